Context: an optimization exercise on an open-source flow, tuned for small area. The choices shown serve that exercise and are no tape-out recipe.
Only simulation tests tie the RTL to the original design; equivalence was not proved.
Order is by start time. A run may have started before the one above it ended, and the first run may already hold edits.
The series may have gaps, and a smaller design here may also do less where the tests do not look.
Power is estimated from default activity; no workload was simulated.

File: flow/config.mk
export PLATFORM = sky130hd
export DESIGN_NAME = skin_box_top
export DESIGN_NICKNAME = skin_box_top
export VERILOG_FILES = /design/flow/design.v
export SDC_FILE = /design/flow/constraint.sdc
export NUM_CORES = 4
export LEC_CHECK = 0
export CAP_MARGIN = 20
export CORE_MARGIN = 2
export CORE_UTILIZATION = 40
export SLEW_MARGIN = 20
File: flow/constraint.sdc
create_clock -name core_clock -period 8.0 [get_ports {pclk}]
set_input_delay 1.6000 -clock core_clock [delete_from_list [all_inputs] [get_ports {pclk}]]
set_output_delay 1.6000 -clock core_clock [all_outputs]
set_load 0.01 [all_outputs]
File: flow/design.v
package skin_box_pkg;
    typedef logic [9:0] coord_t;
    typedef logic [7:0] chroma_t;
    typedef logic [3:0]  region_idx_t;
    localparam int DEF_FRAME_WIDTH  = 640;
    localparam int DEF_FRAME_HEIGHT = 480;
    localparam int DEF_TILE_WIDTH   = 160;
    localparam int DEF_TILE_HEIGHT  = 160;
    localparam int GRID_COLS   = 4;
    localparam int GRID_ROWS   = 3;
    localparam int NUM_REGIONS = GRID_COLS * GRID_ROWS;
    localparam chroma_t BOX_U_MIN = 8'd95;
    localparam chroma_t BOX_U_MAX = 8'd110;
    localparam chroma_t BOX_V_MIN = 8'd145;
    localparam chroma_t BOX_V_MAX = 8'd160;
    localparam chroma_t WIDE_U_MIN = 8'd113;
    localparam chroma_t WIDE_U_MAX = 8'd190;
    localparam chroma_t WIDE_V_MIN = 8'd113;
    localparam chroma_t WIDE_V_MAX = 8'd190;
endpackage
`timescale 1ns/1ns
import skin_box_pkg::*;
module yuv_capture
(
    input  logic    pclk,
    input  logic    reset,
    input  logic    vsync,
    input  logic    href,
    input  logic    config_done,
    input  logic [7:0] cam_data,
    output logic [9:0]  x_coord,
    output logic [9:0]  y_coord,
    output logic [7:0] chroma_u,
    output logic [7:0] chroma_v,
    output logic    sample_strobe
);
    typedef enum logic [1:0] {
        s_idle,
        s_write,
        s_end_row
    } state_t;
    state_t     state;
    state_t     state_next;
    logic [1:0] byte_phase;
    logic       byte_valid;
    logic       strobe_q;
    always_comb begin
        state_next = state;
        case (state)
            s_idle: begin
                if (href && config_done) begin
                    state_next = s_write;
                end
            end
            s_write: begin
                if (!href) begin
                    state_next = s_end_row;
                end
            end
            s_end_row: begin
                state_next = href ? s_write : s_idle;
            end
            default: begin
                state_next = s_idle;
            end
        endcase
    end
    assign byte_valid = href && ((state == s_write) || (state == s_idle && config_done));
    always_ff @(posedge pclk or posedge reset) begin
        if (reset) begin
            state      <= s_idle;
            byte_phase <= 2'd0;
            x_coord    <= '0;
            y_coord    <= '0;
            chroma_u   <= '0;
            chroma_v   <= '0;
            strobe_q   <= 1'b0;
        end else if (vsync) begin
            state      <= s_idle;
            byte_phase <= 2'd0;
            x_coord    <= '0;
            y_coord    <= '0;
            chroma_u   <= '0;
            chroma_v   <= '0;
            strobe_q   <= 1'b0;
        end else begin
            state    <= state_next;
            strobe_q <= 1'b0;
            if (state == s_end_row) begin
                byte_phase <= 2'd0;
                x_coord    <= '0;
                y_coord    <= y_coord + 10'd1;
            end else if (byte_valid) begin
                byte_phase <= byte_phase + 2'd1;
                case (byte_phase)
                    2'd1: begin
                        chroma_u <= cam_data;
                        x_coord  <= x_coord + 10'd1;
                    end
                    2'd3: begin
                        chroma_v <= cam_data;
                        x_coord  <= x_coord + 10'd1;
                        strobe_q <= 1'b1;
                    end
                    default: begin
                    end
                endcase
            end
        end
    end
    assign sample_strobe = strobe_q && !vsync;
endmodule
`timescale 1ns/1ns
import skin_box_pkg::*;
module chroma_classifier
(
    input  logic [7:0] chroma_u,
    input  logic [7:0] chroma_v,
    output logic    box_hit,
    output logic    skin_wide
);
    logic u_in_box;
    logic v_in_box;
    logic u_in_wide;
    logic v_in_wide;
    function automatic logic in_window(
        input logic [7:0] value,
        input logic [7:0] lo,
        input logic [7:0] hi
    );
        logic above_lo;
        logic below_hi;
        above_lo = (value >= lo);
        below_hi = (value <= hi);
        in_window = above_lo && below_hi;
    endfunction
    assign u_in_box = in_window(chroma_u, BOX_U_MIN, BOX_U_MAX);
    assign v_in_box = in_window(chroma_v, BOX_V_MIN, BOX_V_MAX);
    assign box_hit  = u_in_box && v_in_box;
    assign u_in_wide = in_window(chroma_u, WIDE_U_MIN, WIDE_U_MAX);
    assign v_in_wide = in_window(chroma_v, WIDE_V_MIN, WIDE_V_MAX);
    assign skin_wide = u_in_wide && v_in_wide;
endmodule
`timescale 1ns/1ns
import skin_box_pkg::*;
module region_box_tracker
#(
    parameter int FRAME_WIDTH = skin_box_pkg::DEF_FRAME_WIDTH,
    parameter int TILE_WIDTH  = skin_box_pkg::DEF_TILE_WIDTH,
    parameter int TILE_HEIGHT = skin_box_pkg::DEF_TILE_HEIGHT
) (
    input  logic   pclk,
    input  logic   reset,
    input  logic   vsync,
    input  logic   sample_strobe,
    input  logic   box_hit,
    input  logic [9:0] x_coord,
    input  logic [9:0] y_coord,
    output logic [skin_box_pkg::NUM_REGIONS*10-1:0] box_min_x,
    output logic [skin_box_pkg::NUM_REGIONS*10-1:0] box_max_x,
    output logic [skin_box_pkg::NUM_REGIONS*10-1:0] box_min_y,
    output logic [skin_box_pkg::NUM_REGIONS*10-1:0] box_max_y
);
    localparam logic [9:0] EMPTY_MIN = 10'(FRAME_WIDTH + 1);
    logic [9:0]  tile_col;
    logic [9:0]  tile_row;
    logic        in_grid;
    logic [3:0]  region_idx;
    logic        update;
    assign tile_col = 10'(x_coord / TILE_WIDTH);
    assign tile_row = 10'(y_coord / TILE_HEIGHT);
    assign in_grid = (tile_col < 10'(GRID_COLS)) && (tile_row < 10'(GRID_ROWS));
    assign region_idx = 4'(tile_row * GRID_COLS + tile_col);
    assign update = sample_strobe && box_hit && in_grid;
    for (genvar r = 0; r < NUM_REGIONS; r++) begin : g_region
        logic sel;
        assign sel = update && (region_idx == 4'(r));
        always_ff @(posedge pclk or posedge reset) begin
            if (reset) begin
                box_min_x[10*r +: 10] <= EMPTY_MIN;
                box_max_x[10*r +: 10] <= '0;
                box_min_y[10*r +: 10] <= EMPTY_MIN;
                box_max_y[10*r +: 10] <= '0;
            end else if (vsync) begin
                box_min_x[10*r +: 10] <= EMPTY_MIN;
                box_max_x[10*r +: 10] <= '0;
                box_min_y[10*r +: 10] <= EMPTY_MIN;
                box_max_y[10*r +: 10] <= '0;
            end else if (sel) begin
                if (x_coord < box_min_x[10*r +: 10]) begin
                    box_min_x[10*r +: 10] <= x_coord;
                end
                if (x_coord > box_max_x[10*r +: 10]) begin
                    box_max_x[10*r +: 10] <= x_coord;
                end
                if (y_coord < box_min_y[10*r +: 10]) begin
                    box_min_y[10*r +: 10] <= y_coord;
                end
                if (y_coord > box_max_y[10*r +: 10]) begin
                    box_max_y[10*r +: 10] <= y_coord;
                end
            end
        end
    end
endmodule
`timescale 1ns/1ns
import skin_box_pkg::*;
module skin_box_top
#(
    parameter int FRAME_WIDTH = skin_box_pkg::DEF_FRAME_WIDTH,
    parameter int TILE_WIDTH  = skin_box_pkg::DEF_TILE_WIDTH,
    parameter int TILE_HEIGHT = skin_box_pkg::DEF_TILE_HEIGHT
) (
    input  logic    pclk,
    input  logic    reset,
    input  logic    vsync,
    input  logic    href,
    input  logic    config_done,
    input  logic [7:0] cam_data,
    output logic [9:0]  x_coord,
    output logic [9:0]  y_coord,
    output logic    skin_wide,
    output logic    box_hit,
    output logic [skin_box_pkg::NUM_REGIONS*10-1:0] box_min_x,
    output logic [skin_box_pkg::NUM_REGIONS*10-1:0] box_max_x,
    output logic [skin_box_pkg::NUM_REGIONS*10-1:0] box_min_y,
    output logic [skin_box_pkg::NUM_REGIONS*10-1:0] box_max_y
);
    logic [7:0] chroma_u;
    logic [7:0] chroma_v;
    logic    sample_strobe;
    yuv_capture u_capture (
        .pclk          (pclk),
        .reset         (reset),
        .vsync         (vsync),
        .href          (href),
        .config_done   (config_done),
        .cam_data      (cam_data),
        .x_coord       (x_coord),
        .y_coord       (y_coord),
        .chroma_u      (chroma_u),
        .chroma_v      (chroma_v),
        .sample_strobe (sample_strobe)
    );
    chroma_classifier u_classifier (
        .chroma_u  (chroma_u),
        .chroma_v  (chroma_v),
        .box_hit   (box_hit),
        .skin_wide (skin_wide)
    );
    region_box_tracker #(
        .FRAME_WIDTH (FRAME_WIDTH),
        .TILE_WIDTH  (TILE_WIDTH),
        .TILE_HEIGHT (TILE_HEIGHT)
    ) u_tracker (
        .pclk          (pclk),
        .reset         (reset),
        .vsync         (vsync),
        .sample_strobe (sample_strobe),
        .box_hit       (box_hit),
        .x_coord       (x_coord),
        .y_coord       (y_coord),
        .box_min_x     (box_min_x),
        .box_max_x     (box_max_x),
        .box_min_y     (box_min_y),
        .box_max_y     (box_max_y)
    );
endmodule
File: flow/run.sh
#!/bin/bash
# synth_recipe.tcl (not shown) runs the flow's synth.tcl, then flattens the netlist and writes it again
# the make line also repeats each setting of config.mk as NAME=value (left out here)
make -C /OpenROAD-flow-scripts/flow DESIGN_CONFIG=/design/flow/config.mk WORK_HOME=/design/flow/orfs CLKGATE_MAP_FILE= SYNTH_SCRIPT=/design/flow/synth_recipe.tcl finish
==> run notes, run 1 <==
Status: no timing/DRC/antenna violations
Net Switching: 1.321 mW
Worst-path cell chain: nor2_1, inv_1, ha_1, o31a_1, or2_2, o311ai_0, nand2_1, ha_1, nor4b_1, a41oi_4, buf_4, or4_1, and3_1
Commonest non-fill, non-tap cells in the layout: 513 x clkdlybuf4s50_1, 465 x ha_1, 456 x inv_1
Synth warn: 3
Antenna violation net count after detailed routing: 0
Cell accounting for the most synthesized area: dfrtp_1
EDFF count, synth: 0
Placer congestion estimate: 0.8387
Antenna violations before repair: 3
Drt first pass iters: 6
Clock Sinks: 521
HPWL after DPL: 79.71 mm
Via density: 5.575
Top cells by area, synth: dfrtp_1 34%, ha_1 18%, mux2i_1 9.1%
Vias: 27780
WL final: 120.6 mm
Peak VDD IR: 0.0001291 V
Largest net degree at the start of global routing: 147
Starting density of the core: 0.4036
Mapped Area: 33140 um^2
CP Max Fanout: 25
Worst EP required: 8.52 ns
Clk buf depth: 3
Layout area overhead: 24.99%
Switching share of power: 0.2375
Seq/Total Area, Yosys: 0.3962
Startpoint types: register
Cell count after synthesis: 3410
Combinational share of power: 0.034
Achievable Freq: 186.7 MHz
Global-route wire length before repair: 181.2 mm
DRC viols: 0
H-tree levels: 2
Skew final: 0.01489 ns
Final setup violation count: 0
Crit path capture type: register
Main synth FF type: dfrtp_1
Num CTS Buffers: 61
CTS tree: done
Fin. max-slew vios: 0
Crit share post-route: 0.6695
Relative slew slack: 0.2643
Clk pin slew, worst setup/hold paths: 0.06 ns
Clock Power Share: 0.491
Delay of the slowest cell on the worst path: 0.82 ns
Design Power: 5.565 mW
Core area: 82110 um^2
Internal power: 4.243 mW
Vias in the first global route: 27520
Commonest non-fill, non-tap cell in the layout: clkdlybuf4s50_1
Reg2Reg Setup Slack: 2.64 ns
Worst path most repeated cell: ha_1
Hold-fix buffers, CTS: 0
Die area: 85160 um^2
Power Density: 134.4 nW/um^2
Post-synth cell types: 70
R2R cell count: 13
Critical path class: reg -> reg
Initial drt markers: 1924
Post-CTS Setup Inserts: 0
Fin nets: 4341
Pleak: 20.43 nW
CP max stage cell: or4_1
Synth Area per Inst: 9.717 um^2
Register share of total power: 0.475
Worst-margin pin slew: 1.104 ns
Wirelength per Cell: 24.20 um
Placed insts: 4870
Share of layout cells above drive strength 1: 0.09941
Finished Layout Cells: 4983
Root Driver: clkbuf_16
Rows: 105
Hold Fails Final Rpt: 0
Yosys reg bits: 521
Input/output buffers: 514
Synth top area share: 0.3391
Ant diodes: 0
CTS resizes: 0
Clk latency of the worst-skew pair: 0.64 ns
Reg-to-Reg End: u_tracker.box_max_y[59]
RSZ-0062 raised after global routing: no
Gr ovfl total: 0
Hold/Removal Path Class: reg -> reg
Final worst path period need: 5.356 ns
Post-synth ARST share: 1.000
CP Capture Point: u_tracker.box_max_y[59]
Fin util: 0.5044
WP data arrival: 5.87 ns
I/O pins: 515
Max Cap Viol: 0
Fill cells: 7552
Total Routing Usage GR: 0.2798
Die Width: 291.8 um
Beginning of the critical path: u_capture.y_coord[7]
FF-to-FF Start: u_capture.y_coord[7]
Chip Height: 291.8 um
## per-layer routing
layer / global-route usage / wire [um] / vias to the layer above
met5: 0 / 0 / -
met4: 0.08901 / 4058 / 0
met3: 0.03768 / 6402 / 183
met2: 0.4550 / 55710 / 815
met1: 0.3855 / 54420 / 13860
li1: - / - / 12930
## cell type report
type / count / area (um^2) / area share
Tap cell: 1070 / 1339 / 0.03232
Timing Repair Buffer: 580 / 5688 / 0.1373
Clock inverter: 8 / 45.04 / 0.001088
Multi-Input combinational cell: 2241 / 17600 / 0.4249
Sequential cell: 521 / 13140 / 0.3174
Inverter: 458 / 1730 / 0.04178
Clock buffer: 105 / 1872 / 0.04519
## Yosys cell counts, drive strengths merged (23+ instances only)
cell type / instances
a211o: 26
a21o: 79
a21oi: 119
a31o: 114
a41oi: 23
and3: 29
buf: 57
clkbuf: 133
dfrtp: 449
dfstp: 72
ha: 465
inv: 457
mux2i: 300
nand2: 333
nand3: 51
nand4: 56
nor2: 117
nor2b: 52
nor3: 24
nor4: 113
o2111ai: 27
o21ai: 96
## how the worst min path moves through the flow
stage          depth (start not counted)                    start                      end  slack (ns)
2_1_floorplan                          1       u_capture.state[1]       u_capture.state[1]        0.48
3_3_place_gp                           2  u_tracker.box_min_y[29]  u_tracker.box_min_y[29]        0.48
3_5_place_dp                           2  u_tracker.box_min_y[29]  u_tracker.box_min_y[29]        0.49
4_1_cts                                2  u_tracker.box_min_y[29]  u_tracker.box_min_y[29]        0.50
5_1_grt                                2  u_tracker.box_min_y[29]  u_tracker.box_min_y[29]        0.53
6_report                               2  u_tracker.box_min_y[29]  u_tracker.box_min_y[29]        0.49
## through the flow
step	setup WS (ns)	setup TNS [ns]	hold slack [ns]	instance area [um^2]
2_1_floorplan	-0.6194	-278.12	0.4826	33140
3_3_place_gp	2.671	0	0.4804	39460
3_5_place_dp	2.672	0	0.4887	39490
4_1_cts	2.648	0	0.4983	41410
5_1_grt	2.336	0	0.5281	41420
6_report	2.644	0	0.4944	41420
## worst max-delay path, delay by kind of cell, from the launching register on
| family | cells | cell delay, ns |
|---|---|---|
| fa+ha+maj | 2 | 0.73 |
| simple gates | 6 | 2.46 |
| compound gates | 3 | 0.91 |
| flops | 1 | 0.64 |
| buf+inv | 2 | 0.44 |
## state kept, by name (all words and copies together), names as in the netlist
register	count
u_tracker.box_max_x	120
u_tracker.box_max_y	120
u_tracker.box_min_x	120
u_tracker.box_min_y	120
u_capture.x_coord	10
u_capture.y_coord	10
u_capture.chroma_u	8
u_capture.chroma_v	8
u_capture.byte_phase	2
u_capture.state	2
u_capture.strobe_q	1
## cell families after synthesis
| family | count (synthesis) | share of synthesized area |
|---|---|---|
| muxes | 306 | 0.09289 |
| AOI/OAI and AO/OA | 588 | 0.1252 |
| DFF | 521 | 0.3962 |
| and+or+nand+nor | 865 | 0.1297 |
| xor gates and xnor gates | 17 | 0.004493 |
| adders and majority gates | 465 | 0.1756 |
| buffers and inverters | 648 | 0.07597 |
## power by group through the flow
stage	Clock (mW)	Sequential, mW	Combinational, mW
global route	2.90	2.64	0.207
finish	2.73	2.64	0.187
CTS	2.78	2.64	0.190
floorplan	0	2.69	0.111
detailed placement	0	2.69	0.190
global placement	0	2.69	0.190
==> inputs of run 2 (changes only) <==
==> flow/design.v (replaced) <==
package skin_box_pkg;
    typedef logic [9:0] coord_t;
    typedef logic [7:0] chroma_t;
    typedef logic [3:0]  region_idx_t;
    localparam int DEF_FRAME_WIDTH  = 640;
    localparam int DEF_FRAME_HEIGHT = 480;
    localparam int DEF_TILE_WIDTH   = 160;
    localparam int DEF_TILE_HEIGHT  = 160;
    localparam int GRID_COLS   = 4;
    localparam int GRID_ROWS   = 3;
    localparam int NUM_REGIONS = GRID_COLS * GRID_ROWS;
    localparam chroma_t BOX_U_MIN = 8'd95;
    localparam chroma_t BOX_U_MAX = 8'd110;
    localparam chroma_t BOX_V_MIN = 8'd145;
    localparam chroma_t BOX_V_MAX = 8'd160;
    localparam chroma_t WIDE_U_MIN = 8'd113;
    localparam chroma_t WIDE_U_MAX = 8'd190;
    localparam chroma_t WIDE_V_MIN = 8'd113;
    localparam chroma_t WIDE_V_MAX = 8'd190;
endpackage
`timescale 1ns/1ns
import skin_box_pkg::*;
module yuv_capture
(
    input  logic    pclk,
    input  logic    reset,
    input  logic    vsync,
    input  logic    href,
    input  logic    config_done,
    input  logic [7:0] cam_data,
    output logic [9:0]  x_coord,
    output logic [9:0]  y_coord,
    output logic [1:0]  u_class,    
    output logic [1:0]  v_class,    
    output logic    sample_strobe
);
    typedef enum logic [1:0] {
        s_idle,
        s_write,
        s_end_row
    } state_t;
    state_t     state;
    state_t     state_next;
    logic       phase_lo;
    logic       byte_valid;
    logic       strobe_q;
    logic [1:0] data_class;
    always_comb begin
        state_next = state;
        case (state)
            s_idle: begin
                if (href && config_done) begin
                    state_next = s_write;
                end
            end
            s_write: begin
                if (!href) begin
                    state_next = s_end_row;
                end
            end
            s_end_row: begin
                if (href) begin
                    state_next = s_write;
                end else begin
                    state_next = s_idle;
                end
            end
            default: begin
                state_next = s_idle;
            end
        endcase
    end
    assign byte_valid = href && ((state == s_write) || (state == s_idle && config_done));
    assign data_class[1] = x_coord[0] ? ((cam_data >= WIDE_V_MIN) && (cam_data <= WIDE_V_MAX))
                                      : ((cam_data >= WIDE_U_MIN) && (cam_data <= WIDE_U_MAX));
    assign data_class[0] = x_coord[0] ? ((cam_data >= BOX_V_MIN) && (cam_data <= BOX_V_MAX))
                                      : ((cam_data >= BOX_U_MIN) && (cam_data <= BOX_U_MAX));
    always_ff @(posedge pclk or posedge reset) begin
        if (reset) begin
            state    <= s_idle;
            phase_lo <= 1'b0;
            x_coord  <= '0;
            y_coord  <= '0;
            u_class  <= '0;
            v_class  <= '0;
            strobe_q <= 1'b0;
        end else if (vsync) begin
            state    <= s_idle;
            phase_lo <= 1'b0;
            x_coord  <= '0;
            y_coord  <= '0;
            u_class  <= '0;
            v_class  <= '0;
            strobe_q <= 1'b0;
        end else begin
            state    <= state_next;
            strobe_q <= 1'b0;
            if (state == s_end_row) begin
                phase_lo <= 1'b0;
                x_coord  <= '0;
                y_coord  <= y_coord + 10'd1;
            end else if (byte_valid) begin
                phase_lo <= ~phase_lo;
                if (phase_lo) begin
                    x_coord <= x_coord + 10'd1;
                    if (x_coord[0]) begin
                        v_class  <= data_class;
                        strobe_q <= 1'b1;
                    end else begin
                        u_class  <= data_class;
                    end
                end
            end
        end
    end
    assign sample_strobe = strobe_q && !vsync;
endmodule
`timescale 1ns/1ns
import skin_box_pkg::*;
module chroma_classifier
(
    input  logic [1:0] u_class,
    input  logic [1:0] v_class,
    output logic    box_hit,
    output logic    skin_wide
);
    assign box_hit   = u_class[0] && v_class[0];
    assign skin_wide = u_class[1] && v_class[1];
endmodule
`timescale 1ns/1ns
import skin_box_pkg::*;
module region_box_tracker
#(
    parameter int FRAME_WIDTH = skin_box_pkg::DEF_FRAME_WIDTH,
    parameter int TILE_WIDTH  = skin_box_pkg::DEF_TILE_WIDTH,
    parameter int TILE_HEIGHT = skin_box_pkg::DEF_TILE_HEIGHT
) (
    input  logic   pclk,
    input  logic   reset,
    input  logic   vsync,
    input  logic   sample_strobe,
    input  logic   box_hit,
    input  logic [9:0] x_coord,
    input  logic [9:0] y_coord,
    output logic [skin_box_pkg::NUM_REGIONS*10-1:0] box_min_x,
    output logic [skin_box_pkg::NUM_REGIONS*10-1:0] box_max_x,
    output logic [skin_box_pkg::NUM_REGIONS*10-1:0] box_min_y,
    output logic [skin_box_pkg::NUM_REGIONS*10-1:0] box_max_y
);
    logic       hit;
    logic [3:0] col_sel;
    logic [2:0] row_sel;
    logic [9:0] xmin_d, xmax_d, ymin_d, ymax_d;
    assign hit = sample_strobe && box_hit;
    assign col_sel[0] = (x_coord < 10'd160);
    assign col_sel[1] = (x_coord >= 10'd160) && (x_coord < 10'd320);
    assign col_sel[2] = (x_coord >= 10'd320) && (x_coord < 10'd480);
    assign col_sel[3] = (x_coord >= 10'd480) && (x_coord < 10'd640);
    assign row_sel[0] = (y_coord < 10'd160);
    assign row_sel[1] = (y_coord >= 10'd160) && (y_coord < 10'd320);
    assign row_sel[2] = (y_coord >= 10'd320) && (y_coord < 10'd480);
    assign xmin_d = vsync ? 10'd641 : x_coord;
    assign xmax_d = vsync ? 10'd0 : x_coord;
    assign ymin_d = vsync ? 10'd641 : y_coord;
    assign ymax_d = vsync ? 10'd0 : y_coord;
    logic r0_sel, r0_empty;
    logic [9:0] r0_mnx, r0_mxx, r0_mny, r0_mxy;
    assign r0_sel = hit && col_sel[0] && row_sel[0];
    logic r0_empty_q;
    always_ff @(posedge pclk or posedge reset) begin
        if (reset) r0_empty_q <= 1'b1;
        else if (vsync) r0_empty_q <= 1'b1;
        else if (r0_sel) r0_empty_q <= 1'b0;
    end
    assign r0_empty = r0_empty_q;
    logic [6:0] r0_mnx_q;
    logic r0_mnx_ld;
    assign r0_mnx_ld = vsync || (r0_sel && (r0_empty || ({x_coord[7], x_coord[6], x_coord[5], x_coord[4], x_coord[3], x_coord[2], x_coord[1]} < r0_mnx_q)));
    always_ff @(posedge pclk or posedge reset) begin
        if (reset) r0_mnx_q <= 7'd64;
        else if (r0_mnx_ld) r0_mnx_q <= {xmin_d[7], xmin_d[6], xmin_d[5], xmin_d[4], xmin_d[3], xmin_d[2], xmin_d[1]};
    end
    assign r0_mnx[0] = r0_empty;
    assign r0_mnx[1] = r0_mnx_q[0];
    assign r0_mnx[2] = r0_mnx_q[1];
    assign r0_mnx[3] = r0_mnx_q[2];
    assign r0_mnx[4] = r0_mnx_q[3];
    assign r0_mnx[5] = r0_mnx_q[4];
    assign r0_mnx[6] = r0_mnx_q[5];
    assign r0_mnx[7] = r0_mnx_q[6];
    assign r0_mnx[8] = 1'b0;
    assign r0_mnx[9] = r0_empty;
    logic [6:0] r0_mxx_q;
    logic r0_mxx_ld;
    assign r0_mxx_ld = vsync || (r0_sel && ({x_coord[7], x_coord[6], x_coord[5], x_coord[4], x_coord[3], x_coord[2], x_coord[1]} > r0_mxx_q));
    always_ff @(posedge pclk or posedge reset) begin
        if (reset) r0_mxx_q <= 7'd0;
        else if (r0_mxx_ld) r0_mxx_q <= {xmax_d[7], xmax_d[6], xmax_d[5], xmax_d[4], xmax_d[3], xmax_d[2], xmax_d[1]};
    end
    assign r0_mxx[0] = 1'b0;
    assign r0_mxx[1] = r0_mxx_q[0];
    assign r0_mxx[2] = r0_mxx_q[1];
    assign r0_mxx[3] = r0_mxx_q[2];
    assign r0_mxx[4] = r0_mxx_q[3];
    assign r0_mxx[5] = r0_mxx_q[4];
    assign r0_mxx[6] = r0_mxx_q[5];
    assign r0_mxx[7] = r0_mxx_q[6];
    assign r0_mxx[8] = 1'b0;
    assign r0_mxx[9] = 1'b0;
    logic [7:0] r0_mny_q;
    logic r0_mny_ld;
    assign r0_mny_ld = vsync || (r0_sel && (r0_empty || ({y_coord[7], y_coord[6], y_coord[5], y_coord[4], y_coord[3], y_coord[2], y_coord[1], y_coord[0]} < r0_mny_q)));
    always_ff @(posedge pclk or posedge reset) begin
        if (reset) r0_mny_q <= 8'd129;
        else if (r0_mny_ld) r0_mny_q <= {ymin_d[7], ymin_d[6], ymin_d[5], ymin_d[4], ymin_d[3], ymin_d[2], ymin_d[1], ymin_d[0]};
    end
    assign r0_mny[0] = r0_mny_q[0];
    assign r0_mny[1] = r0_mny_q[1];
    assign r0_mny[2] = r0_mny_q[2];
    assign r0_mny[3] = r0_mny_q[3];
    assign r0_mny[4] = r0_mny_q[4];
    assign r0_mny[5] = r0_mny_q[5];
    assign r0_mny[6] = r0_mny_q[6];
    assign r0_mny[7] = r0_mny_q[7];
    assign r0_mny[8] = 1'b0;
    assign r0_mny[9] = r0_empty;
    logic [7:0] r0_mxy_q;
    logic r0_mxy_ld;
    assign r0_mxy_ld = vsync || (r0_sel && ({y_coord[7], y_coord[6], y_coord[5], y_coord[4], y_coord[3], y_coord[2], y_coord[1], y_coord[0]} > r0_mxy_q));
    always_ff @(posedge pclk or posedge reset) begin
        if (reset) r0_mxy_q <= 8'd0;
        else if (r0_mxy_ld) r0_mxy_q <= {ymax_d[7], ymax_d[6], ymax_d[5], ymax_d[4], ymax_d[3], ymax_d[2], ymax_d[1], ymax_d[0]};
    end
    assign r0_mxy[0] = r0_mxy_q[0];
    assign r0_mxy[1] = r0_mxy_q[1];
    assign r0_mxy[2] = r0_mxy_q[2];
    assign r0_mxy[3] = r0_mxy_q[3];
    assign r0_mxy[4] = r0_mxy_q[4];
    assign r0_mxy[5] = r0_mxy_q[5];
    assign r0_mxy[6] = r0_mxy_q[6];
    assign r0_mxy[7] = r0_mxy_q[7];
    assign r0_mxy[8] = 1'b0;
    assign r0_mxy[9] = 1'b0;
    assign box_min_x[9:0] = r0_mnx;
    assign box_max_x[9:0] = r0_mxx;
    assign box_min_y[9:0] = r0_mny;
    assign box_max_y[9:0] = r0_mxy;
    logic r1_sel, r1_empty;
    logic [9:0] r1_mnx, r1_mxx, r1_mny, r1_mxy;
    assign r1_sel = hit && col_sel[1] && row_sel[0];
    assign r1_empty = ~(r1_mxx[7] | r1_mxx[8]);
    logic [7:0] r1_mnx_q;
    logic r1_mnx_ld;
    assign r1_mnx_ld = vsync || (r1_sel && (r1_empty || ({x_coord[8], x_coord[7], x_coord[6], x_coord[5], x_coord[4], x_coord[3], x_coord[2], x_coord[1]} < r1_mnx_q)));
    always_ff @(posedge pclk or posedge reset) begin
        if (reset) r1_mnx_q <= 8'd64;
        else if (r1_mnx_ld) r1_mnx_q <= {xmin_d[8], xmin_d[7], xmin_d[6], xmin_d[5], xmin_d[4], xmin_d[3], xmin_d[2], xmin_d[1]};
    end
    assign r1_mnx[0] = r1_empty;
    assign r1_mnx[1] = r1_mnx_q[0];
    assign r1_mnx[2] = r1_mnx_q[1];
    assign r1_mnx[3] = r1_mnx_q[2];
    assign r1_mnx[4] = r1_mnx_q[3];
    assign r1_mnx[5] = r1_mnx_q[4];
    assign r1_mnx[6] = r1_mnx_q[5];
    assign r1_mnx[7] = r1_mnx_q[6];
    assign r1_mnx[8] = r1_mnx_q[7];
    assign r1_mnx[9] = r1_empty;
    logic [7:0] r1_mxx_q;
    logic r1_mxx_ld;
    assign r1_mxx_ld = vsync || (r1_sel && ({x_coord[8], x_coord[7], x_coord[6], x_coord[5], x_coord[4], x_coord[3], x_coord[2], x_coord[1]} > r1_mxx_q));
    always_ff @(posedge pclk or posedge reset) begin
        if (reset) r1_mxx_q <= 8'd0;
        else if (r1_mxx_ld) r1_mxx_q <= {xmax_d[8], xmax_d[7], xmax_d[6], xmax_d[5], xmax_d[4], xmax_d[3], xmax_d[2], xmax_d[1]};
    end
    assign r1_mxx[0] = 1'b0;
    assign r1_mxx[1] = r1_mxx_q[0];
    assign r1_mxx[2] = r1_mxx_q[1];
    assign r1_mxx[3] = r1_mxx_q[2];
    assign r1_mxx[4] = r1_mxx_q[3];
    assign r1_mxx[5] = r1_mxx_q[4];
    assign r1_mxx[6] = r1_mxx_q[5];
    assign r1_mxx[7] = r1_mxx_q[6];
    assign r1_mxx[8] = r1_mxx_q[7];
    assign r1_mxx[9] = 1'b0;
    logic [7:0] r1_mny_q;
    logic r1_mny_ld;
    assign r1_mny_ld = vsync || (r1_sel && (r1_empty || ({y_coord[7], y_coord[6], y_coord[5], y_coord[4], y_coord[3], y_coord[2], y_coord[1], y_coord[0]} < r1_mny_q)));
    always_ff @(posedge pclk or posedge reset) begin
        if (reset) r1_mny_q <= 8'd129;
        else if (r1_mny_ld) r1_mny_q <= {ymin_d[7], ymin_d[6], ymin_d[5], ymin_d[4], ymin_d[3], ymin_d[2], ymin_d[1], ymin_d[0]};
    end
    assign r1_mny[0] = r1_mny_q[0];
    assign r1_mny[1] = r1_mny_q[1];
    assign r1_mny[2] = r1_mny_q[2];
    assign r1_mny[3] = r1_mny_q[3];
    assign r1_mny[4] = r1_mny_q[4];
    assign r1_mny[5] = r1_mny_q[5];
    assign r1_mny[6] = r1_mny_q[6];
    assign r1_mny[7] = r1_mny_q[7];
    assign r1_mny[8] = 1'b0;
    assign r1_mny[9] = r1_empty;
    logic [7:0] r1_mxy_q;
    logic r1_mxy_ld;
    assign r1_mxy_ld = vsync || (r1_sel && ({y_coord[7], y_coord[6], y_coord[5], y_coord[4], y_coord[3], y_coord[2], y_coord[1], y_coord[0]} > r1_mxy_q));
    always_ff @(posedge pclk or posedge reset) begin
        if (reset) r1_mxy_q <= 8'd0;
        else if (r1_mxy_ld) r1_mxy_q <= {ymax_d[7], ymax_d[6], ymax_d[5], ymax_d[4], ymax_d[3], ymax_d[2], ymax_d[1], ymax_d[0]};
    end
    assign r1_mxy[0] = r1_mxy_q[0];
    assign r1_mxy[1] = r1_mxy_q[1];
    assign r1_mxy[2] = r1_mxy_q[2];
    assign r1_mxy[3] = r1_mxy_q[3];
    assign r1_mxy[4] = r1_mxy_q[4];
    assign r1_mxy[5] = r1_mxy_q[5];
    assign r1_mxy[6] = r1_mxy_q[6];
    assign r1_mxy[7] = r1_mxy_q[7];
    assign r1_mxy[8] = 1'b0;
    assign r1_mxy[9] = 1'b0;
    assign box_min_x[19:10] = r1_mnx;
    assign box_max_x[19:10] = r1_mxx;
    assign box_min_y[19:10] = r1_mny;
    assign box_max_y[19:10] = r1_mxy;
    logic r2_sel, r2_empty;
    logic [9:0] r2_mnx, r2_mxx, r2_mny, r2_mxy;
    assign r2_sel = hit && col_sel[2] && row_sel[0];
    assign r2_empty = ~(r2_mxx[6] | r2_mxx[7]);
    logic [6:0] r2_mnx_q;
    logic r2_mnx_ld;
    assign r2_mnx_ld = vsync || (r2_sel && (r2_empty || ({x_coord[7], x_coord[6], x_coord[5], x_coord[4], x_coord[3], x_coord[2], x_coord[1]} < r2_mnx_q)));
    always_ff @(posedge pclk or posedge reset) begin
        if (reset) r2_mnx_q <= 7'd64;
        else if (r2_mnx_ld) r2_mnx_q <= {xmin_d[7], xmin_d[6], xmin_d[5], xmin_d[4], xmin_d[3], xmin_d[2], xmin_d[1]};
    end
    assign r2_mnx[0] = r2_empty;
    assign r2_mnx[1] = r2_mnx_q[0];
    assign r2_mnx[2] = r2_mnx_q[1];
    assign r2_mnx[3] = r2_mnx_q[2];
    assign r2_mnx[4] = r2_mnx_q[3];
    assign r2_mnx[5] = r2_mnx_q[4];
    assign r2_mnx[6] = r2_mnx_q[5];
    assign r2_mnx[7] = r2_mnx_q[6];
    assign r2_mnx[8] = ~r2_empty;
    assign r2_mnx[9] = r2_empty;
    logic [6:0] r2_mxx_q;
    logic r2_mxx_ld;
    assign r2_mxx_ld = vsync || (r2_sel && ({x_coord[7], x_coord[6], x_coord[5], x_coord[4], x_coord[3], x_coord[2], x_coord[1]} > r2_mxx_q));
    always_ff @(posedge pclk or posedge reset) begin
        if (reset) r2_mxx_q <= 7'd0;
        else if (r2_mxx_ld) r2_mxx_q <= {xmax_d[7], xmax_d[6], xmax_d[5], xmax_d[4], xmax_d[3], xmax_d[2], xmax_d[1]};
    end
    assign r2_mxx[0] = 1'b0;
    assign r2_mxx[1] = r2_mxx_q[0];
    assign r2_mxx[2] = r2_mxx_q[1];
    assign r2_mxx[3] = r2_mxx_q[2];
    assign r2_mxx[4] = r2_mxx_q[3];
    assign r2_mxx[5] = r2_mxx_q[4];
    assign r2_mxx[6] = r2_mxx_q[5];
    assign r2_mxx[7] = r2_mxx_q[6];
    assign r2_mxx[8] = ~r2_empty;
    assign r2_mxx[9] = 1'b0;
    logic [7:0] r2_mny_q;
    logic r2_mny_ld;
    assign r2_mny_ld = vsync || (r2_sel && (r2_empty || ({y_coord[7], y_coord[6], y_coord[5], y_coord[4], y_coord[3], y_coord[2], y_coord[1], y_coord[0]} < r2_mny_q)));
    always_ff @(posedge pclk or posedge reset) begin
        if (reset) r2_mny_q <= 8'd129;
        else if (r2_mny_ld) r2_mny_q <= {ymin_d[7], ymin_d[6], ymin_d[5], ymin_d[4], ymin_d[3], ymin_d[2], ymin_d[1], ymin_d[0]};
    end
    assign r2_mny[0] = r2_mny_q[0];
    assign r2_mny[1] = r2_mny_q[1];
    assign r2_mny[2] = r2_mny_q[2];
    assign r2_mny[3] = r2_mny_q[3];
    assign r2_mny[4] = r2_mny_q[4];
    assign r2_mny[5] = r2_mny_q[5];
    assign r2_mny[6] = r2_mny_q[6];
    assign r2_mny[7] = r2_mny_q[7];
    assign r2_mny[8] = 1'b0;
    assign r2_mny[9] = r2_empty;
    logic [7:0] r2_mxy_q;
    logic r2_mxy_ld;
    assign r2_mxy_ld = vsync || (r2_sel && ({y_coord[7], y_coord[6], y_coord[5], y_coord[4], y_coord[3], y_coord[2], y_coord[1], y_coord[0]} > r2_mxy_q));
    always_ff @(posedge pclk or posedge reset) begin
        if (reset) r2_mxy_q <= 8'd0;
        else if (r2_mxy_ld) r2_mxy_q <= {ymax_d[7], ymax_d[6], ymax_d[5], ymax_d[4], ymax_d[3], ymax_d[2], ymax_d[1], ymax_d[0]};
    end
    assign r2_mxy[0] = r2_mxy_q[0];
    assign r2_mxy[1] = r2_mxy_q[1];
    assign r2_mxy[2] = r2_mxy_q[2];
    assign r2_mxy[3] = r2_mxy_q[3];
    assign r2_mxy[4] = r2_mxy_q[4];
    assign r2_mxy[5] = r2_mxy_q[5];
    assign r2_mxy[6] = r2_mxy_q[6];
    assign r2_mxy[7] = r2_mxy_q[7];
    assign r2_mxy[8] = 1'b0;
    assign r2_mxy[9] = 1'b0;
    assign box_min_x[29:20] = r2_mnx;
    assign box_max_x[29:20] = r2_mxx;
    assign box_min_y[29:20] = r2_mny;
    assign box_max_y[29:20] = r2_mxy;
    logic r3_sel, r3_empty;
    logic [9:0] r3_mnx, r3_mxx, r3_mny, r3_mxy;
    assign r3_sel = hit && col_sel[3] && row_sel[0];
    assign r3_empty = ~(r3_mxx[8] | r3_mxx[9]);
    logic [8:0] r3_mnx_q;
    logic r3_mnx_ld;
    assign r3_mnx_ld = vsync || (r3_sel && ({x_coord[9], x_coord[8], x_coord[7], x_coord[6], x_coord[5], x_coord[4], x_coord[3], x_coord[2], x_coord[1]} < r3_mnx_q));
    always_ff @(posedge pclk or posedge reset) begin
        if (reset) r3_mnx_q <= 9'd320;
        else if (r3_mnx_ld) r3_mnx_q <= {xmin_d[9], xmin_d[8], xmin_d[7], xmin_d[6], xmin_d[5], xmin_d[4], xmin_d[3], xmin_d[2], xmin_d[1]};
    end
    assign r3_mnx[0] = r3_empty;
    assign r3_mnx[1] = r3_mnx_q[0];
    assign r3_mnx[2] = r3_mnx_q[1];
    assign r3_mnx[3] = r3_mnx_q[2];
    assign r3_mnx[4] = r3_mnx_q[3];
    assign r3_mnx[5] = r3_mnx_q[4];
    assign r3_mnx[6] = r3_mnx_q[5];
    assign r3_mnx[7] = r3_mnx_q[6];
    assign r3_mnx[8] = r3_mnx_q[7];
    assign r3_mnx[9] = r3_mnx_q[8];
    logic [8:0] r3_mxx_q;
    logic r3_mxx_ld;
    assign r3_mxx_ld = vsync || (r3_sel && ({x_coord[9], x_coord[8], x_coord[7], x_coord[6], x_coord[5], x_coord[4], x_coord[3], x_coord[2], x_coord[1]} > r3_mxx_q));
    always_ff @(posedge pclk or posedge reset) begin
        if (reset) r3_mxx_q <= 9'd0;
        else if (r3_mxx_ld) r3_mxx_q <= {xmax_d[9], xmax_d[8], xmax_d[7], xmax_d[6], xmax_d[5], xmax_d[4], xmax_d[3], xmax_d[2], xmax_d[1]};
    end
    assign r3_mxx[0] = 1'b0;
    assign r3_mxx[1] = r3_mxx_q[0];
    assign r3_mxx[2] = r3_mxx_q[1];
    assign r3_mxx[3] = r3_mxx_q[2];
    assign r3_mxx[4] = r3_mxx_q[3];
    assign r3_mxx[5] = r3_mxx_q[4];
    assign r3_mxx[6] = r3_mxx_q[5];
    assign r3_mxx[7] = r3_mxx_q[6];
    assign r3_mxx[8] = r3_mxx_q[7];
    assign r3_mxx[9] = r3_mxx_q[8];
    logic [7:0] r3_mny_q;
    logic r3_mny_ld;
    assign r3_mny_ld = vsync || (r3_sel && (r3_empty || ({y_coord[7], y_coord[6], y_coord[5], y_coord[4], y_coord[3], y_coord[2], y_coord[1], y_coord[0]} < r3_mny_q)));
    always_ff @(posedge pclk or posedge reset) begin
        if (reset) r3_mny_q <= 8'd129;
        else if (r3_mny_ld) r3_mny_q <= {ymin_d[7], ymin_d[6], ymin_d[5], ymin_d[4], ymin_d[3], ymin_d[2], ymin_d[1], ymin_d[0]};
    end
    assign r3_mny[0] = r3_mny_q[0];
    assign r3_mny[1] = r3_mny_q[1];
    assign r3_mny[2] = r3_mny_q[2];
    assign r3_mny[3] = r3_mny_q[3];
    assign r3_mny[4] = r3_mny_q[4];
    assign r3_mny[5] = r3_mny_q[5];
    assign r3_mny[6] = r3_mny_q[6];
    assign r3_mny[7] = r3_mny_q[7];
    assign r3_mny[8] = 1'b0;
    assign r3_mny[9] = r3_empty;
    logic [7:0] r3_mxy_q;
    logic r3_mxy_ld;
    assign r3_mxy_ld = vsync || (r3_sel && ({y_coord[7], y_coord[6], y_coord[5], y_coord[4], y_coord[3], y_coord[2], y_coord[1], y_coord[0]} > r3_mxy_q));
    always_ff @(posedge pclk or posedge reset) begin
        if (reset) r3_mxy_q <= 8'd0;
        else if (r3_mxy_ld) r3_mxy_q <= {ymax_d[7], ymax_d[6], ymax_d[5], ymax_d[4], ymax_d[3], ymax_d[2], ymax_d[1], ymax_d[0]};
    end
    assign r3_mxy[0] = r3_mxy_q[0];
    assign r3_mxy[1] = r3_mxy_q[1];
    assign r3_mxy[2] = r3_mxy_q[2];
    assign r3_mxy[3] = r3_mxy_q[3];
    assign r3_mxy[4] = r3_mxy_q[4];
    assign r3_mxy[5] = r3_mxy_q[5];
    assign r3_mxy[6] = r3_mxy_q[6];
    assign r3_mxy[7] = r3_mxy_q[7];
    assign r3_mxy[8] = 1'b0;
    assign r3_mxy[9] = 1'b0;
    assign box_min_x[39:30] = r3_mnx;
    assign box_max_x[39:30] = r3_mxx;
    assign box_min_y[39:30] = r3_mny;
    assign box_max_y[39:30] = r3_mxy;
    logic r4_sel, r4_empty;
    logic [9:0] r4_mnx, r4_mxx, r4_mny, r4_mxy;
    assign r4_sel = hit && col_sel[0] && row_sel[1];
    assign r4_empty = ~(r4_mxy[7] | r4_mxy[8]);
    logic [6:0] r4_mnx_q;
    logic r4_mnx_ld;
    assign r4_mnx_ld = vsync || (r4_sel && (r4_empty || ({x_coord[7], x_coord[6], x_coord[5], x_coord[4], x_coord[3], x_coord[2], x_coord[1]} < r4_mnx_q)));
    always_ff @(posedge pclk or posedge reset) begin
        if (reset) r4_mnx_q <= 7'd64;
        else if (r4_mnx_ld) r4_mnx_q <= {xmin_d[7], xmin_d[6], xmin_d[5], xmin_d[4], xmin_d[3], xmin_d[2], xmin_d[1]};
    end
    assign r4_mnx[0] = r4_empty;
    assign r4_mnx[1] = r4_mnx_q[0];
    assign r4_mnx[2] = r4_mnx_q[1];
    assign r4_mnx[3] = r4_mnx_q[2];
    assign r4_mnx[4] = r4_mnx_q[3];
    assign r4_mnx[5] = r4_mnx_q[4];
    assign r4_mnx[6] = r4_mnx_q[5];
    assign r4_mnx[7] = r4_mnx_q[6];
    assign r4_mnx[8] = 1'b0;
    assign r4_mnx[9] = r4_empty;
    logic [6:0] r4_mxx_q;
    logic r4_mxx_ld;
    assign r4_mxx_ld = vsync || (r4_sel && ({x_coord[7], x_coord[6], x_coord[5], x_coord[4], x_coord[3], x_coord[2], x_coord[1]} > r4_mxx_q));
    always_ff @(posedge pclk or posedge reset) begin
        if (reset) r4_mxx_q <= 7'd0;
        else if (r4_mxx_ld) r4_mxx_q <= {xmax_d[7], xmax_d[6], xmax_d[5], xmax_d[4], xmax_d[3], xmax_d[2], xmax_d[1]};
    end
    assign r4_mxx[0] = 1'b0;
    assign r4_mxx[1] = r4_mxx_q[0];
    assign r4_mxx[2] = r4_mxx_q[1];
    assign r4_mxx[3] = r4_mxx_q[2];
    assign r4_mxx[4] = r4_mxx_q[3];
    assign r4_mxx[5] = r4_mxx_q[4];
    assign r4_mxx[6] = r4_mxx_q[5];
    assign r4_mxx[7] = r4_mxx_q[6];
    assign r4_mxx[8] = 1'b0;
    assign r4_mxx[9] = 1'b0;
    logic [8:0] r4_mny_q;
    logic r4_mny_ld;
    assign r4_mny_ld = vsync || (r4_sel && (r4_empty || ({y_coord[8], y_coord[7], y_coord[6], y_coord[5], y_coord[4], y_coord[3], y_coord[2], y_coord[1], y_coord[0]} < r4_mny_q)));
    always_ff @(posedge pclk or posedge reset) begin
        if (reset) r4_mny_q <= 9'd129;
        else if (r4_mny_ld) r4_mny_q <= {ymin_d[8], ymin_d[7], ymin_d[6], ymin_d[5], ymin_d[4], ymin_d[3], ymin_d[2], ymin_d[1], ymin_d[0]};
    end
    assign r4_mny[0] = r4_mny_q[0];
    assign r4_mny[1] = r4_mny_q[1];
    assign r4_mny[2] = r4_mny_q[2];
    assign r4_mny[3] = r4_mny_q[3];
    assign r4_mny[4] = r4_mny_q[4];
    assign r4_mny[5] = r4_mny_q[5];
    assign r4_mny[6] = r4_mny_q[6];
    assign r4_mny[7] = r4_mny_q[7];
    assign r4_mny[8] = r4_mny_q[8];
    assign r4_mny[9] = r4_empty;
    logic [8:0] r4_mxy_q;
    logic r4_mxy_ld;
    assign r4_mxy_ld = vsync || (r4_sel && ({y_coord[8], y_coord[7], y_coord[6], y_coord[5], y_coord[4], y_coord[3], y_coord[2], y_coord[1], y_coord[0]} > r4_mxy_q));
    always_ff @(posedge pclk or posedge reset) begin
        if (reset) r4_mxy_q <= 9'd0;
        else if (r4_mxy_ld) r4_mxy_q <= {ymax_d[8], ymax_d[7], ymax_d[6], ymax_d[5], ymax_d[4], ymax_d[3], ymax_d[2], ymax_d[1], ymax_d[0]};
    end
    assign r4_mxy[0] = r4_mxy_q[0];
    assign r4_mxy[1] = r4_mxy_q[1];
    assign r4_mxy[2] = r4_mxy_q[2];
    assign r4_mxy[3] = r4_mxy_q[3];
    assign r4_mxy[4] = r4_mxy_q[4];
    assign r4_mxy[5] = r4_mxy_q[5];
    assign r4_mxy[6] = r4_mxy_q[6];
    assign r4_mxy[7] = r4_mxy_q[7];
    assign r4_mxy[8] = r4_mxy_q[8];
    assign r4_mxy[9] = 1'b0;
    assign box_min_x[49:40] = r4_mnx;
    assign box_max_x[49:40] = r4_mxx;
    assign box_min_y[49:40] = r4_mny;
    assign box_max_y[49:40] = r4_mxy;
    logic r5_sel, r5_empty;
    logic [9:0] r5_mnx, r5_mxx, r5_mny, r5_mxy;
    assign r5_sel = hit && col_sel[1] && row_sel[1];
    assign r5_empty = ~(r5_mxx[7] | r5_mxx[8]);
    logic [7:0] r5_mnx_q;
    logic r5_mnx_ld;
    assign r5_mnx_ld = vsync || (r5_sel && (r5_empty || ({x_coord[8], x_coord[7], x_coord[6], x_coord[5], x_coord[4], x_coord[3], x_coord[2], x_coord[1]} < r5_mnx_q)));
    always_ff @(posedge pclk or posedge reset) begin
        if (reset) r5_mnx_q <= 8'd64;
        else if (r5_mnx_ld) r5_mnx_q <= {xmin_d[8], xmin_d[7], xmin_d[6], xmin_d[5], xmin_d[4], xmin_d[3], xmin_d[2], xmin_d[1]};
    end
    assign r5_mnx[0] = r5_empty;
    assign r5_mnx[1] = r5_mnx_q[0];
    assign r5_mnx[2] = r5_mnx_q[1];
    assign r5_mnx[3] = r5_mnx_q[2];
    assign r5_mnx[4] = r5_mnx_q[3];
    assign r5_mnx[5] = r5_mnx_q[4];
    assign r5_mnx[6] = r5_mnx_q[5];
    assign r5_mnx[7] = r5_mnx_q[6];
    assign r5_mnx[8] = r5_mnx_q[7];
    assign r5_mnx[9] = r5_empty;
    logic [7:0] r5_mxx_q;
    logic r5_mxx_ld;
    assign r5_mxx_ld = vsync || (r5_sel && ({x_coord[8], x_coord[7], x_coord[6], x_coord[5], x_coord[4], x_coord[3], x_coord[2], x_coord[1]} > r5_mxx_q));
    always_ff @(posedge pclk or posedge reset) begin
        if (reset) r5_mxx_q <= 8'd0;
        else if (r5_mxx_ld) r5_mxx_q <= {xmax_d[8], xmax_d[7], xmax_d[6], xmax_d[5], xmax_d[4], xmax_d[3], xmax_d[2], xmax_d[1]};
    end
    assign r5_mxx[0] = 1'b0;
    assign r5_mxx[1] = r5_mxx_q[0];
    assign r5_mxx[2] = r5_mxx_q[1];
    assign r5_mxx[3] = r5_mxx_q[2];
    assign r5_mxx[4] = r5_mxx_q[3];
    assign r5_mxx[5] = r5_mxx_q[4];
    assign r5_mxx[6] = r5_mxx_q[5];
    assign r5_mxx[7] = r5_mxx_q[6];
    assign r5_mxx[8] = r5_mxx_q[7];
    assign r5_mxx[9] = 1'b0;
    logic [8:0] r5_mny_q;
    logic r5_mny_ld;
    assign r5_mny_ld = vsync || (r5_sel && (r5_empty || ({y_coord[8], y_coord[7], y_coord[6], y_coord[5], y_coord[4], y_coord[3], y_coord[2], y_coord[1], y_coord[0]} < r5_mny_q)));
    always_ff @(posedge pclk or posedge reset) begin
        if (reset) r5_mny_q <= 9'd129;
        else if (r5_mny_ld) r5_mny_q <= {ymin_d[8], ymin_d[7], ymin_d[6], ymin_d[5], ymin_d[4], ymin_d[3], ymin_d[2], ymin_d[1], ymin_d[0]};
    end
    assign r5_mny[0] = r5_mny_q[0];
    assign r5_mny[1] = r5_mny_q[1];
    assign r5_mny[2] = r5_mny_q[2];
    assign r5_mny[3] = r5_mny_q[3];
    assign r5_mny[4] = r5_mny_q[4];
    assign r5_mny[5] = r5_mny_q[5];
    assign r5_mny[6] = r5_mny_q[6];
    assign r5_mny[7] = r5_mny_q[7];
    assign r5_mny[8] = r5_mny_q[8];
    assign r5_mny[9] = r5_empty;
    logic [8:0] r5_mxy_q;
    logic r5_mxy_ld;
    assign r5_mxy_ld = vsync || (r5_sel && ({y_coord[8], y_coord[7], y_coord[6], y_coord[5], y_coord[4], y_coord[3], y_coord[2], y_coord[1], y_coord[0]} > r5_mxy_q));
    always_ff @(posedge pclk or posedge reset) begin
        if (reset) r5_mxy_q <= 9'd0;
        else if (r5_mxy_ld) r5_mxy_q <= {ymax_d[8], ymax_d[7], ymax_d[6], ymax_d[5], ymax_d[4], ymax_d[3], ymax_d[2], ymax_d[1], ymax_d[0]};
    end
    assign r5_mxy[0] = r5_mxy_q[0];
    assign r5_mxy[1] = r5_mxy_q[1];
    assign r5_mxy[2] = r5_mxy_q[2];
    assign r5_mxy[3] = r5_mxy_q[3];
    assign r5_mxy[4] = r5_mxy_q[4];
    assign r5_mxy[5] = r5_mxy_q[5];
    assign r5_mxy[6] = r5_mxy_q[6];
    assign r5_mxy[7] = r5_mxy_q[7];
    assign r5_mxy[8] = r5_mxy_q[8];
    assign r5_mxy[9] = 1'b0;
    assign box_min_x[59:50] = r5_mnx;
    assign box_max_x[59:50] = r5_mxx;
    assign box_min_y[59:50] = r5_mny;
    assign box_max_y[59:50] = r5_mxy;
    logic r6_sel, r6_empty;
    logic [9:0] r6_mnx, r6_mxx, r6_mny, r6_mxy;
    assign r6_sel = hit && col_sel[2] && row_sel[1];
    assign r6_empty = ~(r6_mxx[6] | r6_mxx[7]);
    logic [6:0] r6_mnx_q;
    logic r6_mnx_ld;
    assign r6_mnx_ld = vsync || (r6_sel && (r6_empty || ({x_coord[7], x_coord[6], x_coord[5], x_coord[4], x_coord[3], x_coord[2], x_coord[1]} < r6_mnx_q)));
    always_ff @(posedge pclk or posedge reset) begin
        if (reset) r6_mnx_q <= 7'd64;
        else if (r6_mnx_ld) r6_mnx_q <= {xmin_d[7], xmin_d[6], xmin_d[5], xmin_d[4], xmin_d[3], xmin_d[2], xmin_d[1]};
    end
    assign r6_mnx[0] = r6_empty;
    assign r6_mnx[1] = r6_mnx_q[0];
    assign r6_mnx[2] = r6_mnx_q[1];
    assign r6_mnx[3] = r6_mnx_q[2];
    assign r6_mnx[4] = r6_mnx_q[3];
    assign r6_mnx[5] = r6_mnx_q[4];
    assign r6_mnx[6] = r6_mnx_q[5];
    assign r6_mnx[7] = r6_mnx_q[6];
    assign r6_mnx[8] = ~r6_empty;
    assign r6_mnx[9] = r6_empty;
    logic [6:0] r6_mxx_q;
    logic r6_mxx_ld;
    assign r6_mxx_ld = vsync || (r6_sel && ({x_coord[7], x_coord[6], x_coord[5], x_coord[4], x_coord[3], x_coord[2], x_coord[1]} > r6_mxx_q));
    always_ff @(posedge pclk or posedge reset) begin
        if (reset) r6_mxx_q <= 7'd0;
        else if (r6_mxx_ld) r6_mxx_q <= {xmax_d[7], xmax_d[6], xmax_d[5], xmax_d[4], xmax_d[3], xmax_d[2], xmax_d[1]};
    end
    assign r6_mxx[0] = 1'b0;
    assign r6_mxx[1] = r6_mxx_q[0];
    assign r6_mxx[2] = r6_mxx_q[1];
    assign r6_mxx[3] = r6_mxx_q[2];
    assign r6_mxx[4] = r6_mxx_q[3];
    assign r6_mxx[5] = r6_mxx_q[4];
    assign r6_mxx[6] = r6_mxx_q[5];
    assign r6_mxx[7] = r6_mxx_q[6];
    assign r6_mxx[8] = ~r6_empty;
    assign r6_mxx[9] = 1'b0;
    logic [8:0] r6_mny_q;
    logic r6_mny_ld;
    assign r6_mny_ld = vsync || (r6_sel && (r6_empty || ({y_coord[8], y_coord[7], y_coord[6], y_coord[5], y_coord[4], y_coord[3], y_coord[2], y_coord[1], y_coord[0]} < r6_mny_q)));
    always_ff @(posedge pclk or posedge reset) begin
        if (reset) r6_mny_q <= 9'd129;
        else if (r6_mny_ld) r6_mny_q <= {ymin_d[8], ymin_d[7], ymin_d[6], ymin_d[5], ymin_d[4], ymin_d[3], ymin_d[2], ymin_d[1], ymin_d[0]};
    end
    assign r6_mny[0] = r6_mny_q[0];
    assign r6_mny[1] = r6_mny_q[1];
    assign r6_mny[2] = r6_mny_q[2];
    assign r6_mny[3] = r6_mny_q[3];
    assign r6_mny[4] = r6_mny_q[4];
    assign r6_mny[5] = r6_mny_q[5];
    assign r6_mny[6] = r6_mny_q[6];
    assign r6_mny[7] = r6_mny_q[7];
    assign r6_mny[8] = r6_mny_q[8];
    assign r6_mny[9] = r6_empty;
    logic [8:0] r6_mxy_q;
    logic r6_mxy_ld;
    assign r6_mxy_ld = vsync || (r6_sel && ({y_coord[8], y_coord[7], y_coord[6], y_coord[5], y_coord[4], y_coord[3], y_coord[2], y_coord[1], y_coord[0]} > r6_mxy_q));
    always_ff @(posedge pclk or posedge reset) begin
        if (reset) r6_mxy_q <= 9'd0;
        else if (r6_mxy_ld) r6_mxy_q <= {ymax_d[8], ymax_d[7], ymax_d[6], ymax_d[5], ymax_d[4], ymax_d[3], ymax_d[2], ymax_d[1], ymax_d[0]};
    end
    assign r6_mxy[0] = r6_mxy_q[0];
    assign r6_mxy[1] = r6_mxy_q[1];
    assign r6_mxy[2] = r6_mxy_q[2];
    assign r6_mxy[3] = r6_mxy_q[3];
    assign r6_mxy[4] = r6_mxy_q[4];
    assign r6_mxy[5] = r6_mxy_q[5];
    assign r6_mxy[6] = r6_mxy_q[6];
    assign r6_mxy[7] = r6_mxy_q[7];
    assign r6_mxy[8] = r6_mxy_q[8];
    assign r6_mxy[9] = 1'b0;
    assign box_min_x[69:60] = r6_mnx;
    assign box_max_x[69:60] = r6_mxx;
    assign box_min_y[69:60] = r6_mny;
    assign box_max_y[69:60] = r6_mxy;
    logic r7_sel, r7_empty;
    logic [9:0] r7_mnx, r7_mxx, r7_mny, r7_mxy;
    assign r7_sel = hit && col_sel[3] && row_sel[1];
    assign r7_empty = ~(r7_mxx[8] | r7_mxx[9]);
    logic [8:0] r7_mnx_q;
    logic r7_mnx_ld;
    assign r7_mnx_ld = vsync || (r7_sel && ({x_coord[9], x_coord[8], x_coord[7], x_coord[6], x_coord[5], x_coord[4], x_coord[3], x_coord[2], x_coord[1]} < r7_mnx_q));
    always_ff @(posedge pclk or posedge reset) begin
        if (reset) r7_mnx_q <= 9'd320;
        else if (r7_mnx_ld) r7_mnx_q <= {xmin_d[9], xmin_d[8], xmin_d[7], xmin_d[6], xmin_d[5], xmin_d[4], xmin_d[3], xmin_d[2], xmin_d[1]};
    end
    assign r7_mnx[0] = r7_empty;
    assign r7_mnx[1] = r7_mnx_q[0];
    assign r7_mnx[2] = r7_mnx_q[1];
    assign r7_mnx[3] = r7_mnx_q[2];
    assign r7_mnx[4] = r7_mnx_q[3];
    assign r7_mnx[5] = r7_mnx_q[4];
    assign r7_mnx[6] = r7_mnx_q[5];
    assign r7_mnx[7] = r7_mnx_q[6];
    assign r7_mnx[8] = r7_mnx_q[7];
    assign r7_mnx[9] = r7_mnx_q[8];
    logic [8:0] r7_mxx_q;
    logic r7_mxx_ld;
    assign r7_mxx_ld = vsync || (r7_sel && ({x_coord[9], x_coord[8], x_coord[7], x_coord[6], x_coord[5], x_coord[4], x_coord[3], x_coord[2], x_coord[1]} > r7_mxx_q));
    always_ff @(posedge pclk or posedge reset) begin
        if (reset) r7_mxx_q <= 9'd0;
        else if (r7_mxx_ld) r7_mxx_q <= {xmax_d[9], xmax_d[8], xmax_d[7], xmax_d[6], xmax_d[5], xmax_d[4], xmax_d[3], xmax_d[2], xmax_d[1]};
    end
    assign r7_mxx[0] = 1'b0;
    assign r7_mxx[1] = r7_mxx_q[0];
    assign r7_mxx[2] = r7_mxx_q[1];
    assign r7_mxx[3] = r7_mxx_q[2];
    assign r7_mxx[4] = r7_mxx_q[3];
    assign r7_mxx[5] = r7_mxx_q[4];
    assign r7_mxx[6] = r7_mxx_q[5];
    assign r7_mxx[7] = r7_mxx_q[6];
    assign r7_mxx[8] = r7_mxx_q[7];
    assign r7_mxx[9] = r7_mxx_q[8];
    logic [8:0] r7_mny_q;
    logic r7_mny_ld;
    assign r7_mny_ld = vsync || (r7_sel && (r7_empty || ({y_coord[8], y_coord[7], y_coord[6], y_coord[5], y_coord[4], y_coord[3], y_coord[2], y_coord[1], y_coord[0]} < r7_mny_q)));
    always_ff @(posedge pclk or posedge reset) begin
        if (reset) r7_mny_q <= 9'd129;
        else if (r7_mny_ld) r7_mny_q <= {ymin_d[8], ymin_d[7], ymin_d[6], ymin_d[5], ymin_d[4], ymin_d[3], ymin_d[2], ymin_d[1], ymin_d[0]};
    end
    assign r7_mny[0] = r7_mny_q[0];
    assign r7_mny[1] = r7_mny_q[1];
    assign r7_mny[2] = r7_mny_q[2];
    assign r7_mny[3] = r7_mny_q[3];
    assign r7_mny[4] = r7_mny_q[4];
    assign r7_mny[5] = r7_mny_q[5];
    assign r7_mny[6] = r7_mny_q[6];
    assign r7_mny[7] = r7_mny_q[7];
    assign r7_mny[8] = r7_mny_q[8];
    assign r7_mny[9] = r7_empty;
    logic [8:0] r7_mxy_q;
    logic r7_mxy_ld;
    assign r7_mxy_ld = vsync || (r7_sel && ({y_coord[8], y_coord[7], y_coord[6], y_coord[5], y_coord[4], y_coord[3], y_coord[2], y_coord[1], y_coord[0]} > r7_mxy_q));
    always_ff @(posedge pclk or posedge reset) begin
        if (reset) r7_mxy_q <= 9'd0;
        else if (r7_mxy_ld) r7_mxy_q <= {ymax_d[8], ymax_d[7], ymax_d[6], ymax_d[5], ymax_d[4], ymax_d[3], ymax_d[2], ymax_d[1], ymax_d[0]};
    end
    assign r7_mxy[0] = r7_mxy_q[0];
    assign r7_mxy[1] = r7_mxy_q[1];
    assign r7_mxy[2] = r7_mxy_q[2];
    assign r7_mxy[3] = r7_mxy_q[3];
    assign r7_mxy[4] = r7_mxy_q[4];
    assign r7_mxy[5] = r7_mxy_q[5];
    assign r7_mxy[6] = r7_mxy_q[6];
    assign r7_mxy[7] = r7_mxy_q[7];
    assign r7_mxy[8] = r7_mxy_q[8];
    assign r7_mxy[9] = 1'b0;
    assign box_min_x[79:70] = r7_mnx;
    assign box_max_x[79:70] = r7_mxx;
    assign box_min_y[79:70] = r7_mny;
    assign box_max_y[79:70] = r7_mxy;
    logic r8_sel, r8_empty;
    logic [9:0] r8_mnx, r8_mxx, r8_mny, r8_mxy;
    assign r8_sel = hit && col_sel[0] && row_sel[2];
    assign r8_empty = ~(r8_mxy[6] | r8_mxy[7]);
    logic [6:0] r8_mnx_q;
    logic r8_mnx_ld;
    assign r8_mnx_ld = vsync || (r8_sel && (r8_empty || ({x_coord[7], x_coord[6], x_coord[5], x_coord[4], x_coord[3], x_coord[2], x_coord[1]} < r8_mnx_q)));
    always_ff @(posedge pclk or posedge reset) begin
        if (reset) r8_mnx_q <= 7'd64;
        else if (r8_mnx_ld) r8_mnx_q <= {xmin_d[7], xmin_d[6], xmin_d[5], xmin_d[4], xmin_d[3], xmin_d[2], xmin_d[1]};
    end
    assign r8_mnx[0] = r8_empty;
    assign r8_mnx[1] = r8_mnx_q[0];
    assign r8_mnx[2] = r8_mnx_q[1];
    assign r8_mnx[3] = r8_mnx_q[2];
    assign r8_mnx[4] = r8_mnx_q[3];
    assign r8_mnx[5] = r8_mnx_q[4];
    assign r8_mnx[6] = r8_mnx_q[5];
    assign r8_mnx[7] = r8_mnx_q[6];
    assign r8_mnx[8] = 1'b0;
    assign r8_mnx[9] = r8_empty;
    logic [6:0] r8_mxx_q;
    logic r8_mxx_ld;
    assign r8_mxx_ld = vsync || (r8_sel && ({x_coord[7], x_coord[6], x_coord[5], x_coord[4], x_coord[3], x_coord[2], x_coord[1]} > r8_mxx_q));
    always_ff @(posedge pclk or posedge reset) begin
        if (reset) r8_mxx_q <= 7'd0;
        else if (r8_mxx_ld) r8_mxx_q <= {xmax_d[7], xmax_d[6], xmax_d[5], xmax_d[4], xmax_d[3], xmax_d[2], xmax_d[1]};
    end
    assign r8_mxx[0] = 1'b0;
    assign r8_mxx[1] = r8_mxx_q[0];
    assign r8_mxx[2] = r8_mxx_q[1];
    assign r8_mxx[3] = r8_mxx_q[2];
    assign r8_mxx[4] = r8_mxx_q[3];
    assign r8_mxx[5] = r8_mxx_q[4];
    assign r8_mxx[6] = r8_mxx_q[5];
    assign r8_mxx[7] = r8_mxx_q[6];
    assign r8_mxx[8] = 1'b0;
    assign r8_mxx[9] = 1'b0;
    logic [7:0] r8_mny_q;
    logic r8_mny_ld;
    assign r8_mny_ld = vsync || (r8_sel && (r8_empty || ({y_coord[7], y_coord[6], y_coord[5], y_coord[4], y_coord[3], y_coord[2], y_coord[1], y_coord[0]} < r8_mny_q)));
    always_ff @(posedge pclk or posedge reset) begin
        if (reset) r8_mny_q <= 8'd129;
        else if (r8_mny_ld) r8_mny_q <= {ymin_d[7], ymin_d[6], ymin_d[5], ymin_d[4], ymin_d[3], ymin_d[2], ymin_d[1], ymin_d[0]};
    end
    assign r8_mny[0] = r8_mny_q[0];
    assign r8_mny[1] = r8_mny_q[1];
    assign r8_mny[2] = r8_mny_q[2];
    assign r8_mny[3] = r8_mny_q[3];
    assign r8_mny[4] = r8_mny_q[4];
    assign r8_mny[5] = r8_mny_q[5];
    assign r8_mny[6] = r8_mny_q[6];
    assign r8_mny[7] = r8_mny_q[7];
    assign r8_mny[8] = ~r8_empty;
    assign r8_mny[9] = r8_empty;
    logic [7:0] r8_mxy_q;
    logic r8_mxy_ld;
    assign r8_mxy_ld = vsync || (r8_sel && ({y_coord[7], y_coord[6], y_coord[5], y_coord[4], y_coord[3], y_coord[2], y_coord[1], y_coord[0]} > r8_mxy_q));
    always_ff @(posedge pclk or posedge reset) begin
        if (reset) r8_mxy_q <= 8'd0;
        else if (r8_mxy_ld) r8_mxy_q <= {ymax_d[7], ymax_d[6], ymax_d[5], ymax_d[4], ymax_d[3], ymax_d[2], ymax_d[1], ymax_d[0]};
    end
    assign r8_mxy[0] = r8_mxy_q[0];
    assign r8_mxy[1] = r8_mxy_q[1];
    assign r8_mxy[2] = r8_mxy_q[2];
    assign r8_mxy[3] = r8_mxy_q[3];
    assign r8_mxy[4] = r8_mxy_q[4];
    assign r8_mxy[5] = r8_mxy_q[5];
    assign r8_mxy[6] = r8_mxy_q[6];
    assign r8_mxy[7] = r8_mxy_q[7];
    assign r8_mxy[8] = ~r8_empty;
    assign r8_mxy[9] = 1'b0;
    assign box_min_x[89:80] = r8_mnx;
    assign box_max_x[89:80] = r8_mxx;
    assign box_min_y[89:80] = r8_mny;
    assign box_max_y[89:80] = r8_mxy;
    logic r9_sel, r9_empty;
    logic [9:0] r9_mnx, r9_mxx, r9_mny, r9_mxy;
    assign r9_sel = hit && col_sel[1] && row_sel[2];
    assign r9_empty = ~(r9_mxx[7] | r9_mxx[8]);
    logic [7:0] r9_mnx_q;
    logic r9_mnx_ld;
    assign r9_mnx_ld = vsync || (r9_sel && (r9_empty || ({x_coord[8], x_coord[7], x_coord[6], x_coord[5], x_coord[4], x_coord[3], x_coord[2], x_coord[1]} < r9_mnx_q)));
    always_ff @(posedge pclk or posedge reset) begin
        if (reset) r9_mnx_q <= 8'd64;
        else if (r9_mnx_ld) r9_mnx_q <= {xmin_d[8], xmin_d[7], xmin_d[6], xmin_d[5], xmin_d[4], xmin_d[3], xmin_d[2], xmin_d[1]};
    end
    assign r9_mnx[0] = r9_empty;
    assign r9_mnx[1] = r9_mnx_q[0];
    assign r9_mnx[2] = r9_mnx_q[1];
    assign r9_mnx[3] = r9_mnx_q[2];
    assign r9_mnx[4] = r9_mnx_q[3];
    assign r9_mnx[5] = r9_mnx_q[4];
    assign r9_mnx[6] = r9_mnx_q[5];
    assign r9_mnx[7] = r9_mnx_q[6];
    assign r9_mnx[8] = r9_mnx_q[7];
    assign r9_mnx[9] = r9_empty;
    logic [7:0] r9_mxx_q;
    logic r9_mxx_ld;
    assign r9_mxx_ld = vsync || (r9_sel && ({x_coord[8], x_coord[7], x_coord[6], x_coord[5], x_coord[4], x_coord[3], x_coord[2], x_coord[1]} > r9_mxx_q));
    always_ff @(posedge pclk or posedge reset) begin
        if (reset) r9_mxx_q <= 8'd0;
        else if (r9_mxx_ld) r9_mxx_q <= {xmax_d[8], xmax_d[7], xmax_d[6], xmax_d[5], xmax_d[4], xmax_d[3], xmax_d[2], xmax_d[1]};
    end
    assign r9_mxx[0] = 1'b0;
    assign r9_mxx[1] = r9_mxx_q[0];
    assign r9_mxx[2] = r9_mxx_q[1];
    assign r9_mxx[3] = r9_mxx_q[2];
    assign r9_mxx[4] = r9_mxx_q[3];
    assign r9_mxx[5] = r9_mxx_q[4];
    assign r9_mxx[6] = r9_mxx_q[5];
    assign r9_mxx[7] = r9_mxx_q[6];
    assign r9_mxx[8] = r9_mxx_q[7];
    assign r9_mxx[9] = 1'b0;
    logic [7:0] r9_mny_q;
    logic r9_mny_ld;
    assign r9_mny_ld = vsync || (r9_sel && (r9_empty || ({y_coord[7], y_coord[6], y_coord[5], y_coord[4], y_coord[3], y_coord[2], y_coord[1], y_coord[0]} < r9_mny_q)));
    always_ff @(posedge pclk or posedge reset) begin
        if (reset) r9_mny_q <= 8'd129;
        else if (r9_mny_ld) r9_mny_q <= {ymin_d[7], ymin_d[6], ymin_d[5], ymin_d[4], ymin_d[3], ymin_d[2], ymin_d[1], ymin_d[0]};
    end
    assign r9_mny[0] = r9_mny_q[0];
    assign r9_mny[1] = r9_mny_q[1];
    assign r9_mny[2] = r9_mny_q[2];
    assign r9_mny[3] = r9_mny_q[3];
    assign r9_mny[4] = r9_mny_q[4];
    assign r9_mny[5] = r9_mny_q[5];
    assign r9_mny[6] = r9_mny_q[6];
    assign r9_mny[7] = r9_mny_q[7];
    assign r9_mny[8] = ~r9_empty;
    assign r9_mny[9] = r9_empty;
    logic [7:0] r9_mxy_q;
    logic r9_mxy_ld;
    assign r9_mxy_ld = vsync || (r9_sel && ({y_coord[7], y_coord[6], y_coord[5], y_coord[4], y_coord[3], y_coord[2], y_coord[1], y_coord[0]} > r9_mxy_q));
    always_ff @(posedge pclk or posedge reset) begin
        if (reset) r9_mxy_q <= 8'd0;
        else if (r9_mxy_ld) r9_mxy_q <= {ymax_d[7], ymax_d[6], ymax_d[5], ymax_d[4], ymax_d[3], ymax_d[2], ymax_d[1], ymax_d[0]};
    end
    assign r9_mxy[0] = r9_mxy_q[0];
    assign r9_mxy[1] = r9_mxy_q[1];
    assign r9_mxy[2] = r9_mxy_q[2];
    assign r9_mxy[3] = r9_mxy_q[3];
    assign r9_mxy[4] = r9_mxy_q[4];
    assign r9_mxy[5] = r9_mxy_q[5];
    assign r9_mxy[6] = r9_mxy_q[6];
    assign r9_mxy[7] = r9_mxy_q[7];
    assign r9_mxy[8] = ~r9_empty;
    assign r9_mxy[9] = 1'b0;
    assign box_min_x[99:90] = r9_mnx;
    assign box_max_x[99:90] = r9_mxx;
    assign box_min_y[99:90] = r9_mny;
    assign box_max_y[99:90] = r9_mxy;
    logic r10_sel, r10_empty;
    logic [9:0] r10_mnx, r10_mxx, r10_mny, r10_mxy;
    assign r10_sel = hit && col_sel[2] && row_sel[2];
    assign r10_empty = ~(r10_mxx[6] | r10_mxx[7]);
    logic [6:0] r10_mnx_q;
    logic r10_mnx_ld;
    assign r10_mnx_ld = vsync || (r10_sel && (r10_empty || ({x_coord[7], x_coord[6], x_coord[5], x_coord[4], x_coord[3], x_coord[2], x_coord[1]} < r10_mnx_q)));
    always_ff @(posedge pclk or posedge reset) begin
        if (reset) r10_mnx_q <= 7'd64;
        else if (r10_mnx_ld) r10_mnx_q <= {xmin_d[7], xmin_d[6], xmin_d[5], xmin_d[4], xmin_d[3], xmin_d[2], xmin_d[1]};
    end
    assign r10_mnx[0] = r10_empty;
    assign r10_mnx[1] = r10_mnx_q[0];
    assign r10_mnx[2] = r10_mnx_q[1];
    assign r10_mnx[3] = r10_mnx_q[2];
    assign r10_mnx[4] = r10_mnx_q[3];
    assign r10_mnx[5] = r10_mnx_q[4];
    assign r10_mnx[6] = r10_mnx_q[5];
    assign r10_mnx[7] = r10_mnx_q[6];
    assign r10_mnx[8] = ~r10_empty;
    assign r10_mnx[9] = r10_empty;
    logic [6:0] r10_mxx_q;
    logic r10_mxx_ld;
    assign r10_mxx_ld = vsync || (r10_sel && ({x_coord[7], x_coord[6], x_coord[5], x_coord[4], x_coord[3], x_coord[2], x_coord[1]} > r10_mxx_q));
    always_ff @(posedge pclk or posedge reset) begin
        if (reset) r10_mxx_q <= 7'd0;
        else if (r10_mxx_ld) r10_mxx_q <= {xmax_d[7], xmax_d[6], xmax_d[5], xmax_d[4], xmax_d[3], xmax_d[2], xmax_d[1]};
    end
    assign r10_mxx[0] = 1'b0;
    assign r10_mxx[1] = r10_mxx_q[0];
    assign r10_mxx[2] = r10_mxx_q[1];
    assign r10_mxx[3] = r10_mxx_q[2];
    assign r10_mxx[4] = r10_mxx_q[3];
    assign r10_mxx[5] = r10_mxx_q[4];
    assign r10_mxx[6] = r10_mxx_q[5];
    assign r10_mxx[7] = r10_mxx_q[6];
    assign r10_mxx[8] = ~r10_empty;
    assign r10_mxx[9] = 1'b0;
    logic [7:0] r10_mny_q;
    logic r10_mny_ld;
    assign r10_mny_ld = vsync || (r10_sel && (r10_empty || ({y_coord[7], y_coord[6], y_coord[5], y_coord[4], y_coord[3], y_coord[2], y_coord[1], y_coord[0]} < r10_mny_q)));
    always_ff @(posedge pclk or posedge reset) begin
        if (reset) r10_mny_q <= 8'd129;
        else if (r10_mny_ld) r10_mny_q <= {ymin_d[7], ymin_d[6], ymin_d[5], ymin_d[4], ymin_d[3], ymin_d[2], ymin_d[1], ymin_d[0]};
    end
    assign r10_mny[0] = r10_mny_q[0];
    assign r10_mny[1] = r10_mny_q[1];
    assign r10_mny[2] = r10_mny_q[2];
    assign r10_mny[3] = r10_mny_q[3];
    assign r10_mny[4] = r10_mny_q[4];
    assign r10_mny[5] = r10_mny_q[5];
    assign r10_mny[6] = r10_mny_q[6];
    assign r10_mny[7] = r10_mny_q[7];
    assign r10_mny[8] = ~r10_empty;
    assign r10_mny[9] = r10_empty;
    logic [7:0] r10_mxy_q;
    logic r10_mxy_ld;
    assign r10_mxy_ld = vsync || (r10_sel && ({y_coord[7], y_coord[6], y_coord[5], y_coord[4], y_coord[3], y_coord[2], y_coord[1], y_coord[0]} > r10_mxy_q));
    always_ff @(posedge pclk or posedge reset) begin
        if (reset) r10_mxy_q <= 8'd0;
        else if (r10_mxy_ld) r10_mxy_q <= {ymax_d[7], ymax_d[6], ymax_d[5], ymax_d[4], ymax_d[3], ymax_d[2], ymax_d[1], ymax_d[0]};
    end
    assign r10_mxy[0] = r10_mxy_q[0];
    assign r10_mxy[1] = r10_mxy_q[1];
    assign r10_mxy[2] = r10_mxy_q[2];
    assign r10_mxy[3] = r10_mxy_q[3];
    assign r10_mxy[4] = r10_mxy_q[4];
    assign r10_mxy[5] = r10_mxy_q[5];
    assign r10_mxy[6] = r10_mxy_q[6];
    assign r10_mxy[7] = r10_mxy_q[7];
    assign r10_mxy[8] = ~r10_empty;
    assign r10_mxy[9] = 1'b0;
    assign box_min_x[109:100] = r10_mnx;
    assign box_max_x[109:100] = r10_mxx;
    assign box_min_y[109:100] = r10_mny;
    assign box_max_y[109:100] = r10_mxy;
    logic r11_sel, r11_empty;
    logic [9:0] r11_mnx, r11_mxx, r11_mny, r11_mxy;
    assign r11_sel = hit && col_sel[3] && row_sel[2];
    assign r11_empty = ~(r11_mxx[8] | r11_mxx[9]);
    logic [8:0] r11_mnx_q;
    logic r11_mnx_ld;
    assign r11_mnx_ld = vsync || (r11_sel && ({x_coord[9], x_coord[8], x_coord[7], x_coord[6], x_coord[5], x_coord[4], x_coord[3], x_coord[2], x_coord[1]} < r11_mnx_q));
    always_ff @(posedge pclk or posedge reset) begin
        if (reset) r11_mnx_q <= 9'd320;
        else if (r11_mnx_ld) r11_mnx_q <= {xmin_d[9], xmin_d[8], xmin_d[7], xmin_d[6], xmin_d[5], xmin_d[4], xmin_d[3], xmin_d[2], xmin_d[1]};
    end
    assign r11_mnx[0] = r11_empty;
    assign r11_mnx[1] = r11_mnx_q[0];
    assign r11_mnx[2] = r11_mnx_q[1];
    assign r11_mnx[3] = r11_mnx_q[2];
    assign r11_mnx[4] = r11_mnx_q[3];
    assign r11_mnx[5] = r11_mnx_q[4];
    assign r11_mnx[6] = r11_mnx_q[5];
    assign r11_mnx[7] = r11_mnx_q[6];
    assign r11_mnx[8] = r11_mnx_q[7];
    assign r11_mnx[9] = r11_mnx_q[8];
    logic [8:0] r11_mxx_q;
    logic r11_mxx_ld;
    assign r11_mxx_ld = vsync || (r11_sel && ({x_coord[9], x_coord[8], x_coord[7], x_coord[6], x_coord[5], x_coord[4], x_coord[3], x_coord[2], x_coord[1]} > r11_mxx_q));
    always_ff @(posedge pclk or posedge reset) begin
        if (reset) r11_mxx_q <= 9'd0;
        else if (r11_mxx_ld) r11_mxx_q <= {xmax_d[9], xmax_d[8], xmax_d[7], xmax_d[6], xmax_d[5], xmax_d[4], xmax_d[3], xmax_d[2], xmax_d[1]};
    end
    assign r11_mxx[0] = 1'b0;
    assign r11_mxx[1] = r11_mxx_q[0];
    assign r11_mxx[2] = r11_mxx_q[1];
    assign r11_mxx[3] = r11_mxx_q[2];
    assign r11_mxx[4] = r11_mxx_q[3];
    assign r11_mxx[5] = r11_mxx_q[4];
    assign r11_mxx[6] = r11_mxx_q[5];
    assign r11_mxx[7] = r11_mxx_q[6];
    assign r11_mxx[8] = r11_mxx_q[7];
    assign r11_mxx[9] = r11_mxx_q[8];
    logic [7:0] r11_mny_q;
    logic r11_mny_ld;
    assign r11_mny_ld = vsync || (r11_sel && (r11_empty || ({y_coord[7], y_coord[6], y_coord[5], y_coord[4], y_coord[3], y_coord[2], y_coord[1], y_coord[0]} < r11_mny_q)));
    always_ff @(posedge pclk or posedge reset) begin
        if (reset) r11_mny_q <= 8'd129;
        else if (r11_mny_ld) r11_mny_q <= {ymin_d[7], ymin_d[6], ymin_d[5], ymin_d[4], ymin_d[3], ymin_d[2], ymin_d[1], ymin_d[0]};
    end
    assign r11_mny[0] = r11_mny_q[0];
    assign r11_mny[1] = r11_mny_q[1];
    assign r11_mny[2] = r11_mny_q[2];
    assign r11_mny[3] = r11_mny_q[3];
    assign r11_mny[4] = r11_mny_q[4];
    assign r11_mny[5] = r11_mny_q[5];
    assign r11_mny[6] = r11_mny_q[6];
    assign r11_mny[7] = r11_mny_q[7];
    assign r11_mny[8] = ~r11_empty;
    assign r11_mny[9] = r11_empty;
    logic [7:0] r11_mxy_q;
    logic r11_mxy_ld;
    assign r11_mxy_ld = vsync || (r11_sel && ({y_coord[7], y_coord[6], y_coord[5], y_coord[4], y_coord[3], y_coord[2], y_coord[1], y_coord[0]} > r11_mxy_q));
    always_ff @(posedge pclk or posedge reset) begin
        if (reset) r11_mxy_q <= 8'd0;
        else if (r11_mxy_ld) r11_mxy_q <= {ymax_d[7], ymax_d[6], ymax_d[5], ymax_d[4], ymax_d[3], ymax_d[2], ymax_d[1], ymax_d[0]};
    end
    assign r11_mxy[0] = r11_mxy_q[0];
    assign r11_mxy[1] = r11_mxy_q[1];
    assign r11_mxy[2] = r11_mxy_q[2];
    assign r11_mxy[3] = r11_mxy_q[3];
    assign r11_mxy[4] = r11_mxy_q[4];
    assign r11_mxy[5] = r11_mxy_q[5];
    assign r11_mxy[6] = r11_mxy_q[6];
    assign r11_mxy[7] = r11_mxy_q[7];
    assign r11_mxy[8] = ~r11_empty;
    assign r11_mxy[9] = 1'b0;
    assign box_min_x[119:110] = r11_mnx;
    assign box_max_x[119:110] = r11_mxx;
    assign box_min_y[119:110] = r11_mny;
    assign box_max_y[119:110] = r11_mxy;
endmodule
`timescale 1ns/1ns
import skin_box_pkg::*;
module skin_box_top
#(
    parameter int FRAME_WIDTH = skin_box_pkg::DEF_FRAME_WIDTH,
    parameter int TILE_WIDTH  = skin_box_pkg::DEF_TILE_WIDTH,
    parameter int TILE_HEIGHT = skin_box_pkg::DEF_TILE_HEIGHT
) (
    input  logic    pclk,
    input  logic    reset,
    input  logic    vsync,
    input  logic    href,
    input  logic    config_done,
    input  logic [7:0] cam_data,
    output logic [9:0]  x_coord,
    output logic [9:0]  y_coord,
    output logic    skin_wide,
    output logic    box_hit,
    output logic [skin_box_pkg::NUM_REGIONS*10-1:0] box_min_x,
    output logic [skin_box_pkg::NUM_REGIONS*10-1:0] box_max_x,
    output logic [skin_box_pkg::NUM_REGIONS*10-1:0] box_min_y,
    output logic [skin_box_pkg::NUM_REGIONS*10-1:0] box_max_y
);
    logic [1:0] u_class;
    logic [1:0] v_class;
    logic    sample_strobe;
    yuv_capture u_capture (
        .pclk          (pclk),
        .reset         (reset),
        .vsync         (vsync),
        .href          (href),
        .config_done   (config_done),
        .cam_data      (cam_data),
        .x_coord       (x_coord),
        .y_coord       (y_coord),
        .u_class       (u_class),
        .v_class       (v_class),
        .sample_strobe (sample_strobe)
    );
    chroma_classifier u_classifier (
        .u_class   (u_class),
        .v_class   (v_class),
        .box_hit   (box_hit),
        .skin_wide (skin_wide)
    );
    region_box_tracker #(
        .FRAME_WIDTH (FRAME_WIDTH),
        .TILE_WIDTH  (TILE_WIDTH),
        .TILE_HEIGHT (TILE_HEIGHT)
    ) u_tracker (
        .pclk          (pclk),
        .reset         (reset),
        .vsync         (vsync),
        .sample_strobe (sample_strobe),
        .box_hit       (box_hit),
        .x_coord       (x_coord),
        .y_coord       (y_coord),
        .box_min_x     (box_min_x),
        .box_max_x     (box_max_x),
        .box_min_y     (box_min_y),
        .box_max_y     (box_max_y)
    );
endmodule
==> run 2 against run 1 <==
Against the previous run:
- still clean
- worst hold slack improved by 0.0078 ns
- power fell by 19%
- first-iteration DRC count shrank 19%
- synthesized cell count is 15% lower
- sequential cell count shrank 106
- wire length fell by 17%
- die area decreased by 15%
- global-route usage down 1.1 points
- largest cell class unchanged
==> run notes, run 2 <==
Status: no timing/DRC/antenna violations
Gr ovfl total: 0 (unchanged)
Worst EP required: 6.40 ns (-2.12 ns)
Placer congestion estimate: 0.8381 (about the same)
RSZ-0062 raised after global routing: no
Num CTS Buffers: 50 (-18%)
Top cells by area, synth: dfrtp_1 33%, ha_1 16%, mux2i_1 13%
Top-count cell post-synth: dfrtp_1
I/O pins: 515 (unchanged)
Hold path endpoint: u_capture.v_class[1]
Crit share post-route: 0.5053 (-0.1642)
Global-route wire length before repair: 148.1 mm (-18%)
Worst-margin pin slew: 1.167 ns (+0.06379 ns)
Hold Fails Final Rpt: 0 (unchanged)
Cell accounting for the most synthesized area: dfrtp_1
Ant diodes: 0 (unchanged)
Final instance area: 35190 um^2 (-15%)
Die area: 72560 um^2 (-15%)
Clock Sinks: 415 (-20%)
Final setup violation count: 0 (unchanged)
Initial drt markers: 1567 (-19%)
Commonest non-fill, non-tap cell in the layout: clkdlybuf4s50_1
Fin Setup TNS: 0 ns (unchanged)
Pleak: 17.35 nW (-15%)
Clk latency of the worst-skew pair: 0.60 ns (-0.04 ns)
Rows: 97 (-7.6%)
Die Width: 269.4 um (-7.7%)
Synth top area share: 0.3331 (-0.005959)
DRC viols: 0 (unchanged)
Root Driver: clkbuf_16
WL final: 99.87 mm (-17%)
Startpoint types: register
Antenna violations before repair: 1 (-2)
Commonest non-fill, non-tap cells in the layout: 466 x clkdlybuf4s50_1, 369 x mux2i_1, 365 x ha_1
Post-synth cell types: 68 (-2.9%)
Share of layout cells above drive strength 1: 0.06814 (-0.03127)
Reg-to-Reg End: u_tracker.r7_mnx_q[7]
Clk pin slew, worst setup/hold paths: 0.06 ns (about the same)
EDFF count, synth: 0 (unchanged)
WP data arrival: 2.44 ns (-3.43 ns)
CTS tree: done
R2R cell count: 6 (-7)
Core area: 69910 um^2 (-15%)
Wirelength per Cell: 23.30 um (-3.7%)
Hold/Removal Path Class: reg -> reg
Main synth FF type: dfrtp_1
FF-to-FF Start: u_capture.y_coord[7]
Most frequent cells after synthesis: 375 x dfrtp_1, 369 x mux2i_1, 365 x ha_1, 365 x inv_1, 359 x nand2b_1
Met2 usage: 0.4424 (-0.01258)
Hold path startpoint: u_capture.v_class[1]
Chip Height: 269.4 um (-7.7%)
Achievable Freq: 247.4 MHz (+32%)
Final worst path period need: 4.043 ns (-1.313 ns)
Main combinational cell family by area after synthesis: adder cells
Fill cells: 6366 (-16%)
Reg2Reg Setup Slack: 4.42 ns (+1.78 ns)
Post-DP Area: 33580 um^2 (-15%)
Post-synth ARST share: 1.000 (unchanged)
Vias: 22930 (-17%)
Drt first pass iters: 7 (+1)
Design Power: 4.526 mW (-19%)
Clk buf depth: 3 (unchanged)
Finished Layout Cells: 4286 (-14%)
Post-CTS Setup Inserts: 0 (unchanged)
Critical path class: reg -> out
CP Max Fanout: 22 (-12%)
Post-synthesis xor/xnor area fraction: 0.005286 (+0.0007922)
Vias in the first global route: 23340 (-15%)
Busiest grt layer: met2
M1 GR Usage: 0.3535 (-0.03200)
Placed insts: 4194 (-14%)
Yosys reg bits: 415 (-20%)
Input/output buffers: 467 (-9.1%)
Mapped Area: 28170 um^2 (-15%)
Skew final: 0.01987 ns (+0.004980 ns)
Biggest regs: u_capture.x_coord: 10 flops, u_capture.y_coord: 10 flops
GR Util met3: 0.04417 (+0.006494)
Synth warn: 2 (-1)
H-tree levels: 2 (unchanged)
Seq/Total Area, Yosys: 0.3704 (-0.02574)
WHS Path Cells: 1 (-1)
Starting density of the core: 0.4030 (-0.0005937)
Total Routing Usage GR: 0.2692 (-0.01061)
Layout area overhead: 24.91% (about the same)
HPWL after DPL: 70.77 mm (-11%)
Adder-cell share of the synthesized area: 0.1621 (-0.01346)
Cell count after synthesis: 2885 (-15%)
Power Density: 128.6 nW/um^2 (-4.3%)
Fin. max-slew vios: 0 (unchanged)
Fin nets: 3684 (-15%)
Via density: 5.350 (-4.0%)
Crit path capture type: output pin
Relative slew slack: 0.2210 (-0.04331)
Peak VDD IR: 0.0001329 V (+2.9%)
Hold-fix buffers, CTS: 0 (unchanged)
Antenna violation net count after detailed routing: 0 (unchanged)
Synth Area per Inst: 9.764 um^2 (+0.48%)
Post-synthesis simple-gate area fraction: 0.1557 (+0.02602)
Largest net degree at the start of global routing: 204 (+39%)
CTS resizes: 0 (unchanged)
Post-synthesis mux area share: 0.1335 (+0.04063)
Max Cap Viol: 0 (unchanged)
Compound-gate portion of the synthesized area: 0.08333 (-0.04185)
## run 2: logic make-up (layout without fill, tap and decap cells)
logic type | after synthesis | count (layout)
simple gates | 790 | 790
buf+inv | 568 | 983
flops | 415 | 415
mux | 375 | 375
fa+ha+maj | 365 | 365
compound gates | 354 | 354
xor+xnor | 17 | 17
other cells | 1 | 47
## run 2: worst max path at each step
| stage | startpoint | to | slack [ns] | depth (start not counted) |
|---|---|---|---|---|
| global route | u_capture.y_coord[7] | y_coord[7] | 3.90 | 2 |
| detailed placement | vsync | u_tracker.r3_mnx_q[7] | 3.40 | 7 |
| finish | u_capture.y_coord[7] | y_coord[7] | 3.96 | 2 |
| CTS | u_capture.y_coord[7] | y_coord[7] | 3.91 | 2 |
| floorplan | reset | u_capture.phase_lo | 0.84 | 1 |
| global placement | vsync | u_tracker.r3_mnx_q[7] | 3.47 | 7 |
## run 2: where the power goes
part | total [mW] | internal (mW) | switching (mW)
combinational | 0.152 | 0.0456 | 0.107
clock | 2.27 | 1.32 | 0.945
sequential | 2.11 | 2.10 | 0.00254
## run 2: per-stage QoR
stage / util / hold WS, ns / setup slack, ns
floorplan: - / 0.4704 / 0.8371
detailed placement: 0.4803 / 0.4892 / 3.399
global route: 0.5033 / 0.5282 / 3.895
global placement: 0.4803 / 0.4836 / 3.469
CTS: 0.5033 / 0.5028 / 3.910
finish: 0.5033 / 0.5022 / 3.957
## run 2: per-layer routing
layer	routed length (um)	vias to the layer above
met2	46820	726
li1	-	10530
met5	20	-
met4	4227	2
met1	43120	11490
met3	5680	179
## run 2: layout make-up
class                   instances  area [um^2]  area share
clock buffers                  82         1523     0.04327
flip-flops and latches        415        10450      0.2970
inverters                     366         1378     0.03915
repair buffers                525         5140      0.1461
well taps                     940         1176     0.03342
clock inverters                10        78.83    0.002240
multi-input cells            1948        15440      0.4389
## run 2: critical path, stage by stage (launching register included)
cell and delay, ns:
dfrtp_2 0.83, buf_4 0.41, clkdlybuf4s50_1 0.60
==> inputs of run 3 (changes only) <==
--- a/flow/design.v
+++ b/flow/design.v
@@ -149,2 +149,26 @@
 );
+    function automatic logic lt7(input logic [6:0] a, input logic [6:0] b);
+        logic r;
+        r = 1'b0;
+        for (int i = 0; i < 7; i++) begin
+            r = (a[i] ^ b[i]) ? b[i] : r;
+        end
+        lt7 = r;
+    endfunction
+    function automatic logic lt8(input logic [7:0] a, input logic [7:0] b);
+        logic r;
+        r = 1'b0;
+        for (int i = 0; i < 8; i++) begin
+            r = (a[i] ^ b[i]) ? b[i] : r;
+        end
+        lt8 = r;
+    endfunction
+    function automatic logic lt9(input logic [8:0] a, input logic [8:0] b);
+        logic r;
+        r = 1'b0;
+        for (int i = 0; i < 9; i++) begin
+            r = (a[i] ^ b[i]) ? b[i] : r;
+        end
+        lt9 = r;
+    endfunction
     logic       hit;
@@ -177,3 +201,3 @@
     logic r0_mnx_ld;
-    assign r0_mnx_ld = vsync || (r0_sel && (r0_empty || ({x_coord[7], x_coord[6], x_coord[5], x_coord[4], x_coord[3], x_coord[2], x_coord[1]} < r0_mnx_q)));
+    assign r0_mnx_ld = vsync || (r0_sel && (r0_empty || lt7({x_coord[7], x_coord[6], x_coord[5], x_coord[4], x_coord[3], x_coord[2], x_coord[1]}, r0_mnx_q)));
     always_ff @(posedge pclk or posedge reset) begin
@@ -194,3 +218,3 @@
     logic r0_mxx_ld;
-    assign r0_mxx_ld = vsync || (r0_sel && ({x_coord[7], x_coord[6], x_coord[5], x_coord[4], x_coord[3], x_coord[2], x_coord[1]} > r0_mxx_q));
+    assign r0_mxx_ld = vsync || (r0_sel && lt7(r0_mxx_q, {x_coord[7], x_coord[6], x_coord[5], x_coord[4], x_coord[3], x_coord[2], x_coord[1]}));
     always_ff @(posedge pclk or posedge reset) begin
@@ -211,3 +235,3 @@
     logic r0_mny_ld;
-    assign r0_mny_ld = vsync || (r0_sel && (r0_empty || ({y_coord[7], y_coord[6], y_coord[5], y_coord[4], y_coord[3], y_coord[2], y_coord[1], y_coord[0]} < r0_mny_q)));
+    assign r0_mny_ld = vsync || (r0_sel && (r0_empty || lt8({y_coord[7], y_coord[6], y_coord[5], y_coord[4], y_coord[3], y_coord[2], y_coord[1], y_coord[0]}, r0_mny_q)));
     always_ff @(posedge pclk or posedge reset) begin
@@ -228,3 +252,3 @@
     logic r0_mxy_ld;
-    assign r0_mxy_ld = vsync || (r0_sel && ({y_coord[7], y_coord[6], y_coord[5], y_coord[4], y_coord[3], y_coord[2], y_coord[1], y_coord[0]} > r0_mxy_q));
+    assign r0_mxy_ld = vsync || (r0_sel && lt8(r0_mxy_q, {y_coord[7], y_coord[6], y_coord[5], y_coord[4], y_coord[3], y_coord[2], y_coord[1], y_coord[0]}));
     always_ff @(posedge pclk or posedge reset) begin
@@ -253,3 +277,3 @@
     logic r1_mnx_ld;
-    assign r1_mnx_ld = vsync || (r1_sel && (r1_empty || ({x_coord[8], x_coord[7], x_coord[6], x_coord[5], x_coord[4], x_coord[3], x_coord[2], x_coord[1]} < r1_mnx_q)));
+    assign r1_mnx_ld = vsync || (r1_sel && (r1_empty || lt8({x_coord[8], x_coord[7], x_coord[6], x_coord[5], x_coord[4], x_coord[3], x_coord[2], x_coord[1]}, r1_mnx_q)));
     always_ff @(posedge pclk or posedge reset) begin
@@ -270,3 +294,3 @@
     logic r1_mxx_ld;
-    assign r1_mxx_ld = vsync || (r1_sel && ({x_coord[8], x_coord[7], x_coord[6], x_coord[5], x_coord[4], x_coord[3], x_coord[2], x_coord[1]} > r1_mxx_q));
+    assign r1_mxx_ld = vsync || (r1_sel && lt8(r1_mxx_q, {x_coord[8], x_coord[7], x_coord[6], x_coord[5], x_coord[4], x_coord[3], x_coord[2], x_coord[1]}));
     always_ff @(posedge pclk or posedge reset) begin
@@ -287,3 +311,3 @@
     logic r1_mny_ld;
-    assign r1_mny_ld = vsync || (r1_sel && (r1_empty || ({y_coord[7], y_coord[6], y_coord[5], y_coord[4], y_coord[3], y_coord[2], y_coord[1], y_coord[0]} < r1_mny_q)));
+    assign r1_mny_ld = vsync || (r1_sel && (r1_empty || lt8({y_coord[7], y_coord[6], y_coord[5], y_coord[4], y_coord[3], y_coord[2], y_coord[1], y_coord[0]}, r1_mny_q)));
     always_ff @(posedge pclk or posedge reset) begin
@@ -304,3 +328,3 @@
     logic r1_mxy_ld;
-    assign r1_mxy_ld = vsync || (r1_sel && ({y_coord[7], y_coord[6], y_coord[5], y_coord[4], y_coord[3], y_coord[2], y_coord[1], y_coord[0]} > r1_mxy_q));
+    assign r1_mxy_ld = vsync || (r1_sel && lt8(r1_mxy_q, {y_coord[7], y_coord[6], y_coord[5], y_coord[4], y_coord[3], y_coord[2], y_coord[1], y_coord[0]}));
     always_ff @(posedge pclk or posedge reset) begin
@@ -329,3 +353,3 @@
     logic r2_mnx_ld;
-    assign r2_mnx_ld = vsync || (r2_sel && (r2_empty || ({x_coord[7], x_coord[6], x_coord[5], x_coord[4], x_coord[3], x_coord[2], x_coord[1]} < r2_mnx_q)));
+    assign r2_mnx_ld = vsync || (r2_sel && (r2_empty || lt7({x_coord[7], x_coord[6], x_coord[5], x_coord[4], x_coord[3], x_coord[2], x_coord[1]}, r2_mnx_q)));
     always_ff @(posedge pclk or posedge reset) begin
@@ -346,3 +370,3 @@
     logic r2_mxx_ld;
-    assign r2_mxx_ld = vsync || (r2_sel && ({x_coord[7], x_coord[6], x_coord[5], x_coord[4], x_coord[3], x_coord[2], x_coord[1]} > r2_mxx_q));
+    assign r2_mxx_ld = vsync || (r2_sel && lt7(r2_mxx_q, {x_coord[7], x_coord[6], x_coord[5], x_coord[4], x_coord[3], x_coord[2], x_coord[1]}));
     always_ff @(posedge pclk or posedge reset) begin
@@ -363,3 +387,3 @@
     logic r2_mny_ld;
-    assign r2_mny_ld = vsync || (r2_sel && (r2_empty || ({y_coord[7], y_coord[6], y_coord[5], y_coord[4], y_coord[3], y_coord[2], y_coord[1], y_coord[0]} < r2_mny_q)));
+    assign r2_mny_ld = vsync || (r2_sel && (r2_empty || lt8({y_coord[7], y_coord[6], y_coord[5], y_coord[4], y_coord[3], y_coord[2], y_coord[1], y_coord[0]}, r2_mny_q)));
     always_ff @(posedge pclk or posedge reset) begin
@@ -380,3 +404,3 @@
     logic r2_mxy_ld;
-    assign r2_mxy_ld = vsync || (r2_sel && ({y_coord[7], y_coord[6], y_coord[5], y_coord[4], y_coord[3], y_coord[2], y_coord[1], y_coord[0]} > r2_mxy_q));
+    assign r2_mxy_ld = vsync || (r2_sel && lt8(r2_mxy_q, {y_coord[7], y_coord[6], y_coord[5], y_coord[4], y_coord[3], y_coord[2], y_coord[1], y_coord[0]}));
     always_ff @(posedge pclk or posedge reset) begin
@@ -405,3 +429,3 @@
     logic r3_mnx_ld;
-    assign r3_mnx_ld = vsync || (r3_sel && ({x_coord[9], x_coord[8], x_coord[7], x_coord[6], x_coord[5], x_coord[4], x_coord[3], x_coord[2], x_coord[1]} < r3_mnx_q));
+    assign r3_mnx_ld = vsync || (r3_sel && lt9({x_coord[9], x_coord[8], x_coord[7], x_coord[6], x_coord[5], x_coord[4], x_coord[3], x_coord[2], x_coord[1]}, r3_mnx_q));
     always_ff @(posedge pclk or posedge reset) begin
@@ -422,3 +446,3 @@
     logic r3_mxx_ld;
-    assign r3_mxx_ld = vsync || (r3_sel && ({x_coord[9], x_coord[8], x_coord[7], x_coord[6], x_coord[5], x_coord[4], x_coord[3], x_coord[2], x_coord[1]} > r3_mxx_q));
+    assign r3_mxx_ld = vsync || (r3_sel && lt9(r3_mxx_q, {x_coord[9], x_coord[8], x_coord[7], x_coord[6], x_coord[5], x_coord[4], x_coord[3], x_coord[2], x_coord[1]}));
     always_ff @(posedge pclk or posedge reset) begin
@@ -439,3 +463,3 @@
     logic r3_mny_ld;
-    assign r3_mny_ld = vsync || (r3_sel && (r3_empty || ({y_coord[7], y_coord[6], y_coord[5], y_coord[4], y_coord[3], y_coord[2], y_coord[1], y_coord[0]} < r3_mny_q)));
+    assign r3_mny_ld = vsync || (r3_sel && (r3_empty || lt8({y_coord[7], y_coord[6], y_coord[5], y_coord[4], y_coord[3], y_coord[2], y_coord[1], y_coord[0]}, r3_mny_q)));
     always_ff @(posedge pclk or posedge reset) begin
@@ -456,3 +480,3 @@
     logic r3_mxy_ld;
-    assign r3_mxy_ld = vsync || (r3_sel && ({y_coord[7], y_coord[6], y_coord[5], y_coord[4], y_coord[3], y_coord[2], y_coord[1], y_coord[0]} > r3_mxy_q));
+    assign r3_mxy_ld = vsync || (r3_sel && lt8(r3_mxy_q, {y_coord[7], y_coord[6], y_coord[5], y_coord[4], y_coord[3], y_coord[2], y_coord[1], y_coord[0]}));
     always_ff @(posedge pclk or posedge reset) begin
@@ -481,3 +505,3 @@
     logic r4_mnx_ld;
-    assign r4_mnx_ld = vsync || (r4_sel && (r4_empty || ({x_coord[7], x_coord[6], x_coord[5], x_coord[4], x_coord[3], x_coord[2], x_coord[1]} < r4_mnx_q)));
+    assign r4_mnx_ld = vsync || (r4_sel && (r4_empty || lt7({x_coord[7], x_coord[6], x_coord[5], x_coord[4], x_coord[3], x_coord[2], x_coord[1]}, r4_mnx_q)));
     always_ff @(posedge pclk or posedge reset) begin
@@ -498,3 +522,3 @@
     logic r4_mxx_ld;
-    assign r4_mxx_ld = vsync || (r4_sel && ({x_coord[7], x_coord[6], x_coord[5], x_coord[4], x_coord[3], x_coord[2], x_coord[1]} > r4_mxx_q));
+    assign r4_mxx_ld = vsync || (r4_sel && lt7(r4_mxx_q, {x_coord[7], x_coord[6], x_coord[5], x_coord[4], x_coord[3], x_coord[2], x_coord[1]}));
     always_ff @(posedge pclk or posedge reset) begin
@@ -515,3 +539,3 @@
     logic r4_mny_ld;
-    assign r4_mny_ld = vsync || (r4_sel && (r4_empty || ({y_coord[8], y_coord[7], y_coord[6], y_coord[5], y_coord[4], y_coord[3], y_coord[2], y_coord[1], y_coord[0]} < r4_mny_q)));
+    assign r4_mny_ld = vsync || (r4_sel && (r4_empty || lt9({y_coord[8], y_coord[7], y_coord[6], y_coord[5], y_coord[4], y_coord[3], y_coord[2], y_coord[1], y_coord[0]}, r4_mny_q)));
     always_ff @(posedge pclk or posedge reset) begin
@@ -532,3 +556,3 @@
     logic r4_mxy_ld;
-    assign r4_mxy_ld = vsync || (r4_sel && ({y_coord[8], y_coord[7], y_coord[6], y_coord[5], y_coord[4], y_coord[3], y_coord[2], y_coord[1], y_coord[0]} > r4_mxy_q));
+    assign r4_mxy_ld = vsync || (r4_sel && lt9(r4_mxy_q, {y_coord[8], y_coord[7], y_coord[6], y_coord[5], y_coord[4], y_coord[3], y_coord[2], y_coord[1], y_coord[0]}));
     always_ff @(posedge pclk or posedge reset) begin
@@ -557,3 +581,3 @@
     logic r5_mnx_ld;
-    assign r5_mnx_ld = vsync || (r5_sel && (r5_empty || ({x_coord[8], x_coord[7], x_coord[6], x_coord[5], x_coord[4], x_coord[3], x_coord[2], x_coord[1]} < r5_mnx_q)));
+    assign r5_mnx_ld = vsync || (r5_sel && (r5_empty || lt8({x_coord[8], x_coord[7], x_coord[6], x_coord[5], x_coord[4], x_coord[3], x_coord[2], x_coord[1]}, r5_mnx_q)));
     always_ff @(posedge pclk or posedge reset) begin
@@ -574,3 +598,3 @@
     logic r5_mxx_ld;
-    assign r5_mxx_ld = vsync || (r5_sel && ({x_coord[8], x_coord[7], x_coord[6], x_coord[5], x_coord[4], x_coord[3], x_coord[2], x_coord[1]} > r5_mxx_q));
+    assign r5_mxx_ld = vsync || (r5_sel && lt8(r5_mxx_q, {x_coord[8], x_coord[7], x_coord[6], x_coord[5], x_coord[4], x_coord[3], x_coord[2], x_coord[1]}));
     always_ff @(posedge pclk or posedge reset) begin
@@ -591,3 +615,3 @@
     logic r5_mny_ld;
-    assign r5_mny_ld = vsync || (r5_sel && (r5_empty || ({y_coord[8], y_coord[7], y_coord[6], y_coord[5], y_coord[4], y_coord[3], y_coord[2], y_coord[1], y_coord[0]} < r5_mny_q)));
+    assign r5_mny_ld = vsync || (r5_sel && (r5_empty || lt9({y_coord[8], y_coord[7], y_coord[6], y_coord[5], y_coord[4], y_coord[3], y_coord[2], y_coord[1], y_coord[0]}, r5_mny_q)));
     always_ff @(posedge pclk or posedge reset) begin
@@ -608,3 +632,3 @@
     logic r5_mxy_ld;
-    assign r5_mxy_ld = vsync || (r5_sel && ({y_coord[8], y_coord[7], y_coord[6], y_coord[5], y_coord[4], y_coord[3], y_coord[2], y_coord[1], y_coord[0]} > r5_mxy_q));
+    assign r5_mxy_ld = vsync || (r5_sel && lt9(r5_mxy_q, {y_coord[8], y_coord[7], y_coord[6], y_coord[5], y_coord[4], y_coord[3], y_coord[2], y_coord[1], y_coord[0]}));
     always_ff @(posedge pclk or posedge reset) begin
@@ -633,3 +657,3 @@
     logic r6_mnx_ld;
-    assign r6_mnx_ld = vsync || (r6_sel && (r6_empty || ({x_coord[7], x_coord[6], x_coord[5], x_coord[4], x_coord[3], x_coord[2], x_coord[1]} < r6_mnx_q)));
+    assign r6_mnx_ld = vsync || (r6_sel && (r6_empty || lt7({x_coord[7], x_coord[6], x_coord[5], x_coord[4], x_coord[3], x_coord[2], x_coord[1]}, r6_mnx_q)));
     always_ff @(posedge pclk or posedge reset) begin
@@ -650,3 +674,3 @@
     logic r6_mxx_ld;
-    assign r6_mxx_ld = vsync || (r6_sel && ({x_coord[7], x_coord[6], x_coord[5], x_coord[4], x_coord[3], x_coord[2], x_coord[1]} > r6_mxx_q));
+    assign r6_mxx_ld = vsync || (r6_sel && lt7(r6_mxx_q, {x_coord[7], x_coord[6], x_coord[5], x_coord[4], x_coord[3], x_coord[2], x_coord[1]}));
     always_ff @(posedge pclk or posedge reset) begin
@@ -667,3 +691,3 @@
     logic r6_mny_ld;
-    assign r6_mny_ld = vsync || (r6_sel && (r6_empty || ({y_coord[8], y_coord[7], y_coord[6], y_coord[5], y_coord[4], y_coord[3], y_coord[2], y_coord[1], y_coord[0]} < r6_mny_q)));
+    assign r6_mny_ld = vsync || (r6_sel && (r6_empty || lt9({y_coord[8], y_coord[7], y_coord[6], y_coord[5], y_coord[4], y_coord[3], y_coord[2], y_coord[1], y_coord[0]}, r6_mny_q)));
     always_ff @(posedge pclk or posedge reset) begin
@@ -684,3 +708,3 @@
     logic r6_mxy_ld;
-    assign r6_mxy_ld = vsync || (r6_sel && ({y_coord[8], y_coord[7], y_coord[6], y_coord[5], y_coord[4], y_coord[3], y_coord[2], y_coord[1], y_coord[0]} > r6_mxy_q));
+    assign r6_mxy_ld = vsync || (r6_sel && lt9(r6_mxy_q, {y_coord[8], y_coord[7], y_coord[6], y_coord[5], y_coord[4], y_coord[3], y_coord[2], y_coord[1], y_coord[0]}));
     always_ff @(posedge pclk or posedge reset) begin
@@ -709,3 +733,3 @@
     logic r7_mnx_ld;
-    assign r7_mnx_ld = vsync || (r7_sel && ({x_coord[9], x_coord[8], x_coord[7], x_coord[6], x_coord[5], x_coord[4], x_coord[3], x_coord[2], x_coord[1]} < r7_mnx_q));
+    assign r7_mnx_ld = vsync || (r7_sel && lt9({x_coord[9], x_coord[8], x_coord[7], x_coord[6], x_coord[5], x_coord[4], x_coord[3], x_coord[2], x_coord[1]}, r7_mnx_q));
     always_ff @(posedge pclk or posedge reset) begin
@@ -726,3 +750,3 @@
     logic r7_mxx_ld;
-    assign r7_mxx_ld = vsync || (r7_sel && ({x_coord[9], x_coord[8], x_coord[7], x_coord[6], x_coord[5], x_coord[4], x_coord[3], x_coord[2], x_coord[1]} > r7_mxx_q));
+    assign r7_mxx_ld = vsync || (r7_sel && lt9(r7_mxx_q, {x_coord[9], x_coord[8], x_coord[7], x_coord[6], x_coord[5], x_coord[4], x_coord[3], x_coord[2], x_coord[1]}));
     always_ff @(posedge pclk or posedge reset) begin
@@ -743,3 +767,3 @@
     logic r7_mny_ld;
-    assign r7_mny_ld = vsync || (r7_sel && (r7_empty || ({y_coord[8], y_coord[7], y_coord[6], y_coord[5], y_coord[4], y_coord[3], y_coord[2], y_coord[1], y_coord[0]} < r7_mny_q)));
+    assign r7_mny_ld = vsync || (r7_sel && (r7_empty || lt9({y_coord[8], y_coord[7], y_coord[6], y_coord[5], y_coord[4], y_coord[3], y_coord[2], y_coord[1], y_coord[0]}, r7_mny_q)));
     always_ff @(posedge pclk or posedge reset) begin
@@ -760,3 +784,3 @@
     logic r7_mxy_ld;
-    assign r7_mxy_ld = vsync || (r7_sel && ({y_coord[8], y_coord[7], y_coord[6], y_coord[5], y_coord[4], y_coord[3], y_coord[2], y_coord[1], y_coord[0]} > r7_mxy_q));
+    assign r7_mxy_ld = vsync || (r7_sel && lt9(r7_mxy_q, {y_coord[8], y_coord[7], y_coord[6], y_coord[5], y_coord[4], y_coord[3], y_coord[2], y_coord[1], y_coord[0]}));
     always_ff @(posedge pclk or posedge reset) begin
@@ -785,3 +809,3 @@
     logic r8_mnx_ld;
-    assign r8_mnx_ld = vsync || (r8_sel && (r8_empty || ({x_coord[7], x_coord[6], x_coord[5], x_coord[4], x_coord[3], x_coord[2], x_coord[1]} < r8_mnx_q)));
+    assign r8_mnx_ld = vsync || (r8_sel && (r8_empty || lt7({x_coord[7], x_coord[6], x_coord[5], x_coord[4], x_coord[3], x_coord[2], x_coord[1]}, r8_mnx_q)));
     always_ff @(posedge pclk or posedge reset) begin
@@ -802,3 +826,3 @@
     logic r8_mxx_ld;
-    assign r8_mxx_ld = vsync || (r8_sel && ({x_coord[7], x_coord[6], x_coord[5], x_coord[4], x_coord[3], x_coord[2], x_coord[1]} > r8_mxx_q));
+    assign r8_mxx_ld = vsync || (r8_sel && lt7(r8_mxx_q, {x_coord[7], x_coord[6], x_coord[5], x_coord[4], x_coord[3], x_coord[2], x_coord[1]}));
     always_ff @(posedge pclk or posedge reset) begin
@@ -819,3 +843,3 @@
     logic r8_mny_ld;
-    assign r8_mny_ld = vsync || (r8_sel && (r8_empty || ({y_coord[7], y_coord[6], y_coord[5], y_coord[4], y_coord[3], y_coord[2], y_coord[1], y_coord[0]} < r8_mny_q)));
+    assign r8_mny_ld = vsync || (r8_sel && (r8_empty || lt8({y_coord[7], y_coord[6], y_coord[5], y_coord[4], y_coord[3], y_coord[2], y_coord[1], y_coord[0]}, r8_mny_q)));
     always_ff @(posedge pclk or posedge reset) begin
@@ -836,3 +860,3 @@
     logic r8_mxy_ld;
-    assign r8_mxy_ld = vsync || (r8_sel && ({y_coord[7], y_coord[6], y_coord[5], y_coord[4], y_coord[3], y_coord[2], y_coord[1], y_coord[0]} > r8_mxy_q));
+    assign r8_mxy_ld = vsync || (r8_sel && lt8(r8_mxy_q, {y_coord[7], y_coord[6], y_coord[5], y_coord[4], y_coord[3], y_coord[2], y_coord[1], y_coord[0]}));
     always_ff @(posedge pclk or posedge reset) begin
@@ -861,3 +885,3 @@
     logic r9_mnx_ld;
-    assign r9_mnx_ld = vsync || (r9_sel && (r9_empty || ({x_coord[8], x_coord[7], x_coord[6], x_coord[5], x_coord[4], x_coord[3], x_coord[2], x_coord[1]} < r9_mnx_q)));
+    assign r9_mnx_ld = vsync || (r9_sel && (r9_empty || lt8({x_coord[8], x_coord[7], x_coord[6], x_coord[5], x_coord[4], x_coord[3], x_coord[2], x_coord[1]}, r9_mnx_q)));
     always_ff @(posedge pclk or posedge reset) begin
@@ -878,3 +902,3 @@
     logic r9_mxx_ld;
-    assign r9_mxx_ld = vsync || (r9_sel && ({x_coord[8], x_coord[7], x_coord[6], x_coord[5], x_coord[4], x_coord[3], x_coord[2], x_coord[1]} > r9_mxx_q));
+    assign r9_mxx_ld = vsync || (r9_sel && lt8(r9_mxx_q, {x_coord[8], x_coord[7], x_coord[6], x_coord[5], x_coord[4], x_coord[3], x_coord[2], x_coord[1]}));
     always_ff @(posedge pclk or posedge reset) begin
@@ -895,3 +919,3 @@
     logic r9_mny_ld;
-    assign r9_mny_ld = vsync || (r9_sel && (r9_empty || ({y_coord[7], y_coord[6], y_coord[5], y_coord[4], y_coord[3], y_coord[2], y_coord[1], y_coord[0]} < r9_mny_q)));
+    assign r9_mny_ld = vsync || (r9_sel && (r9_empty || lt8({y_coord[7], y_coord[6], y_coord[5], y_coord[4], y_coord[3], y_coord[2], y_coord[1], y_coord[0]}, r9_mny_q)));
     always_ff @(posedge pclk or posedge reset) begin
@@ -912,3 +936,3 @@
     logic r9_mxy_ld;
-    assign r9_mxy_ld = vsync || (r9_sel && ({y_coord[7], y_coord[6], y_coord[5], y_coord[4], y_coord[3], y_coord[2], y_coord[1], y_coord[0]} > r9_mxy_q));
+    assign r9_mxy_ld = vsync || (r9_sel && lt8(r9_mxy_q, {y_coord[7], y_coord[6], y_coord[5], y_coord[4], y_coord[3], y_coord[2], y_coord[1], y_coord[0]}));
     always_ff @(posedge pclk or posedge reset) begin
@@ -937,3 +961,3 @@
     logic r10_mnx_ld;
-    assign r10_mnx_ld = vsync || (r10_sel && (r10_empty || ({x_coord[7], x_coord[6], x_coord[5], x_coord[4], x_coord[3], x_coord[2], x_coord[1]} < r10_mnx_q)));
+    assign r10_mnx_ld = vsync || (r10_sel && (r10_empty || lt7({x_coord[7], x_coord[6], x_coord[5], x_coord[4], x_coord[3], x_coord[2], x_coord[1]}, r10_mnx_q)));
     always_ff @(posedge pclk or posedge reset) begin
@@ -954,3 +978,3 @@
     logic r10_mxx_ld;
-    assign r10_mxx_ld = vsync || (r10_sel && ({x_coord[7], x_coord[6], x_coord[5], x_coord[4], x_coord[3], x_coord[2], x_coord[1]} > r10_mxx_q));
+    assign r10_mxx_ld = vsync || (r10_sel && lt7(r10_mxx_q, {x_coord[7], x_coord[6], x_coord[5], x_coord[4], x_coord[3], x_coord[2], x_coord[1]}));
     always_ff @(posedge pclk or posedge reset) begin
@@ -971,3 +995,3 @@
     logic r10_mny_ld;
-    assign r10_mny_ld = vsync || (r10_sel && (r10_empty || ({y_coord[7], y_coord[6], y_coord[5], y_coord[4], y_coord[3], y_coord[2], y_coord[1], y_coord[0]} < r10_mny_q)));
+    assign r10_mny_ld = vsync || (r10_sel && (r10_empty || lt8({y_coord[7], y_coord[6], y_coord[5], y_coord[4], y_coord[3], y_coord[2], y_coord[1], y_coord[0]}, r10_mny_q)));
     always_ff @(posedge pclk or posedge reset) begin
@@ -988,3 +1012,3 @@
     logic r10_mxy_ld;
-    assign r10_mxy_ld = vsync || (r10_sel && ({y_coord[7], y_coord[6], y_coord[5], y_coord[4], y_coord[3], y_coord[2], y_coord[1], y_coord[0]} > r10_mxy_q));
+    assign r10_mxy_ld = vsync || (r10_sel && lt8(r10_mxy_q, {y_coord[7], y_coord[6], y_coord[5], y_coord[4], y_coord[3], y_coord[2], y_coord[1], y_coord[0]}));
     always_ff @(posedge pclk or posedge reset) begin
@@ -1013,3 +1037,3 @@
     logic r11_mnx_ld;
-    assign r11_mnx_ld = vsync || (r11_sel && ({x_coord[9], x_coord[8], x_coord[7], x_coord[6], x_coord[5], x_coord[4], x_coord[3], x_coord[2], x_coord[1]} < r11_mnx_q));
+    assign r11_mnx_ld = vsync || (r11_sel && lt9({x_coord[9], x_coord[8], x_coord[7], x_coord[6], x_coord[5], x_coord[4], x_coord[3], x_coord[2], x_coord[1]}, r11_mnx_q));
     always_ff @(posedge pclk or posedge reset) begin
@@ -1030,3 +1054,3 @@
     logic r11_mxx_ld;
-    assign r11_mxx_ld = vsync || (r11_sel && ({x_coord[9], x_coord[8], x_coord[7], x_coord[6], x_coord[5], x_coord[4], x_coord[3], x_coord[2], x_coord[1]} > r11_mxx_q));
+    assign r11_mxx_ld = vsync || (r11_sel && lt9(r11_mxx_q, {x_coord[9], x_coord[8], x_coord[7], x_coord[6], x_coord[5], x_coord[4], x_coord[3], x_coord[2], x_coord[1]}));
     always_ff @(posedge pclk or posedge reset) begin
@@ -1047,3 +1071,3 @@
     logic r11_mny_ld;
-    assign r11_mny_ld = vsync || (r11_sel && (r11_empty || ({y_coord[7], y_coord[6], y_coord[5], y_coord[4], y_coord[3], y_coord[2], y_coord[1], y_coord[0]} < r11_mny_q)));
+    assign r11_mny_ld = vsync || (r11_sel && (r11_empty || lt8({y_coord[7], y_coord[6], y_coord[5], y_coord[4], y_coord[3], y_coord[2], y_coord[1], y_coord[0]}, r11_mny_q)));
     always_ff @(posedge pclk or posedge reset) begin
@@ -1064,3 +1088,3 @@
     logic r11_mxy_ld;
-    assign r11_mxy_ld = vsync || (r11_sel && ({y_coord[7], y_coord[6], y_coord[5], y_coord[4], y_coord[3], y_coord[2], y_coord[1], y_coord[0]} > r11_mxy_q));
+    assign r11_mxy_ld = vsync || (r11_sel && lt8(r11_mxy_q, {y_coord[7], y_coord[6], y_coord[5], y_coord[4], y_coord[3], y_coord[2], y_coord[1], y_coord[0]}));
     always_ff @(posedge pclk or posedge reset) begin
==> run 3 against run 2 <==
Against the previous run:
- utilization increased by 0.23 points
- combinational power fell by 7%
- sequential share of layout area rose by 3.9 points
- area after synthesis is 12% lower
- non-clock buffer count shrank 14
- register-to-register slack lost 0.41 ns
- via count grew 1.7%
- final area decreased by 12%
- die area is 12% lower
- synthesized cell count down 6.7%
- critical path type unchanged
- largest cell class unchanged
- highest routed layer is now met4
==> run notes, run 3 <==
Area occupied by multi-input gates: 12490 um^2 (-19%)
Placer congestion estimate: 0.8663 (+3.4%)
Drt first pass iters: 7 (unchanged)
Mapped Area: 24690 um^2 (-12%)
CTS tree: done
Global-route wire length before repair: 147.3 mm (-0.57%)
Antenna violation net count after detailed routing: 0 (unchanged)
Clock Sinks: 415 (unchanged)
Ant diodes: 0 (unchanged)
Reg2Reg Setup Slack: 4.01 ns (-0.41 ns)
EDFF count, synth: 0 (unchanged)
Clk buf depth: 3 (unchanged)
Post-synth ARST share: 1.000 (unchanged)
R2R cell count: 7 (+1)
Switching share of power: 0.2358 (+0.002879)
Hold/Removal Path Class: reg -> reg
H-tree levels: 2 (unchanged)
Num CTS Buffers: 49 (-2.0%)
Die area: 63730 um^2 (-12%)
WHS Path Cells: 1 (unchanged)
Register share of total power: 0.469 (+0.004)
Cell count after synthesis: 2692 (-6.7%)
Achievable Freq: 228.8 MHz (-7.5%)
Final setup violation count: 0 (unchanged)
Synth top area share: 0.3801 (+0.04697)
Final worst setup slack: 3.629 ns (-0.3279 ns)
Post-synthesis simple-gate area fraction: 0.1787 (+0.02302)
Post-CTS Setup Inserts: 0 (unchanged)
Peak VDD IR: 0.0001393 V (+4.8%)
Root Driver: clkbuf_16
Relative slew slack: 0.2766 (+0.05555)
Fin nets: 3026 (-18%)
Final worst path period need: 4.371 ns (+0.3280 ns)
Adder-cell share of the synthesized area: 0.04257 (-0.1196)
Main synth FF type: dfrtp_1
Skew final: 0.02059 ns (+0.0007153 ns)
Crit share post-route: 0.5463 (+0.04099)
Hold-fix buffers, CTS: 0 (unchanged)
Total Routing Usage GR: 0.3059 (+0.03673)
Die Width: 252.4 um (-6.3%)
Clk latency of the worst-skew pair: 0.60 ns (about the same)
Beginning of the critical path: u_tracker.r2_mxx_q[5]
Core area: 61370 um^2 (-12%)
Gr ovfl total: 0 (unchanged)
Via density: 6.071 (+13%)
WP data arrival: 2.77 ns (+0.33 ns)
Main combinational cell family by area after synthesis: compound AO/OA/AOI/OAI gates
Startpoint types: register
FF-to-FF Start: u_capture.x_coord[8]
Commonest non-fill, non-tap cells in the layout: 466 x clkdlybuf4s50_1, 371 x dfrtp_1, 255 x nand2_1
CTS resizes: 0 (unchanged)
Antenna violations before repair: 0 (-1)
Post-synthesis mux area share: 0.07972 (-0.05380)
Chip Height: 252.4 um (-6.3%)
Fin. max-slew vios: 0 (unchanged)
Post-synth cell types: 101 (+49%)
Top cells by area, synth: dfrtp_1 38%, mux2i_1 7.7%, dfstp_2 4.3%
Commonest non-fill, non-tap cell in the layout: clkdlybuf4s50_1
Starting density of the core: 0.4023 (-0.0006652)
DRC viols: 0 (unchanged)
Combinational share of power: 0.032 (-0.002)
Worst EP required: 6.40 ns (about the same)
FF/Latch Area: 10440 um^2 (about the same)
Vias: 23320 (+1.7%)
Max Cap Viol: 0 (unchanged)
Clock Power Share: 0.500 (about the same)
WL final: 99.77 mm (-0.11%)
CP Max Fanout: 7 (-68%)
Internal power: 3.431 mW (-1.2%)
Synth warn: 2 (unchanged)
Pleak: 12.86 nW (-26%)
Fill cells: 5644 (-11%)
Net Switching: 1.059 mW (+0.42%)
CP Capture Point: box_max_x[28]
Reg-to-Reg End: u_tracker.r4_mny_q[6]
Input/output buffers: 467 (unchanged)
Initial drt markers: 2150 (+37%)
I/O pins: 515 (unchanged)
HPWL after DPL: 66.98 mm (-5.3%)
Synth Area per Inst: 9.171 um^2 (-6.1%)
Compound-gate portion of the synthesized area: 0.1908 (+0.1075)
Clk pin slew, worst setup/hold paths: 0.06 ns (about the same)
Rows: 91 (-6.2%)
Power Density: 144.7 nW/um^2 (+12%)
Worst-margin pin slew: 1.078 ns (-0.08938 ns)
Share of layout cells above drive strength 1: 0.08292 (+0.01478)
Critical path class: reg -> out
Layout area overhead: 25.69%
RSZ-0062 raised after global routing: no
Biggest regs: u_capture.x_coord: 10 flops, u_capture.y_coord: 10 flops
Largest net degree at the start of global routing: 152 (-25%)
Most frequent cells after synthesis: 375 x dfrtp_1, 255 x nand2_1, 214 x nor2_1
Wirelength per Cell: 25.97 um (+11%)
Top-count cell post-synth: dfrtp_1
Place WS: 3.220 ns (-0.1791 ns)
Cell accounting for the most synthesized area: dfrtp_1
Crit path capture type: output pin
Yosys reg bits: 415 (unchanged)
Hold Fails Final Rpt: 0 (unchanged)
Vias in the first global route: 22370 (-4.2%)
Fin Setup TNS: 0 ns (unchanged)
Status: no timing/DRC/antenna violations
Post-synthesis xor/xnor area fraction: 0.006386 (+0.001100)
Seq/Total Area, Yosys: 0.4227 (+0.05223)
-- run 3: changes by cell type in the layout (fill, tap and decap cells not counted), sizes merged, moves of 53 or more --
cell	delta
mux2i	-178
nand2b	-255
maj3	+99
inv	-249
nor2	+103
nor2b	+53
ha	-362
nand2	+159
-- run 3: how the worst min path moves through the flow --
stage                              start  slack (ns)                    to
finish              u_capture.v_class[1]        0.51  u_capture.v_class[1]
global route        u_capture.v_class[1]        0.53  u_capture.v_class[1]
CTS                 u_capture.v_class[1]        0.51  u_capture.v_class[1]
detailed placement  u_capture.v_class[1]        0.50  u_capture.v_class[1]
global placement    u_capture.v_class[1]        0.48  u_capture.v_class[1]
floorplan           u_capture.v_class[1]        0.47  u_capture.v_class[1]
-- run 3: area by class of cell --
| type | count | share of cell area |
|---|---|---|
| clock inverter | 6 | 0.001169 |
| multi-input combinational | 1906 | 0.4024 |
| sequential | 415 | 0.3364 |
| inverter | 127 | 0.01573 |
| tap | 790 | 0.03185 |
| timing repair buffer | 511 | 0.1625 |
| clock buffer | 86 | 0.04988 |
-- run 3: layer usage --
metal  GRT usage  up-vias  routed length, um
met5           0        -                  0
met3     0.05561      225               7978
met1      0.4154    11750              41870
met4      0.1336        0               4412
li1            -    10200                  -
met2      0.4776     1137              45500
-- run 3: logic make-up after synthesis --
logic type,after synthesis
and+or+nand+nor,903
adders and majority gates,102
DFF,415
muxes,196
AOI/OAI and AO/OA,640
xor gates and xnor gates,18
other,1
buffers and inverters,417
-- run 3: critical path: stages (launching register included) --
cell and delay [ns]:
dfrtp_1 0.42, nor2_1 0.81, inv_1 0.34, clkdlybuf4s50_1 0.61
-- run 3: per-stage QoR --
stage          cells  total power, mW  cell area, um^2  hold slack, ns  utilization
2_1_floorplan   2738            2.256            24870          0.4704            -
3_3_place_gp    3749            2.282            29440          0.4833       0.4797
3_5_place_dp    3749            2.284            29440          0.4958       0.4797
4_1_cts         3841            4.517            31020          0.5085       0.5055
5_1_grt         3841            4.621            31030          0.5321       0.5056
6_report        3841            4.490            31030          0.5069       0.5056
-- run 3: power by group through the flow --
| stage | registers, mW | logic [mW] | clock network (mW) |
|---|---|---|---|
| floorplan | 2.14 | 0.113 | 0 |
| global placement | 2.14 | 0.140 | 0 |
| detailed placement | 2.14 | 0.142 | 0 |
| CTS | 2.10 | 0.142 | 2.27 |
| global route | 2.10 | 0.157 | 2.36 |
| finish | 2.10 | 0.142 | 2.24 |
==> inputs of run 4 (changes only) <==
==> flow/flow/run.sh (new file) <==
#!/bin/bash
# Standard ORFS layout; the port buffers use the smallest buffer cell.
set -euo pipefail
bash standard.sh BUFFER_PORTS_ARGS="-buffer_cell sky130_fd_sc_hd__buf_1" finish > flow_make.log 2>&1
==> flow/standard.sh (new file) <==
#!/bin/bash
# synth_recipe.tcl (not shown) runs the flow's synth.tcl, then flattens the netlist and writes it again
# the make line also repeats each setting of config.mk as NAME=value (left out here)
make -C /OpenROAD-flow-scripts/flow DESIGN_CONFIG=/design/flow/config.mk WORK_HOME=/design/flow/orfs CLKGATE_MAP_FILE= SYNTH_SCRIPT=/design/flow/synth_recipe.tcl "${@:-finish}"
removed: flow/run.sh
==> run 4 against run 3 <==
Against the previous run:
- fmax increased by 8.5%
- setup slack improved by 0.34 ns
- die area unchanged
- via count decreased by 0.20%
- non-clock buffer count increased by 6
- count of clock-buffer cells in the layout decreased by 2
- sequential cell count unchanged
- first-iteration DRC count increased by 18%
- clock skew decreased by 0.0057 ns
- clock power increased by 6%
- critical endpoint is now u_tracker.r3_mxy_q[2]
==> run notes, run 4 <==
FF-to-FF Start: u_capture.y_coord[6]
Commonest non-fill, non-tap cell in the layout: buf_1
Pleak: 11.85 nW (-7.9%)
Yosys reg bits: 415 (unchanged)
WL final: 99.21 mm (-0.56%)
Crit path capture type: register
Hold-fix buffers, CTS: 0 (unchanged)
Beginning of the critical path: u_capture.y_coord[6]
Rows: 91 (unchanged)
Top-count cell post-synth: dfrtp_1
Top cells by area, synth: dfrtp_1 38%, mux2i_1 7.7%, dfstp_2 4.3%
Crit share post-route: 0.5036 (-0.04274)
Most frequent cells after synthesis: 375 x dfrtp_1, 255 x nand2_1, 214 x nor2_1
Biggest regs: u_capture.x_coord: 10 flops, u_capture.y_coord: 10 flops
Reg-to-Reg End: u_tracker.r3_mxy_q[2]
Skew final: 0.01485 ns (-0.005740 ns)
Main synth FF type: dfrtp_1
Num CTS Buffers: 50 (+2.0%)
Cell count after synthesis: 2692 (unchanged)
H-tree levels: 2 (unchanged)
Final worst path period need: 4.029 ns (-0.3420 ns)
DRC viols: 0 (unchanged)
Chip Height: 252.4 um (unchanged)
Fin nets: 3033 (+0.23%)
Worst-margin pin slew: 1.004 ns (-0.07360 ns)
Hold path startpoint: u_capture.u_class[1]
Total Routing Usage GR: 0.3033 (-0.002574)
R2R cell count: 7 (unchanged)
Antenna violations before repair: 1 (+1)
Commonest non-fill, non-tap cells in the layout: 466 x buf_1, 370 x dfrtp_1, 255 x nand2_1
Fin. max-slew vios: 0 (unchanged)
Mapped Area: 24690 um^2 (unchanged)
Core area: 61370 um^2 (unchanged)
Post-synth cell types: 101 (unchanged)
Vias in the first global route: 22390 (+0.11%)
CTS tree: done
Hold path endpoint: u_capture.u_class[1]
WP data arrival: 4.46 ns (+1.69 ns)
Clk latency of the worst-skew pair: 0.60 ns (about the same)
Placer congestion estimate: 0.9087 (+4.9%)
HPWL after DPL: 67.84 mm (+1.3%)
Die area: 63730 um^2 (unchanged)
Clk pin slew, worst setup/hold paths: 0.06 ns (about the same)
Clock Sinks: 415 (unchanged)
Share of layout cells above drive strength 1: 0.08892 (+0.005994)
Placed insts: 3755 (+0.16%)
CTS resizes: 0 (unchanged)
RSZ-0062 raised after global routing: no
I/O pins: 515 (unchanged)
Critical path class: reg -> reg
Power Density: 163.6 nW/um^2 (+13%)
Initial drt markers: 2528 (+18%)
Via density: 6.045 (-0.43%)
Status: no timing/DRC/antenna violations
Vias: 23270 (-0.20%)
Drt first pass iters: 6 (-1)
Synth top area share: 0.3801 (unchanged)
Cell accounting for the most synthesized area: dfrtp_1
Input/output buffers: 467 (unchanged)
Reg2Reg Setup Slack: 3.97 ns (-0.04 ns)
Post-CTS Setup Inserts: 0 (unchanged)
Peak VDD IR: 0.0001449 V (+4.0%)
WHS Path Cells: 1 (unchanged)
Relative slew slack: 0.3301 (+0.05351)
Fin Setup TNS: 0 ns (unchanged)
Antenna violation net count after detailed routing: 0 (unchanged)
Global-route wire length before repair: 146.5 mm (-0.53%)
Starting density of the core: 0.4023 (unchanged)
CP Max Fanout: 26 (+19)
Seq/Total Area, Yosys: 0.4227 (unchanged)
Fill cells: 5915 (+4.8%)
Synth Area per Inst: 9.171 um^2 (unchanged)
Final setup violation count: 0 (unchanged)
Die Width: 252.4 um (unchanged)
Hold/Removal Path Class: reg -> reg
Startpoint types: register
Gr ovfl total: 0 (unchanged)
Largest net degree at the start of global routing: 138 (-9.2%)
Worst EP required: 8.44 ns (+2.04 ns)
Synth warn: 2 (unchanged)
Max Cap Viol: 0 (unchanged)
Wirelength per Cell: 25.77 um (-0.79%)
Layout area overhead: 14.61%
Root Driver: clkbuf_16
EDFF count, synth: 0 (unchanged)
Finished Layout Cells: 3850 (+0.23%)
Hold Fails Final Rpt: 0 (unchanged)
Clk buf depth: 3 (unchanged)
Post-synth ARST share: 1.000 (unchanged)
Achievable Freq: 248.2 MHz (+8.5%)
==> run 4: cell counts after synthesis <==
Identical to the previous run, type by type.
==> run 4: layer usage <==
layer / share of wire / track usage / vias up
li1: - / - / 10190
met1: 0.42 / 0.4073 / 11730
met2: 0.46 / 0.4733 / 1123
met3: 0.081 / 0.06498 / 225
met4: 0.043 / 0.1288 / 0
met5: 0 / 0 / -
==> run 4: logic make-up after synthesis <==
family / share of synthesized area
XOR/XNOR: 0.006386
multiplexers: 0.07972
buffers and inverters: 0.07896
adder cells (fa/ha/maj): 0.04257
flip-flops: 0.4227
other: 0.0001519
AO/OA/AOI/OAI: 0.1908
AND/OR/NAND/NOR: 0.1787
==> run 4: final cells by class <==
type / count / area [um^2] / area share
Sequential cell: 415 / 10440 / 0.3690
Clock inverter: 10 / 102.6 / 0.003626
Timing Repair Buffer: 517 / 2157 / 0.07624
Multi-Input combinational cell: 1906 / 12500 / 0.4419
Antenna cell: 1 / 2.502 / 0.00008844
Clock buffer: 84 / 1613 / 0.05700
Inverter: 127 / 488.0 / 0.01725
Tap cell: 790 / 988.4 / 0.03493
==> run 4: worst max path at each step <==
stage                            endpoint
finish              u_tracker.r3_mxy_q[2]
detailed placement  u_tracker.r2_mnx_q[4]
floorplan              u_capture.phase_lo
global placement    u_tracker.r1_mxx_q[3]
CTS                         box_max_x[28]
global route        u_tracker.r8_mxx_q[1]
==> run 4: report_power, final <==
group | switching (mW) | leakage (nW) | internal, mW | total [mW]
registers | 0.00235 | 5.65 | 2.10 | 2.10
logic | 0.117 | 5.35 | 0.0214 | 0.139
clock network | 0.956 | 0.848 | 1.43 | 2.38
==> run 4: worst max-delay path: stages (launching register included) <==
cell,delay [ns]
dfrtp_1,0.62
buf_4,0.38
o21a_1,0.25
nor3_1,0.59
nand3_1,0.82
a21oi_1,0.61
nand2_1,0.37
mux2i_1,0.20
==> run 4: stage by stage <==
step / setup slack, ns / hold slack (ns) / util / power [mW] / instance area [um^2]
floorplan: 0.8371 / 0.4704 / - / 2.256 / 24870
global placement: 3.517 / 0.4835 / 0.4326 / 2.278 / 26550
detailed placement: 3.550 / 0.4911 / 0.4328 / 2.281 / 26560
CTS: 3.756 / 0.5040 / 0.4607 / 4.664 / 28270
global route: 3.803 / 0.5096 / 0.4610 / 4.753 / 28290
finish: 3.971 / 0.4999 / 0.4610 / 4.628 / 28290
==> inputs of run 5 (changes only) <==
--- a/flow/design.v
+++ b/flow/design.v
@@ -149,25 +149,9 @@
 );
-    function automatic logic lt7(input logic [6:0] a, input logic [6:0] b);
+    function automatic logic lt10(input logic [9:0] a, input logic [9:0] b);
         logic r;
         r = 1'b0;
-        for (int i = 0; i < 7; i++) begin
+        for (int i = 0; i < 10; i++) begin
             r = (a[i] ^ b[i]) ? b[i] : r;
         end
-        lt7 = r;
-    endfunction
-    function automatic logic lt8(input logic [7:0] a, input logic [7:0] b);
-        logic r;
-        r = 1'b0;
-        for (int i = 0; i < 8; i++) begin
-            r = (a[i] ^ b[i]) ? b[i] : r;
-        end
-        lt8 = r;
-    endfunction
-    function automatic logic lt9(input logic [8:0] a, input logic [8:0] b);
-        logic r;
-        r = 1'b0;
-        for (int i = 0; i < 9; i++) begin
-            r = (a[i] ^ b[i]) ? b[i] : r;
-        end
-        lt9 = r;
+        lt10 = r;
     endfunction
@@ -177,2 +161,5 @@
     logic [9:0] xmin_d, xmax_d, ymin_d, ymax_d;
+    logic [11:0] pos;
+    logic [9:0] mnx_cur, mxx_cur, mny_cur, mxy_cur;
+    logic mnx_grow, mxx_grow, mny_grow, mxy_grow;
     assign hit = sample_strobe && box_hit;
@@ -185,2 +172,21 @@
     assign row_sel[2] = (y_coord >= 10'd320) && (y_coord < 10'd480);
+    for (genvar r = 0; r < 12; r++) begin : g_pos
+        assign pos[r] = col_sel[r % 4] && row_sel[r / 4];
+    end
+    always_comb begin
+        mnx_cur = '0;
+        mxx_cur = '0;
+        mny_cur = '0;
+        mxy_cur = '0;
+        for (int r = 0; r < 12; r++) begin
+            mnx_cur = mnx_cur | (box_min_x[10*r +: 10] & {10{pos[r]}});
+            mxx_cur = mxx_cur | (box_max_x[10*r +: 10] & {10{pos[r]}});
+            mny_cur = mny_cur | (box_min_y[10*r +: 10] & {10{pos[r]}});
+            mxy_cur = mxy_cur | (box_max_y[10*r +: 10] & {10{pos[r]}});
+        end
+    end
+    assign mnx_grow = lt10(x_coord, mnx_cur);
+    assign mxx_grow = lt10(mxx_cur, x_coord);
+    assign mny_grow = lt10(y_coord, mny_cur);
+    assign mxy_grow = lt10(mxy_cur, y_coord);
     assign xmin_d = vsync ? 10'd641 : x_coord;
@@ -191,3 +197,3 @@
     logic [9:0] r0_mnx, r0_mxx, r0_mny, r0_mxy;
-    assign r0_sel = hit && col_sel[0] && row_sel[0];
+    assign r0_sel = hit && pos[0];
     logic r0_empty_q;
@@ -201,3 +207,3 @@
     logic r0_mnx_ld;
-    assign r0_mnx_ld = vsync || (r0_sel && (r0_empty || lt7({x_coord[7], x_coord[6], x_coord[5], x_coord[4], x_coord[3], x_coord[2], x_coord[1]}, r0_mnx_q)));
+    assign r0_mnx_ld = vsync || (r0_sel && mnx_grow);
     always_ff @(posedge pclk or posedge reset) begin
@@ -218,3 +224,3 @@
     logic r0_mxx_ld;
-    assign r0_mxx_ld = vsync || (r0_sel && lt7(r0_mxx_q, {x_coord[7], x_coord[6], x_coord[5], x_coord[4], x_coord[3], x_coord[2], x_coord[1]}));
+    assign r0_mxx_ld = vsync || (r0_sel && mxx_grow);
     always_ff @(posedge pclk or posedge reset) begin
@@ -235,3 +241,3 @@
     logic r0_mny_ld;
-    assign r0_mny_ld = vsync || (r0_sel && (r0_empty || lt8({y_coord[7], y_coord[6], y_coord[5], y_coord[4], y_coord[3], y_coord[2], y_coord[1], y_coord[0]}, r0_mny_q)));
+    assign r0_mny_ld = vsync || (r0_sel && mny_grow);
     always_ff @(posedge pclk or posedge reset) begin
@@ -252,3 +258,3 @@
     logic r0_mxy_ld;
-    assign r0_mxy_ld = vsync || (r0_sel && lt8(r0_mxy_q, {y_coord[7], y_coord[6], y_coord[5], y_coord[4], y_coord[3], y_coord[2], y_coord[1], y_coord[0]}));
+    assign r0_mxy_ld = vsync || (r0_sel && mxy_grow);
     always_ff @(posedge pclk or posedge reset) begin
@@ -273,3 +279,3 @@
     logic [9:0] r1_mnx, r1_mxx, r1_mny, r1_mxy;
-    assign r1_sel = hit && col_sel[1] && row_sel[0];
+    assign r1_sel = hit && pos[1];
     assign r1_empty = ~(r1_mxx[7] | r1_mxx[8]);
@@ -277,3 +283,3 @@
     logic r1_mnx_ld;
-    assign r1_mnx_ld = vsync || (r1_sel && (r1_empty || lt8({x_coord[8], x_coord[7], x_coord[6], x_coord[5], x_coord[4], x_coord[3], x_coord[2], x_coord[1]}, r1_mnx_q)));
+    assign r1_mnx_ld = vsync || (r1_sel && mnx_grow);
     always_ff @(posedge pclk or posedge reset) begin
@@ -294,3 +300,3 @@
     logic r1_mxx_ld;
-    assign r1_mxx_ld = vsync || (r1_sel && lt8(r1_mxx_q, {x_coord[8], x_coord[7], x_coord[6], x_coord[5], x_coord[4], x_coord[3], x_coord[2], x_coord[1]}));
+    assign r1_mxx_ld = vsync || (r1_sel && mxx_grow);
     always_ff @(posedge pclk or posedge reset) begin
@@ -311,3 +317,3 @@
     logic r1_mny_ld;
-    assign r1_mny_ld = vsync || (r1_sel && (r1_empty || lt8({y_coord[7], y_coord[6], y_coord[5], y_coord[4], y_coord[3], y_coord[2], y_coord[1], y_coord[0]}, r1_mny_q)));
+    assign r1_mny_ld = vsync || (r1_sel && mny_grow);
     always_ff @(posedge pclk or posedge reset) begin
@@ -328,3 +334,3 @@
     logic r1_mxy_ld;
-    assign r1_mxy_ld = vsync || (r1_sel && lt8(r1_mxy_q, {y_coord[7], y_coord[6], y_coord[5], y_coord[4], y_coord[3], y_coord[2], y_coord[1], y_coord[0]}));
+    assign r1_mxy_ld = vsync || (r1_sel && mxy_grow);
     always_ff @(posedge pclk or posedge reset) begin
@@ -349,3 +355,3 @@
     logic [9:0] r2_mnx, r2_mxx, r2_mny, r2_mxy;
-    assign r2_sel = hit && col_sel[2] && row_sel[0];
+    assign r2_sel = hit && pos[2];
     assign r2_empty = ~(r2_mxx[6] | r2_mxx[7]);
@@ -353,3 +359,3 @@
     logic r2_mnx_ld;
-    assign r2_mnx_ld = vsync || (r2_sel && (r2_empty || lt7({x_coord[7], x_coord[6], x_coord[5], x_coord[4], x_coord[3], x_coord[2], x_coord[1]}, r2_mnx_q)));
+    assign r2_mnx_ld = vsync || (r2_sel && mnx_grow);
     always_ff @(posedge pclk or posedge reset) begin
@@ -370,3 +376,3 @@
     logic r2_mxx_ld;
-    assign r2_mxx_ld = vsync || (r2_sel && lt7(r2_mxx_q, {x_coord[7], x_coord[6], x_coord[5], x_coord[4], x_coord[3], x_coord[2], x_coord[1]}));
+    assign r2_mxx_ld = vsync || (r2_sel && mxx_grow);
     always_ff @(posedge pclk or posedge reset) begin
@@ -387,3 +393,3 @@
     logic r2_mny_ld;
-    assign r2_mny_ld = vsync || (r2_sel && (r2_empty || lt8({y_coord[7], y_coord[6], y_coord[5], y_coord[4], y_coord[3], y_coord[2], y_coord[1], y_coord[0]}, r2_mny_q)));
+    assign r2_mny_ld = vsync || (r2_sel && mny_grow);
     always_ff @(posedge pclk or posedge reset) begin
@@ -404,3 +410,3 @@
     logic r2_mxy_ld;
-    assign r2_mxy_ld = vsync || (r2_sel && lt8(r2_mxy_q, {y_coord[7], y_coord[6], y_coord[5], y_coord[4], y_coord[3], y_coord[2], y_coord[1], y_coord[0]}));
+    assign r2_mxy_ld = vsync || (r2_sel && mxy_grow);
     always_ff @(posedge pclk or posedge reset) begin
@@ -425,3 +431,3 @@
     logic [9:0] r3_mnx, r3_mxx, r3_mny, r3_mxy;
-    assign r3_sel = hit && col_sel[3] && row_sel[0];
+    assign r3_sel = hit && pos[3];
     assign r3_empty = ~(r3_mxx[8] | r3_mxx[9]);
@@ -429,3 +435,3 @@
     logic r3_mnx_ld;
-    assign r3_mnx_ld = vsync || (r3_sel && lt9({x_coord[9], x_coord[8], x_coord[7], x_coord[6], x_coord[5], x_coord[4], x_coord[3], x_coord[2], x_coord[1]}, r3_mnx_q));
+    assign r3_mnx_ld = vsync || (r3_sel && mnx_grow);
     always_ff @(posedge pclk or posedge reset) begin
@@ -446,3 +452,3 @@
     logic r3_mxx_ld;
-    assign r3_mxx_ld = vsync || (r3_sel && lt9(r3_mxx_q, {x_coord[9], x_coord[8], x_coord[7], x_coord[6], x_coord[5], x_coord[4], x_coord[3], x_coord[2], x_coord[1]}));
+    assign r3_mxx_ld = vsync || (r3_sel && mxx_grow);
     always_ff @(posedge pclk or posedge reset) begin
@@ -463,3 +469,3 @@
     logic r3_mny_ld;
-    assign r3_mny_ld = vsync || (r3_sel && (r3_empty || lt8({y_coord[7], y_coord[6], y_coord[5], y_coord[4], y_coord[3], y_coord[2], y_coord[1], y_coord[0]}, r3_mny_q)));
+    assign r3_mny_ld = vsync || (r3_sel && mny_grow);
     always_ff @(posedge pclk or posedge reset) begin
@@ -480,3 +486,3 @@
     logic r3_mxy_ld;
-    assign r3_mxy_ld = vsync || (r3_sel && lt8(r3_mxy_q, {y_coord[7], y_coord[6], y_coord[5], y_coord[4], y_coord[3], y_coord[2], y_coord[1], y_coord[0]}));
+    assign r3_mxy_ld = vsync || (r3_sel && mxy_grow);
     always_ff @(posedge pclk or posedge reset) begin
@@ -501,3 +507,3 @@
     logic [9:0] r4_mnx, r4_mxx, r4_mny, r4_mxy;
-    assign r4_sel = hit && col_sel[0] && row_sel[1];
+    assign r4_sel = hit && pos[4];
     assign r4_empty = ~(r4_mxy[7] | r4_mxy[8]);
@@ -505,3 +511,3 @@
     logic r4_mnx_ld;
-    assign r4_mnx_ld = vsync || (r4_sel && (r4_empty || lt7({x_coord[7], x_coord[6], x_coord[5], x_coord[4], x_coord[3], x_coord[2], x_coord[1]}, r4_mnx_q)));
+    assign r4_mnx_ld = vsync || (r4_sel && mnx_grow);
     always_ff @(posedge pclk or posedge reset) begin
@@ -522,3 +528,3 @@
     logic r4_mxx_ld;
-    assign r4_mxx_ld = vsync || (r4_sel && lt7(r4_mxx_q, {x_coord[7], x_coord[6], x_coord[5], x_coord[4], x_coord[3], x_coord[2], x_coord[1]}));
+    assign r4_mxx_ld = vsync || (r4_sel && mxx_grow);
     always_ff @(posedge pclk or posedge reset) begin
@@ -539,3 +545,3 @@
     logic r4_mny_ld;
-    assign r4_mny_ld = vsync || (r4_sel && (r4_empty || lt9({y_coord[8], y_coord[7], y_coord[6], y_coord[5], y_coord[4], y_coord[3], y_coord[2], y_coord[1], y_coord[0]}, r4_mny_q)));
+    assign r4_mny_ld = vsync || (r4_sel && mny_grow);
     always_ff @(posedge pclk or posedge reset) begin
@@ -556,3 +562,3 @@
     logic r4_mxy_ld;
-    assign r4_mxy_ld = vsync || (r4_sel && lt9(r4_mxy_q, {y_coord[8], y_coord[7], y_coord[6], y_coord[5], y_coord[4], y_coord[3], y_coord[2], y_coord[1], y_coord[0]}));
+    assign r4_mxy_ld = vsync || (r4_sel && mxy_grow);
     always_ff @(posedge pclk or posedge reset) begin
@@ -577,3 +583,3 @@
     logic [9:0] r5_mnx, r5_mxx, r5_mny, r5_mxy;
-    assign r5_sel = hit && col_sel[1] && row_sel[1];
+    assign r5_sel = hit && pos[5];
     assign r5_empty = ~(r5_mxx[7] | r5_mxx[8]);
@@ -581,3 +587,3 @@
     logic r5_mnx_ld;
-    assign r5_mnx_ld = vsync || (r5_sel && (r5_empty || lt8({x_coord[8], x_coord[7], x_coord[6], x_coord[5], x_coord[4], x_coord[3], x_coord[2], x_coord[1]}, r5_mnx_q)));
+    assign r5_mnx_ld = vsync || (r5_sel && mnx_grow);
     always_ff @(posedge pclk or posedge reset) begin
@@ -598,3 +604,3 @@
     logic r5_mxx_ld;
-    assign r5_mxx_ld = vsync || (r5_sel && lt8(r5_mxx_q, {x_coord[8], x_coord[7], x_coord[6], x_coord[5], x_coord[4], x_coord[3], x_coord[2], x_coord[1]}));
+    assign r5_mxx_ld = vsync || (r5_sel && mxx_grow);
     always_ff @(posedge pclk or posedge reset) begin
@@ -615,3 +621,3 @@
     logic r5_mny_ld;
-    assign r5_mny_ld = vsync || (r5_sel && (r5_empty || lt9({y_coord[8], y_coord[7], y_coord[6], y_coord[5], y_coord[4], y_coord[3], y_coord[2], y_coord[1], y_coord[0]}, r5_mny_q)));
+    assign r5_mny_ld = vsync || (r5_sel && mny_grow);
     always_ff @(posedge pclk or posedge reset) begin
@@ -632,3 +638,3 @@
     logic r5_mxy_ld;
-    assign r5_mxy_ld = vsync || (r5_sel && lt9(r5_mxy_q, {y_coord[8], y_coord[7], y_coord[6], y_coord[5], y_coord[4], y_coord[3], y_coord[2], y_coord[1], y_coord[0]}));
+    assign r5_mxy_ld = vsync || (r5_sel && mxy_grow);
     always_ff @(posedge pclk or posedge reset) begin
@@ -653,3 +659,3 @@
     logic [9:0] r6_mnx, r6_mxx, r6_mny, r6_mxy;
-    assign r6_sel = hit && col_sel[2] && row_sel[1];
+    assign r6_sel = hit && pos[6];
     assign r6_empty = ~(r6_mxx[6] | r6_mxx[7]);
@@ -657,3 +663,3 @@
     logic r6_mnx_ld;
-    assign r6_mnx_ld = vsync || (r6_sel && (r6_empty || lt7({x_coord[7], x_coord[6], x_coord[5], x_coord[4], x_coord[3], x_coord[2], x_coord[1]}, r6_mnx_q)));
+    assign r6_mnx_ld = vsync || (r6_sel && mnx_grow);
     always_ff @(posedge pclk or posedge reset) begin
@@ -674,3 +680,3 @@
     logic r6_mxx_ld;
-    assign r6_mxx_ld = vsync || (r6_sel && lt7(r6_mxx_q, {x_coord[7], x_coord[6], x_coord[5], x_coord[4], x_coord[3], x_coord[2], x_coord[1]}));
+    assign r6_mxx_ld = vsync || (r6_sel && mxx_grow);
     always_ff @(posedge pclk or posedge reset) begin
@@ -691,3 +697,3 @@
     logic r6_mny_ld;
-    assign r6_mny_ld = vsync || (r6_sel && (r6_empty || lt9({y_coord[8], y_coord[7], y_coord[6], y_coord[5], y_coord[4], y_coord[3], y_coord[2], y_coord[1], y_coord[0]}, r6_mny_q)));
+    assign r6_mny_ld = vsync || (r6_sel && mny_grow);
     always_ff @(posedge pclk or posedge reset) begin
@@ -708,3 +714,3 @@
     logic r6_mxy_ld;
-    assign r6_mxy_ld = vsync || (r6_sel && lt9(r6_mxy_q, {y_coord[8], y_coord[7], y_coord[6], y_coord[5], y_coord[4], y_coord[3], y_coord[2], y_coord[1], y_coord[0]}));
+    assign r6_mxy_ld = vsync || (r6_sel && mxy_grow);
     always_ff @(posedge pclk or posedge reset) begin
@@ -729,3 +735,3 @@
     logic [9:0] r7_mnx, r7_mxx, r7_mny, r7_mxy;
-    assign r7_sel = hit && col_sel[3] && row_sel[1];
+    assign r7_sel = hit && pos[7];
     assign r7_empty = ~(r7_mxx[8] | r7_mxx[9]);
@@ -733,3 +739,3 @@
     logic r7_mnx_ld;
-    assign r7_mnx_ld = vsync || (r7_sel && lt9({x_coord[9], x_coord[8], x_coord[7], x_coord[6], x_coord[5], x_coord[4], x_coord[3], x_coord[2], x_coord[1]}, r7_mnx_q));
+    assign r7_mnx_ld = vsync || (r7_sel && mnx_grow);
     always_ff @(posedge pclk or posedge reset) begin
@@ -750,3 +756,3 @@
     logic r7_mxx_ld;
-    assign r7_mxx_ld = vsync || (r7_sel && lt9(r7_mxx_q, {x_coord[9], x_coord[8], x_coord[7], x_coord[6], x_coord[5], x_coord[4], x_coord[3], x_coord[2], x_coord[1]}));
+    assign r7_mxx_ld = vsync || (r7_sel && mxx_grow);
     always_ff @(posedge pclk or posedge reset) begin
@@ -767,3 +773,3 @@
     logic r7_mny_ld;
-    assign r7_mny_ld = vsync || (r7_sel && (r7_empty || lt9({y_coord[8], y_coord[7], y_coord[6], y_coord[5], y_coord[4], y_coord[3], y_coord[2], y_coord[1], y_coord[0]}, r7_mny_q)));
+    assign r7_mny_ld = vsync || (r7_sel && mny_grow);
     always_ff @(posedge pclk or posedge reset) begin
@@ -784,3 +790,3 @@
     logic r7_mxy_ld;
-    assign r7_mxy_ld = vsync || (r7_sel && lt9(r7_mxy_q, {y_coord[8], y_coord[7], y_coord[6], y_coord[5], y_coord[4], y_coord[3], y_coord[2], y_coord[1], y_coord[0]}));
+    assign r7_mxy_ld = vsync || (r7_sel && mxy_grow);
     always_ff @(posedge pclk or posedge reset) begin
@@ -805,3 +811,3 @@
     logic [9:0] r8_mnx, r8_mxx, r8_mny, r8_mxy;
-    assign r8_sel = hit && col_sel[0] && row_sel[2];
+    assign r8_sel = hit && pos[8];
     assign r8_empty = ~(r8_mxy[6] | r8_mxy[7]);
@@ -809,3 +815,3 @@
     logic r8_mnx_ld;
-    assign r8_mnx_ld = vsync || (r8_sel && (r8_empty || lt7({x_coord[7], x_coord[6], x_coord[5], x_coord[4], x_coord[3], x_coord[2], x_coord[1]}, r8_mnx_q)));
+    assign r8_mnx_ld = vsync || (r8_sel && mnx_grow);
     always_ff @(posedge pclk or posedge reset) begin
@@ -826,3 +832,3 @@
     logic r8_mxx_ld;
-    assign r8_mxx_ld = vsync || (r8_sel && lt7(r8_mxx_q, {x_coord[7], x_coord[6], x_coord[5], x_coord[4], x_coord[3], x_coord[2], x_coord[1]}));
+    assign r8_mxx_ld = vsync || (r8_sel && mxx_grow);
     always_ff @(posedge pclk or posedge reset) begin
@@ -843,3 +849,3 @@
     logic r8_mny_ld;
-    assign r8_mny_ld = vsync || (r8_sel && (r8_empty || lt8({y_coord[7], y_coord[6], y_coord[5], y_coord[4], y_coord[3], y_coord[2], y_coord[1], y_coord[0]}, r8_mny_q)));
+    assign r8_mny_ld = vsync || (r8_sel && mny_grow);
     always_ff @(posedge pclk or posedge reset) begin
@@ -860,3 +866,3 @@
     logic r8_mxy_ld;
-    assign r8_mxy_ld = vsync || (r8_sel && lt8(r8_mxy_q, {y_coord[7], y_coord[6], y_coord[5], y_coord[4], y_coord[3], y_coord[2], y_coord[1], y_coord[0]}));
+    assign r8_mxy_ld = vsync || (r8_sel && mxy_grow);
     always_ff @(posedge pclk or posedge reset) begin
@@ -881,3 +887,3 @@
     logic [9:0] r9_mnx, r9_mxx, r9_mny, r9_mxy;
-    assign r9_sel = hit && col_sel[1] && row_sel[2];
+    assign r9_sel = hit && pos[9];
     assign r9_empty = ~(r9_mxx[7] | r9_mxx[8]);
@@ -885,3 +891,3 @@
     logic r9_mnx_ld;
-    assign r9_mnx_ld = vsync || (r9_sel && (r9_empty || lt8({x_coord[8], x_coord[7], x_coord[6], x_coord[5], x_coord[4], x_coord[3], x_coord[2], x_coord[1]}, r9_mnx_q)));
+    assign r9_mnx_ld = vsync || (r9_sel && mnx_grow);
     always_ff @(posedge pclk or posedge reset) begin
@@ -902,3 +908,3 @@
     logic r9_mxx_ld;
-    assign r9_mxx_ld = vsync || (r9_sel && lt8(r9_mxx_q, {x_coord[8], x_coord[7], x_coord[6], x_coord[5], x_coord[4], x_coord[3], x_coord[2], x_coord[1]}));
+    assign r9_mxx_ld = vsync || (r9_sel && mxx_grow);
     always_ff @(posedge pclk or posedge reset) begin
@@ -919,3 +925,3 @@
     logic r9_mny_ld;
-    assign r9_mny_ld = vsync || (r9_sel && (r9_empty || lt8({y_coord[7], y_coord[6], y_coord[5], y_coord[4], y_coord[3], y_coord[2], y_coord[1], y_coord[0]}, r9_mny_q)));
+    assign r9_mny_ld = vsync || (r9_sel && mny_grow);
     always_ff @(posedge pclk or posedge reset) begin
@@ -936,3 +942,3 @@
     logic r9_mxy_ld;
-    assign r9_mxy_ld = vsync || (r9_sel && lt8(r9_mxy_q, {y_coord[7], y_coord[6], y_coord[5], y_coord[4], y_coord[3], y_coord[2], y_coord[1], y_coord[0]}));
+    assign r9_mxy_ld = vsync || (r9_sel && mxy_grow);
     always_ff @(posedge pclk or posedge reset) begin
@@ -957,3 +963,3 @@
     logic [9:0] r10_mnx, r10_mxx, r10_mny, r10_mxy;
-    assign r10_sel = hit && col_sel[2] && row_sel[2];
+    assign r10_sel = hit && pos[10];
     assign r10_empty = ~(r10_mxx[6] | r10_mxx[7]);
@@ -961,3 +967,3 @@
     logic r10_mnx_ld;
-    assign r10_mnx_ld = vsync || (r10_sel && (r10_empty || lt7({x_coord[7], x_coord[6], x_coord[5], x_coord[4], x_coord[3], x_coord[2], x_coord[1]}, r10_mnx_q)));
+    assign r10_mnx_ld = vsync || (r10_sel && mnx_grow);
     always_ff @(posedge pclk or posedge reset) begin
@@ -978,3 +984,3 @@
     logic r10_mxx_ld;
-    assign r10_mxx_ld = vsync || (r10_sel && lt7(r10_mxx_q, {x_coord[7], x_coord[6], x_coord[5], x_coord[4], x_coord[3], x_coord[2], x_coord[1]}));
+    assign r10_mxx_ld = vsync || (r10_sel && mxx_grow);
     always_ff @(posedge pclk or posedge reset) begin
@@ -995,3 +1001,3 @@
     logic r10_mny_ld;
-    assign r10_mny_ld = vsync || (r10_sel && (r10_empty || lt8({y_coord[7], y_coord[6], y_coord[5], y_coord[4], y_coord[3], y_coord[2], y_coord[1], y_coord[0]}, r10_mny_q)));
+    assign r10_mny_ld = vsync || (r10_sel && mny_grow);
     always_ff @(posedge pclk or posedge reset) begin
@@ -1012,3 +1018,3 @@
     logic r10_mxy_ld;
-    assign r10_mxy_ld = vsync || (r10_sel && lt8(r10_mxy_q, {y_coord[7], y_coord[6], y_coord[5], y_coord[4], y_coord[3], y_coord[2], y_coord[1], y_coord[0]}));
+    assign r10_mxy_ld = vsync || (r10_sel && mxy_grow);
     always_ff @(posedge pclk or posedge reset) begin
@@ -1033,3 +1039,3 @@
     logic [9:0] r11_mnx, r11_mxx, r11_mny, r11_mxy;
-    assign r11_sel = hit && col_sel[3] && row_sel[2];
+    assign r11_sel = hit && pos[11];
     assign r11_empty = ~(r11_mxx[8] | r11_mxx[9]);
@@ -1037,3 +1043,3 @@
     logic r11_mnx_ld;
-    assign r11_mnx_ld = vsync || (r11_sel && lt9({x_coord[9], x_coord[8], x_coord[7], x_coord[6], x_coord[5], x_coord[4], x_coord[3], x_coord[2], x_coord[1]}, r11_mnx_q));
+    assign r11_mnx_ld = vsync || (r11_sel && mnx_grow);
     always_ff @(posedge pclk or posedge reset) begin
@@ -1054,3 +1060,3 @@
     logic r11_mxx_ld;
-    assign r11_mxx_ld = vsync || (r11_sel && lt9(r11_mxx_q, {x_coord[9], x_coord[8], x_coord[7], x_coord[6], x_coord[5], x_coord[4], x_coord[3], x_coord[2], x_coord[1]}));
+    assign r11_mxx_ld = vsync || (r11_sel && mxx_grow);
     always_ff @(posedge pclk or posedge reset) begin
@@ -1071,3 +1077,3 @@
     logic r11_mny_ld;
-    assign r11_mny_ld = vsync || (r11_sel && (r11_empty || lt8({y_coord[7], y_coord[6], y_coord[5], y_coord[4], y_coord[3], y_coord[2], y_coord[1], y_coord[0]}, r11_mny_q)));
+    assign r11_mny_ld = vsync || (r11_sel && mny_grow);
     always_ff @(posedge pclk or posedge reset) begin
@@ -1088,3 +1094,3 @@
     logic r11_mxy_ld;
-    assign r11_mxy_ld = vsync || (r11_sel && lt8(r11_mxy_q, {y_coord[7], y_coord[6], y_coord[5], y_coord[4], y_coord[3], y_coord[2], y_coord[1], y_coord[0]}));
+    assign r11_mxy_ld = vsync || (r11_sel && mxy_grow);
     always_ff @(posedge pclk or posedge reset) begin
==> flow/flow/run.sh (replaced) <==
#!/bin/bash
# Layout flow: the standard synthesis, then its combinational gates are re-mapped
# for area (flow/resynth.tcl; flip-flops untouched), then the standard ORFS
# flow from floorplan on, with the port buffers in the smallest buffer cell.
set -euo pipefail
W=$(pwd)
R=$W/orfs/results/$FLOW_PLATFORM/skin_box_top/base
bash standard.sh synth > make_synth.log 2>&1
cp "$R/1_2_yosys.v" "$W/std_1_2_yosys.v"
RESYN_LIB=$FLOW_HOME/platforms/sky130hd/lib/sky130_fd_sc_hd__tt_025C_1v80.lib \
RESYN_IN=$W/std_1_2_yosys.v RESYN_OUT=$R/1_2_yosys.v RESYN_TOP=$FLOW_TOP \
RESYN_DIR=$W RESYN_ABC=$W/flow/area.abc \
  "${YOSYS_EXE:-yosys}" -c flow/resynth.tcl > resynth.log 2>&1
rm -f "$R/1_synth.odb" "$R/1_synth.sdc"
bash standard.sh BUFFER_PORTS_ARGS="-buffer_cell sky130_fd_sc_hd__buf_1" finish > make_finish.log 2>&1
==> flow/flow/area.abc (new file) <==
strash
&get -n
&st
&dch
&nf -R 1000
&put
==> flow/flow/resynth.tcl (new file) <==
# Re-map the combinational logic of the standard synthesis netlist for area.
# The flip-flops are kept as they are (same instances, names and cells);
# only the gates between them are rebuilt by ABC with an area-oriented script.
yosys -import
set lib $::env(RESYN_LIB)
set in  $::env(RESYN_IN)
set out $::env(RESYN_OUT)
read_liberty -ignore_miss_func $lib
# sequential and special cells stay black boxes
blackbox sky130_fd_sc_hd__df* sky130_fd_sc_hd__sdf* sky130_fd_sc_hd__edf* sky130_fd_sc_hd__sedf* sky130_fd_sc_hd__dl*
read_verilog $in
hierarchy -top $::env(RESYN_TOP)
flatten
# the pins of the flattened gates must not name the nets
yosys rename -hide w:_*_.*
opt -purge
tee -o $::env(RESYN_DIR)/stat_before.txt stat -liberty $lib
set dont_use {}
foreach p {sky130_fd_sc_hd__fa_* sky130_fd_sc_hd__ha_* sky130_fd_sc_hd__fah* sky130_fd_sc_hd__probe_p_8 sky130_fd_sc_hd__probec_p_8 sky130_fd_sc_hd__lpflow_*} { lappend dont_use -dont_use $p }
abc -script $::env(RESYN_ABC) -liberty $lib {*}$dont_use
read_liberty -lib -ignore_redef $lib
opt_clean -purge
splitnets
opt_clean -purge
hilomap -hicell sky130_fd_sc_hd__conb_1 HI -locell sky130_fd_sc_hd__conb_1 LO
opt_clean -purge
insbuf -buf sky130_fd_sc_hd__buf_1 A X
tee -o $::env(RESYN_DIR)/stat_after.txt stat -liberty $lib
check -assert
write_verilog -noattr -nohex -nodec $out
==> run 5 against run 4 <==
Against the previous run:
- die area decreased by 23%
- sequential share of layout area increased by 8.1 points
- cell count decreased by 18%
- non-clock buffer count increased by 5
- synthesized cell count decreased by 26%
- count of clock-buffer cells in the layout decreased by 11
- power decreased by 6.2%
- critical path type unchanged
- critical endpoint is now u_tracker.r9_mnx_q[7]
- highest routed layer unchanged
==> run notes, run 5 <==
Status: no timing/DRC/antenna violations
Worst-margin pin slew: 1.134 ns (+0.1294 ns)
Clock Sinks: 415 (unchanged)
Final setup violation count: 0 (unchanged)
R2R cell count: 23 (+16)
Biggest regs: u_capture.x_coord: 10 flops, u_capture.y_coord: 10 flops
Total Routing Usage GR: 0.3589 (+0.05553)
Input/output buffers: 467 (unchanged)
Global-route wire length before repair: 131.4 mm (-10%)
Worst-path cell chain: clkinv_1, a21oi_1, nor2_1, a21oi_1, nand2b_1, buf_4, nor2_2, a22oi_1, and3_1, nand3_1, a21oi_1, a221oi_1, nor2_1, a221oi_1, o21ai_0, o21ai_0, nor2_1, nor2_1, a211oi_1, buf_4, nor2_1, o21ai_0, and2_0
Hold-fix buffers, CTS: 0 (unchanged)
WHS Path Cells: 2 (+1)
I/O pins: 515 (unchanged)
Crit share post-route: 0.8781 (+0.3745)
Num CTS Buffers: 46 (-8.0%)
Placed insts: 3071 (-18%)
Rows: 79 (-13%)
Starting density of the core: 0.4052 (+0.002906)
Largest net degree at the start of global routing: 170 (+23%)
Commonest non-fill, non-tap cell in the layout: buf_1
RSZ-0062 raised after global routing: no
Hold Fails Final Rpt: 0 (unchanged)
Placer congestion estimate: 0.9232 (+1.6%)
Synth Area per Inst: 9.423 um^2 (+2.7%)
Critical path class: reg -> reg
Clk buf depth: 3 (unchanged)
Fill cells: 4485 (-24%)
Relative slew slack: 0.2414 (-0.08868)
Fin. max-slew vios: 0 (unchanged)
DRC viols: 0 (unchanged)
CTS resizes: 0 (unchanged)
Finished Layout Cells: 3157 (-18%)
Worst path most repeated cell: nor2_1
Antenna violations before repair: 0 (-1)
Cell count after synthesis: 2002 (-26%)
Hold/Removal Path Class: reg -> reg
Chip Height: 221.2 um (-12%)
Startpoint types: register
Fin Setup TNS: 0 ns (unchanged)
Die area: 48910 um^2 (-23%)
Power Density: 187.3 nW/um^2 (+15%)
Skew final: 0.03304 ns (+0.01820 ns)
Vias in the first global route: 18670 (-17%)
Initial drt markers: 2921 (+16%)
Layout area overhead: 22.83%
Fin util: 0.4977 (+0.03665)
Mapped Area: 18860 um^2 (-24%)
CP Max Fanout: 17 (-35%)
Gr ovfl total: 0 (unchanged)
Fin nets: 2525 (-17%)
Clk pin slew, worst setup/hold paths: 0.06 ns (about the same)
Share of layout cells above drive strength 1: 0.07451 (-0.01441)
Ant diodes: 0 (-1)
Design Power: 4.340 mW (-6.2%)
Synth warn: 2 (unchanged)
HPWL after DPL: 63.67 mm (-6.2%)
Root Driver: clkbuf_16
Via density: 6.422 (+6.2%)
Crit path capture type: register
Antenna violation net count after detailed routing: 0 (unchanged)
Delay of the slowest cell on the worst path: 0.86 ns (+0.04 ns)
CP max stage cell: nor2_1
WP data arrival: 7.52 ns (+3.06 ns)
Commonest non-fill, non-tap cells in the layout: 466 x buf_1, 375 x dfrtp_1, 309 x o21ai_0
Peak VDD IR: 0.0002010 V (+39%)
Final worst path period need: 7.025 ns (+2.996 ns)
CTS tree: done
Vias: 20270 (-13%)
Achievable Freq: 142.3 MHz (-43%)
Core area: 46560 um^2 (-24%)
Die Width: 221.2 um (-12%)
WL final: 91.35 mm (-7.9%)
Pleak: 9.698 nW (-18%)
Worst EP required: 8.49 ns (+0.05 ns)
Wirelength per Cell: 28.94 um (+12%)
H-tree levels: 2 (unchanged)
Max Cap Viol: 0 (unchanged)
Post-CTS Setup Inserts: 0 (unchanged)
Clk latency of the worst-skew pair: 0.61 ns (about the same)
Drt first pass iters: 10 (+4)
run 5: final timing paths:
check                                       from  slack (ns)                    end
max reg2reg                 u_capture.y_coord[7]        0.98  u_tracker.r9_mnx_q[7]
min                        u_tracker.r3_mnx_q[8]        0.49  u_tracker.r3_mnx_q[8]
max                         u_capture.y_coord[7]        0.98  u_tracker.r9_mnx_q[7]
min reg2reg                u_tracker.r3_mnx_q[8]        0.49  u_tracker.r3_mnx_q[8]
min in group asynchronous                  reset        1.16  u_tracker.r3_mny_q[4]
max in group asynchronous                  reset        5.38  u_tracker.r6_mxx_q[5]
run 5: per-stage QoR:
stage	hold slack [ns]	area (um^2)	setup slack, ns
after floorplan	0.4640	18870	0.02104
after global placement	0.4611	21650	1.143
after detailed placement	0.4613	21680	1.298
after CTS	0.4713	23160	1.283
after global routing	0.4994	23170	0.5475
final	0.4865	23170	0.9750
run 5: report_power, final:
group | switching (mW) | internal, mW | leakage (nW) | total, mW
clock | 0.922 | 1.20 | 0.739 | 2.12
sequential | 0.00241 | 2.10 | 5.66 | 2.10
combinational | 0.105 | 0.0127 | 3.30 | 0.118
total | 1.03 | 3.31 | 9.70 | 4.34
run 5: layout make-up:
| class | count | area, um^2 | area share |
|---|---|---|---|
| Clock inverter | 13 | 87.58 | 0.003780 |
| Sequential cell | 415 | 10440 | 0.4503 |
| Tap cell | 607 | 759.5 | 0.03278 |
| Clock buffer | 73 | 1394 | 0.06015 |
| Timing Repair Buffer | 522 | 2186 | 0.09434 |
| Multi-Input combinational cell | 1494 | 8162 | 0.3522 |
| Inverter | 33 | 147.6 | 0.006372 |
run 5: worst max-delay path, delay by kind of cell (launching register included):
family / cells / cell delay (ns)
AOI/OAI and AO/OA: 10 / 2.18
buffers and inverters: 3 / 0.95
DFF: 1 / 0.78
and+or+nand+nor: 10 / 2.99
run 5: routing by layer:
layer / track usage / vias up / wire (um)
met3: 0.09560 / 278 / 11010
met4: 0.1611 / 0 / 4566
met2: 0.5452 / 1456 / 41000
met1: 0.4819 / 10120 / 34770
li1: - / 8423 / -
met5: 0 / - / 0
==> inputs of run 6 (changes only) <==
==> flow/flow/area.abc (replaced) <==
strash
&get -n
&st
&dc2
&dch
&nf -R 1000
&put
strash
&get -n
&dch
&nf -R 1000
&put
--- a/flow/config.mk
+++ b/flow/config.mk
@@ -10,2 +10,3 @@
 export CORE_UTILIZATION = 40
+export CTS_BUF_LIST = sky130_fd_sc_hd__clkbuf_4
 export SLEW_MARGIN = 20
==> run 6 against run 5 <==
Against the previous run:
- power shrank 5.3%
- still clean on timing, DRC and antenna
- first-iteration DRC count shrank 2.8%
- final area shrank 0.90%
- largest power group is now registers
- synthesized cell count shrank 0.90%
- count of clock-buffer cells in the layout grew 102
==> run notes, run 6 <==
Clock Sinks: 415 (unchanged)
Vias: 20080 (-0.96%)
Fin nets: 2584 (+2.3%)
CTS tree: done
Gr ovfl total: 0 (unchanged)
Drt first pass iters: 11 (+1)
Critical path class: reg -> reg
Hold Slack: 0.4642 ns (-0.02238 ns)
Synth warn: 2 (unchanged)
Antenna violations before repair: 2 (+2)
WL final: 87.70 mm (-4.0%)
Core area: 46260 um^2 (-0.64%)
Mapped Area: 18610 um^2 (-1.4%)
Power Density: 178.9 nW/um^2 (-4.5%)
Wirelength per Cell: 26.89 um (-7.1%)
Initial drt markers: 2838 (-2.8%)
Commonest non-fill, non-tap cells in the layout: 466 x buf_1, 375 x dfrtp_1, 293 x o21ai_0
Clk buf depth: 3 (unchanged)
Vias in the first global route: 18810 (+0.77%)
Hold path startpoint: u_capture.state[1]
Fin util: 0.4964 (-0.001326)
Total Routing Usage GR: 0.3551 (-0.003744)
Reg-to-Reg End: u_tracker.r4_mxy_q[4]
Final worst path period need: 7.078 ns (+0.05283 ns)
Die area: 48260 um^2 (-1.3%)
Cell count after synthesis: 1984 (-0.90%)
Share of layout cells above drive strength 1: 0.1168 (+0.04234)
Hold/Removal Path Class: reg -> reg
Post-CTS Setup Inserts: 0 (unchanged)
CTS resizes: 0 (unchanged)
Clk pin slew, worst setup/hold paths: 0.07 ns (about the same)
Global-route wire length before repair: 126.2 mm (-4.0%)
Fin Setup TNS: 0 ns (unchanged)
Peak VDD IR: 0.00008477 V (-58%)
Biggest regs: u_capture.x_coord: 10 flops, u_capture.y_coord: 10 flops
Crit path capture type: register
Via density: 6.157 (-4.1%)
Hold-fix buffers, CTS: 0 (unchanged)
Starting density of the core: 0.4022 (-0.002974)
Hold path endpoint: u_capture.state[1]
Commonest non-fill, non-tap cell in the layout: buf_1
HPWL after DPL: 59.42 mm (-6.7%)
Status: no timing/DRC/antenna violations
Die Width: 219.7 um (-0.67%)
WHS Path Cells: 1 (-1)
Synth Area per Inst: 9.378 um^2 (-0.47%)
Root Driver: clkbuf_4
Rows: 79 (unchanged)
Crit share post-route: 0.8847 (+0.006603)
Final setup violation count: 0 (unchanged)
Max Cap Viol: 0 (unchanged)
Chip Height: 219.7 um (-0.67%)
Design Power: 4.109 mW (-5.3%)
Reg2Reg Setup Slack: 0.92 ns (-0.05 ns)
Largest net degree at the start of global routing: 185 (+8.8%)
Final worst setup slack: 0.9222 ns (-0.05283 ns)
FF-to-FF Start: u_capture.x_coord[6]
Relative slew slack: 0.2239 (-0.01748)
DRC viols: 0 (unchanged)
Place WS: 1.043 ns (-0.2553 ns)
Pleak: 9.741 nW (+0.44%)
R2R cell count: 21 (-8.7%)
Input/output buffers: 467 (unchanged)
Fill cells: 4576 (+2.0%)
WP data arrival: 7.84 ns (+0.32 ns)
Num CTS Buffers: 108 (+130%)
Hold Fails Final Rpt: 0 (unchanged)
Fin. max-slew vios: 0 (unchanged)
CP Max Fanout: 19 (+2)
Startpoint types: register
Skew final: 0.05895 ns (+0.02591 ns)
RSZ-0062 raised after global routing: no
Antenna violation net count after detailed routing: 0 (unchanged)
Achievable Freq: 141.3 MHz (-0.75%)
Worst EP required: 8.76 ns (+0.27 ns)
Clk latency of the worst-skew pair: 0.87 ns (+0.26 ns)
Placer congestion estimate: 0.9325 (+1.0%)
I/O pins: 515 (unchanged)
Layout area overhead: 23.41%
Worst-margin pin slew: 1.159 ns (+0.02530 ns)
H-tree levels: 3 (+1)
-- run 6: changes by cell type in the layout (fill, tap and decap cells not counted), moves of 13 or more --
cell       before  now
nand2_1       215  258
buf_4          53   66
o21ai_0       309  293
a21oi_1       129  244
nand3_1       220  117
a211oi_1       22    7
mux2i_1        44   11
a222oi_1       54   76
clkbuf_1       14    0
nor2b_1         4   34
clkbuf_16      47    0
clkbuf_4        1  175
nor2_1        158  127
-- run 6: stage by stage --
stage               cell area (um^2)  std cells
finish                         22960       3261
floorplan                      18610       1984
global route                   22960       3261
CTS                            22960       3260
global placement               21580       3068
detailed placement             21580       3068
-- run 6: worst max-delay path by stage --
stage,slack (ns),to,start
6_report,0.92,u_tracker.r4_mxy_q[4],u_capture.x_coord[6]
5_1_grt,0.43,u_tracker.r4_mxy_q[5],u_capture.x_coord[6]
4_1_cts,1.01,u_tracker.r4_mxy_q[4],u_capture.x_coord[6]
3_5_place_dp,1.04,u_tracker.r4_mxy_q[8],u_capture.x_coord[6]
3_3_place_gp,1.19,u_tracker.r4_mxy_q[8],u_capture.x_coord[6]
2_1_floorplan,1.63,u_capture.phase_lo,reset
-- run 6: power breakdown --
| group | switching (mW) | internal (mW) |
|---|---|---|
| clock | 0.912 | 0.978 |
| combinational | 0.102 | 0.0134 |
| sequential | 0.00257 | 2.10 |
| total | 1.02 | 3.09 |
-- run 6: cell type report --
class                      instances  area (um^2)  share of cell area
antenna                            1        2.502           0.0001090
clock buffer                     175         1314             0.05721
clock inverter                    17        65.06            0.002833
inverter                          27        125.1            0.005449
multi-input combinational       1482         7940              0.3458
sequential                       415        10440              0.4544
tap                              607        759.5             0.03308
timing repair buffer             537         2321              0.1011
-- run 6: routing by layer --
metal / share of wire / global-route usage
met5: 0 / 0
met4: 0.056 / 0.1949
met3: 0.11 / 0.08061
met2: 0.44 / 0.5211
met1: 0.40 / 0.4872
-- run 6: worst max-delay path, stage by stage (launching register included) --
cell and delay [ns]:
dfrtp_1 0.76, clkinv_1 0.45, o21ai_0 0.27, buf_4 0.19
and2_0 0.46, nor2b_2 0.71, buf_4 0.43, a21boi_0 0.18
o21ai_0 0.22, nor2_1 0.11, a32oi_1 0.15, o21ai_0 0.11
maj3_1 0.37, o21ai_0 0.09, a21oi_1 0.10, a221o_1 0.26
o221ai_1 0.09, a21boi_0 0.89, nor2_1 0.20, nor2_1 0.70
nand2_1 0.11, o21ai_0 0.10
==> inputs of run 7 (changes only) <==
--- a/flow/flow/run.sh
+++ b/flow/flow/run.sh
@@ -14,2 +14,2 @@
 rm -f "$R/1_synth.odb" "$R/1_synth.sdc"
-bash standard.sh BUFFER_PORTS_ARGS="-buffer_cell sky130_fd_sc_hd__buf_1" finish > make_finish.log 2>&1
+bash standard.sh BUFFER_PORTS_ARGS="-buffer_cell sky130_fd_sc_hd__buf_1" CTS_ARGS="-sink_clustering_enable -repair_clock_nets -sink_clustering_size 8 -sink_clustering_max_diameter 50 -buf_list sky130_fd_sc_hd__clkbuf_4 -dont_use_dummy_load" finish > make_finish.log 2>&1
--- a/flow/flow/resynth.tcl
+++ b/flow/flow/resynth.tcl
@@ -26,3 +26,2 @@
 opt_clean -purge
-insbuf -buf sky130_fd_sc_hd__buf_1 A X
 tee -o $::env(RESYN_DIR)/stat_after.txt stat -liberty $lib
--- a/flow/config.mk
+++ b/flow/config.mk
@@ -7,6 +7,5 @@
 export LEC_CHECK = 0
-export CAP_MARGIN = 20
+export CAP_MARGIN = 0
 export CORE_MARGIN = 2
 export CORE_UTILIZATION = 40
-export CTS_BUF_LIST = sky130_fd_sc_hd__clkbuf_4
-export SLEW_MARGIN = 20
+export SLEW_MARGIN = 0
==> run 7 against run 6 <==
Against the previous run:
- highest routed layer unchanged
- first-iteration DRC count grew 11%
- critical path type unchanged
- clock power down 42%
- sequential power is essentially flat
- largest cell class unchanged
- synthesized cell count fell by 3.0%
- die area is 1.2% lower
- register-to-register slack better by 0.33 ns
- power fell by 19%
- sequential share of layout area grew 1.9 points
- final area decreased by 4.1%
- still clean
- via count down 1.7%
- non-clock buffer count rose by 1
- worst hold slack better by 0.0090 ns
==> run notes, run 7 <==
Status: no timing/DRC/antenna violations
Combinational share of power: 0.035 (+0.007)
Wirelength per Cell: 27.95 um (+3.9%)
Vias: 19730 (-1.7%)
DRC viols: 0 (unchanged)
CP Max Fanout: 17 (-2)
Startpoint types: register
Via density: 6.312 (+2.5%)
Reg-to-Reg End: u_tracker.r3_mxx_q[6]
Worst EP required: 8.66 ns (-0.10 ns)
Num CTS Buffers: 59 (-45%)
Power Density: 150.5 nW/um^2 (-16%)
CP Capture Point: u_tracker.r3_mxx_q[6]
Pleak: 9.161 nW (-6.0%)
Net Switching: 0.8665 mW (-15%)
Fin util: 0.4852 (-0.01118)
H-tree levels: 2 (-1)
Rows: 78 (-1.3%)
Antenna violations before repair: 4 (+2)
WL final: 87.38 mm (-0.36%)
Commonest non-fill, non-tap cells in the layout: 466 x buf_1, 375 x dfrtp_1, 294 x o21ai_0
Chip Height: 218.4 um (-0.60%)
Design Power: 3.314 mW (-19%)
Final worst path period need: 6.752 ns (-0.3256 ns)
Input/output buffers: 467 (unchanged)
Final instance area: 22020 um^2 (-4.1%)
Crit share post-route: 0.8440 (-0.04070)
Critical path class: reg -> reg
Root Driver: clkbuf_4
Synth Area per Inst: 9.554 um^2 (+1.9%)
Fin nets: 2536 (-1.9%)
Beginning of the critical path: u_capture.x_coord[5]
Placer congestion estimate: 0.9092 (-2.5%)
Switching share of power: 0.2614 (+0.01405)
Peak VDD IR: 0.00006869 V (-19%)
Global-route wire length before repair: 125.8 mm (-0.34%)
RSZ-0062 raised after global routing: no
R2R cell count: 17 (-19%)
Gr ovfl total: 0 (unchanged)
Biggest regs: u_capture.x_coord: 10 flops, u_capture.y_coord: 10 flops
Relative slew slack: 0.1592 (-0.06469)
Antenna violation net count after detailed routing: 0 (unchanged)
Cell count after synthesis: 1924 (-3.0%)
Post-DP Area: 21560 um^2 (about the same)
Core area: 45380 um^2 (-1.9%)
Layout area overhead: 19.79%
HPWL after DPL: 59.92 mm (+0.86%)
Clk latency of the worst-skew pair: 0.89 ns (+0.02 ns)
Crit path capture type: register
Reg2Reg Setup Slack: 1.25 ns (+0.33 ns)
Fin. max-slew vios: 0 (unchanged)
Post-CTS Setup Inserts: 0 (unchanged)
Max Cap Viol: 0 (unchanged)
CTS tree: done
Drt first pass iters: 6 (-5)
Achievable Freq: 148.1 MHz (+4.8%)
FF-to-FF Start: u_capture.x_coord[5]
Clk buf depth: 3 (unchanged)
Internal power: 2.448 mW (-21%)
Clk pin slew, worst setup/hold paths: 0.10 ns (+0.03 ns)
Synth warn: 2 (unchanged)
Clock Sinks: 415 (unchanged)
Vias in the first global route: 18380 (-2.3%)
Starting density of the core: 0.4050 (+0.002822)
Fin Setup TNS: 0 ns (unchanged)
Final setup violation count: 0 (unchanged)
Initial drt markers: 3157 (+11%)
Share of layout cells above drive strength 1: 0.07457 (-0.04228)
Hold-fix buffers, CTS: 0 (unchanged)
Worst-margin pin slew: 1.256 ns (+0.09661 ns)
Die Width: 218.4 um (-0.60%)
Total Routing Usage GR: 0.3575 (+0.002389)
Commonest non-fill, non-tap cell in the layout: buf_1
Hold Fails Final Rpt: 0 (unchanged)
Hold/Removal Path Class: reg -> reg
Die area: 47680 um^2 (-1.2%)
WP data arrival: 7.41 ns (-0.43 ns)
Register share of total power: 0.634 (+0.122)
Skew final: 0.09306 ns (+0.03410 ns)
Largest net degree at the start of global routing: 178 (-3.8%)
Mapped Area: 18380 um^2 (-1.2%)
CTS resizes: 0 (unchanged)
Hold Slack: 0.4731 ns (+0.008958 ns)
I/O pins: 515 (unchanged)
Clock Power Share: 0.331 (-0.129)
## run 7: cell count changes in the layout (fill, tap and decap cells not counted), sizes merged
cell    change
clkbuf    -116
clkinv     -11
inv         -6
diode       +4
buf         +1
## run 7: per-stage QoR
| stage | worst slack, ns | cells |
|---|---|---|
| 6_report | 1.248 | 3126 |
| 5_1_grt | 0.8167 | 3124 |
| 3_5_place_dp | 1.482 | 3062 |
| 3_3_place_gp | 1.501 | 3062 |
| 4_1_cts | 1.437 | 3121 |
| 2_1_floorplan | 1.628 | 1924 |
## run 7: critical path, stage by stage, from the launching register on
cell and delay [ns]:
dfrtp_1 0.93, nand3_1 0.30, or3_1 0.55, nand2_1 0.78
buf_4 0.43, a222oi_1 0.21, o21ai_0 0.32, a221oi_1 0.09
and3_1 0.26, a22oi_1 0.16, o21ai_0 0.13, a222oi_1 0.40
a2bb2oi_1 0.22, maj3_1 0.41, nor2_1 0.15, o21ai_0 0.25
or2_0 0.75, o21ai_0 0.21
## run 7: how the worst min path moves through the flow
stage | cells after the start | slack (ns) | start | end
floorplan | 1 | 0.42 | u_capture.state[1] | u_capture.state[1]
global placement | 1 | 0.44 | u_capture.state[1] | u_capture.state[1]
detailed placement | 1 | 0.46 | u_capture.state[1] | u_capture.state[1]
CTS | 1 | 0.47 | u_capture.state[1] | u_capture.state[1]
global route | 1 | 0.50 | u_capture.state[1] | u_capture.state[1]
finish | 1 | 0.47 | u_capture.state[1] | u_capture.state[1]
## run 7: routing by layer
metal  share of wire  routed length, um  track usage
met3            0.11               9988      0.08337
met5               0                  0            0
met4           0.052               4510       0.1592
met2            0.44              38490       0.5296
met1            0.39              34390       0.4990
## run 7: layout make-up
| class | instances | area, um^2 |
|---|---|---|
| Tap cell | 600 | 750.7 |
| Fill cell | 4436 | 23360 |
| Antenna cell | 5 | 12.51 |
| Clock buffer | 59 | 442.9 |
| Sequential cell | 415 | 10440 |
| Inverter | 27 | 125.1 |
| Multi-Input combinational cell | 1482 | 7940 |
| Timing Repair Buffer | 538 | 2312 |
## run 7: power groups by stage
stage               sequential (mW)  combinational [mW]  clock [mW]
floorplan                      2.14              0.0708           0
global placement               2.14               0.115           0
detailed placement             2.14               0.116           0
CTS                            2.10               0.116        1.10
global route                   2.10               0.129        1.19
finish                         2.10               0.115        1.10
==> inputs of run 8 (changes only) <==
==> flow/flow/area.abc (replaced) <==
strash
&get -n
&st
&deepsyn -T 120
&dch
&nf -R 1000
&put
strash
&get -n
&dch
&nf -R 1000
&put
==> run 8 against run 7 <==
Against the previous run:
- sequential power barely moved
- critical endpoint is now u_tracker.r11_mxx_q[4]
- wire length fell by 12%
- still clean on timing, DRC and antenna
- first-iteration DRC count fell by 29%
- critical path type unchanged
- largest power group unchanged
==> run notes, run 8 <==
H-tree levels: 2 (unchanged)
Final worst setup slack: 1.425 ns (+0.1771 ns)
Fin Setup TNS: 0 ns (unchanged)
Drt first pass iters: 8 (+2)
Final setup violation count: 0 (unchanged)
Max Cap Viol: 0 (unchanged)
Worst path most repeated cell: maj3_1
Num CTS Buffers: 61 (+3.4%)
Antenna violations before repair: 2 (-2)
I/O pins: 515 (unchanged)
DRC viols: 0 (unchanged)
Status: no timing/DRC/antenna violations
Crit path buffers/inverters: 0 (-1)
Mapped Area: 17290 um^2 (-5.9%)
Clk latency of the worst-skew pair: 0.86 ns (-0.03 ns)
Biggest regs: u_capture.x_coord: 10 flops, u_capture.y_coord: 10 flops
Clk pin slew, worst setup/hold paths: 0.07 ns (-0.03 ns)
Root Driver: clkbuf_4
Antenna violation net count after detailed routing: 0 (unchanged)
Post-DP Area: 20260 um^2 (-6.0%)
Skew final: 0.08424 ns (-0.008812 ns)
Placer congestion estimate: 0.8924 (-1.8%)
Cell count after synthesis: 1447 (-25%)
WP data arrival: 7.30 ns (-0.11 ns)
Layout area overhead: 19.85% (about the same)
Worst-path cell chain: o21ai_0, or3_1, nor2_2, a221oi_1, nand2_1, o21ai_0, maj3_1, maj3_1, maj3_1, maj3_1, maj3_1, maj3_1, maj3_1, and3_1, nor2_1, a22o_1
Hold/Removal Path Class: reg -> reg
Clock Sinks: 415 (unchanged)
Power Density: 159.4 nW/um^2 (+5.9%)
Relative slew slack: 0.2520 (+0.09277)
Startpoint types: register
Commonest non-fill, non-tap cells in the layout: 466 x buf_1, 375 x dfrtp_1, 347 x a22o_1
Crit path capture type: register
CP max stage cell: dfrtp_1
Vias in the first global route: 15880 (-14%)
Input/output buffers: 467 (unchanged)
Gr ovfl total: 0 (unchanged)
Die Width: 211.9 um (-3.0%)
Total Routing Usage GR: 0.3341 (-0.02335)
Fin nets: 2043 (-19%)
Synth Area per Inst: 11.95 um^2 (+25%)
Top delay family on crit path: adder cells
Rows: 76 (-2.6%)
Clk buf depth: 3 (unchanged)
Fin. max-slew vios: 0 (unchanged)
Via density: 6.304 (-0.12%)
Commonest non-fill, non-tap cell in the layout: buf_1
Critical path class: reg -> reg
Share of layout cells above drive strength 1: 0.08333 (+0.008760)
Starting density of the core: 0.4032 (-0.001848)
RSZ-0062 raised after global routing: no
Fin util: 0.4832 (-0.001970)
Place WS: 1.554 ns (+0.07248 ns)
CTS tree: done
CP Max Fanout: 21 (+4)
Peak VDD IR: 0.00009330 V (+36%)
Vias: 16480 (-16%)
Chip Height: 211.9 um (-3.0%)
Area occupied by multi-input gates: 6748 um^2 (-15%)
Global-route wire length before repair: 109.4 mm (-13%)
Synth warn: 2 (unchanged)
Achievable Freq: 152.1 MHz (+2.7%)
Crit share post-route: 0.8219 (-0.02214)
Core area: 42890 um^2 (-5.5%)
Delay of the slowest cell on the worst path: 0.78 ns (-0.15 ns)
Wirelength per Cell: 29.27 um (+4.7%)
Pleak: 9.041 nW (-1.3%)
Final worst path period need: 6.575 ns (-0.1771 ns)
Fill cells: 4180 (-5.8%)
FF/Latch Area: 10440 um^2 (unchanged)
Die area: 44910 um^2 (-5.8%)
Initial drt markers: 2244 (-29%)
Largest net degree at the start of global routing: 176 (-1.1%)
CTS resizes: 0 (unchanged)
Hold Fails Final Rpt: 0 (unchanged)
Worst EP required: 8.72 ns (+0.06 ns)
Worst-margin pin slew: 1.122 ns (-0.1336 ns)
HPWL after DPL: 52.79 mm (-12%)
Hold-fix buffers, CTS: 0 (unchanged)
WL final: 76.52 mm (-12%)
Post-CTS Setup Inserts: 0 (unchanged)
Final instance area: 20720 um^2 (-5.9%)
-- run 8: path summary, 6_finish.rpt --
path / endpoint / startpoint / slack (ns) / cells after the start
worst min-delay path: u_capture.state[1] / u_capture.state[1] / 0.46 / 1
worst max-delay path: u_tracker.r11_mxx_q[4] / u_capture.y_coord[7] / 1.42 / 16
max in group asynchronous: u_tracker.r11_mxx_q[5] / reset / 5.57 / 3
worst max register to register: u_tracker.r11_mxx_q[4] / u_capture.y_coord[7] / 1.42 / 16
min in group asynchronous: u_tracker.r11_mny_q[3] / reset / 0.92 / 2
worst min register to register: u_capture.state[1] / u_capture.state[1] / 0.46 / 1
-- run 8: report_power, final --
part | switching (mW) | leakage [nW] | internal, mW
registers | 0.00160 | 5.66 | 2.10
clock network | 0.740 | 0.281 | 0.346
logic | 0.103 | 3.10 | 0.0133
-- run 8: through the flow --
stage	hold slack (ns)	total power, mW	std cells
floorplan	0.4236	2.214	1447
global placement	0.4393	2.256	2552
detailed placement	0.4546	2.258	2552
CTS	0.4632	3.320	2613
global route	0.4775	3.411	2614
finish	0.4625	3.302	2614
-- run 8: layer usage --
metal,global-route usage,vias up,wire (um)
met5,0,-,13
met2,0.4997,1155,34530
li1,-,6838,-
met1,0.4717,8315,30980
met3,0.06779,169,8062
met4,0.1447,2,2930
-- run 8: final cells by class --
class / instances / area share
Antenna cell: 1 / 0.0001208
Tap cell: 585 / 0.03532
Clock buffer: 61 / 0.02210
Multi-Input combinational cell: 988 / 0.3256
Timing Repair Buffer: 520 / 0.1046
Inverter: 44 / 0.008754
Sequential cell: 415 / 0.5035
==> inputs of run 9 (changes only) <==
--- a/flow/config.mk
+++ b/flow/config.mk
@@ -9,3 +9,3 @@
 export CORE_MARGIN = 2
-export CORE_UTILIZATION = 40
+export CORE_UTILIZATION = 55
 export SLEW_MARGIN = 0
==> run 9 against run 8 <==
Against the previous run:
- highest routed layer is now met4
- sequential cell count unchanged
- register-to-register slack got worse by 0.03 ns
- largest cell class unchanged
- clock power decreased by 6%
- die area decreased by 27%
- count of clock-buffer cells in the layout decreased by 3
- via count increased by 2.4%
- final area decreased by 1.5%
- non-clock buffer count decreased by 5
- critical endpoint is now u_tracker.r7_mxx_q[1]
==> run notes, run 9 <==
WL final: 70.73 mm (-7.6%)
Die area: 32870 um^2 (-27%)
Drt first pass iters: 9 (+1)
Fill cells: 2539 (-39%)
Total Routing Usage GR: 0.4228 (+0.08870)
Final worst path period need: 6.604 ns (+0.02882 ns)
Fin nets: 2035 (-0.39%)
Critical path class: reg -> reg
Pleak: 8.996 nW (-0.50%)
Power Density: 158.9 nW/um^2 (-0.28%)
Mapped Area: 17290 um^2 (unchanged)
Synth warn: 2 (unchanged)
H-tree levels: 2 (unchanged)
Root Driver: clkbuf_4
WHS Path Cells: 2 (+1)
CTS resizes: 0 (unchanged)
Commonest non-fill, non-tap cell in the layout: buf_1
Rows: 64 (-16%)
Antenna violations before repair: 1 (-1)
Max Cap Viol: 0 (unchanged)
Biggest regs: u_capture.x_coord: 10 flops, u_capture.y_coord: 10 flops
Worst EP required: 8.67 ns (-0.05 ns)
Cell count after synthesis: 1447 (unchanged)
Via density: 6.981 (+11%)
Post-CTS Setup Inserts: 0 (unchanged)
Worst-margin pin slew: 1.067 ns (-0.05510 ns)
CP Max Fanout: 21 (unchanged)
Core area: 30750 um^2 (-28%)
Fin. max-slew vios: 0 (unchanged)
Hold-fix buffers, CTS: 0 (unchanged)
CP Capture Point: u_tracker.r7_mxx_q[1]
Initial drt markers: 2467 (+9.9%)
Skew final: 0.05688 ns (-0.02736 ns)
Wirelength per Cell: 29.27 um (about the same)
R2R cell count: 16 (unchanged)
Vias: 16870 (+2.4%)
DRC viols: 0 (unchanged)
Status: no timing/DRC/antenna violations
Layout area overhead: 18.06%
Share of layout cells above drive strength 1: 0.07970 (-0.003630)
Starting density of the core: 0.5623 (+0.1591)
Antenna violation net count after detailed routing: 0 (unchanged)
Global-route wire length before repair: 104.4 mm (-4.6%)
Crit share post-route: 0.8255 (+0.003602)
RSZ-0062 raised after global routing: no
Largest net degree at the start of global routing: 160 (-9.1%)
Achievable Freq: 151.4 MHz (-0.44%)
Clk latency of the worst-skew pair: 0.75 ns (-0.11 ns)
Crit path capture type: register
Vias in the first global route: 15710 (-1.1%)
Startpoint types: register
Synth Area per Inst: 11.95 um^2 (unchanged)
Num CTS Buffers: 58 (-4.9%)
Hold Slack: 0.4699 ns (+0.007393 ns)
FF-to-FF Start: u_capture.y_coord[7]
Placer congestion estimate: 0.9136 (+2.4%)
WP data arrival: 7.28 ns (-0.02 ns)
Gr ovfl total: 0 (unchanged)
Clk buf depth: 3 (unchanged)
Input/output buffers: 467 (unchanged)
I/O pins: 515 (unchanged)
CTS tree: done
Clock Sinks: 415 (unchanged)
Hold Fails Final Rpt: 0 (unchanged)
Die Width: 181.3 um (-14%)
Relative slew slack: 0.2832 (+0.03126)
Final setup violation count: 0 (unchanged)
Chip Height: 181.3 um (-14%)
Clk pin slew, worst setup/hold paths: 0.10 ns (+0.03 ns)
Area occupied by multi-input gates: 6748 um^2 (unchanged)
Hold/Removal Path Class: reg -> reg
Peak VDD IR: 0.00009302 V (-0.31%)
Fin Setup TNS: 0 ns (unchanged)
FF/Latch Area: 10440 um^2 (unchanged)
Beginning of the critical path: u_capture.y_coord[7]
Reg-to-Reg End: u_tracker.r7_mxx_q[1]
HPWL after DPL: 48.96 mm (-7.3%)
Reg2Reg Setup Slack: 1.40 ns (-0.03 ns)
Commonest non-fill, non-tap cells in the layout: 466 x buf_1, 375 x dfrtp_1, 347 x a22o_1
[run 9: changes by cell type in the layout (fill, tap and decap cells not counted), sizes merged]
cell    delta
buf        -5
clkbuf     -3
[run 9: worst max-delay path: stages (launching register included)]
cell and delay, ns:
dfrtp_1 0.84, o21ai_0 0.37, or3_1 0.59, nor2_4 0.70
a222oi_1 0.19, nand3_1 0.14, o21ai_0 0.10, maj3_1 0.37
maj3_1 0.36, maj3_1 0.34, maj3_1 0.36, maj3_1 0.37
maj3_1 0.38, maj3_1 0.41, and3_1 0.32, nor2_1 0.46
a22o_1 0.21
[run 9: final cells by class]
class | count | share of cell area
Timing Repair Buffer | 515 | 0.1037
Sequential cell | 415 | 0.5112
Clock buffer | 58 | 0.02133
Inverter | 44 | 0.008887
Tap cell | 396 | 0.02427
Multi-Input combinational cell | 988 | 0.3305
Antenna cell | 1 | 0.0001226
[run 9: worst min path at each step]
| stage | startpoint | to | slack [ns] |
|---|---|---|---|
| after floorplan | u_capture.state[1] | u_capture.state[1] | 0.42 |
| after CTS | u_tracker.r3_mny_q[0] | u_tracker.r3_mny_q[0] | 0.47 |
| after global placement | u_capture.state[1] | u_capture.state[1] | 0.44 |
| after detailed placement | u_tracker.r3_mny_q[0] | u_tracker.r3_mny_q[0] | 0.45 |
| after global routing | u_tracker.r5_mny_q[7] | u_tracker.r5_mny_q[7] | 0.49 |
| final | u_tracker.r3_mny_q[0] | u_tracker.r3_mny_q[0] | 0.47 |
[run 9: through the flow]
step                      worst slack (ns)  total power [mW]  cell area (um^2)  cells  utilization
after global routing                 1.043             3.331             20410   2417       0.6639
final                                1.396             3.244             20410   2417       0.6639
after global placement               1.810             2.253             19980   2358       0.6497
after floorplan                      1.091             2.214             17290   1447            -
after detailed placement             1.580             2.254             19980   2358       0.6497
after CTS                            1.522             3.231             20410   2416       0.6638
[run 9: layer usage]
layer / vias to the layer above / global-route usage / wire [um]
met5: - / 0 / 0
met4: 0 / 0.1694 / 3290
met3: 228 / 0.09615 / 8736
met2: 1434 / 0.6426 / 31790
met1: 8380 / 0.5942 / 26920
li1: 6830 / - / -
[run 9: report_power, final]
part,switching (mW),internal [mW]
Combinational,0.101,0.0130
Sequential,0.00226,2.10
Clock,0.699,0.330
Total,0.802,2.44
==> inputs of run 10 (changes only) <==
--- a/flow/flow/run.sh
+++ b/flow/flow/run.sh
@@ -14,2 +14,2 @@
 rm -f "$R/1_synth.odb" "$R/1_synth.sdc"
-bash standard.sh BUFFER_PORTS_ARGS="-buffer_cell sky130_fd_sc_hd__buf_1" CTS_ARGS="-sink_clustering_enable -repair_clock_nets -sink_clustering_size 8 -sink_clustering_max_diameter 50 -buf_list sky130_fd_sc_hd__clkbuf_4 -dont_use_dummy_load" finish > make_finish.log 2>&1
+bash standard.sh DONT_USE_CELLS="sky130_fd_sc_hd__probe_p_8 sky130_fd_sc_hd__probec_p_8 sky130_fd_sc_hd__lpflow_bleeder_1 sky130_fd_sc_hd__lpflow_clkbufkapwr_1 sky130_fd_sc_hd__lpflow_clkbufkapwr_16 sky130_fd_sc_hd__lpflow_clkbufkapwr_2 sky130_fd_sc_hd__lpflow_clkbufkapwr_4 sky130_fd_sc_hd__lpflow_clkbufkapwr_8 sky130_fd_sc_hd__lpflow_clkinvkapwr_1 sky130_fd_sc_hd__lpflow_clkinvkapwr_16 sky130_fd_sc_hd__lpflow_clkinvkapwr_2 sky130_fd_sc_hd__lpflow_clkinvkapwr_4 sky130_fd_sc_hd__lpflow_clkinvkapwr_8 sky130_fd_sc_hd__lpflow_decapkapwr_12 sky130_fd_sc_hd__lpflow_decapkapwr_3 sky130_fd_sc_hd__lpflow_decapkapwr_4 sky130_fd_sc_hd__lpflow_decapkapwr_6 sky130_fd_sc_hd__lpflow_decapkapwr_8 sky130_fd_sc_hd__lpflow_inputiso0n_1 sky130_fd_sc_hd__lpflow_inputiso0p_1 sky130_fd_sc_hd__lpflow_inputiso1n_1 sky130_fd_sc_hd__lpflow_inputiso1p_1 sky130_fd_sc_hd__lpflow_inputisolatch_1 sky130_fd_sc_hd__lpflow_isobufsrc_1 sky130_fd_sc_hd__lpflow_isobufsrc_16 sky130_fd_sc_hd__lpflow_isobufsrc_2 sky130_fd_sc_hd__lpflow_isobufsrc_4 sky130_fd_sc_hd__lpflow_isobufsrc_8 sky130_fd_sc_hd__lpflow_isobufsrckapwr_16 sky130_fd_sc_hd__lpflow_lsbuf_lh_hl_isowell_tap_1 sky130_fd_sc_hd__lpflow_lsbuf_lh_hl_isowell_tap_2 sky130_fd_sc_hd__lpflow_lsbuf_lh_hl_isowell_tap_4 sky130_fd_sc_hd__lpflow_lsbuf_lh_isowell_4 sky130_fd_sc_hd__lpflow_lsbuf_lh_isowell_tap_1 sky130_fd_sc_hd__lpflow_lsbuf_lh_isowell_tap_2 sky130_fd_sc_hd__lpflow_lsbuf_lh_isowell_tap_4 sky130_fd_sc_hd__fill_1 sky130_fd_sc_hd__fill_2 sky130_fd_sc_hd__fill_4 sky130_fd_sc_hd__fill_8  sky130_fd_sc_hd__buf_4 sky130_fd_sc_hd__buf_6 sky130_fd_sc_hd__buf_8 sky130_fd_sc_hd__buf_12 sky130_fd_sc_hd__buf_16" BUFFER_PORTS_ARGS="-buffer_cell sky130_fd_sc_hd__buf_1" CTS_ARGS="-sink_clustering_enable -repair_clock_nets -sink_clustering_size 8 -sink_clustering_max_diameter 50 -buf_list sky130_fd_sc_hd__clkbuf_4 -dont_use_dummy_load" finish > make_finish.log 2>&1
--- a/flow/config.mk
+++ b/flow/config.mk
@@ -9,3 +9,3 @@
 export CORE_MARGIN = 2
-export CORE_UTILIZATION = 55
+export CORE_UTILIZATION = 65
 export SLEW_MARGIN = 0
==> run 10 against run 9 <==
Against the previous run:
- wire length fell by 1.3%
- register-to-register slack got worse by 0.23 ns
- die area fell by 15%
- area after synthesis did not move
- critical path type unchanged
- largest power group unchanged
==> run notes, run 10 <==
Status: no timing/DRC/antenna violations
Starting density of the core: 0.6636 (+0.1012)
CP Max Fanout: 22 (+4.8%)
Antenna violations before repair: 1 (unchanged)
Commonest non-fill, non-tap cells in the layout: 466 x buf_1, 375 x dfrtp_1, 347 x a22o_1
Fin nets: 2031 (-0.20%)
Root Driver: clkbuf_4
Skew final: 0.05532 ns (-0.001561 ns)
Gr ovfl total: 0 (unchanged)
Critical path class: reg -> reg
Design Power: 3.227 mW (-0.55%)
Global-route wire length before repair: 103.8 mm (-0.51%)
CP max stage cell: dfrtp_1
Synth warn: 2 (unchanged)
Via density: 7.407 (+6.1%)
Initial drt markers: 3430 (+39%)
WP data arrival: 7.48 ns (+0.20 ns)
Mapped Area: 17290 um^2 (unchanged)
Worst-path cell chain: o21ai_0, or3_1, nor3_2, a222oi_1, nand3_1, a211oi_1, maj3_1, maj3_1, maj3_1, maj3_1, maj3_1, maj3_1, maj3_1, and3_1, nor2_1, a22o_1
Fin. max-slew vios: 0 (unchanged)
Total Routing Usage GR: 0.4896 (+0.06674)
H-tree levels: 2 (unchanged)
Crit path capture type: register
Drt first pass iters: 10 (+1)
HPWL after DPL: 49.03 mm (+0.14%)
Layout area overhead: 18.34%
Synth Area per Inst: 11.95 um^2 (unchanged)
Worst path most repeated cell: maj3_1
Input/output buffers: 467 (unchanged)
CTS resizes: 0 (unchanged)
Crit share post-route: 0.8540 (+0.02855)
Worst-margin pin slew: 1.276 ns (+0.2090 ns)
WL final: 69.79 mm (-1.3%)
Clock Sinks: 415 (unchanged)
Fin Setup TNS: 0 ns (unchanged)
Num CTS Buffers: 57 (-1.7%)
Final setup violation count: 0 (unchanged)
Hold/Removal Path Class: reg -> reg
Core area: 26060 um^2 (-15%)
Commonest non-fill, non-tap cell in the layout: buf_1
Clk latency of the worst-skew pair: 0.75 ns (about the same)
Wirelength per Cell: 29.67 um (+1.4%)
Clk buf depth: 3 (unchanged)
Peak VDD IR: 0.0001406 V (+51%)
Rows: 59 (-7.8%)
Final worst path period need: 6.832 ns (+0.2284 ns)
DRC viols: 0 (unchanged)
Pleak: 9.124 nW (+1.4%)
Chip Height: 167.1 um (-7.8%)
Biggest regs: u_capture.x_coord: 10 flops, u_capture.y_coord: 10 flops
Fill cells: 1838 (-28%)
Die area: 27920 um^2 (-15%)
Post-CTS Setup Inserts: 0 (unchanged)
Cell count after synthesis: 1447 (unchanged)
Clk pin slew, worst setup/hold paths: 0.09 ns (about the same)
Share of layout cells above drive strength 1: 0.06399 (-0.01571)
Startpoint types: register
Largest net degree at the start of global routing: 151 (-5.6%)
Worst EP required: 8.65 ns (-0.02 ns)
Die Width: 167.1 um (-7.8%)
Relative slew slack: 0.1485 (-0.1348)
Hold Fails Final Rpt: 0 (unchanged)
Antenna violation net count after detailed routing: 0 (unchanged)
Max Cap Viol: 0 (unchanged)
Vias: 17420 (+3.3%)
Placer congestion estimate: 1.016 (+11%)
Power Density: 157.7 nW/um^2 (-0.78%)
CTS tree: done
Hold-fix buffers, CTS: 0 (unchanged)
Vias in the first global route: 16460 (+4.8%)
Delay of the slowest cell on the worst path: 0.89 ns (+0.05 ns)
I/O pins: 515 (unchanged)
RSZ-0062 raised after global routing: no
Achievable Freq: 146.4 MHz (-3.3%)
-- run 10: cell count changes in the layout (fill, tap and decap cells not counted), moves of 2 or more --
cell	previous run	this run
bufbuf_8	0	7
clkdlybuf4s18_2	0	9
clkbuf_4	59	57
buf_4	48	0
dlygate4sd1_1	0	28
-- run 10: final timing paths --
kind                       cells past startpoint                endpoint  slack, ns                  start
min in group asynchronous                      2   u_tracker.r8_mny_q[6]       1.03                  reset
hold / removal                                 2   u_tracker.r4_mny_q[0]       0.47  u_tracker.r4_mny_q[0]
setup reg to reg                              16  u_tracker.r11_mxx_q[1]       1.17   u_capture.y_coord[6]
max in group asynchronous                      3   u_tracker.r7_mxx_q[7]       5.44                  reset
setup / recovery                              16  u_tracker.r11_mxx_q[1]       1.17   u_capture.y_coord[6]
hold reg to reg                                2   u_tracker.r4_mny_q[0]       0.47  u_tracker.r4_mny_q[0]
-- run 10: layer usage --
metal,vias up,global-route usage,wire [um]
li1,6800,-,-
met1,8424,0.6614,23740
met2,1848,0.7218,30940
met3,349,0.1399,10360
met4,0,0.2747,4746
met5,-,0,0
-- run 10: area by class of cell --
type,count,area (um^2),share of cell area
diodes,1,2.502,0.0001223
clock buffers,57,427.9,0.02091
inverters,44,181.4,0.008866
multi-input cells,988,6743,0.3295
flip-flops and latches,415,10440,0.5100
well taps,335,419.2,0.02048
repair buffers,512,2253,0.1101
-- run 10: critical path: cells and delay by family (launching register included) --
family	cells	cell delay, ns
flip-flops	1	0.89
adder cells (fa/ha/maj)	7	2.55
AO/OA/AOI/OAI	4	0.93
AND/OR/NAND/NOR	5	2.38
-- run 10: power breakdown --
part	leakage (nW)	total (mW)	internal [mW]	switching, mW
Combinational	3.20	0.114	0.0147	0.0997
Sequential	5.66	2.10	2.10	0.00227
Clock	0.262	1.01	0.325	0.686
-- run 10: through the flow --
step                      area (um^2)  hold WS, ns  setup WS (ns)  utilization  std cells
after floorplan                 17290       0.4236          1.091            -       1447
after global placement          20030       0.4388          1.667       0.7687       2294
after detailed placement        20030       0.4571          1.462       0.7687       2294
after CTS                       20460       0.4720          1.395       0.7851       2351
after global routing            20460       0.4955         0.9040       0.7852       2352
final                           20460       0.4700          1.168       0.7852       2352
==> inputs of run 11 (changes only) <==
--- a/flow/design.v
+++ b/flow/design.v
@@ -195,2 +195,4 @@
     assign ymax_d = vsync ? 10'd0 : y_coord;
+    logic [6:0] xmin3_d;
+    assign xmin3_d = vsync ? 7'd80 : 7'(x_coord[7:1] + 7'd16);
     logic r0_sel, r0_empty;
@@ -433,19 +435,12 @@
     assign r3_empty = ~(r3_mxx[8] | r3_mxx[9]);
-    logic [8:0] r3_mnx_q;
+    logic [6:0] r3_mnx_q;
     logic r3_mnx_ld;
+    logic [8:0] r3_mnx_half;
     assign r3_mnx_ld = vsync || (r3_sel && mnx_grow);
     always_ff @(posedge pclk or posedge reset) begin
-        if (reset) r3_mnx_q <= 9'd320;
-        else if (r3_mnx_ld) r3_mnx_q <= {xmin_d[9], xmin_d[8], xmin_d[7], xmin_d[6], xmin_d[5], xmin_d[4], xmin_d[3], xmin_d[2], xmin_d[1]};
+        if (reset) r3_mnx_q <= 7'd80;
+        else if (r3_mnx_ld) r3_mnx_q <= xmin3_d;
     end
-    assign r3_mnx[0] = r3_empty;
-    assign r3_mnx[1] = r3_mnx_q[0];
-    assign r3_mnx[2] = r3_mnx_q[1];
-    assign r3_mnx[3] = r3_mnx_q[2];
-    assign r3_mnx[4] = r3_mnx_q[3];
-    assign r3_mnx[5] = r3_mnx_q[4];
-    assign r3_mnx[6] = r3_mnx_q[5];
-    assign r3_mnx[7] = r3_mnx_q[6];
-    assign r3_mnx[8] = r3_mnx_q[7];
-    assign r3_mnx[9] = r3_mnx_q[8];
+    assign r3_mnx_half = {2'b00, r3_mnx_q} + 9'd240;
+    assign r3_mnx = {r3_mnx_half, r3_empty};
     logic [8:0] r3_mxx_q;
@@ -737,19 +732,12 @@
     assign r7_empty = ~(r7_mxx[8] | r7_mxx[9]);
-    logic [8:0] r7_mnx_q;
+    logic [6:0] r7_mnx_q;
     logic r7_mnx_ld;
+    logic [8:0] r7_mnx_half;
     assign r7_mnx_ld = vsync || (r7_sel && mnx_grow);
     always_ff @(posedge pclk or posedge reset) begin
-        if (reset) r7_mnx_q <= 9'd320;
-        else if (r7_mnx_ld) r7_mnx_q <= {xmin_d[9], xmin_d[8], xmin_d[7], xmin_d[6], xmin_d[5], xmin_d[4], xmin_d[3], xmin_d[2], xmin_d[1]};
+        if (reset) r7_mnx_q <= 7'd80;
+        else if (r7_mnx_ld) r7_mnx_q <= xmin3_d;
     end
-    assign r7_mnx[0] = r7_empty;
-    assign r7_mnx[1] = r7_mnx_q[0];
-    assign r7_mnx[2] = r7_mnx_q[1];
-    assign r7_mnx[3] = r7_mnx_q[2];
-    assign r7_mnx[4] = r7_mnx_q[3];
-    assign r7_mnx[5] = r7_mnx_q[4];
-    assign r7_mnx[6] = r7_mnx_q[5];
-    assign r7_mnx[7] = r7_mnx_q[6];
-    assign r7_mnx[8] = r7_mnx_q[7];
-    assign r7_mnx[9] = r7_mnx_q[8];
+    assign r7_mnx_half = {2'b00, r7_mnx_q} + 9'd240;
+    assign r7_mnx = {r7_mnx_half, r7_empty};
     logic [8:0] r7_mxx_q;
@@ -1041,19 +1029,12 @@
     assign r11_empty = ~(r11_mxx[8] | r11_mxx[9]);
-    logic [8:0] r11_mnx_q;
+    logic [6:0] r11_mnx_q;
     logic r11_mnx_ld;
+    logic [8:0] r11_mnx_half;
     assign r11_mnx_ld = vsync || (r11_sel && mnx_grow);
     always_ff @(posedge pclk or posedge reset) begin
-        if (reset) r11_mnx_q <= 9'd320;
-        else if (r11_mnx_ld) r11_mnx_q <= {xmin_d[9], xmin_d[8], xmin_d[7], xmin_d[6], xmin_d[5], xmin_d[4], xmin_d[3], xmin_d[2], xmin_d[1]};
+        if (reset) r11_mnx_q <= 7'd80;
+        else if (r11_mnx_ld) r11_mnx_q <= xmin3_d;
     end
-    assign r11_mnx[0] = r11_empty;
-    assign r11_mnx[1] = r11_mnx_q[0];
-    assign r11_mnx[2] = r11_mnx_q[1];
-    assign r11_mnx[3] = r11_mnx_q[2];
-    assign r11_mnx[4] = r11_mnx_q[3];
-    assign r11_mnx[5] = r11_mnx_q[4];
-    assign r11_mnx[6] = r11_mnx_q[5];
-    assign r11_mnx[7] = r11_mnx_q[6];
-    assign r11_mnx[8] = r11_mnx_q[7];
-    assign r11_mnx[9] = r11_mnx_q[8];
+    assign r11_mnx_half = {2'b00, r11_mnx_q} + 9'd240;
+    assign r11_mnx = {r11_mnx_half, r11_empty};
     logic [8:0] r11_mxx_q;
==> flow/flow/run.sh (replaced) <==
#!/bin/bash
# Layout flow: the standard synthesis, then its combinational gates are re-mapped
# for area (flow/resynth.tcl; flip-flops untouched), then the standard ORFS
# flow from floorplan on, with the port buffers in the smallest buffer cell.
set -euo pipefail
W=$(pwd)
R=$W/orfs/results/$FLOW_PLATFORM/skin_box_top/base
bash standard.sh synth > make_synth.log 2>&1
cp "$R/1_2_yosys.v" "$W/std_1_2_yosys.v"
RESYN_LIB=$FLOW_HOME/platforms/sky130hd/lib/sky130_fd_sc_hd__tt_025C_1v80.lib \
RESYN_IN=$W/std_1_2_yosys.v RESYN_OUT=$R/1_2_yosys.v RESYN_TOP=$FLOW_TOP \
RESYN_DIR=$W RESYN_ABC=$W/flow/area.abc \
  "${YOSYS_EXE:-yosys}" -c flow/resynth.tcl > resynth.log 2>&1
rm -f "$R/1_synth.odb" "$R/1_synth.sdc"
bash standard.sh BUFFER_PORTS_ARGS="-buffer_cell sky130_fd_sc_hd__buf_1" CTS_ARGS="-sink_clustering_enable -repair_clock_nets -sink_clustering_size 8 -sink_clustering_max_diameter 50 -buf_list sky130_fd_sc_hd__clkbuf_4 -dont_use_dummy_load" finish > make_finish.log 2>&1
--- a/flow/config.mk
+++ b/flow/config.mk
@@ -9,3 +9,3 @@
 export CORE_MARGIN = 2
-export CORE_UTILIZATION = 65
+export CORE_UTILIZATION = 55
 export SLEW_MARGIN = 0
==> run 11 against run 10 <==
Against the previous run:
- still clean
- setup slack better by 0.93 ns
- die area rose by 17%
- non-clock buffer count down 6
- clock skew decreased by 0.0074 ns
- critical path depth up 1
- final area decreased by 1.0%
- first-iteration DRC count decreased by 27%
- wire length down 1.7%
- sequential share of layout area is 0.21 points lower
- sequential power is essentially flat
- area after synthesis is 0.56% lower
- largest power group unchanged
- highest routed layer is now met5
==> run notes, run 11 <==
Status: no timing/DRC/antenna violations
CP Max Fanout: 29 (+32%)
Initial drt markers: 2508 (-27%)
Via density: 6.903 (-6.8%)
Reg-to-Reg End: u_tracker.r8_mxx_q[5]
Power Density: 158.9 nW/um^2 (+0.79%)
Vias in the first global route: 15890 (-3.5%)
Largest net degree at the start of global routing: 152 (+0.66%)
Clk buf depth: 3 (unchanged)
I/O pins: 515 (unchanged)
Delay of the slowest cell on the worst path: 0.98 ns (+0.09 ns)
Fill cells: 2597 (+41%)
Commonest non-fill, non-tap cell in the layout: buf_1
Fin nets: 2076 (+2.2%)
Total Routing Usage GR: 0.4087 (-0.08084)
Biggest regs: u_capture.x_coord: 10 flops, u_capture.y_coord: 10 flops
Vias: 16980 (-2.6%)
Met2 usage: 0.6050 (-0.1168)
Skew final: 0.04793 ns (-0.007390 ns)
Critical path class: reg -> reg
Register share of total power: 0.643 (-0.008)
Worst-margin pin slew: 1.154 ns (-0.1220 ns)
Mapped Area: 17190 um^2 (-0.56%)
FF-to-FF Start: u_capture.y_coord[5]
R2R cell count: 17 (+1)
HPWL after DPL: 47.43 mm (-3.3%)
Drt first pass iters: 10 (unchanged)
CTS resizes: 0 (unchanged)
Crit share post-route: 0.7381 (-0.1160)
Peak VDD IR: 0.0001178 V (-16%)
Chip Height: 180.8 um (+8.2%)
Final setup violation count: 0 (unchanged)
Num CTS Buffers: 58 (+1.8%)
Startpoint types: register
GR Util met3: 0.09212 (-0.04780)
Synth warn: 2 (unchanged)
Clock Sinks: 409 (-1.4%)
Clk pin slew, worst setup/hold paths: 0.09 ns (about the same)
Global-route wire length before repair: 102.4 mm (-1.4%)
Busiest grt layer: met2
Starting density of the core: 0.5606 (-0.1029)
Commonest non-fill, non-tap cells in the layout: 466 x buf_1, 369 x dfrtp_1, 298 x a22o_1
RSZ-0062 raised after global routing: no
Fin. max-slew vios: 0 (unchanged)
Relative slew slack: 0.2248 (+0.07633)
M1 GR Usage: 0.5876 (-0.07386)
Top delay family on crit path: simple AND/OR/NAND/NOR gates
Share of layout cells above drive strength 1: 0.07230 (+0.008307)
Hold/Removal Path Class: reg -> reg
Hold-fix buffers, CTS: 0 (unchanged)
Die area: 32690 um^2 (+17%)
Max Cap Viol: 0 (unchanged)
Post-DP Area: 19810 um^2 (-1.1%)
Switching share of power: 0.2508 (+0.006479)
Post-CTS Setup Inserts: 0 (unchanged)
Input/output buffers: 467 (unchanged)
Worst EP required: 8.62 ns (-0.03 ns)
CP max stage cell: nor3_1
Cell count after synthesis: 1497 (+3.5%)
Core area: 30670 um^2 (+18%)
Hold Fails Final Rpt: 0 (unchanged)
Reg2Reg Setup Slack: 2.10 ns (+0.93 ns)
Hold path endpoint: u_tracker.r9_mny_q[0]
WL final: 68.63 mm (-1.7%)
Net Switching: 0.8072 mW (+2.4%)
Combinational share of power: 0.035 (about the same)
WP data arrival: 6.52 ns (-0.96 ns)
Hold path startpoint: u_tracker.r9_mny_q[0]
Crit path capture type: register
Fin Setup TNS: 0 ns (unchanged)
Root Driver: clkbuf_4
Clock Power Share: 0.322 (+0.009)
Placer congestion estimate: 0.9442 (-7.1%)
Internal power: 2.411 mW (-1.1%)
Final worst path period need: 5.904 ns (-0.9278 ns)
Final instance area: 20250 um^2 (-1.0%)
Pleak: 8.929 nW (-2.1%)
CTS tree: done
Design Power: 3.219 mW (-0.25%)
Antenna violations before repair: 3 (+2)
Rows: 64 (+8.5%)
Achievable Freq: 169.4 MHz (+16%)
Clk latency of the worst-skew pair: 0.76 ns (about the same)
Wirelength per Cell: 27.91 um (-6.0%)
Antenna violation net count after detailed routing: 0 (unchanged)
DRC viols: 0 (unchanged)
WHS Path Cells: 2 (unchanged)
Die Width: 180.8 um (+8.2%)
Worst-path cell chain: buf_4, clkinv_1, nor2_1, nor3_1, and2_1, buf_4, a222oi_1, nand3_1, a211oi_1, a22oi_1, a21oi_1, a221oi_1, o21ai_0, o2111ai_1, nor3_1, nor2_1, a22o_1
Gr ovfl total: 0 (unchanged)
Crit path buffers/inverters: 3 (+3)
Layout area overhead: 17.78%
H-tree levels: 2 (unchanged)
Synth Area per Inst: 11.49 um^2 (-3.9%)
[run 11: area by class of cell]
type                       instances  area, um^2  area share
inverter                          62       249.0     0.01230
antenna                            2       5.005   0.0002471
clock buffer                      58       435.4     0.02150
timing repair buffer             506        2072      0.1023
sequential                       409       10280      0.5079
multi-input combinational       1026        6709      0.3313
tap                              396       495.5     0.02447
[run 11: metrics by stage]
step	hold WS, ns	instances	utilization	worst slack, ns
floorplan	0.4227	1497	-	1.701
global placement	0.4375	2399	0.6459	2.393
detailed placement	0.4531	2399	0.6459	2.427
CTS	0.4665	2457	0.6601	2.374
global route	0.4856	2458	0.6602	1.738
finish	0.4671	2459	0.6603	2.096
[run 11: worst reg2reg max path, cell delays in order (launching register included)]
cell and delay, ns:
dfrtp_1 0.36, buf_4 0.40, clkinv_1 0.39, nor2_1 0.26, nor3_1 0.13, and2_1 0.53
buf_4 0.39, a222oi_1 0.38, nand3_1 0.12, a211oi_1 0.28, a22oi_1 0.11, a21oi_1 0.17
a221oi_1 0.07, o21ai_0 0.22, o2111ai_1 0.32, nor3_1 0.98, nor2_1 0.38, a22o_1 0.29
[run 11: worst max path at each step]
stage / start / endpoint / cells after the start
after floorplan: reset / u_capture.phase_lo / 1
after global placement: u_capture.y_coord[5] / u_tracker.r8_mxx_q[0] / 17
after detailed placement: u_capture.y_coord[7] / u_tracker.r5_mxy_q[1] / 20
after CTS: u_capture.y_coord[5] / u_tracker.r8_mxx_q[5] / 17
after global routing: u_capture.y_coord[7] / u_tracker.r5_mxy_q[8] / 20
final: u_capture.y_coord[5] / u_tracker.r8_mxx_q[5] / 17
[run 11: per-layer routing]
layer,part of all wire,routed length (um)
met1,0.38,26420
met2,0.44,30390
met3,0.13,8800
met4,0.044,2999
met5,0.00019,13
[run 11: power by group through the flow]
stage | clock, mW | sequential [mW] | combinational, mW
detailed placement | 0 | 2.11 | 0.112
global route | 1.12 | 2.07 | 0.125
finish | 1.04 | 2.07 | 0.113
CTS | 1.03 | 2.07 | 0.112
global placement | 0 | 2.11 | 0.110
floorplan | 0 | 2.11 | 0.0712
==> inputs of run 12 (changes only) <==
--- a/flow/flow/run.sh
+++ b/flow/flow/run.sh
@@ -14,2 +14,2 @@
 rm -f "$R/1_synth.odb" "$R/1_synth.sdc"
-bash standard.sh BUFFER_PORTS_ARGS="-buffer_cell sky130_fd_sc_hd__buf_1" CTS_ARGS="-sink_clustering_enable -repair_clock_nets -sink_clustering_size 8 -sink_clustering_max_diameter 50 -buf_list sky130_fd_sc_hd__clkbuf_4 -dont_use_dummy_load" finish > make_finish.log 2>&1
+bash standard.sh BUFFER_PORTS_ARGS="-buffer_cell sky130_fd_sc_hd__buf_1" CTS_ARGS="-sink_clustering_enable -repair_clock_nets -sink_clustering_size 9 -sink_clustering_max_diameter 50 -buf_list sky130_fd_sc_hd__clkbuf_4 -dont_use_dummy_load" finish > make_finish.log 2>&1
==> run 12 against run 11 <==
Against the previous run:
- cell count down 0.28%
- critical path depth unchanged
- sequential cell count did not move
- critical endpoint unchanged
- highest routed layer is now met4
==> run notes, run 12 <==
H-tree levels: 2 (unchanged)
Clk latency of the worst-skew pair: 0.75 ns (about the same)
M1 WL: 26.47 mm (+0.19%)
DR WL met3: 8.500 mm (-3.4%)
Share of layout cells above drive strength 1: 0.06959 (-0.002709)
Via density: 6.901 (about the same)
Vias in the first global route: 15820 (-0.43%)
Fin. max-slew vios: 0 (unchanged)
Mapped Area: 17190 um^2 (unchanged)
Antenna violation net count after detailed routing: 0 (unchanged)
Root Driver: clkbuf_4
Input/output buffers: 467 (unchanged)
Wirelength per Cell: 27.88 um (-0.10%)
Area occupied by multi-input gates: 6709 um^2 (unchanged)
Commonest non-fill, non-tap cells in the layout: 466 x buf_1, 369 x dfrtp_1, 298 x a22o_1
Startpoint types: register
Crit path capture type: register
Peak VDD IR: 0.0001286 V (+9.1%)
Final instance area: 20200 um^2 (-0.24%)
Hold-fix buffers, CTS: 0 (unchanged)
Core area: 30670 um^2 (unchanged)
Status: no timing/DRC/antenna violations
Rows: 64 (unchanged)
Skew final: 0.07931 ns (+0.03138 ns)
Hold/Removal Path Class: reg -> reg
Starting density of the core: 0.5606 (unchanged)
Placed insts: 2399 (unchanged)
FF/Latch Area: 10280 um^2 (unchanged)
Relative slew slack: 0.2248 (about the same)
Largest net degree at the start of global routing: 152 (unchanged)
Antenna violations before repair: 2 (-1)
Clock Sinks: 409 (unchanged)
Die Width: 180.8 um (unchanged)
I/O pins: 515 (unchanged)
Cell count after synthesis: 1497 (unchanged)
Final worst path period need: 5.838 ns (-0.06658 ns)
Hold Fails Final Rpt: 0 (unchanged)
Achievable Freq: 171.3 MHz (+1.1%)
Layout area overhead: 17.50%
Vias: 16920 (-0.31%)
Worst-margin pin slew: 1.154 ns (-0.00002354 ns)
DRC viols: 0 (unchanged)
Drt first pass iters: 19 (+9)
CP max stage cell: nor3_1
Synth Area per Inst: 11.49 um^2 (unchanged)
CP Max Fanout: 29 (unchanged)
Met2 WL: 30.37 mm (about the same)
Fill cells: 2607 (+0.39%)
Fin nets: 2070 (-0.29%)
Highest routed layer: met4
Clk buf depth: 3 (unchanged)
Final setup violation count: 0 (unchanged)
Synth warn: 2 (unchanged)
Commonest non-fill, non-tap cell in the layout: buf_1
Top delay family on crit path: simple AND/OR/NAND/NOR gates
RSZ-0062 raised after global routing: no
Power Density: 157.0 nW/um^2 (-1.2%)
Delay of the slowest cell on the worst path: 0.98 ns (about the same)
Fin Setup TNS: 0 ns (unchanged)
Chip Height: 180.8 um (unchanged)
Worst-path cell chain: buf_4, clkinv_1, nor2_1, nor3_1, and2_1, buf_4, a222oi_1, nand3_1, a211oi_1, a22oi_1, a21oi_1, a221oi_1, o21ai_0, o2111ai_1, nor3_1, nor2_1, a22o_1
Max Cap Viol: 0 (unchanged)
Total Routing Usage GR: 0.4086 (about the same)
CTS resizes: 0 (unchanged)
Critical path class: reg -> reg
Global-route wire length before repair: 102.4 mm (about the same)
CTS tree: done
Post-DP Area: 19810 um^2 (unchanged)
HPWL after DPL: 47.43 mm (unchanged)
Placer congestion estimate: 0.9442 (unchanged)
Worst EP required: 8.60 ns (-0.02 ns)
WL final: 68.36 mm (-0.39%)
Crit share post-route: 0.7297 (-0.008323)
Crit path buffers/inverters: 3 (unchanged)
WP data arrival: 6.44 ns (-0.08 ns)
Biggest regs: u_capture.x_coord: 10 flops, u_capture.y_coord: 10 flops
Num CTS Buffers: 52 (-10%)
Clk pin slew, worst setup/hold paths: 0.10 ns (about the same)
Post-CTS Setup Inserts: 0 (unchanged)
Initial drt markers: 2536 (+1.1%)
Gr ovfl total: 0 (unchanged)
Die area: 32690 um^2 (unchanged)
Finished Layout Cells: 2452 (-0.28%)
Pleak: 8.901 nW (-0.31%)
-- run 12: power breakdown --
| group | internal [mW] | switching [mW] |
|---|---|---|
| combinational | 0.0127 | 0.0997 |
| clock | 0.297 | 0.693 |
| sequential | 2.07 | 0.000960 |
| total | 2.38 | 0.793 |
-- run 12: final cells by class --
class                      instances  share of cell area
clock buffer                      52             0.01932
timing repair buffer             506              0.1026
antenna                            1           0.0001239
multi-input combinational       1026              0.3321
tap                              396             0.02452
sequential                       409              0.5091
inverter                          62             0.01232
-- run 12: metrics by stage --
stage                     power [mW]    util  setup WS [ns]  hold WS (ns)
after floorplan                2.182       -          1.701        0.4227
after global placement         2.219  0.6459          2.393        0.4375
after detailed placement       2.221  0.6459          2.427        0.4531
after CTS                      3.169  0.6587          2.400        0.4682
after global routing           3.270  0.6587          1.771        0.4876
final                          3.172  0.6587          2.162        0.4682
-- run 12: routing by layer --
layer	GRT usage	vias up
met2	0.6065	1428
met5	0	-
li1	-	6928
met3	0.08244	219
met1	0.5915	8347
met4	0.1681	0
-- run 12: path summary, 6_finish.rpt --
path                                             from  cells past startpoint                endpoint  slack (ns)
max in group asynchronous                       reset                      3   u_tracker.r8_mny_q[2]        5.50
worst min register to register  u_tracker.r1_mny_q[0]                      2   u_tracker.r1_mny_q[0]        0.47
worst max-delay path             u_capture.y_coord[5]                     17   u_tracker.r8_mxx_q[5]        2.16
worst max register to register   u_capture.y_coord[5]                     17   u_tracker.r8_mxx_q[5]        2.16
worst min-delay path            u_tracker.r1_mny_q[0]                      2   u_tracker.r1_mny_q[0]        0.47
min in group asynchronous                       reset                      2  u_tracker.r11_mnx_q[0]        1.02
-- run 12: worst reg2reg max path: stages (launching register included) --
cell and delay [ns]:
dfrtp_1 0.36, buf_4 0.39, clkinv_1 0.39, nor2_1 0.26
nor3_1 0.13, and2_1 0.51, buf_4 0.38, a222oi_1 0.37
nand3_1 0.12, a211oi_1 0.27, a22oi_1 0.11, a21oi_1 0.17
a221oi_1 0.07, o21ai_0 0.21, o2111ai_1 0.32, nor3_1 0.98
nor2_1 0.38, a22o_1 0.30

[separate check: timing with driven ports]
Ports are ideal in the flow. The routed layouts listed here were re-timed in OpenROAD.
Step 1 assumes that a clkbuf_16 drives the clock port and a buf_2 every other input.
Step 2 also shifts input and output timing later by t, the mid clock arrival at the registers, as if the neighbouring blocks saw the same clock.
Slacks: ideal ports / drivers / drivers and shift; pairs: ideal ports / drivers.
run | t (ns) | setup WS [ns] | worst setup path after step 2
run 1 | 0.695 | 2.644 / 2.644 / 2.644 | register to register
run 2 | 0.653 | 3.957 / 3.894 / 3.358 | input to register
run 3 | 0.652 | 3.629 / 3.571 / 3.077 | input to register
run 4 | 0.655 | 3.971 / 3.971 / 3.490 | input to register
run 5 | 0.652 | 0.975 / 0.975 / 0.975 | register to register
run 6 | 0.903 | 0.922 / 0.922 / 0.922 | register to register
run 7 | 0.894 | 1.248 / 1.248 / 1.248 | register to register
run 8 | 0.873 | 1.425 / 1.425 / 1.425 | register to register
run 9 | 0.783 | 1.396 / 1.396 / 1.396 | register to register
run 10 | 0.770 | 1.168 / 1.168 / 1.168 | register to register
run 11 | 0.793 | 2.096 / 2.096 / 2.096 | register to register
run 12 | 0.768 | 2.162 / 2.162 / 2.162 | register to register
After both steps setup and hold are still met in every run listed. The setup slack of run 2, which loses most, moves by -0.063 ns with the drivers and by -0.599 ns with both steps.
